This design comes from an exercise in tuning for small area, a short achievable clock period and few clock cycles per item on the open sky130 flow, not from production work.
RTL that was checked went through simulation tests only; none was proved equivalent to the original.
The runs stand in the order in which they began. Some may have run side by side, so a run need not build on the results above it, and the first need not be the original design.
Not every run is shown, and edits may drop behaviour that the tests do not exercise.
No functional check of the RTL was part of run 2.

[design/flow/constraint.sdc]
create_clock -name core_clock -period 5.0 [get_ports {clk}]
set_input_delay 1.0000 -clock core_clock [delete_from_list [all_inputs] [get_ports {clk}]]
set_output_delay 1.0000 -clock core_clock [all_outputs]
set_load 0.01 [all_outputs]
[design/flow/design.v]
`default_nettype none
package keccak_pkg;
  localparam int lane_w     = 64;
  localparam int n_rounds   = 24;
  localparam int rate_w     = 1088;
  localparam int capacity_w = 512;
  typedef logic [25*lane_w-1:0] state_t;
  typedef logic [lane_w-1:0] lane_t;
  typedef logic [4:0] round_idx_t;
  typedef enum logic {
    idle,
    run
  } perm_state_e;
  function automatic lane_t round_const(round_idx_t r);
    case (r)
      5'd0: round_const = 64'h0000_0000_0000_0001;
      5'd1: round_const = 64'h0000_0000_0000_8082;
      5'd2: round_const = 64'h8000_0000_0000_808a;
      5'd3: round_const = 64'h8000_0000_8000_8000;
      5'd4: round_const = 64'h0000_0000_0000_808b;
      5'd5: round_const = 64'h0000_0000_8000_0001;
      5'd6: round_const = 64'h8000_0000_8000_8081;
      5'd7: round_const = 64'h8000_0000_0000_8009;
      5'd8: round_const = 64'h0000_0000_0000_008a;
      5'd9: round_const = 64'h0000_0000_0000_0088;
      5'd10: round_const = 64'h0000_0000_8000_8009;
      5'd11: round_const = 64'h0000_0000_8000_000a;
      5'd12: round_const = 64'h0000_0000_8000_808b;
      5'd13: round_const = 64'h8000_0000_0000_008b;
      5'd14: round_const = 64'h8000_0000_0000_8089;
      5'd15: round_const = 64'h8000_0000_0000_8003;
      5'd16: round_const = 64'h8000_0000_0000_8002;
      5'd17: round_const = 64'h8000_0000_0000_0080;
      5'd18: round_const = 64'h0000_0000_0000_800a;
      5'd19: round_const = 64'h8000_0000_8000_000a;
      5'd20: round_const = 64'h8000_0000_8000_8081;
      5'd21: round_const = 64'h8000_0000_0000_8080;
      5'd22: round_const = 64'h0000_0000_8000_0001;
      5'd23: round_const = 64'h8000_0000_8000_8008;
      default: round_const = '0;
    endcase
  endfunction
  function automatic int unsigned rho_offset(int unsigned i);
    case (i)
      0: rho_offset = 0;
      1: rho_offset = 1;
      2: rho_offset = 62;
      3: rho_offset = 28;
      4: rho_offset = 27;
      5: rho_offset = 36;
      6: rho_offset = 44;
      7: rho_offset = 6;
      8: rho_offset = 55;
      9: rho_offset = 20;
      10: rho_offset = 3;
      11: rho_offset = 10;
      12: rho_offset = 43;
      13: rho_offset = 25;
      14: rho_offset = 39;
      15: rho_offset = 41;
      16: rho_offset = 45;
      17: rho_offset = 15;
      18: rho_offset = 21;
      19: rho_offset = 8;
      20: rho_offset = 18;
      21: rho_offset = 2;
      22: rho_offset = 61;
      23: rho_offset = 56;
      24: rho_offset = 14;
      default: rho_offset = 0;
    endcase
  endfunction
  function automatic lane_t lane_byte_swap(lane_t v);
    lane_t r;
    for (int b = 0; b < lane_w / 8; b++)
    begin
      r[b*8 +: 8] = v[(lane_w/8 - 1 - b)*8 +: 8];
    end
    lane_byte_swap = r;
  endfunction
endpackage
`default_nettype wire
`default_nettype none
package miner_pkg;
  localparam int header_w     = 608;
  localparam int nonce_w      = 32;
  localparam int target_w     = 64;
  localparam int digest_w     = 256;
  localparam int digest_lanes = 4;
  typedef logic [header_w-1:0] header_t;
  typedef logic [nonce_w-1:0]  nonce_t;
  typedef logic [target_w-1:0] target_t;
  typedef logic [digest_w-1:0] digest_t;
  typedef struct packed {
    header_t header;
    nonce_t  nonce;
  } msg_t;
  localparam logic [7:0] pad_first_byte = 8'h01;
  localparam logic [7:0] pad_last_byte  = 8'h80;
endpackage
`default_nettype wire
`default_nettype none
module keccak_pad
(
  input  miner_pkg::msg_t   msg,
  output keccak_pkg::state_t state
);
  logic [keccak_pkg::rate_w-1:0] rate_block;
  logic [keccak_pkg::rate_w-1:0] rate_lanes;
  assign rate_block = {
    msg,
    miner_pkg::pad_first_byte,
    {(keccak_pkg::rate_w - (miner_pkg::header_w + miner_pkg::nonce_w) - 16){1'b0}},
    miner_pkg::pad_last_byte
  };
  always_comb
  begin
    for (int w = 0; w < keccak_pkg::rate_w / keccak_pkg::lane_w; w++)
    begin
      rate_lanes[w*keccak_pkg::lane_w +: keccak_pkg::lane_w] = keccak_pkg::lane_byte_swap(rate_block[w*keccak_pkg::lane_w +: keccak_pkg::lane_w]);
    end
  end
  assign state = {rate_lanes, {keccak_pkg::capacity_w{1'b0}}};
endmodule
`default_nettype wire
`default_nettype none
module keccak_round
(
  input  keccak_pkg::state_t     state_in,
  input  keccak_pkg::round_idx_t round,
  output keccak_pkg::state_t     state_out
);
  keccak_pkg::lane_t a   [5][5];
  keccak_pkg::lane_t b   [5][5];
  keccak_pkg::lane_t chi [5][5];
  keccak_pkg::lane_t par [5];
  keccak_pkg::lane_t mix [5];
  function automatic keccak_pkg::lane_t rotl(keccak_pkg::lane_t v, int unsigned n);
    rotl = (v << n) | (v >> (keccak_pkg::lane_w - n));
  endfunction
  always_comb
  begin
    for (int y = 0; y < 5; y++)
    begin
      for (int x = 0; x < 5; x++)
      begin
        a[x][y] = state_in[(24 - (5*y + x))*keccak_pkg::lane_w +: keccak_pkg::lane_w];
      end
    end
    for (int x = 0; x < 5; x++)
    begin
      par[x] = a[x][0] ^ a[x][1] ^ a[x][2] ^ a[x][3] ^ a[x][4];
    end
    for (int x = 0; x < 5; x++)
    begin
      mix[x] = par[(x + 4) % 5] ^ rotl(par[(x + 1) % 5], 1);
    end
    for (int y = 0; y < 5; y++)
    begin
      for (int x = 0; x < 5; x++)
      begin
        b[y][(2*x + 3*y) % 5] = rotl(a[x][y] ^ mix[x], keccak_pkg::rho_offset(5*y + x));
      end
    end
    for (int y = 0; y < 5; y++)
    begin
      for (int x = 0; x < 5; x++)
      begin
        chi[x][y] = b[x][y] ^ (~b[(x + 1) % 5][y] & b[(x + 2) % 5][y]);
      end
    end
    chi[0][0] = chi[0][0] ^ keccak_pkg::round_const(round);
    for (int y = 0; y < 5; y++)
    begin
      for (int x = 0; x < 5; x++)
      begin
        state_out[(24 - (5*y + x))*keccak_pkg::lane_w +: keccak_pkg::lane_w] = chi[x][y];
      end
    end
  end
endmodule
`default_nettype wire
`default_nettype none
module keccak_permutation
(
  input  logic   clk,
  input  logic   arst_n,
  input  logic   start,
  input  keccak_pkg::state_t init_state,
  output logic   busy,
  output logic   perm_done,
  output keccak_pkg::state_t perm_state
);
  keccak_pkg::perm_state_e fsm_q;
  keccak_pkg::round_idx_t  round_q;
  keccak_pkg::state_t      state_q;
  keccak_pkg::state_t      round_out;
  logic        last_round;
  keccak_round round0 (
    .state_in  (state_q),
    .round     (round_q),
    .state_out (round_out)
  );
  assign last_round = (round_q == keccak_pkg::round_idx_t'(keccak_pkg::n_rounds - 1));
  always_ff @(posedge clk or negedge arst_n)
  begin
    if (!arst_n)
    begin
      fsm_q     <= keccak_pkg::idle;
      round_q   <= '0;
      perm_done <= 1'b0;
    end
    else
    begin
      perm_done <= 1'b0;
      case (fsm_q)
        keccak_pkg::idle:
        begin
          if (start)
          begin
            fsm_q   <= keccak_pkg::run;
            round_q <= '0;
          end
        end
        keccak_pkg::run:
        begin
          if (last_round)
          begin
            fsm_q     <= keccak_pkg::idle;
            round_q   <= '0;
            perm_done <= 1'b1;
          end
          else
            round_q <= round_q + 1'b1;
        end
      endcase
    end
  end
  always_ff @(posedge clk)
  begin
    if (fsm_q == keccak_pkg::idle && start)
      state_q <= init_state;
    else if (fsm_q == keccak_pkg::run)
      state_q <= round_out;
  end
  assign busy       = (fsm_q == keccak_pkg::run);
  assign perm_state = state_q;
endmodule
`default_nettype wire
`default_nettype none
module hash_target_check
(
  input  logic    clk,
  input  logic    arst_n,
  input  logic    perm_done,
  input  keccak_pkg::state_t  perm_state,
  input  miner_pkg::target_t target,
  output logic    done,
  output miner_pkg::digest_t digest,
  output logic    match
);
  miner_pkg::digest_t digest_next;
  always_comb
  begin
    for (int i = 0; i < miner_pkg::digest_lanes; i++)
    begin
      digest_next[(miner_pkg::digest_lanes - 1 - i)*keccak_pkg::lane_w +: keccak_pkg::lane_w] =
        keccak_pkg::lane_byte_swap(perm_state[(24 - i)*keccak_pkg::lane_w +: keccak_pkg::lane_w]);
    end
  end
  always_ff @(posedge clk or negedge arst_n)
  begin
    if (!arst_n)
    begin
      done   <= 1'b0;
      digest <= '0;
      match  <= 1'b0;
    end
    else
    begin
      done <= perm_done;
      if (perm_done)
      begin
        digest <= digest_next;
        match  <= (digest_next[miner_pkg::target_w-1:0] <= target);
      end
    end
  end
endmodule
`default_nettype wire
`default_nettype none
module keccak_miner_core
(
  input  logic          clk,
  input  logic          arst_n,
  input  logic          start,
  input  logic [607:0]  header,
  input  logic [31:0]   nonce,
  input  logic [63:0]   target,
  output logic          busy,
  output logic          done,
  output logic          match,
  output logic [255:0]  digest
);
  miner_pkg::msg_t   msg;
  keccak_pkg::state_t init_state;
  keccak_pkg::state_t perm_state;
  logic   perm_done;
  miner_pkg::target_t target_q;
  always_ff @(posedge clk)
  begin
    if (start && !busy)
      target_q <= target;
  end
  assign msg.header = header;
  assign msg.nonce  = nonce;
  keccak_pad pad0 (
    .msg   (msg),
    .state (init_state)
  );
  keccak_permutation perm0 (
    .clk        (clk),
    .arst_n     (arst_n),
    .start      (start),
    .init_state (init_state),
    .busy       (busy),
    .perm_done  (perm_done),
    .perm_state (perm_state)
  );
  hash_target_check check0 (
    .clk        (clk),
    .arst_n     (arst_n),
    .perm_done  (perm_done),
    .perm_state (perm_state),
    .target     (target_q),
    .done       (done),
    .digest     (digest),
    .match      (match)
  );
endmodule
`default_nettype wire
[design/flow/config.mk]
export PLATFORM = sky130hd
export DESIGN_NAME = keccak_miner_core
export DESIGN_NICKNAME = keccak_miner_core
export VERILOG_FILES = /design/flow/design.v
export SDC_FILE = /design/flow/constraint.sdc
export NUM_CORES = 4
export LEC_CHECK = 0
export CAP_MARGIN = 40
export CORE_MARGIN = 2
export CORE_UTILIZATION = 30
export SLEW_MARGIN = 40
[design/flow/run.sh]
#!/bin/bash
# synth_recipe.tcl (not shown) runs the flow's synth.tcl, then flattens the netlist and writes it again
# the make line also repeats each setting of config.mk as NAME=value (left out here)
make -C /OpenROAD-flow-scripts/flow DESIGN_CONFIG=/design/flow/config.mk WORK_HOME=/design/flow/orfs CLKGATE_MAP_FILE= SYNTH_SCRIPT=/design/flow/synth_recipe.tcl finish
==> impl_metrics.sql, run 1 <==
INSERT INTO impl_metrics (metric_group, metric, value, unit) VALUES
('synth', 'synth.avg_cell_area', '9.62', 'um2'),
('cts', 'clock_tree.buffer_depth', '4', ''),
('sta', 'final.period_utilization', '85.0', '%'),
('cts', 'post_cts_hold_buffer_count', '1', ''),
('synth', 'ys_ff_latch', '1929', ''),
('drt', 'drcViolationCount', '0', ''),
('synth', 'dominant_cell_by_count_in_the_synthesized_netlist', 'sky130_fd_sc_hd__xnor2_1', ''),
('placement', 'gp_congestion', '1.14', ''),
('floorplan', 'floorplan.initialDensity', '30.1', '%'),
('floorplan', 'num_io_pins', '966', ''),
('finish', 'drive_gt1_share', '19.9', '%'),
('cts', 'h_tree_lvl_count', '5', ''),
('synth', 'syn-instance-count', '12500', ''),
('placement', 'placed_cells', '19300', ''),
('cts', 'cts_setup_buffers', '0', ''),
('floorplan', 'die_w', '636', 'um'),
('finish', 'syn2layout_area_growth', '36.0', '%'),
('setup_path', 'critical_path_peak_fanout', '4', ''),
('cts', 'clockRootBuffer', 'sky130_fd_sc_hd__clkbuf_16', ''),
('sta', 'period_needed', '4.25', 'ns'),
('sta', 'worst_slew_pin_slew', '1.15', 'ns'),
('synth', 'syn-cell-area', '0.120', 'mm2'),
('grt', 'grt_antenna_before_repair', '178', ''),
('cts', 'numCtsBuffers', '267', ''),
('cts', 'clk-insertion-delay-late', '1.00', 'ns'),
('synth', 'yosys-top-cells-area', 'sky130_fd_sc_hd__xnor2_1 (23%), sky130_fd_sc_hd__edfxtp_1 (18%), sky130_fd_sc_hd__dfxtp_1 (16%)', ''),
('floorplan', 'fp.dieArea', '0.404', 'mm2'),
('worst_hold_path', 'hold_class', 'flop to flop', ''),
('finish', 'final_cells', '20000', ''),
('finish', 'fin_util', '40.9', '%'),
('sta', 'hold_slack', '0.490', 'ns'),
('sta', 'finalMaxSlewViolations', '0', ''),
('synth', 'synthArstFlopShare', '13.7', '%'),
('setup_path', 'critical_path.reg2reg.endpoint', 'perm0.state_q[1038]', ''),
('cts', 'post_cts_resized', '0', ''),
('sta', 'max-slew-margin-rel', '23.2', '%'),
('worst_hold_path', 'holdCritStartpoint', 'perm0.state_q[257]', ''),
('synth', 'synth.cells.most_frequent', 'sky130_fd_sc_hd__xnor2_1 (3,195), sky130_fd_sc_hd__nand2_1 (2,106), sky130_fd_sc_hd__o21ai_0 (1,328), sky130_fd_sc_hd__xor2_1 (1,229), sky130_fd_sc_hd__dfxtp_1 (960)', ''),
('worst_hold_path', 'hold_end', 'perm0.state_q[257]', ''),
('synth', 'netlist.area_leader.share', '23.4', '%'),
('setup_path', 'timing.critical_path.to_type', 'flop', ''),
('drt', 'routedWlPerCell', '51.5', 'um'),
('setup_path', 'critPathLaunchType', 'flop', ''),
('sta', 'max_clock_freq', '235', 'MHz'),
('setup_path', 'worst-endpoint-arrival', '4.97', 'ns'),
('grt', 'grt_pass1_wl', '1240', 'mm'),
('drt', 'detailed_routing_iteration_count_for_the_pre_antenna_repair_pass', '6', ''),
('setup_path', 'reg2reg_from', 'perm0.state_q[1489]', ''),
('synth', 'seq_area_frac_synth', '39.2', '%'),
('floorplan', 'rows', '232', ''),
('drt', 'detail_route.iter0.violations', '16400', ''),
('synth', 'synth_area_leader_cell', 'sky130_fd_sc_hd__xnor2_1', ''),
('sta', 'setup-tns-final', '0', 'ns'),
('outcome', 'status', 'no timing/DRC/antenna violations', ''),
('setup_path', 'worst-endpoint-required', '5.72', 'ns'),
('sta', 'setup_viol', '0', ''),
('floorplan', 'area_of_the_core_region', '0.399', 'mm2'),
('sta', 'fin_worst_skew', '0.0499', 'ns'),
('drt', 'detail_route.wirelength', '1030', 'mm'),
('worst_hold_path', 'min_delay_path_depth', '2', ''),
('finish', 'fin_nets', '15100', ''),
('cts', 'cts.sinks', '1929', ''),
('synth', 'synth_top_flop_cell', 'sky130_fd_sc_hd__dfxtp_1', ''),
('run', 'drv.max_cap_violation_count', '0', ''),
('synth', 'synth.lib_cells_used.distinct', '41', ''),
('floorplan', 'die_extent_in_y', '636', 'um'),
('drt', 'routed_via_density', '5.40', ''),
('setup_path', 'r2r_setup_slack', '0.75', 'ns'),
('sta', 'hold_violations', '0', ''),
('grt', 'grt_overflow', '0', ''),
('placement', 'buffer_ports.inserted', '965', '');
[per-layer routing]
layer  share of wire [%]  GRT usage, %  wire, um  vias to the layer above
met3                  11          17.5    117000                     1712
met4                  11          43.2    108000                       58
met5               0.038        0.0354       392                        -
li1                    -             -         -                    44100
met1                  39          60.9    396000                    54700
met2                  39          67.7    405000                     7040
[flip-flops by register name, indices dropped and copies added (netlist names)]
name / flops
check0.done: 1
target_q: 64
check0.match: 1
perm0.perm_done: 1
perm0.state_q: 1600
perm0.round_q: 5
check0.digest: 256
perm0.fsm_q: 1
[cells by family after synthesis]
kind of cell | share of synthesized area [%]
compound gates | 7.20
xor+xnor | 37.5
fa+ha+maj | 0.731
buf+inv | 1.44
flops | 39.2
mux | 2.47
simple gates | 11.4
[critical path, cell delays in order (launching register included)]
cell and delay [ns]:
sky130_fd_sc_hd__edfxtp_1 0.64, sky130_fd_sc_hd__xnor2_1 0.25, sky130_fd_sc_hd__xnor2_1 0.15, sky130_fd_sc_hd__buf_4 0.19, sky130_fd_sc_hd__xnor2_1 0.72, sky130_fd_sc_hd__xnor2_2 0.41, sky130_fd_sc_hd__buf_4 0.29, sky130_fd_sc_hd__xnor2_1 0.57
sky130_fd_sc_hd__nand2b_1 0.15, sky130_fd_sc_hd__xnor2_1 0.15, sky130_fd_sc_hd__o21ai_0 0.46
[worst max-delay path by stage]
stage / endpoint / depth (start not counted) / from / slack, ns
2_1_floorplan: perm0.state_q[1000] / 4 / start / -6.51
5_1_grt: perm0.state_q[1016] / 9 / perm0.state_q[291] / 0.85
6_report: perm0.state_q[1038] / 10 / perm0.state_q[1489] / 0.75
4_1_cts: perm0.state_q[1568] / 10 / perm0.state_q[1588] / 0.83
3_3_place_gp: perm0.state_q[1568] / 10 / perm0.state_q[1588] / 0.81
3_5_place_dp: perm0.state_q[1568] / 10 / perm0.state_q[1588] / 0.84
[final cells by class]
cell class | count | area (um2) | area share (%)
timing repair buffer | 1996 | 18200 | 11.2
sequential | 1929 | 47000 | 28.8
clock buffer | 375 | 7630 | 4.68
inverter | 71 | 283 | 0.174
clock inverter | 113 | 1290 | 0.795
tap | 5265 | 6590 | 4.04
antenna | 141 | 353 | 0.217
multi-input combinational | 10100 | 81600 | 50.1
[placed cells by master (no fill, tap or decap), types with 263 or more instances in the layout]
master / n
sky130_fd_sc_hd__nor2_1: 522
sky130_fd_sc_hd__clkbuf_16: 276
sky130_fd_sc_hd__o21ai_1: 269
sky130_fd_sc_hd__xnor2_2: 683
sky130_fd_sc_hd__clkdlybuf4s50_1: 964
sky130_fd_sc_hd__nand2b_1: 266
sky130_fd_sc_hd__xnor2_4: 313
sky130_fd_sc_hd__xor2_1: 1117
sky130_fd_sc_hd__dfrtp_1: 263
sky130_fd_sc_hd__buf_4: 969
sky130_fd_sc_hd__edfxtp_1: 704
sky130_fd_sc_hd__nor2b_1: 318
sky130_fd_sc_hd__o21ai_0: 1326
sky130_fd_sc_hd__xnor2_1: 2484
sky130_fd_sc_hd__nand2_1: 2106
sky130_fd_sc_hd__dfxtp_1: 959
[through the flow]
| stage | instance area (um2) | setup WS, ns |
|---|---|---|
| global placement | 148000 | 0.806 |
| CTS | 162000 | 0.832 |
| finish | 163000 | 0.749 |
| floorplan | 120000 | -6.51 |
| detailed placement | 153000 | 0.841 |
| global route | 163000 | 0.847 |
Testbench counts, summed over its fixed seeds: cycles 4,808, items 192.
Power of run 1 is left out: the tool's default activity adds up to more than one toggle a clock period on the data nets, which glitch-free logic cannot reach.
==> inputs of run 2 (changes only) <==
--- a/design/flow/design.v
+++ b/design/flow/design.v
@@ -127,11 +127,13 @@
 module keccak_round
 (
-  input  keccak_pkg::state_t     state_in,
+  input  keccak_pkg::state_t     b_in,
   input  keccak_pkg::round_idx_t round,
-  output keccak_pkg::state_t     state_out
+  input  logic                   load,
+  input  keccak_pkg::state_t     init_state,
+  output keccak_pkg::state_t     b_out
 );
+  keccak_pkg::lane_t bi  [5][5];
   keccak_pkg::lane_t a   [5][5];
   keccak_pkg::lane_t b   [5][5];
-  keccak_pkg::lane_t chi [5][5];
   keccak_pkg::lane_t par [5];
   keccak_pkg::lane_t mix [5];
@@ -145,5 +147,23 @@
       for (int x = 0; x < 5; x++)
       begin
-        a[x][y] = state_in[(24 - (5*y + x))*keccak_pkg::lane_w +: keccak_pkg::lane_w];
+        bi[x][y] = b_in[(24 - (5*y + x))*keccak_pkg::lane_w +: keccak_pkg::lane_w];
+      end
+    end
+    for (int y = 0; y < 5; y++)
+    begin
+      for (int x = 0; x < 5; x++)
+      begin
+        a[x][y] = bi[x][y] ^ (~bi[(x + 1) % 5][y] & bi[(x + 2) % 5][y]);
+      end
+    end
+    a[0][0] = a[0][0] ^ keccak_pkg::round_const(round);
+    if (load)
+    begin
+      for (int y = 0; y < 5; y++)
+      begin
+        for (int x = 0; x < 5; x++)
+        begin
+          a[x][y] = init_state[(24 - (5*y + x))*keccak_pkg::lane_w +: keccak_pkg::lane_w];
+        end
       end
     end
@@ -167,13 +187,5 @@
       for (int x = 0; x < 5; x++)
       begin
-        chi[x][y] = b[x][y] ^ (~b[(x + 1) % 5][y] & b[(x + 2) % 5][y]);
-      end
-    end
-    chi[0][0] = chi[0][0] ^ keccak_pkg::round_const(round);
-    for (int y = 0; y < 5; y++)
-    begin
-      for (int x = 0; x < 5; x++)
-      begin
-        state_out[(24 - (5*y + x))*keccak_pkg::lane_w +: keccak_pkg::lane_w] = chi[x][y];
+        b_out[(24 - (5*y + x))*keccak_pkg::lane_w +: keccak_pkg::lane_w] = b[x][y];
       end
     end
@@ -189,61 +201,62 @@
   input  keccak_pkg::state_t init_state,
   output logic   busy,
+  output logic   load,
   output logic   perm_done,
   output keccak_pkg::state_t perm_state
 );
-  keccak_pkg::perm_state_e fsm_q;
+  logic                    run_q;
+  logic                    last_q;
   keccak_pkg::round_idx_t  round_q;
-  keccak_pkg::state_t      state_q;
-  keccak_pkg::state_t      round_out;
-  logic        last_round;
+  keccak_pkg::state_t      b_q;
+  keccak_pkg::state_t      b_next;
+  keccak_pkg::lane_t       fin [4];
+  assign load = !run_q || last_q;
+  assign busy = run_q && !last_q;
   keccak_round round0 (
-    .state_in  (state_q),
-    .round     (round_q),
-    .state_out (round_out)
+    .b_in       (b_q),
+    .round      (round_q),
+    .load       (load),
+    .init_state (init_state),
+    .b_out      (b_next)
   );
-  assign last_round = (round_q == keccak_pkg::round_idx_t'(keccak_pkg::n_rounds - 1));
   always_ff @(posedge clk or negedge arst_n)
   begin
     if (!arst_n)
     begin
-      fsm_q     <= keccak_pkg::idle;
-      round_q   <= '0;
-      perm_done <= 1'b0;
+      run_q   <= 1'b0;
+      last_q  <= 1'b0;
+      round_q <= '0;
     end
     else
     begin
-      perm_done <= 1'b0;
-      case (fsm_q)
-        keccak_pkg::idle:
-        begin
-          if (start)
-          begin
-            fsm_q   <= keccak_pkg::run;
-            round_q <= '0;
-          end
-        end
-        keccak_pkg::run:
-        begin
-          if (last_round)
-          begin
-            fsm_q     <= keccak_pkg::idle;
-            round_q   <= '0;
-            perm_done <= 1'b1;
-          end
-          else
-            round_q <= round_q + 1'b1;
-        end
-      endcase
+      if (load)
+      begin
+        run_q   <= start;
+        last_q  <= 1'b0;
+        round_q <= '0;
+      end
+      else
+      begin
+        last_q  <= (round_q == keccak_pkg::round_idx_t'(keccak_pkg::n_rounds - 2));
+        round_q <= round_q + 1'b1;
+      end
     end
   end
   always_ff @(posedge clk)
   begin
-    if (fsm_q == keccak_pkg::idle && start)
-      state_q <= init_state;
-    else if (fsm_q == keccak_pkg::run)
-      state_q <= round_out;
+    b_q <= b_next;
   end
-  assign busy       = (fsm_q == keccak_pkg::run);
-  assign perm_state = state_q;
+  always_comb
+  begin
+    for (int x = 0; x < 4; x++)
+    begin
+      fin[x] = b_q[(24 - x)*keccak_pkg::lane_w +: keccak_pkg::lane_w]
+             ^ (~b_q[(24 - (x + 1) % 5)*keccak_pkg::lane_w +: keccak_pkg::lane_w]
+                & b_q[(24 - (x + 2) % 5)*keccak_pkg::lane_w +: keccak_pkg::lane_w]);
+    end
+    fin[0] = fin[0] ^ keccak_pkg::round_const(keccak_pkg::round_idx_t'(keccak_pkg::n_rounds - 1));
+  end
+  assign perm_done  = last_q;
+  assign perm_state = {fin[0], fin[1], fin[2], fin[3], {21*keccak_pkg::lane_w{1'b0}}};
 endmodule
 `default_nettype wire
@@ -251,6 +264,4 @@
 module hash_target_check
 (
-  input  logic    clk,
-  input  logic    arst_n,
   input  logic    perm_done,
   input  keccak_pkg::state_t  perm_state,
@@ -260,31 +271,14 @@
   output logic    match
 );
-  miner_pkg::digest_t digest_next;
   always_comb
   begin
     for (int i = 0; i < miner_pkg::digest_lanes; i++)
     begin
-      digest_next[(miner_pkg::digest_lanes - 1 - i)*keccak_pkg::lane_w +: keccak_pkg::lane_w] =
+      digest[(miner_pkg::digest_lanes - 1 - i)*keccak_pkg::lane_w +: keccak_pkg::lane_w] =
         keccak_pkg::lane_byte_swap(perm_state[(24 - i)*keccak_pkg::lane_w +: keccak_pkg::lane_w]);
     end
   end
-  always_ff @(posedge clk or negedge arst_n)
-  begin
-    if (!arst_n)
-    begin
-      done   <= 1'b0;
-      digest <= '0;
-      match  <= 1'b0;
-    end
-    else
-    begin
-      done <= perm_done;
-      if (perm_done)
-      begin
-        digest <= digest_next;
-        match  <= (digest_next[miner_pkg::target_w-1:0] <= target);
-      end
-    end
-  end
+  assign done  = perm_done;
+  assign match = (digest[miner_pkg::target_w-1:0] <= target);
 endmodule
 `default_nettype wire
@@ -307,8 +301,9 @@
   keccak_pkg::state_t perm_state;
   logic   perm_done;
+  logic   load;
   miner_pkg::target_t target_q;
   always_ff @(posedge clk)
   begin
-    if (start && !busy)
+    if (load)
       target_q <= target;
   end
@@ -325,10 +320,9 @@
     .init_state (init_state),
     .busy       (busy),
+    .load       (load),
     .perm_done  (perm_done),
     .perm_state (perm_state)
   );
   hash_target_check check0 (
-    .clk        (clk),
-    .arst_n     (arst_n),
     .perm_done  (perm_done),
     .perm_state (perm_state),
==> impl_metrics.sql, run 2 <==
INSERT INTO impl_metrics (metric_group, metric, value, unit) VALUES
('setup_path', 'critical_path_peak_fanout', '2', ''),
('finish', 'layout.area.seq', '0.0342', 'mm2'),
('synth', 'synth.lib_cells_used.distinct', '57', ''),
('sta', 'fin_worst_skew', '0.0854', 'ns'),
('synth', 'dominant_cell_by_count_in_the_synthesized_netlist', 'sky130_fd_sc_hd__xnor2_1', ''),
('sta', 'worst_slew_pin_slew', '1.17', 'ns'),
('drt', 'routed_via_density', '5.20', ''),
('setup_path', 'timing.critical_path.to_type', 'primary output', ''),
('grt', 'grt_antenna_before_repair', '354', ''),
('drt', 'drcViolationCount', '0', ''),
('grt', 'grt_overflow', '0', ''),
('sta', 'hold_violations', '0', ''),
('cts', 'cts.sinks', '1671', ''),
('setup_path', 'critical_path.reg2reg.endpoint', 'perm0.b_q[113]', ''),
('finish', 'max_flop_register', 'perm0.b_q', ''),
('synth', 'seq_area_frac_synth', '31.5', '%'),
('finish', 'mostFrequentLayoutCell', 'sky130_fd_sc_hd__xnor2_1', ''),
('grt', 'grt_start_max_net_pins', '109', ''),
('grt', 'groute.usage.overall', '46.7', '%'),
('floorplan', 'floorplan.initialDensity', '30.2', '%'),
('synth', 'synth.avg_cell_area', '8.94', 'um2'),
('placement', 'gp_congestion', '1.16', ''),
('setup_path', 'worst-r2r-cell-count', '8', ''),
('setup_path', 'worst-endpoint-arrival', '4.37', 'ns'),
('sta', 'max_clock_freq', '186', 'MHz'),
('synth', 'synth_top_flop_cell', 'sky130_fd_sc_hd__dfxtp_1', ''),
('cts', 'post_cts_hold_buffer_count', '0', ''),
('drt', 'detail_route.wirelength', '887', 'mm'),
('floorplan', 'fp.dieArea', '0.366', 'mm2'),
('finish', 'layout_common_cells', 'sky130_fd_sc_hd__xnor2_1 (3,471), sky130_fd_sc_hd__nor2_1 (1,589), sky130_fd_sc_hd__nor2b_1 (1,586)', ''),
('synth', 'yosys-top-cells-area', 'sky130_fd_sc_hd__dfxtp_1 (30%), sky130_fd_sc_hd__xnor2_1 (29%), sky130_fd_sc_hd__xor2_1 (10%)', ''),
('drt', 'detailed_routing_iteration_count_for_the_pre_antenna_repair_pass', '6', ''),
('worst_hold_path', 'hold_class', 'input pin to asynchronous set/reset pin', ''),
('setup_path', 'r2r_setup_slack', '0.78', 'ns'),
('finish', 'drive_gt1_share', '13.6', '%'),
('cts', 'clock_tree.buffer_depth', '4', ''),
('grt', 'vias_in_the_first_global_route', '90400', ''),
('cts', 'h_tree_lvl_count', '4', ''),
('sta', 'final.period_utilization', '107', '%'),
('grt', 'grt_pass1_wl', '1070', 'mm'),
('sta', 'setup_viol', '1', ''),
('floorplan', 'rows', '220', ''),
('synth', 'syn-cell-area', '0.108', 'mm2'),
('floorplan', 'die_extent_in_y', '605', 'um'),
('run', 'drv.max_cap_violation_count', '0', ''),
('finish', 'area_taken_by_multi_input_logic_gates', '0.0732', 'mm2'),
('sta', 'final_critical_path_setup_slack', '-0.368', 'ns'),
('setup_path', 'critPathLaunchType', 'flop', ''),
('synth', 'synth-warning-count', '11', ''),
('synth', 'syn-instance-count', '12100', ''),
('cts', 'numCtsBuffers', '215', ''),
('sta', 'setup-tns-final', '-0.368', 'ns'),
('synth', 'synth_area_leader_cell', 'sky130_fd_sc_hd__dfxtp_1', ''),
('synth', 'netlist.area_leader.share', '29.6', '%'),
('drt', 'routedWlPerCell', '45.3', 'um'),
('floorplan', 'die_w', '605', 'um'),
('finish', 'final.fill_count', '37000', ''),
('cts', 'cts.clk_slew.worst_paths', '0.06', 'ns'),
('synth', 'number_of_flops_mapped_to_enable_cells_by_yosys', '64', ''),
('finish', 'flip_flop_count_of_the_largest_register_after_layout', '1600', ''),
('outcome', 'so.violations', 'negative setup slack', ''),
('outcome', 'status', 'finished with violations', ''),
('floorplan', 'area_of_the_core_region', '0.359', 'mm2'),
('placement', 'buffer_ports.inserted', '965', ''),
('sta', 'grt_setup_unrepaired', 'true', ''),
('synth', 'synthArstFlopShare', '0.419', '%'),
('drt', 'postRouteAntennaNets', '0', ''),
('placement', 'hpwlAfterDp', '791', 'mm'),
('cts', 'clk-insertion-delay-late', '1.01', 'ns'),
('drt', 'via_count', '102000', ''),
('setup_path', 'worst-endpoint-required', '4.00', 'ns'),
('synth', 'net_count_of_the_mapped_netlist', '12900', ''),
('synth', 'ys_ff_latch', '1671', ''),
('cts', 'tritoncts', 'built', ''),
('sta', 'finalMaxSlewViolations', '0', ''),
('sta', 'period_needed', '5.37', 'ns'),
('synth', 'synth.cells.most_frequent', 'sky130_fd_sc_hd__xnor2_1 (3,567), sky130_fd_sc_hd__dfxtp_1 (1,600), sky130_fd_sc_hd__nor2b_1 (1,599), sky130_fd_sc_hd__nor2_1 (1,589), sky130_fd_sc_hd__xor2_1 (1,239)', ''),
('setup_path', 'critical_path_class', 'flop to primary output', ''),
('setup_path', 'reg2reg_from', 'perm0.last_q', ''),
('finish', 'syn2layout_area_growth', '29.6', '%'),
('drt', 'detail_route.iter0.violations', '15400', ''),
('cts', 'clockRootBuffer', 'sky130_fd_sc_hd__clkbuf_16', ''),
('finish', 'fin_nets', '14600', ''),
('sta', 'max-slew-margin-rel', '21.6', '%'),
('floorplan', 'num_io_pins', '966', ''),
('finish', 'top_regs', 'perm0.b_q: 1600 flops, target_q: 64 flops, perm0.round_q: 5 flops', '');
-- run 2: worst max-delay path, stage by stage, from the launching register on --
cell and delay (ns):
sky130_fd_sc_hd__dfxtp_1 0.31, sky130_fd_sc_hd__nor2b_2 0.15, sky130_fd_sc_hd__xnor2_1 0.20, sky130_fd_sc_hd__inv_1 0.14, sky130_fd_sc_hd__ha_1 0.30, sky130_fd_sc_hd__nand4_1 0.17, sky130_fd_sc_hd__a21oi_2 0.07, sky130_fd_sc_hd__o31ai_1 0.24
sky130_fd_sc_hd__buf_4 0.16, sky130_fd_sc_hd__o211ai_1 0.21, sky130_fd_sc_hd__buf_4 0.24, sky130_fd_sc_hd__a211o_1 0.33, sky130_fd_sc_hd__buf_12 0.16, sky130_fd_sc_hd__a221oi_2 0.24, sky130_fd_sc_hd__buf_4 0.20, sky130_fd_sc_hd__a41o_4 0.16
sky130_fd_sc_hd__buf_6 0.12
-- run 2: through the flow --
step | hold WS (ns) | instance area, um2 | cells | worst slack [ns] | util, %
5_1_grt | 0.393 | 140000 | 19300 | -0.414 | 38.9
6_report | 0.358 | 140000 | 19600 | -0.368 | 39.1
3_5_place_dp | 0.670 | 131000 | 18400 | -0.209 | 36.3
2_1_floorplan | 0.583 | 108000 | 12100 | 1.49 | -
4_1_cts | 0.338 | 138000 | 18800 | -0.432 | 38.5
3_3_place_gp | 0.658 | 130000 | 18400 | -0.264 | 36.2
-- run 2: final cells by class --
cell class | count | area share [%]
multi-input cells | 9811 | 52.1
flip-flops and latches | 1671 | 24.3
clock buffers | 280 | 4.36
repair buffers | 1808 | 11.7
diodes | 813 | 1.45
clock inverters | 113 | 0.988
well taps | 4773 | 4.25
inverters | 319 | 0.852
-- run 2: layer usage --
layer / global-route usage (%) / vias up / share of wire [%]
met5: 0.366 / - / 0.064
met4: 41.5 / 84 / 10
met3: 14.5 / 1985 / 10
met2: 66.8 / 7628 / 41
met1: 56.3 / 50800 / 38
li1: - / 41400 / -
-- run 2: worst max path at each step --
| stage | slack, ns | end | startpoint | depth (start not counted) |
|---|---|---|---|---|
| after floorplan | 1.49 | match | perm0.b_q[1575] | 10 |
| after global placement | -0.26 | match | perm0.b_q[1595] | 16 |
| after detailed placement | -0.21 | match | perm0.b_q[1595] | 16 |
| after CTS | -0.43 | match | perm0.b_q[1593] | 17 |
| after global routing | -0.41 | match | perm0.b_q[1595] | 16 |
| final | -0.37 | match | perm0.b_q[1599] | 16 |
-- run 2: cells by family after synthesis --
group,Yosys count,share of synthesized area [%]
simple gates,3580,16.2
fa+ha+maj,70,0.808
compound gates,1024,5.39
buf+inv,644,2.34
mux,11,0.132
xor+xnor,5126,43.7
flops,1671,31.5
-- run 2: repair_timing --
action	in CTS	in global routing
gates resized for setup	24	43
endpoints found under the hold margin	0	0
endpoints found under the setup margin	1	1
pin swaps	3	10
setup buffers	3	6
gates cloned	0	0
Power of run 2 is left out for the same reason.
==> inputs of run 3 (changes only) <==
--- a/design/flow/design.v
+++ b/design/flow/design.v
@@ -129,5 +129,5 @@
   input  keccak_pkg::state_t     b_in,
   input  keccak_pkg::round_idx_t round,
-  input  logic                   load,
+  input  logic [24:0]            load,
   input  keccak_pkg::state_t     init_state,
   output keccak_pkg::state_t     b_out
@@ -158,12 +158,10 @@
     end
     a[0][0] = a[0][0] ^ keccak_pkg::round_const(round);
-    if (load)
+    for (int y = 0; y < 5; y++)
     begin
-      for (int y = 0; y < 5; y++)
+      for (int x = 0; x < 5; x++)
       begin
-        for (int x = 0; x < 5; x++)
-        begin
+        if (load[5*y + x])
           a[x][y] = init_state[(24 - (5*y + x))*keccak_pkg::lane_w +: keccak_pkg::lane_w];
-        end
       end
     end
@@ -205,16 +203,16 @@
   output keccak_pkg::state_t perm_state
 );
-  logic                    run_q;
-  logic                    last_q;
+  logic                    load_q;
+  logic [24:0]             lane_load_q;
   keccak_pkg::round_idx_t  round_q;
   keccak_pkg::state_t      b_q;
   keccak_pkg::state_t      b_next;
   keccak_pkg::lane_t       fin [4];
-  assign load = !run_q || last_q;
-  assign busy = run_q && !last_q;
+  assign load = load_q;
+  assign busy = !load_q;
   keccak_round round0 (
     .b_in       (b_q),
     .round      (round_q),
-    .load       (load),
+    .load       (lane_load_q),
     .init_state (init_state),
     .b_out      (b_next)
@@ -223,21 +221,37 @@
   begin
     if (!arst_n)
+      lane_load_q <= '1;
+    else
     begin
-      run_q   <= 1'b0;
-      last_q  <= 1'b0;
-      round_q <= '0;
+      for (int i = 0; i < 25; i++)
+      begin
+        if (lane_load_q[i])
+          lane_load_q[i] <= !start;
+        else
+          lane_load_q[i] <= (round_q == keccak_pkg::round_idx_t'(keccak_pkg::n_rounds - 2));
+      end
+    end
+  end
+  always_ff @(posedge clk or negedge arst_n)
+  begin
+    if (!arst_n)
+    begin
+      load_q    <= 1'b1;
+      perm_done <= 1'b0;
+      round_q   <= '0;
     end
     else
     begin
-      if (load)
+      if (load_q)
       begin
-        run_q   <= start;
-        last_q  <= 1'b0;
-        round_q <= '0;
+        load_q    <= !start;
+        perm_done <= 1'b0;
+        round_q   <= '0;
       end
       else
       begin
-        last_q  <= (round_q == keccak_pkg::round_idx_t'(keccak_pkg::n_rounds - 2));
-        round_q <= round_q + 1'b1;
+        load_q    <= (round_q == keccak_pkg::round_idx_t'(keccak_pkg::n_rounds - 2));
+        perm_done <= (round_q == keccak_pkg::round_idx_t'(keccak_pkg::n_rounds - 2));
+        round_q   <= round_q + 1'b1;
       end
     end
@@ -257,5 +271,4 @@
     fin[0] = fin[0] ^ keccak_pkg::round_const(keccak_pkg::round_idx_t'(keccak_pkg::n_rounds - 1));
   end
-  assign perm_done  = last_q;
   assign perm_state = {fin[0], fin[1], fin[2], fin[3], {21*keccak_pkg::lane_w{1'b0}}};
 endmodule
@@ -264,4 +277,6 @@
 module hash_target_check
 (
+  input  logic    clk,
+  input  logic    arst_n,
   input  logic    perm_done,
   input  keccak_pkg::state_t  perm_state,
@@ -271,14 +286,66 @@
   output logic    match
 );
+  miner_pkg::digest_t digest_next;
+  logic                match_next;
+  logic [63:0] gt_l0, eq_l0;
+  logic [31:0] gt_l1, eq_l1;
+  logic [15:0] gt_l2, eq_l2;
+  logic [7:0]  gt_l3, eq_l3;
+  logic [3:0]  gt_l4, eq_l4;
+  logic [1:0]  gt_l5, eq_l5;
   always_comb
   begin
     for (int i = 0; i < miner_pkg::digest_lanes; i++)
     begin
-      digest[(miner_pkg::digest_lanes - 1 - i)*keccak_pkg::lane_w +: keccak_pkg::lane_w] =
+      digest_next[(miner_pkg::digest_lanes - 1 - i)*keccak_pkg::lane_w +: keccak_pkg::lane_w] =
         keccak_pkg::lane_byte_swap(perm_state[(24 - i)*keccak_pkg::lane_w +: keccak_pkg::lane_w]);
     end
   end
-  assign done  = perm_done;
-  assign match = (digest[miner_pkg::target_w-1:0] <= target);
+  always_comb
+  begin
+    for (int i = 0; i < 64; i++)
+    begin
+      gt_l0[i] = digest_next[i] & ~target[i];
+      eq_l0[i] = ~(digest_next[i] ^ target[i]);
+    end
+    for (int i = 0; i < 32; i++)
+    begin
+      gt_l1[i] = gt_l0[2*i+1] | (eq_l0[2*i+1] & gt_l0[2*i]);
+      eq_l1[i] = eq_l0[2*i+1] & eq_l0[2*i];
+    end
+    for (int i = 0; i < 16; i++)
+    begin
+      gt_l2[i] = gt_l1[2*i+1] | (eq_l1[2*i+1] & gt_l1[2*i]);
+      eq_l2[i] = eq_l1[2*i+1] & eq_l1[2*i];
+    end
+    for (int i = 0; i < 8; i++)
+    begin
+      gt_l3[i] = gt_l2[2*i+1] | (eq_l2[2*i+1] & gt_l2[2*i]);
+      eq_l3[i] = eq_l2[2*i+1] & eq_l2[2*i];
+    end
+    for (int i = 0; i < 4; i++)
+    begin
+      gt_l4[i] = gt_l3[2*i+1] | (eq_l3[2*i+1] & gt_l3[2*i]);
+      eq_l4[i] = eq_l3[2*i+1] & eq_l3[2*i];
+    end
+    for (int i = 0; i < 2; i++)
+    begin
+      gt_l5[i] = gt_l4[2*i+1] | (eq_l4[2*i+1] & gt_l4[2*i]);
+      eq_l5[i] = eq_l4[2*i+1] & eq_l4[2*i];
+    end
+    match_next = ~(gt_l5[1] | (eq_l5[1] & gt_l5[0]));
+  end
+  always_ff @(posedge clk or negedge arst_n)
+  begin
+    if (!arst_n)
+      done <= 1'b0;
+    else
+      done <= perm_done;
+  end
+  always_ff @(posedge clk)
+  begin
+    digest <= digest_next;
+    match  <= match_next;
+  end
 endmodule
 `default_nettype wire
@@ -325,4 +392,6 @@
   );
   hash_target_check check0 (
+    .clk        (clk),
+    .arst_n     (arst_n),
     .perm_done  (perm_done),
     .perm_state (perm_state),
--- a/design/flow/config.mk
+++ b/design/flow/config.mk
@@ -6,6 +6,7 @@
 export NUM_CORES = 4
 export LEC_CHECK = 0
-export CAP_MARGIN = 40
+export CAP_MARGIN = 20
 export CORE_MARGIN = 2
-export CORE_UTILIZATION = 30
-export SLEW_MARGIN = 40
+export CORE_UTILIZATION = 55
+export SETUP_SLACK_MARGIN = 1.8
+export SLEW_MARGIN = 20
==> impl_metrics.sql, run 3 <==
INSERT INTO impl_metrics (metric_group, metric, value, unit) VALUES
('cts', 'post_cts_hold_buffer_count', '0', ''),
('synth', 'syn-instance-count', '10200', ''),
('outcome', 'outcome.stop_stage', 'global routing', ''),
('synth', 'synth_top_flop_cell', 'sky130_fd_sc_hd__dfxtp_1', ''),
('placement', 'hpwlAfterDp', '578', 'mm'),
('placement', 'gp_congestion', '1.31', ''),
('synth', 'synth.cells.most_frequent', 'sky130_fd_sc_hd__xnor2_1 (2,430), sky130_fd_sc_hd__dfxtp_1 (1,857), sky130_fd_sc_hd__xor2_1 (1,191), sky130_fd_sc_hd__nor2_1 (973), sky130_fd_sc_hd__nor2b_1 (939)', ''),
('sta', 'timing.repair.worst_endpoint_type', 'register input', ''),
('synth', 'syn-cell-area', '0.111', 'mm2'),
('cts', 'h_tree_lvl_count', '4', ''),
('cts', 'cts.sinks', '1954', ''),
('synth', 'synth-warning-count', '11', ''),
('synth', 'ys_ff_latch', '1954', ''),
('sta', 'last_reported_worst_endpoint_of_the_global_route_repair_pass', 'check0.match$_DFF_P_/D', ''),
('grt', 'grt_start_max_net_pins', '37', ''),
('synth', 'yosys-top-cells-area', 'sky130_fd_sc_hd__dfxtp_1 (33%), sky130_fd_sc_hd__xnor2_1 (19%), sky130_fd_sc_hd__xor2_1 (9.4%)', ''),
('synth', 'synthArstFlopShare', '1.69', '%'),
('synth', 'net_count_of_the_mapped_netlist', '10900', ''),
('synth', 'dominant_cell_by_count_in_the_synthesized_netlist', 'sky130_fd_sc_hd__xnor2_1', ''),
('cts', 'clock_tree.buffer_depth', '3', ''),
('synth', 'netlist.area_leader.share', '33.4', '%'),
('synth', 'synth.avg_cell_area', '11.0', 'um2'),
('outcome', 'run.stop_error', '[ERROR GRT-0232] Routing congestion too high. Check the congestion heatmap in the GUI.', ''),
('grt', 'groute.usage.overall', '71.2', '%'),
('floorplan', 'floorplan.initialDensity', '55.2', '%'),
('outcome', 'status', 'aborted with a tool error', ''),
('floorplan', 'rows', '165', ''),
('synth', 'number_of_flops_mapped_to_enable_cells_by_yosys', '64', ''),
('floorplan', 'die_w', '454', 'um'),
('grt', 'grt_overflow', '21', ''),
('synth', 'synth.lib_cells_used.distinct', '61', ''),
('cts', 'numCtsBuffers', '214', ''),
('floorplan', 'die_extent_in_y', '454', 'um'),
('placement', 'buffer_ports.inserted', '965', ''),
('synth', 'synth_area_leader_cell', 'sky130_fd_sc_hd__dfxtp_1', ''),
('floorplan', 'num_io_pins', '966', ''),
('cts', 'clockRootBuffer', 'sky130_fd_sc_hd__clkbuf_16', ''),
('synth', 'seq_area_frac_synth', '35.9', '%');
[run 3: per-layer routing]
layer / overflow / GRT usage, %
met4: 6 / 69.1
met5: 0 / 25.5
met3: 0 / 53.5
met1: 0 / 72.8
met2: 15 / 88.5
[run 3: how the worst max path moves through the flow]
stage,from,endpoint,slack (ns)
after floorplan,perm0.round_q[0],perm0.b_q[1531],2.26
after global placement,header[369],perm0.b_q[1335],0.21
after detailed placement,perm0.b_q[1283],check0.match,0.36
after CTS,perm0.lane_load_q[2],perm0.b_q[1513],1.57
[run 3: what timing repair did]
item,CTS
cloned,1
pin swaps,142
resized for setup,1137
endpoints found under the setup margin,1385
setup buffers,251
[run 3: through the flow]
step	instances	utilization, %	hold WS [ns]	instance area, um2	setup slack (ns)
2_1_floorplan	10200	-	0.331	111000	2.26
3_3_place_gp	14200	63.6	0.334	128000	0.214
3_5_place_dp	14200	63.7	0.337	128000	0.356
4_1_cts	14800	73.2	0.273	148000	1.57
[run 3: cell families after synthesis]
logic type / after synthesis / synth area share (%)
compound gates: 80 / 0.464
xor+xnor: 4490 / 43.1
fa+ha+maj: 69 / 0.776
buf+inv: 259 / 1.15
flops: 1954 / 35.9
mux: 662 / 5.99
simple gates: 2638 / 12.6
Testbench counts for the RTL of run 3, summed over its fixed seeds: cycles 4,616, items 192.
==> inputs of run 4 (changes only) <==
--- a/design/flow/design.v
+++ b/design/flow/design.v
@@ -129,5 +129,5 @@
   input  keccak_pkg::state_t     b_in,
   input  keccak_pkg::round_idx_t round,
-  input  logic [24:0]            load,
+  input  logic [79:0]            load,
   input  keccak_pkg::state_t     init_state,
   output keccak_pkg::state_t     b_out
@@ -162,6 +162,9 @@
       for (int x = 0; x < 5; x++)
       begin
-        if (load[5*y + x])
-          a[x][y] = init_state[(24 - (5*y + x))*keccak_pkg::lane_w +: keccak_pkg::lane_w];
+        for (int z = 0; z < keccak_pkg::lane_w; z++)
+        begin
+          if (load[16*x + z/4])
+            a[x][y][z] = init_state[(24 - (5*y + x))*keccak_pkg::lane_w + z];
+        end
       end
     end
@@ -204,5 +207,5 @@
 );
   logic                    load_q;
-  logic [24:0]             lane_load_q;
+  logic [79:0]             lane_load_q;
   keccak_pkg::round_idx_t  round_q;
   keccak_pkg::state_t      b_q;
@@ -224,5 +227,5 @@
     else
     begin
-      for (int i = 0; i < 25; i++)
+      for (int i = 0; i < 80; i++)
       begin
         if (lane_load_q[i])
==> design/flow/flow/run.sh (new file) <==
#!/bin/bash
# The standard layout, with every input and output port buffered by the
# smallest buffer cell instead of the one buffer_ports picks by default.
set -euo pipefail
export BUFFER_PORTS_ARGS="-buffer_cell sky130_fd_sc_hd__buf_1"
bash standard.sh > standard_flow.log 2>&1
==> design/flow/standard.sh (new file) <==
#!/bin/bash
# synth_recipe.tcl (not shown) runs the flow's synth.tcl, then flattens the netlist and writes it again
# the make line also repeats each setting of config.mk as NAME=value (left out here)
make -C /OpenROAD-flow-scripts/flow DESIGN_CONFIG=/design/flow/config.mk WORK_HOME=/design/flow/orfs CLKGATE_MAP_FILE= SYNTH_SCRIPT=/design/flow/synth_recipe.tcl "${@:-finish}"
--- a/design/flow/config.mk
+++ b/design/flow/config.mk
@@ -8,5 +8,5 @@
 export CAP_MARGIN = 20
 export CORE_MARGIN = 2
-export CORE_UTILIZATION = 55
+export CORE_UTILIZATION = 45
 export SETUP_SLACK_MARGIN = 1.8
 export SLEW_MARGIN = 20
removed: design/flow/run.sh
==> impl_metrics.sql, run 4 <==
INSERT INTO impl_metrics (metric_group, metric, value, unit) VALUES
('finish', 'top_regs', 'perm0.b_q: 1600 flops, check0.digest: 256 flops, perm0.lane_load_q: 80 flops', ''),
('cts', 'clock_tree.buffer_depth', '3', ''),
('synth', 'synth-warning-count', '11', ''),
('finish', 'fin_util', '55.8', '%'),
('grt', 'vias_in_the_first_global_route', '88900', ''),
('setup_path', 'critical_path.reg2reg.endpoint', 'check0.match', ''),
('floorplan', 'num_io_pins', '966', ''),
('setup_path', 'worst-endpoint-required', '5.75', 'ns'),
('floorplan', 'rows', '185', ''),
('placement', 'dp_slack', '0.415', 'ns'),
('setup_path', 'worst-endpoint-arrival', '4.46', 'ns'),
('setup_path', 'critical_path_peak_fanout', '4', ''),
('cts', 'clk-insertion-delay-late', '0.92', 'ns'),
('run', 'drv.max_cap_violation_count', '0', ''),
('cts', 'h_tree_lvl_count', '4', ''),
('grt', 'groute.usage.overall', '56.5', '%'),
('synth', 'netlist.area_leader.share', '33.0', '%'),
('sta', 'max_clock_freq', '269', 'MHz'),
('synth', 'yosys-top-cells-area', 'sky130_fd_sc_hd__xnor2_1 (33%), sky130_fd_sc_hd__dfxtp_1 (32%), sky130_fd_sc_hd__mux2i_1 (8.5%)', ''),
('finish', 'final_cells', '17100', ''),
('finish', 'area_taken_by_multi_input_logic_gates', '0.0778', 'mm2'),
('drt', 'drcViolationCount', '0', ''),
('floorplan', 'area_of_the_core_region', '0.255', 'mm2'),
('cts', 'tritoncts', 'built', ''),
('sta', 'period_needed', '3.71', 'ns'),
('outcome', 'status', 'no timing/DRC/antenna violations', ''),
('sta', 'fin_worst_skew', '0.0574', 'ns'),
('floorplan', 'floorplan.initialDensity', '45.4', '%'),
('cts', 'cts.clk_slew.worst_paths', '0.08', 'ns'),
('synth', 'synth.avg_cell_area', '10.1', 'um2'),
('drt', 'postRouteAntennaNets', '0', ''),
('sta', 'hold_violations', '0', ''),
('worst_hold_path', 'hold_class', 'input pin to asynchronous set/reset pin', ''),
('synth', 'synth.cells.most_frequent', 'sky130_fd_sc_hd__xnor2_1 (4,346), sky130_fd_sc_hd__dfxtp_1 (1,857), sky130_fd_sc_hd__nor2b_1 (1,137), sky130_fd_sc_hd__nor2_1 (995), sky130_fd_sc_hd__mux2i_1 (984)', ''),
('cts', 'clockRootBuffer', 'sky130_fd_sc_hd__clkbuf_16', ''),
('placement', 'buffer_ports.inserted', '965', ''),
('synth', 'synth_compound_gate_area_share', '0.618', '%'),
('synth', 'synth_top_flop_cell', 'sky130_fd_sc_hd__dfxtp_1', ''),
('setup_path', 'critPathLaunchType', 'flop', ''),
('synth', 'synth_xor_xnor_area_share', '40.1', '%'),
('grt', 'grt_start_max_net_pins', '82', ''),
('setup_path', 'worst-r2r-cell-count', '9', ''),
('floorplan', 'die_w', '511', 'um'),
('placement', 'gp_congestion', '1.17', ''),
('synth', 'synth_area_leader_cell', 'sky130_fd_sc_hd__xnor2_1', ''),
('synth', 'seq_area_frac_synth', '35.9', '%'),
('finish', 'fin_area', '0.142', 'mm2'),
('synth', 'number_of_flops_mapped_to_enable_cells_by_yosys', '64', ''),
('placement', 'postPlaceCellArea', '0.127', 'mm2'),
('setup_path', 'reg2reg_from', 'perm0.b_q[1316]', ''),
('cts', 'cts.sinks', '2009', ''),
('finish', 'syn2layout_area_growth', '23.0', '%'),
('grt', 'grt_overflow', '0', ''),
('synth', 'ys_ff_latch', '2009', ''),
('floorplan', 'fp.dieArea', '0.261', 'mm2'),
('finish', 'layout.area.seq', '0.0416', 'mm2'),
('drt', 'detail_route.iter0.violations', '16400', ''),
('drt', 'routedWlPerCell', '44.5', 'um'),
('sta', 'max-slew-margin-rel', '8.31', '%'),
('drt', 'detail_route.wirelength', '763', 'mm'),
('finish', 'final.fill_count', '22900', ''),
('setup_path', 'critical_path_class', 'flop to flop', ''),
('synth', 'syn-cell-area', '0.115', 'mm2'),
('cts', 'post_cts_hold_buffer_count', '0', ''),
('setup_path', 'timing.critical_path.to_type', 'flop', ''),
('sta', 'grt_setup_unrepaired', 'true', ''),
('sta', 'final_critical_path_setup_slack', '1.29', 'ns'),
('synth', 'post_synth_mux_area_share', '8.76', '%'),
('finish', 'max_flop_register', 'perm0.b_q', ''),
('synth', 'synth_adder_area_share', '0.748', '%'),
('placement', 'placed_cells', '16000', ''),
('cts', 'numCtsBuffers', '224', ''),
('synth', 'synthArstFlopShare', '4.38', '%'),
('drt', 'routed_via_density', '5.87', ''),
('synth', 'net_count_of_the_mapped_netlist', '12300', ''),
('synth', 'synthSimpleGateAreaFrac', '12.3', '%'),
('finish', 'mostFrequentLayoutCell', 'sky130_fd_sc_hd__xnor2_1', ''),
('finish', 'fin_nets', '13700', ''),
('grt', 'grt_antenna_before_repair', '340', ''),
('sta', 'final.period_utilization', '74.3', '%'),
('finish', 'flip_flop_count_of_the_largest_register_after_layout', '1600', ''),
('grt', 'grt_pass1_wl', '939', 'mm'),
('synth', 'dominant_cell_by_count_in_the_synthesized_netlist', 'sky130_fd_sc_hd__xnor2_1', ''),
('synth', 'synth.lib_cells_used.distinct', '55', ''),
('finish', 'layout_common_cells', 'sky130_fd_sc_hd__xnor2_1 (3,949), sky130_fd_sc_hd__dfxtp_1 (1,754), sky130_fd_sc_hd__nor2b_1 (1,136)', ''),
('synth', 'syn-instance-count', '11500', ''),
('sta', 'worst_slew_pin_slew', '1.37', 'ns'),
('setup_path', 'r2r_setup_slack', '1.29', 'ns'),
('floorplan', 'die_extent_in_y', '511', 'um'),
('sta', 'finalMaxSlewViolations', '0', ''),
('finish', 'drive_gt1_share', '14.6', '%'),
('drt', 'via_count', '101000', ''),
('drt', 'detailed_routing_iteration_count_for_the_pre_antenna_repair_pass', '6', ''),
('synth', 'largest_family_of_logic_cells_by_synthesized_area', 'XOR/XNOR gates', ''),
('placement', 'hpwlAfterDp', '663', 'mm'),
('sta', 'setup_viol', '0', '');
[run 4: changes by cell type after synthesis, sizes merged, moves of 168 or more]
| cell | change |
|---|---|
| xor2 | -885 |
| xnor2 | +1842 |
| inv | +168 |
| nor2b | +204 |
| mux2i | +342 |
| nand2b | -170 |
| xnor3 | -327 |
[run 4: final cells by class]
class | instances | area share (%)
inverters | 239 | 0.631
multi-input cells | 8965 | 54.7
repair buffers | 1478 | 5.46
flip-flops and latches | 2009 | 29.3
clock inverters | 139 | 1.38
well taps | 3366 | 2.96
clock buffers | 285 | 4.41
diodes | 659 | 1.16
[run 4: cells by family (layout without fill, tap and decap cells)]
family / after synthesis / in the layout
AOI/OAI and AO/OA: 113 / 113
muxes: 1001 / 1001
adders and majority gates: 69 / 69
buffers and inverters: 501 / 2141
other: 0 / 659
and+or+nand+nor: 2665 / 2665
xor gates and xnor gates: 5117 / 5117
DFF: 2009 / 2009
[run 4: how the worst max path moves through the flow]
stage / start / end / slack (ns)
floorplan: perm0.b_q[1289] / check0.match / 2.31
global placement: perm0.b_q[215] / perm0.b_q[736] / -0.30
detailed placement: perm0.b_q[1284] / check0.match / 0.42
CTS: perm0.b_q[1323] / check0.match / 1.47
global route: perm0.b_q[1149] / perm0.b_q[835] / 1.43
finish: perm0.b_q[1316] / check0.match / 1.29
[run 4: through the flow]
| step | hold WS (ns) | TNS (ns) |
|---|---|---|
| after global routing | 0.197 | 0 |
| after detailed placement | 0.345 | 0 |
| final | 0.232 | 0 |
| after floorplan | 0.331 | 0 |
| after global placement | 0.339 | -0.334 |
| after CTS | 0.162 | 0 |
[run 4: repair_timing]
| item | CTS | global route |
|---|---|---|
| pin swaps | 21 | 30 |
| setup endpoints to repair | 657 | 299 |
| gates resized for setup | 482 | 226 |
| setup buffers | 20 | 7 |
[run 4: layer usage]
metal	GRT usage [%]	wire, um	vias to the layer above
met5	0	650	-
met4	54.6	90200	98
met3	25.2	113000	2400
met2	73.7	286000	9259
met1	67.5	273000	49600
li1	-	-	39200
[run 4: critical path: stages, from the launching register on]
cell and delay (ns):
sky130_fd_sc_hd__dfxtp_1 0.34, sky130_fd_sc_hd__nand2b_1 0.18, sky130_fd_sc_hd__xnor2_2 0.18, sky130_fd_sc_hd__ha_2 0.48, sky130_fd_sc_hd__nand4_1 0.45, sky130_fd_sc_hd__or2_4 0.47
sky130_fd_sc_hd__nor4_4 0.49, sky130_fd_sc_hd__o21ai_0 0.19, sky130_fd_sc_hd__o211ai_1 0.62, sky130_fd_sc_hd__a21oi_1 0.13
Testbench counts for the RTL of run 4, summed over its fixed seeds: cycles 4,616, items 192.
Power of run 4 is left out for the same reason.
==> inputs of run 5 (changes only) <==
==> design/flow/run.sh (new file) <==
#!/bin/bash
# synth_recipe.tcl (not shown) runs the flow's synth.tcl, then flattens the netlist and writes it again
# the make line also repeats each setting of config.mk as NAME=value (left out here)
make -C /OpenROAD-flow-scripts/flow DESIGN_CONFIG=/design/flow/config.mk WORK_HOME=/design/flow/orfs CLKGATE_MAP_FILE= SYNTH_SCRIPT=/design/flow/synth_recipe.tcl finish
removed: design/flow/flow/run.sh
removed: design/flow/standard.sh
==> impl_metrics.sql, run 5 <==
INSERT INTO impl_metrics (metric_group, metric, value, unit) VALUES
('synth', 'synth.lib_cells_used.distinct', '55', ''),
('sta', 'final.period_utilization', '86.7', '%'),
('worst_hold_path', 'holdCritStartpoint', 'perm0.perm_done', ''),
('setup_path', 'cp_cell_sequence', 'nand2b_1 > xnor2_1 > ha_1 > nand3_2 > nor4_2 > buf_4 > buf_8 > o211ai_1 > o32a_1 > o211ai_1 > a21oi_1', ''),
('synth', 'synth.cells.most_frequent', 'sky130_fd_sc_hd__xnor2_1 (4,346), sky130_fd_sc_hd__dfxtp_1 (1,857), sky130_fd_sc_hd__nor2b_1 (1,137), sky130_fd_sc_hd__nor2_1 (995), sky130_fd_sc_hd__mux2i_1 (984)', ''),
('synth', 'netlist.area_leader.share', '33.0', '%'),
('grt', 'grt_pass1_wl', '931', 'mm'),
('sta', 'max-slew-margin-rel', '8.88', '%'),
('placement', 'placed_cells', '16000', ''),
('drt', 'drcViolationCount', '0', ''),
('grt', 'grt_start_max_net_pins', '82', ''),
('run', 'drv.max_cap_violation_count', '0', ''),
('floorplan', 'die_extent_in_y', '511', 'um'),
('setup_path', 'timing.critical_path.to_type', 'flop', ''),
('grt', 'groute.usage.overall', '56.0', '%'),
('finish', 'layout_common_cells', 'sky130_fd_sc_hd__xnor2_1 (3,959), sky130_fd_sc_hd__dfxtp_1 (1,747), sky130_fd_sc_hd__nor2b_1 (1,136)', ''),
('cts', 'clk-insertion-delay-late', '0.94', 'ns'),
('floorplan', 'num_io_pins', '966', ''),
('finish', 'fin_util', '58.2', '%'),
('worst_hold_path', 'hold_end', 'check0.done', ''),
('outcome', 'status', 'no timing/DRC/antenna violations', ''),
('finish', 'final_cells', '17200', ''),
('cts', 'post_cts_hold_buffer_count', '0', ''),
('synth', 'dominant_cell_by_count_in_the_synthesized_netlist', 'sky130_fd_sc_hd__xnor2_1', ''),
('setup_path', 'crit_path_max_incr_delay', '0.55', 'ns'),
('sta', 'setup_viol', '0', ''),
('drt', 'detail_route.iter0.violations', '16400', ''),
('setup_path', 'worst-endpoint-arrival', '5.09', 'ns'),
('sta', 'period_needed', '4.34', 'ns'),
('placement', 'hpwlAfterDp', '658', 'mm'),
('cts', 'numCtsBuffers', '224', ''),
('worst_hold_path', 'hold_class', 'flop to flop', ''),
('placement', 'postPlaceCellArea', '0.133', 'mm2'),
('synth', 'number_of_flops_mapped_to_enable_cells_by_yosys', '64', ''),
('cts', 'clock_tree.buffer_depth', '3', ''),
('synth', 'synth_top_flop_cell', 'sky130_fd_sc_hd__dfxtp_1', ''),
('drt', 'postRouteAntennaNets', '0', ''),
('synth', 'net_count_of_the_mapped_netlist', '12300', ''),
('sta', 'hold_violations', '0', ''),
('cts', 'cts.clk_slew.worst_paths', '0.07', 'ns'),
('placement', 'dp_slack', '0.113', 'ns'),
('setup_path', 'critical_path_peak_fanout', '4', ''),
('synth', 'syn-instance-count', '11500', ''),
('synth', 'ys_ff_latch', '2009', ''),
('floorplan', 'floorplan.initialDensity', '45.4', '%'),
('finish', 'final.fill_count', '22000', ''),
('sta', 'final_critical_path_setup_slack', '0.663', 'ns'),
('drt', 'detailed_routing_iteration_count_for_the_pre_antenna_repair_pass', '8', ''),
('floorplan', 'fp.dieArea', '0.261', 'mm2'),
('setup_path', 'r2r_setup_slack', '0.66', 'ns'),
('synth', 'yosys-top-cells-area', 'sky130_fd_sc_hd__xnor2_1 (33%), sky130_fd_sc_hd__dfxtp_1 (32%), sky130_fd_sc_hd__mux2i_1 (8.5%)', ''),
('setup_path', 'crit_top_cell', 'sky130_fd_sc_hd__o211ai_1', ''),
('synth', 'synthArstFlopShare', '4.38', '%'),
('floorplan', 'die_w', '511', 'um'),
('finish', 'fin_nets', '13700', ''),
('finish', 'mostFrequentLayoutCell', 'sky130_fd_sc_hd__xnor2_1', ''),
('synth', 'synth.avg_cell_area', '10.1', 'um2'),
('grt', 'vias_in_the_first_global_route', '89700', ''),
('finish', 'flip_flop_count_of_the_largest_register_after_layout', '1600', ''),
('placement', 'gp_congestion', '1.20', ''),
('finish', 'max_flop_register', 'perm0.b_q', ''),
('cts', 'clockRootBuffer', 'sky130_fd_sc_hd__clkbuf_16', ''),
('placement', 'buffer_ports.inserted', '965', ''),
('sta', 'max_clock_freq', '231', 'MHz'),
('cts', 'h_tree_lvl_count', '4', ''),
('finish', 'area_taken_by_multi_input_logic_gates', '0.0778', 'mm2'),
('setup_path', 'critical_path.reg2reg.endpoint', 'check0.match', ''),
('grt', 'grt_overflow', '0', ''),
('synth', 'synth_area_leader_cell', 'sky130_fd_sc_hd__xnor2_1', ''),
('setup_path', 'reg2reg_from', 'perm0.b_q[1325]', ''),
('sta', 'finalMaxSlewViolations', '0', ''),
('synth', 'syn-cell-area', '0.115', 'mm2'),
('setup_path', 'worst-r2r-cell-count', '11', ''),
('drt', 'detail_route.wirelength', '759', 'mm'),
('setup_path', 'worst-endpoint-required', '5.76', 'ns'),
('finish', 'top_regs', 'perm0.b_q: 1600 flops, check0.digest: 256 flops, perm0.lane_load_q: 80 flops', ''),
('drt', 'routedWlPerCell', '44.2', 'um'),
('setup_path', 'crit_path_top_delay_cell', 'sky130_fd_sc_hd__o211ai_1', ''),
('finish', 'drive_gt1_share', '14.8', '%'),
('finish', 'fin_area', '0.148', 'mm2'),
('sta', 'grt_setup_unrepaired', 'true', ''),
('finish', 'layout.area.seq', '0.0416', 'mm2'),
('sta', 'worst_slew_pin_slew', '1.36', 'ns'),
('drt', 'via_count', '100000', ''),
('floorplan', 'rows', '185', ''),
('cts', 'tritoncts', 'built', ''),
('worst_hold_path', 'min_delay_path_depth', '0', ''),
('floorplan', 'area_of_the_core_region', '0.255', 'mm2'),
('synth', 'seq_area_frac_synth', '35.9', '%'),
('grt', 'grt_antenna_before_repair', '333', ''),
('setup_path', 'critPathLaunchType', 'flop', ''),
('drt', 'routed_via_density', '5.82', ''),
('setup_path', 'critical_path_class', 'flop to flop', ''),
('synth', 'synth-warning-count', '11', ''),
('finish', 'syn2layout_area_growth', '28.3', '%'),
('cts', 'cts.sinks', '2009', ''),
('sta', 'fin_worst_skew', '0.0571', 'ns');
## run 5: cells by family after synthesis
group,Yosys count,share of synthesized area (%)
multiplexers,1001,8.76
AO/OA/AOI/OAI,113,0.618
buffers and inverters,501,1.64
adder cells (fa/ha/maj),69,0.748
AND/OR/NAND/NOR,2665,12.3
XOR/XNOR,5117,40.1
flip-flops,2009,35.9
## run 5: worst max-delay path by stage
stage,from,endpoint,slack [ns],cells past startpoint
final,perm0.b_q[1325],check0.match,0.66,11
after global routing,perm0.b_q[1297],check0.match,1.02,13
after CTS,perm0.b_q[1316],check0.match,0.98,12
after detailed placement,perm0.b_q[1315],check0.match,0.11,12
after global placement,perm0.b_q[1315],check0.match,-2.62,10
after floorplan,perm0.b_q[1289],check0.match,2.31,11
## run 5: what timing repair did
action,CTS,global route
resized for setup,533,220
setup buffers,18,25
setup endpoints to repair,682,332
pin swaps,32,34
## run 5: area by class of cell
| class | instances | share of cell area [%] |
|---|---|---|
| flip-flops and latches | 2009 | 28.1 |
| clock buffers | 318 | 4.40 |
| clock inverters | 106 | 1.03 |
| multi-input cells | 8965 | 52.5 |
| repair buffers | 1506 | 9.42 |
| diodes | 663 | 1.12 |
| well taps | 3366 | 2.84 |
| inverters | 239 | 0.606 |
## run 5: layer usage
metal	routed length, um	up-vias	track usage, %
met3	112000	2377	24.7
met1	268000	49200	66.2
met5	923	-	0.329
met2	289000	9017	74.2
met4	89000	102	54.1
li1	-	39300	-
## run 5: critical path, delay by kind of cell (launching register included)
family / cells / cell delay (ns)
xor+xnor: 1 / 0.49
fa+ha+maj: 1 / 0.25
flops: 1 / 0.42
buf+inv: 2 / 0.39
compound gates: 4 / 1.64
simple gates: 3 / 0.94
## run 5: stage by stage
stage	TNS [ns]	hold slack [ns]
3_3_place_gp	-2.62	0.334
3_5_place_dp	0	0.347
2_1_floorplan	0	0.331
5_1_grt	0	0.377
4_1_cts	0	0.361
6_report	0	0.357
Power of run 5 is left out for the same reason.
==> inputs of run 6 (changes only) <==
--- a/design/flow/design.v
+++ b/design/flow/design.v
@@ -127,13 +127,11 @@
 module keccak_round
 (
-  input  keccak_pkg::state_t     b_in,
+  input  keccak_pkg::state_t     state_in,
   input  keccak_pkg::round_idx_t round,
-  input  logic [79:0]            load,
-  input  keccak_pkg::state_t     init_state,
-  output keccak_pkg::state_t     b_out
+  output keccak_pkg::state_t     state_out
 );
-  keccak_pkg::lane_t bi  [5][5];
   keccak_pkg::lane_t a   [5][5];
   keccak_pkg::lane_t b   [5][5];
+  keccak_pkg::lane_t chi [5][5];
   keccak_pkg::lane_t par [5];
   keccak_pkg::lane_t mix [5];
@@ -147,24 +145,5 @@
       for (int x = 0; x < 5; x++)
       begin
-        bi[x][y] = b_in[(24 - (5*y + x))*keccak_pkg::lane_w +: keccak_pkg::lane_w];
-      end
-    end
-    for (int y = 0; y < 5; y++)
-    begin
-      for (int x = 0; x < 5; x++)
-      begin
-        a[x][y] = bi[x][y] ^ (~bi[(x + 1) % 5][y] & bi[(x + 2) % 5][y]);
-      end
-    end
-    a[0][0] = a[0][0] ^ keccak_pkg::round_const(round);
-    for (int y = 0; y < 5; y++)
-    begin
-      for (int x = 0; x < 5; x++)
-      begin
-        for (int z = 0; z < keccak_pkg::lane_w; z++)
-        begin
-          if (load[16*x + z/4])
-            a[x][y][z] = init_state[(24 - (5*y + x))*keccak_pkg::lane_w + z];
-        end
+        a[x][y] = state_in[(24 - (5*y + x))*keccak_pkg::lane_w +: keccak_pkg::lane_w];
       end
     end
@@ -188,5 +167,13 @@
       for (int x = 0; x < 5; x++)
       begin
-        b_out[(24 - (5*y + x))*keccak_pkg::lane_w +: keccak_pkg::lane_w] = b[x][y];
+        chi[x][y] = b[x][y] ^ (~b[(x + 1) % 5][y] & b[(x + 2) % 5][y]);
+      end
+    end
+    chi[0][0] = chi[0][0] ^ keccak_pkg::round_const(round);
+    for (int y = 0; y < 5; y++)
+    begin
+      for (int x = 0; x < 5; x++)
+      begin
+        state_out[(24 - (5*y + x))*keccak_pkg::lane_w +: keccak_pkg::lane_w] = chi[x][y];
       end
     end
@@ -207,40 +194,22 @@
 );
   logic                    load_q;
-  logic [79:0]             lane_load_q;
+  logic                    last_q;
   keccak_pkg::round_idx_t  round_q;
-  keccak_pkg::state_t      b_q;
-  keccak_pkg::state_t      b_next;
-  keccak_pkg::lane_t       fin [4];
+  keccak_pkg::state_t      state_q;
+  keccak_pkg::state_t      round_out;
   assign load = load_q;
   assign busy = !load_q;
   keccak_round round0 (
-    .b_in       (b_q),
-    .round      (round_q),
-    .load       (lane_load_q),
-    .init_state (init_state),
-    .b_out      (b_next)
+    .state_in  (state_q),
+    .round     (round_q),
+    .state_out (round_out)
   );
   always_ff @(posedge clk or negedge arst_n)
   begin
     if (!arst_n)
-      lane_load_q <= '1;
-    else
     begin
-      for (int i = 0; i < 80; i++)
-      begin
-        if (lane_load_q[i])
-          lane_load_q[i] <= !start;
-        else
-          lane_load_q[i] <= (round_q == keccak_pkg::round_idx_t'(keccak_pkg::n_rounds - 2));
-      end
-    end
-  end
-  always_ff @(posedge clk or negedge arst_n)
-  begin
-    if (!arst_n)
-    begin
-      load_q    <= 1'b1;
-      perm_done <= 1'b0;
-      round_q   <= '0;
+      load_q  <= 1'b1;
+      last_q  <= 1'b0;
+      round_q <= '0;
     end
     else
@@ -248,13 +217,13 @@
       if (load_q)
       begin
-        load_q    <= !start;
-        perm_done <= 1'b0;
-        round_q   <= '0;
+        load_q  <= !start;
+        last_q  <= 1'b0;
+        round_q <= '0;
       end
       else
       begin
-        load_q    <= (round_q == keccak_pkg::round_idx_t'(keccak_pkg::n_rounds - 2));
-        perm_done <= (round_q == keccak_pkg::round_idx_t'(keccak_pkg::n_rounds - 2));
-        round_q   <= round_q + 1'b1;
+        load_q  <= (round_q == keccak_pkg::round_idx_t'(keccak_pkg::n_rounds - 2));
+        last_q  <= (round_q == keccak_pkg::round_idx_t'(keccak_pkg::n_rounds - 2));
+        round_q <= round_q + 1'b1;
       end
     end
@@ -262,17 +231,11 @@
   always_ff @(posedge clk)
   begin
-    b_q <= b_next;
-  end
-  always_comb
-  begin
-    for (int x = 0; x < 4; x++)
-    begin
-      fin[x] = b_q[(24 - x)*keccak_pkg::lane_w +: keccak_pkg::lane_w]
-             ^ (~b_q[(24 - (x + 1) % 5)*keccak_pkg::lane_w +: keccak_pkg::lane_w]
-                & b_q[(24 - (x + 2) % 5)*keccak_pkg::lane_w +: keccak_pkg::lane_w]);
-    end
-    fin[0] = fin[0] ^ keccak_pkg::round_const(keccak_pkg::round_idx_t'(keccak_pkg::n_rounds - 1));
+    if (load_q)
+      state_q <= init_state;
+    else
+      state_q <= round_out;
   end
-  assign perm_state = {fin[0], fin[1], fin[2], fin[3], {21*keccak_pkg::lane_w{1'b0}}};
+  assign perm_done  = last_q;
+  assign perm_state = round_out;
 endmodule
 `default_nettype wire
@@ -291,10 +254,6 @@
   miner_pkg::digest_t digest_next;
   logic                match_next;
-  logic [63:0] gt_l0, eq_l0;
-  logic [31:0] gt_l1, eq_l1;
-  logic [15:0] gt_l2, eq_l2;
-  logic [7:0]  gt_l3, eq_l3;
-  logic [3:0]  gt_l4, eq_l4;
-  logic [1:0]  gt_l5, eq_l5;
+  logic                held;
+  miner_pkg::target_t  target_held;
   always_comb
   begin
@@ -305,10 +264,18 @@
     end
   end
+  logic [63:0] gt_l0, eq_l0;
+  logic [31:0] gt_l1, eq_l1;
+  logic [15:0] gt_l2, eq_l2;
+  logic [7:0]  gt_l3, eq_l3;
+  logic [7:0]  gt_q, eq_q;
+  logic [3:0]  gt_l4, eq_l4;
+  logic [1:0]  gt_l5, eq_l5;
+  logic        cmp_q;
   always_comb
   begin
     for (int i = 0; i < 64; i++)
     begin
-      gt_l0[i] = digest_next[i] & ~target[i];
-      eq_l0[i] = ~(digest_next[i] ^ target[i]);
+      gt_l0[i] = digest[i] & ~target_held[i];
+      eq_l0[i] = ~(digest[i] ^ target_held[i]);
     end
     for (int i = 0; i < 32; i++)
@@ -329,6 +296,6 @@
     for (int i = 0; i < 4; i++)
     begin
-      gt_l4[i] = gt_l3[2*i+1] | (eq_l3[2*i+1] & gt_l3[2*i]);
-      eq_l4[i] = eq_l3[2*i+1] & eq_l3[2*i];
+      gt_l4[i] = gt_q[2*i+1] | (eq_q[2*i+1] & gt_q[2*i]);
+      eq_l4[i] = eq_q[2*i+1] & eq_q[2*i];
     end
     for (int i = 0; i < 2; i++)
@@ -342,12 +309,24 @@
   begin
     if (!arst_n)
-      done <= 1'b0;
+    begin
+      held  <= 1'b0;
+      cmp_q <= 1'b0;
+      done  <= 1'b0;
+    end
     else
-      done <= perm_done;
+    begin
+      held  <= perm_done;
+      cmp_q <= held;
+      done  <= cmp_q;
+    end
   end
   always_ff @(posedge clk)
   begin
-    digest <= digest_next;
-    match  <= match_next;
+    target_held <= target;
+    gt_q        <= gt_l3;
+    eq_q        <= eq_l3;
+    match       <= match_next;
+    if (perm_done)
+      digest <= digest_next;
   end
 endmodule
==> design/flow/flow/run.sh (new file) <==
#!/bin/bash
# The standard layout, with every input and output port buffered by the
# smallest buffer cell instead of the one buffer_ports picks by default.
set -euo pipefail
export BUFFER_PORTS_ARGS="-buffer_cell sky130_fd_sc_hd__buf_1"
bash standard.sh > standard_flow.log 2>&1
==> design/flow/standard.sh (new file) <==
#!/bin/bash
# synth_recipe.tcl (not shown) runs the flow's synth.tcl, then flattens the netlist and writes it again
# the make line also repeats each setting of config.mk as NAME=value (left out here)
make -C /OpenROAD-flow-scripts/flow DESIGN_CONFIG=/design/flow/config.mk WORK_HOME=/design/flow/orfs CLKGATE_MAP_FILE= SYNTH_SCRIPT=/design/flow/synth_recipe.tcl "${@:-finish}"
removed: design/flow/run.sh
==> impl_metrics.sql, run 6 <==
INSERT INTO impl_metrics (metric_group, metric, value, unit) VALUES
('outcome', 'status', 'finished with violations', ''),
('outcome', 'so.violations', 'max-capacitance violations, max-slew violations', ''),
('cts', 'clock_tree.buffer_depth', '3', ''),
('grt', 'grt_start_max_net_pins', '131', ''),
('grt', 'groute.usage.overall', '59.1', '%'),
('floorplan', 'die_w', '493', 'um'),
('finish', 'max_flop_register', 'perm0.state_q', ''),
('finish', 'layout_common_cells', 'sky130_fd_sc_hd__xnor2_1 (2,908), sky130_fd_sc_hd__dfxtp_1 (1,677), sky130_fd_sc_hd__nor2_1 (1,430)', ''),
('finish', 'fin_area', '0.136', 'mm2'),
('synth', 'synthArstFlopShare', '0.498', '%'),
('floorplan', 'rows', '179', ''),
('sta', 'max-slew-margin-rel', '-6.70', '%'),
('synth', 'synth-warning-count', '10', ''),
('floorplan', 'fp.dieArea', '0.243', 'mm2'),
('placement', 'buffer_ports.inserted', '965', ''),
('finish', 'final.fill_count', '20700', ''),
('drt', 'detail_route.iter0.violations', '15900', ''),
('drt', 'routedWlPerCell', '46.5', 'um'),
('drt', 'routed_via_density', '5.94', ''),
('placement', 'gp_congestion', '1.31', ''),
('synth', 'yosys-top-cells-area', 'sky130_fd_sc_hd__dfxtp_1 (31%), sky130_fd_sc_hd__xnor2_1 (29%), sky130_fd_sc_hd__edfxtp_1 (8.9%)', ''),
('grt', 'grt_antenna_before_repair', '97', ''),
('setup_path', 'timing.critical_path.to_type', 'flop', ''),
('drt', 'detailed_routing_iteration_count_for_the_pre_antenna_repair_pass', '9', ''),
('finish', 'final_cells', '15900', ''),
('synth', 'syn-instance-count', '10900', ''),
('run', 'drv.max_cap_violation_count', '1', ''),
('sta', 'grt_setup_unrepaired', 'true', ''),
('placement', 'hpwlAfterDp', '644', 'mm'),
('synth', 'synth.avg_cell_area', '9.85', 'um2'),
('cts', 'cts.sinks', '2010', ''),
('sta', 'setup-tns-final', '0', 'ns'),
('finish', 'flip_flop_count_of_the_largest_register_after_layout', '1600', ''),
('setup_path', 'crit_path_top_delay_cell', 'sky130_fd_sc_hd__xor2_4', ''),
('grt', 'grt_pass1_wl', '911', 'mm'),
('drt', 'detail_route.wirelength', '740', 'mm'),
('floorplan', 'num_io_pins', '966', ''),
('synth', 'number_of_flops_mapped_to_enable_cells_by_yosys', '320', ''),
('setup_path', 'worst-endpoint-required', '5.80', 'ns'),
('sta', 'fin_worst_skew', '0.0544', 'ns'),
('finish', 'fin_nets', '13200', ''),
('sta', 'finalMaxSlewViolations', '4', ''),
('sta', 'period_needed', '3.59', 'ns'),
('setup_path', 'crit_top_cell', 'sky130_fd_sc_hd__xnor2_1', ''),
('synth', 'syn-cell-area', '0.107', 'mm2'),
('synth', 'net_count_of_the_mapped_netlist', '11700', ''),
('placement', 'postPlaceCellArea', '0.122', 'mm2'),
('synth', 'synth_area_leader_cell', 'sky130_fd_sc_hd__dfxtp_1', ''),
('sta', 'setup_viol', '0', ''),
('placement', 'placed_cells', '15300', ''),
('sta', 'final.period_utilization', '71.7', '%'),
('setup_path', 'worst-endpoint-arrival', '4.38', 'ns'),
('worst_hold_path', 'hold_class', 'input pin to asynchronous set/reset pin', ''),
('synth', 'ys_ff_latch', '2010', ''),
('synth', 'synth_top_flop_cell', 'sky130_fd_sc_hd__dfxtp_1', ''),
('setup_path', 'cp_cell_sequence', 'xnor2_1 > xnor2_1 > xnor2_1 > xnor2_2 > xor2_4 > nand2b_1 > xnor2_1 > mux2_2', ''),
('sta', 'hold_violations', '0', ''),
('setup_path', 'critical_path_peak_fanout', '5', ''),
('floorplan', 'area_of_the_core_region', '0.238', 'mm2'),
('sta', 'worst_slew_pin_slew', '1.59', 'ns'),
('synth', 'synth.cells.most_frequent', 'sky130_fd_sc_hd__xnor2_1 (3,542), sky130_fd_sc_hd__dfxtp_1 (1,680), sky130_fd_sc_hd__nor2_1 (1,430), sky130_fd_sc_hd__xor2_1 (1,082), sky130_fd_sc_hd__nand2_1 (845)', ''),
('finish', 'drive_gt1_share', '17.0', '%'),
('floorplan', 'die_extent_in_y', '493', 'um'),
('finish', 'mostFrequentLayoutCell', 'sky130_fd_sc_hd__xnor2_1', ''),
('sta', 'final_critical_path_setup_slack', '1.41', 'ns'),
('setup_path', 'critical_path_class', 'flop to flop', ''),
('setup_path', 'critPathLaunchType', 'flop', ''),
('synth', 'dominant_cell_by_count_in_the_synthesized_netlist', 'sky130_fd_sc_hd__xnor2_1', ''),
('drt', 'via_count', '94600', ''),
('finish', 'syn2layout_area_growth', '26.4', '%'),
('drt', 'postRouteAntennaNets', '0', ''),
('grt', 'vias_in_the_first_global_route', '85400', ''),
('synth', 'synth.lib_cells_used.distinct', '33', ''),
('floorplan', 'floorplan.initialDensity', '45.2', '%'),
('cts', 'tritoncts', 'built', ''),
('grt', 'grt_overflow', '0', ''),
('sta', 'max_clock_freq', '279', 'MHz'),
('drt', 'drcViolationCount', '0', ''),
('finish', 'top_regs', 'perm0.state_q: 1600 flops, check0.digest: 256 flops', ''),
('setup_path', 'crit_path_max_incr_delay', '0.88', 'ns'),
('synth', 'netlist.area_leader.share', '31.3', '%'),
('cts', 'cts.clk_slew.worst_paths', '0.07', 'ns'),
('cts', 'numCtsBuffers', '228', ''),
('cts', 'clk-insertion-delay-late', '0.95', 'ns'),
('placement', 'dp_slack', '0.979', 'ns'),
('cts', 'h_tree_lvl_count', '4', ''),
('cts', 'clockRootBuffer', 'sky130_fd_sc_hd__clkbuf_16', ''),
('synth', 'seq_area_frac_synth', '40.5', '%');
==> run 6: critical path: cells and delay by family, from the launching register on <==
| kind | cells | cell delay, ns |
|---|---|---|
| AND/OR/NAND/NOR | 1 | 0.19 |
| flip-flops | 1 | 0.48 |
| XOR/XNOR | 6 | 2.43 |
| multiplexers | 1 | 0.34 |
==> run 6: per-layer routing <==
layer | share of wire, % | track usage, % | wire length [um] | vias up
li1 | - | - | - | 37100
met1 | 33 | 65.1 | 247000 | 46400
met2 | 37 | 75.6 | 272000 | 8664
met3 | 17 | 35.3 | 124000 | 2326
met4 | 13 | 59.2 | 93500 | 52
met5 | 0.50 | 2.50 | 3700 | -
==> run 6: what timing repair did <==
item,in CTS,in global routing
setup buffers,9,38
pin swaps,6,31
hold buffers,0,0
setup endpoints to repair,486,373
gates resized for setup,266,237
==> run 6: cells by family (layout without fill, tap and decap cells) <==
logic type                 Yosys count  in the layout  synth area share [%]
xor gates and xnor gates          4810           4810                  40.5
and+or+nand+nor                   3001           3001                  12.2
DFF                               2010           2010                  40.5
AOI/OAI and AO/OA                  462            462                  2.27
buffers and inverters              293           2023                  1.02
muxes                              259            259                  2.72
adders and majority gates           69             69                 0.804
other                                0            122                     0
==> run 6: through the flow <==
stage | hold WS (ns) | util [%]
after floorplan | 0.323 | -
after global placement | 0.324 | 51.0
after detailed placement | 0.327 | 51.3
after CTS | 0.0287 | 55.7
after global routing | 0.0805 | 57.0
final | 0.0286 | 57.1
==> run 6: final cells by class <==
type,count,area (um2),share of cell area [%]
Sequential cell,2010,43500,32.0
Clock inverter,123,1590,1.17
Tap cell,3167,3960,2.92
Inverter,67,264,0.194
Antenna cell,122,305,0.225
Multi-Input combinational cell,8601,71200,52.4
Clock buffer,313,6460,4.76
Timing Repair Buffer,1520,8510,6.27
==> run 6: path summary, 6_finish.rpt <==
check,depth (start not counted),endpoint,slack (ns),start
worst max-delay path,8,perm0.state_q[1516],1.41,perm0.state_q[1024]
worst min-delay path,1,perm0.round_q[2],0.03,arst_n
worst max register to register,8,perm0.state_q[1516],1.41,perm0.state_q[1024]
worst min register to register,0,check0.target_held[26],0.34,target_q[26]
max in group asynchronous,1,perm0.last_q,4.57,arst_n
min in group core_clock,1,target_q[3],0.22,target[3]
Testbench counts for the RTL of run 6, summed over its fixed seeds: cycles 4,632, items 192.
Power of run 6 is left out for the same reason.
==> inputs of run 7 (changes only) <==
--- a/design/flow/config.mk
+++ b/design/flow/config.mk
@@ -9,4 +9,4 @@
 export CORE_MARGIN = 2
 export CORE_UTILIZATION = 45
-export SETUP_SLACK_MARGIN = 1.8
+export SETUP_SLACK_MARGIN = 2.2
 export SLEW_MARGIN = 20
==> impl_metrics.sql, run 7 <==
INSERT INTO impl_metrics (metric_group, metric, value, unit) VALUES
('setup_path', 'reg2reg_from', 'perm0.state_q[1192]', ''),
('synth', 'synth.lib_cells_used.distinct', '33', ''),
('cts', 'clock_tree.buffer_depth', '3', ''),
('sta', 'setup-tns-final', '0', 'ns'),
('floorplan', 'num_io_pins', '966', ''),
('synth', 'synth.avg_cell_area', '9.85', 'um2'),
('placement', 'hpwlAfterDp', '641', 'mm'),
('drt', 'routed_via_density', '5.93', ''),
('worst_hold_path', 'hold_class', 'input pin to asynchronous set/reset pin', ''),
('outcome', 'status', 'no timing/DRC/antenna violations', ''),
('finish', 'mostFrequentLayoutCell', 'sky130_fd_sc_hd__xnor2_1', ''),
('sta', 'max_clock_freq', '330', 'MHz'),
('synth', 'seq_area_frac_synth', '40.5', '%'),
('synth', 'synth_top_flop_cell', 'sky130_fd_sc_hd__dfxtp_1', ''),
('floorplan', 'area_of_the_core_region', '0.238', 'mm2'),
('setup_path', 'worst-r2r-cell-count', '10', ''),
('sta', 'hold_violations', '0', ''),
('floorplan', 'fp.dieArea', '0.243', 'mm2'),
('sta', 'period_needed', '3.03', 'ns'),
('finish', 'layout.area.seq', '0.0436', 'mm2'),
('drt', 'via_count', '97700', ''),
('grt', 'grt_antenna_before_repair', '86', ''),
('finish', 'area_taken_by_multi_input_logic_gates', '0.0810', 'mm2'),
('sta', 'finalMaxSlewViolations', '0', ''),
('placement', 'buffer_ports.inserted', '965', ''),
('cts', 'clk-insertion-delay-late', '0.92', 'ns'),
('setup_path', 'worst-endpoint-required', '5.77', 'ns'),
('cts', 'numCtsBuffers', '226', ''),
('sta', 'fin_worst_skew', '0.0330', 'ns'),
('sta', 'max-slew-margin-rel', '24.7', '%'),
('grt', 'grt_start_max_net_pins', '181', ''),
('synth', 'syn-cell-area', '0.107', 'mm2'),
('grt', 'vias_in_the_first_global_route', '87700', ''),
('sta', 'grt_setup_unrepaired', 'true', ''),
('finish', 'fin_nets', '13800', ''),
('drt', 'detail_route.wirelength', '750', 'mm'),
('setup_path', 'timing.critical_path.to_type', 'flop', ''),
('synth', 'netlist.area_leader.share', '31.3', '%'),
('synth', 'synth.cells.most_frequent', 'sky130_fd_sc_hd__xnor2_1 (3,542), sky130_fd_sc_hd__dfxtp_1 (1,680), sky130_fd_sc_hd__nor2_1 (1,430), sky130_fd_sc_hd__xor2_1 (1,082), sky130_fd_sc_hd__nand2_1 (845)', ''),
('synth', 'synthArstFlopShare', '0.498', '%'),
('finish', 'top_regs', 'perm0.state_q: 1600 flops, check0.digest: 256 flops', ''),
('floorplan', 'die_w', '493', 'um'),
('synth', 'yosys-top-cells-area', 'sky130_fd_sc_hd__dfxtp_1 (31%), sky130_fd_sc_hd__xnor2_1 (29%), sky130_fd_sc_hd__edfxtp_1 (8.9%)', ''),
('cts', 'cts.clk_slew.worst_paths', '0.06', 'ns'),
('synth', 'synth-warning-count', '10', ''),
('sta', 'setup_viol', '0', ''),
('sta', 'final.period_utilization', '60.7', '%'),
('drt', 'drcViolationCount', '0', ''),
('finish', 'final.fill_count', '18700', ''),
('sta', 'worst_slew_pin_slew', '1.13', 'ns'),
('finish', 'drive_gt1_share', '25.6', '%'),
('run', 'drv.max_cap_violation_count', '0', ''),
('finish', 'layout_common_cells', 'sky130_fd_sc_hd__xnor2_1 (2,421), sky130_fd_sc_hd__dfxtp_1 (1,618), sky130_fd_sc_hd__nor2_1 (1,426)', ''),
('synth', 'net_count_of_the_mapped_netlist', '11700', ''),
('drt', 'routedWlPerCell', '45.6', 'um'),
('synth', 'dominant_cell_by_count_in_the_synthesized_netlist', 'sky130_fd_sc_hd__xnor2_1', ''),
('setup_path', 'end_point_of_the_critical_path', 'perm0.state_q[210]', ''),
('synth', 'synth_area_leader_cell', 'sky130_fd_sc_hd__dfxtp_1', ''),
('setup_path', 'critical_path.reg2reg.endpoint', 'perm0.state_q[210]', ''),
('finish', 'syn2layout_area_growth', '42.3', '%'),
('setup_path', 'crit_path_start', 'perm0.state_q[1192]', ''),
('drt', 'detail_route.iter0.violations', '15500', ''),
('cts', 'tritoncts', 'built', ''),
('floorplan', 'floorplan.initialDensity', '45.2', '%'),
('synth', 'syn-instance-count', '10900', ''),
('setup_path', 'critPathLaunchType', 'flop', ''),
('floorplan', 'die_extent_in_y', '493', 'um'),
('setup_path', 'worst-endpoint-arrival', '3.80', 'ns'),
('drt', 'detailed_routing_iteration_count_for_the_pre_antenna_repair_pass', '9', ''),
('setup_path', 'critical_path_peak_fanout', '4', ''),
('synth', 'ys_ff_latch', '2010', ''),
('synth', 'number_of_flops_mapped_to_enable_cells_by_yosys', '320', ''),
('cts', 'clockRootBuffer', 'sky130_fd_sc_hd__clkbuf_16', ''),
('cts', 'h_tree_lvl_count', '4', ''),
('setup_path', 'critical_path_class', 'flop to flop', ''),
('setup_path', 'r2r_setup_slack', '1.97', 'ns'),
('grt', 'grt_overflow', '0', ''),
('finish', 'max_flop_register', 'perm0.state_q', ''),
('cts', 'cts.sinks', '2010', ''),
('placement', 'gp_congestion', '1.35', ''),
('floorplan', 'rows', '179', ''),
('grt', 'grt_pass1_wl', '919', 'mm'),
('finish', 'flip_flop_count_of_the_largest_register_after_layout', '1600', ''),
('grt', 'groute.usage.overall', '59.5', '%'),
('drt', 'postRouteAntennaNets', '0', '');
## run 7: cell count changes in the layout (fill, tap and decap cells not counted), moves of 59 or more
cell / before / now
sky130_fd_sc_hd__xor2_1: 956 / 874
sky130_fd_sc_hd__xnor2_4: 166 / 570
sky130_fd_sc_hd__xnor2_2: 599 / 682
sky130_fd_sc_hd__xnor2_1: 2908 / 2421
sky130_fd_sc_hd__dfxtp_1: 1677 / 1618
sky130_fd_sc_hd__xor2_4: 64 / 151
sky130_fd_sc_hd__buf_12: 54 / 291
sky130_fd_sc_hd__buf_4: 491 / 827
## run 7: critical path, cell delays in order (launching register included)
cell and delay, ns:
sky130_fd_sc_hd__dfxtp_1 0.63, sky130_fd_sc_hd__xnor2_1 0.17, sky130_fd_sc_hd__xnor2_1 0.36, sky130_fd_sc_hd__xnor2_2 0.25, sky130_fd_sc_hd__xnor2_4 0.42, sky130_fd_sc_hd__buf_4 0.19
sky130_fd_sc_hd__xnor2_1 0.16, sky130_fd_sc_hd__buf_4 0.30, sky130_fd_sc_hd__nand2b_1 0.16, sky130_fd_sc_hd__xnor2_1 0.16, sky130_fd_sc_hd__nor2_1 0.07
## run 7: worst min path at each step
stage and endpoint:
6_report check0.done, 5_1_grt perm0.last_q, 4_1_cts perm0.last_q, 3_5_place_dp check0.target_held[1], 3_3_place_gp check0.target_held[7], 2_1_floorplan check0.target_held[0]
## run 7: cell families after synthesis
| family | synth area share, % |
|---|---|
| multiplexers | 2.72 |
| buffers and inverters | 1.02 |
| flip-flops | 40.5 |
| AND/OR/NAND/NOR | 12.2 |
| AO/OA/AOI/OAI | 2.27 |
| adder cells (fa/ha/maj) | 0.804 |
| XOR/XNOR | 40.5 |
## run 7: metal layers
metal  up-vias  GRT usage (%)  share of wire, %  routed length (um)
met4        70           61.6                13               99600
met5         -           8.90              0.52                3870
li1      38300              -                 -                   -
met3      2765           38.7                18              131000
met1     47800           63.1                32              243000
met2      8798           75.3                36              273000
## run 7: stage by stage
| step | setup slack [ns] | hold slack [ns] | instance area, um2 | utilization [%] | std cells |
|---|---|---|---|---|---|
| after floorplan | 2.23 | 0.323 | 107000 | - | 10900 |
| after global placement | 1.11 | 0.324 | 121000 | 50.9 | 15300 |
| after detailed placement | 1.21 | 0.327 | 121000 | 51.1 | 15300 |
| after CTS | 1.88 | 0.168 | 143000 | 60.4 | 16000 |
| after global routing | 1.96 | 0.233 | 153000 | 64.3 | 16400 |
| final | 1.97 | 0.173 | 153000 | 64.3 | 16500 |
## run 7: layout make-up
type / count / share of cell area (%)
flip-flops and latches: 2010 / 28.5
repair buffers: 2108 / 10.4
inverters: 67 / 0.182
well taps: 3167 / 2.59
clock inverters: 140 / 1.04
repair inverters: 1 / 0.00736
multi-input cells: 8601 / 53.0
clock buffers: 290 / 4.12
diodes: 79 / 0.129
## run 7: repair_timing
action / 4_1_cts / 5_1_grt
pin swaps: 185 / 276
setup endpoints to repair: 1570 / 1140
resized for setup: 1194 / 538
hold buffers: 0 / 0
cloned: 0 / 1
endpoints found under the hold margin: 0 / 0
setup buffers: 260 / 412
Power of run 7 is left out for the same reason.
==> inputs of run 8 (changes only) <==
--- a/design/flow/design.v
+++ b/design/flow/design.v
@@ -194,4 +194,5 @@
 );
   logic                    load_q;
+  logic                    busy_q;
   logic                    last_q;
   keccak_pkg::round_idx_t  round_q;
@@ -199,5 +200,5 @@
   keccak_pkg::state_t      round_out;
   assign load = load_q;
-  assign busy = !load_q;
+  assign busy = busy_q;
   keccak_round round0 (
     .state_in  (state_q),
@@ -210,4 +211,5 @@
     begin
       load_q  <= 1'b1;
+      busy_q  <= 1'b0;
       last_q  <= 1'b0;
       round_q <= '0;
@@ -218,4 +220,5 @@
       begin
         load_q  <= !start;
+        busy_q  <= start;
         last_q  <= 1'b0;
         round_q <= '0;
@@ -224,4 +227,5 @@
       begin
         load_q  <= (round_q == keccak_pkg::round_idx_t'(keccak_pkg::n_rounds - 2));
+        busy_q  <= (round_q != keccak_pkg::round_idx_t'(keccak_pkg::n_rounds - 2));
         last_q  <= (round_q == keccak_pkg::round_idx_t'(keccak_pkg::n_rounds - 2));
         round_q <= round_q + 1'b1;
--- a/design/flow/config.mk
+++ b/design/flow/config.mk
@@ -6,7 +6,7 @@
 export NUM_CORES = 4
 export LEC_CHECK = 0
-export CAP_MARGIN = 20
+export CAP_MARGIN = 40
 export CORE_MARGIN = 2
 export CORE_UTILIZATION = 45
-export SETUP_SLACK_MARGIN = 2.2
-export SLEW_MARGIN = 20
+export SETUP_SLACK_MARGIN = 1.8
+export SLEW_MARGIN = 40
==> impl_metrics.sql, run 8 <==
INSERT INTO impl_metrics (metric_group, metric, value, unit) VALUES
('synth', 'syn-instance-count', '10900', ''),
('finish', 'max_flop_register', 'perm0.state_q', ''),
('floorplan', 'die_w', '492', 'um'),
('synth', 'netlist.area_leader.share', '31.4', '%'),
('cts', 'cts.sinks', '2011', ''),
('synth', 'yosys-top-cells-area', 'sky130_fd_sc_hd__dfxtp_1 (31%), sky130_fd_sc_hd__xnor2_1 (29%), sky130_fd_sc_hd__edfxtp_1 (9.0%)', ''),
('finish', 'drive_gt1_share', '17.4', '%'),
('floorplan', 'num_io_pins', '966', ''),
('drt', 'postRouteAntennaNets', '0', ''),
('setup_path', 'critical_path_peak_fanout', '3', ''),
('cts', 'tritoncts', 'built', ''),
('floorplan', 'die_extent_in_y', '492', 'um'),
('synth', 'synth.avg_cell_area', '9.83', 'um2'),
('drt', 'routedWlPerCell', '45.9', 'um'),
('finish', 'fin_util', '57.7', '%'),
('drt', 'routed_via_density', '5.93', ''),
('setup_path', 'worst-endpoint-required', '5.78', 'ns'),
('floorplan', 'rows', '179', ''),
('floorplan', 'fp.dieArea', '0.242', 'mm2'),
('synth', 'synth_area_leader_cell', 'sky130_fd_sc_hd__dfxtp_1', ''),
('finish', 'mostFrequentLayoutCell', 'sky130_fd_sc_hd__xnor2_1', ''),
('synth', 'syn-cell-area', '0.107', 'mm2'),
('grt', 'vias_in_the_first_global_route', '86800', ''),
('grt', 'grt_start_max_net_pins', '128', ''),
('setup_path', 'critPathLaunchType', 'flop', ''),
('grt', 'grt_pass1_wl', '898', 'mm'),
('sta', 'max_clock_freq', '292', 'MHz'),
('grt', 'grt_overflow', '0', ''),
('setup_path', 'critical_path_class', 'flop to flop', ''),
('run', 'drv.max_cap_violation_count', '0', ''),
('finish', 'top_regs', 'perm0.state_q: 1600 flops, check0.digest: 256 flops', ''),
('floorplan', 'area_of_the_core_region', '0.237', 'mm2'),
('sta', 'worst_slew_pin_slew', '1.08', 'ns'),
('sta', 'grt_setup_unrepaired', 'true', ''),
('synth', 'synthArstFlopShare', '0.547', '%'),
('finish', 'fin_nets', '13200', ''),
('cts', 'cts.clk_slew.worst_paths', '0.07', 'ns'),
('setup_path', 'timing.critical_path.to_type', 'flop', ''),
('drt', 'via_count', '94100', ''),
('synth', 'ys_ff_latch', '2011', ''),
('drt', 'detailed_routing_iteration_count_for_the_pre_antenna_repair_pass', '10', ''),
('sta', 'period_needed', '3.43', 'ns'),
('sta', 'finalMaxSlewViolations', '0', ''),
('cts', 'clk-insertion-delay-late', '0.94', 'ns'),
('finish', 'syn2layout_area_growth', '27.7', '%'),
('sta', 'fin_worst_skew', '0.0438', 'ns'),
('setup_path', 'worst-endpoint-arrival', '4.21', 'ns'),
('synth', 'synth_top_flop_cell', 'sky130_fd_sc_hd__dfxtp_1', ''),
('placement', 'buffer_ports.inserted', '965', ''),
('synth', 'net_count_of_the_mapped_netlist', '11700', ''),
('synth', 'synth.lib_cells_used.distinct', '34', ''),
('cts', 'clockRootBuffer', 'sky130_fd_sc_hd__clkbuf_16', ''),
('floorplan', 'floorplan.initialDensity', '45.2', '%'),
('drt', 'detail_route.wirelength', '728', 'mm'),
('synth', 'dominant_cell_by_count_in_the_synthesized_netlist', 'sky130_fd_sc_hd__xnor2_1', ''),
('outcome', 'status', 'no timing/DRC/antenna violations', ''),
('synth', 'synth-warning-count', '10', ''),
('synth', 'synth.cells.most_frequent', 'sky130_fd_sc_hd__xnor2_1 (3,574), sky130_fd_sc_hd__dfxtp_1 (1,680), sky130_fd_sc_hd__nor2_1 (1,432), sky130_fd_sc_hd__xor2_1 (1,077), sky130_fd_sc_hd__nand2_1 (847)', ''),
('cts', 'h_tree_lvl_count', '4', ''),
('sta', 'final_critical_path_setup_slack', '1.57', 'ns'),
('grt', 'groute.usage.overall', '58.1', '%'),
('placement', 'dp_slack', '1.19', 'ns'),
('synth', 'seq_area_frac_synth', '40.6', '%'),
('sta', 'setup-tns-final', '0', 'ns'),
('cts', 'clock_tree.buffer_depth', '3', ''),
('sta', 'setup_viol', '0', ''),
('finish', 'layout_common_cells', 'sky130_fd_sc_hd__xnor2_1 (2,855), sky130_fd_sc_hd__dfxtp_1 (1,677), sky130_fd_sc_hd__nor2_1 (1,431)', ''),
('worst_hold_path', 'hold_class', 'input pin to asynchronous set/reset pin', ''),
('placement', 'hpwlAfterDp', '636', 'mm'),
('finish', 'flip_flop_count_of_the_largest_register_after_layout', '1600', ''),
('drt', 'detail_route.iter0.violations', '15500', ''),
('grt', 'grt_antenna_before_repair', '79', ''),
('drt', 'drcViolationCount', '0', ''),
('sta', 'max-slew-margin-rel', '27.7', '%'),
('placement', 'gp_congestion', '1.36', ''),
('sta', 'final.period_utilization', '68.5', '%'),
('cts', 'numCtsBuffers', '226', ''),
('synth', 'number_of_flops_mapped_to_enable_cells_by_yosys', '320', ''),
('sta', 'hold_violations', '0', '');
-- run 8: changes by cell type in the layout (fill, tap and decap cells not counted), sizes merged, moves of 3 or more --
cell,before,now
nand2b,391,376
inv,76,80
clkinvlp,25,22
bufinv,28,25
nor2b,315,324
clkinv,79,75
clkbuf,290,297
xnor2,3673,3687
xor2,1137,1123
buf,2108,1506
-- run 8: path summary, 6_finish.rpt --
kind | startpoint | to | slack (ns) | cells past startpoint
max | perm0.state_q[1476] | perm0.state_q[617] | 1.57 | 11
min | arst_n | check0.done | 0.1 | 1
max reg2reg | perm0.state_q[1476] | perm0.state_q[617] | 1.57 | 11
min reg2reg | target_q[18] | check0.target_held[18] | 0.31 | 0
max in group asynchronous | arst_n | perm0.last_q | 4.39 | 1
min in group core_clock | target[24] | target_q[24] | 0.23 | 1
-- run 8: kinds of logic after synthesis --
kind of cell	share of synthesized area, %
and+or+nand+nor	12.2
DFF	40.6
AOI/OAI and AO/OA	2.26
xor gates and xnor gates	40.4
adders and majority gates	0.805
buffers and inverters	1.04
muxes	2.75
-- run 8: repair_timing --
item,4_1_cts,5_1_grt
pin swaps,16,21
setup buffers,20,30
hold endpoints to repair,0,0
gates resized for setup,105,86
endpoints found under the setup margin,171,204
hold buffers,0,0
-- run 8: critical path: stages (launching register included) --
cell and delay [ns]:
sky130_fd_sc_hd__dfxtp_1 0.73, sky130_fd_sc_hd__xnor2_1 0.19, sky130_fd_sc_hd__xnor2_1 0.21, sky130_fd_sc_hd__xnor2_2 0.44, sky130_fd_sc_hd__xnor2_2 0.21, sky130_fd_sc_hd__buf_4 0.22
sky130_fd_sc_hd__buf_4 0.16, sky130_fd_sc_hd__xnor2_1 0.39, sky130_fd_sc_hd__buf_4 0.33, sky130_fd_sc_hd__nor2b_1 0.19, sky130_fd_sc_hd__xnor2_1 0.14, sky130_fd_sc_hd__nor2_1 0.06
-- run 8: layout make-up --
cell class,instances,area (um2)
well taps,3167,3960
fillers,20500,100000
clock inverters,131,1500
flip-flops and latches,2011,43500
multi-input cells,8599,72800
clock buffers,297,6300
repair buffers,1506,8420
diodes,81,203
inverters,71,267
-- run 8: stage by stage --
step	std cells	hold WS [ns]	instance area, um2
2_1_floorplan	10900	0.323	107000
3_3_place_gp	15300	0.325	121000
3_5_place_dp	15300	0.327	126000
4_1_cts	15700	0.0932	135000
5_1_grt	15800	0.147	137000
6_report	15900	0.0966	137000
-- run 8: routing by layer --
layer,vias to the layer above,track usage (%),wire (um)
met5,-,5.93,2120
met4,44,59.1,93700
met3,2412,35.5,123000
met2,8400,74.8,268000
met1,46100,62.6,241000
li1,37100,-,-
Testbench counts for the RTL of run 8, summed over its fixed seeds: cycles 4,632, items 192.
Power of run 8 is left out for the same reason.
==> inputs of run 9 (changes only) <==
--- a/design/flow/config.mk
+++ b/design/flow/config.mk
@@ -6,7 +6,7 @@
 export NUM_CORES = 4
 export LEC_CHECK = 0
-export CAP_MARGIN = 40
+export CAP_MARGIN = 30
 export CORE_MARGIN = 2
-export CORE_UTILIZATION = 45
-export SETUP_SLACK_MARGIN = 1.8
-export SLEW_MARGIN = 40
+export CORE_UTILIZATION = 50
+export SETUP_SLACK_MARGIN = 2.2
+export SLEW_MARGIN = 30
==> impl_metrics.sql, run 9 <==
INSERT INTO impl_metrics (metric_group, metric, value, unit) VALUES
('sta', 'max-slew-margin-rel', '19.5', '%'),
('floorplan', 'num_io_pins', '966', ''),
('cts', 'tritoncts', 'built', ''),
('sta', 'period_needed', '3.10', 'ns'),
('synth', 'synth-warning-count', '10', ''),
('setup_path', 'critical_path_class', 'flop to flop', ''),
('drt', 'routed.top_layer', 'met5', ''),
('sta', 'final.period_utilization', '62.0', '%'),
('drt', 'routed_via_density', '6.20', ''),
('finish', 'flip_flop_count_of_the_largest_register_after_layout', '1600', ''),
('synth', 'ys_ff_latch', '2011', ''),
('sta', 'setup_viol', '0', ''),
('floorplan', 'fp.dieArea', '0.218', 'mm2'),
('sta', 'finalMaxSlewViolations', '0', ''),
('placement', 'hpwlAfterDp', '600', 'mm'),
('cts', 'clockRootBuffer', 'sky130_fd_sc_hd__clkbuf_16', ''),
('floorplan', 'floorplan.initialDensity', '50.1', '%'),
('grt', 'grt_pass1_wl', '873', 'mm'),
('synth', 'synthArstFlopShare', '0.547', '%'),
('synth', 'yosys-top-cells-area', 'sky130_fd_sc_hd__dfxtp_1 (31%), sky130_fd_sc_hd__xnor2_1 (29%), sky130_fd_sc_hd__edfxtp_1 (9.0%)', ''),
('drt', 'postRouteAntennaNets', '0', ''),
('cts', 'numCtsBuffers', '221', ''),
('finish', 'max_flop_register', 'perm0.state_q', ''),
('drt', 'detailed_routing_iteration_count_for_the_pre_antenna_repair_pass', '10', ''),
('setup_path', 'critical_path_peak_fanout', '5', ''),
('drt', 'met2WireLength', '258', 'mm'),
('placement', 'gp_congestion', '1.34', ''),
('sta', 'max_clock_freq', '323', 'MHz'),
('setup_path', 'worst-endpoint-required', '5.80', 'ns'),
('grt', 'grt_overflow', '0', ''),
('setup_path', 'critPathLaunchType', 'flop', ''),
('finish', 'layout_common_cells', 'sky130_fd_sc_hd__xnor2_1 (2,464), sky130_fd_sc_hd__dfxtp_1 (1,627), sky130_fd_sc_hd__nor2_1 (1,431)', ''),
('drt', 'routedWlPerCell', '44.3', 'um'),
('cts', 'clk-insertion-delay-late', '0.99', 'ns'),
('setup_path', 'worst-endpoint-arrival', '3.90', 'ns'),
('synth', 'netlist.area_leader.share', '31.4', '%'),
('sta', 'worst_slew_pin_slew', '1.20', 'ns'),
('finish', 'mostFrequentLayoutCell', 'sky130_fd_sc_hd__xnor2_1', ''),
('floorplan', 'rows', '170', ''),
('synth', 'synth.avg_cell_area', '9.83', 'um2'),
('sta', 'fin_worst_skew', '0.0748', 'ns'),
('outcome', 'status', 'no timing/DRC/antenna violations', ''),
('cts', 'post_cts_hold_buffer_count', '0', ''),
('drt', 'via_count', '99600', ''),
('synth', 'seq_area_frac_synth', '40.6', '%'),
('sta', 'hold_violations', '0', ''),
('cts', 'h_tree_lvl_count', '4', ''),
('finish', 'top_regs', 'perm0.state_q: 1600 flops, check0.digest: 256 flops', ''),
('synth', 'dominant_cell_by_count_in_the_synthesized_netlist', 'sky130_fd_sc_hd__xnor2_1', ''),
('cts', 'cts.clk_slew.worst_paths', '0.06', 'ns'),
('placement', 'buffer_ports.inserted', '965', ''),
('synth', 'synth.lib_cells_used.distinct', '34', ''),
('sta', 'grt_setup_unrepaired', 'true', ''),
('drt', 'detail_route.wirelength', '712', 'mm'),
('grt', 'vias_in_the_first_global_route', '87700', ''),
('synth', 'syn-instance-count', '10900', ''),
('sta', 'setup-tns-final', '0', 'ns'),
('synth', 'synth_area_leader_cell', 'sky130_fd_sc_hd__dfxtp_1', ''),
('synth', 'number_of_flops_mapped_to_enable_cells_by_yosys', '320', ''),
('synth', 'net_count_of_the_mapped_netlist', '11700', ''),
('grt', 'grt_start_max_net_pins', '116', ''),
('synth', 'synth_top_flop_cell', 'sky130_fd_sc_hd__dfxtp_1', ''),
('finish', 'drive_gt1_share', '24.6', '%'),
('finish', 'syn2layout_area_growth', '40.5', '%'),
('synth', 'synth.cells.most_frequent', 'sky130_fd_sc_hd__xnor2_1 (3,574), sky130_fd_sc_hd__dfxtp_1 (1,680), sky130_fd_sc_hd__nor2_1 (1,432), sky130_fd_sc_hd__xor2_1 (1,077), sky130_fd_sc_hd__nand2_1 (847)', ''),
('setup_path', 'timing.critical_path.to_type', 'flop', ''),
('synth', 'syn-cell-area', '0.107', 'mm2'),
('grt', 'grt_antenna_before_repair', '91', ''),
('finish', 'fin_nets', '13700', ''),
('floorplan', 'area_of_the_core_region', '0.214', 'mm2'),
('drt', 'drt-met1-wl', '221', 'mm'),
('drt', 'detail_route.iter0.violations', '17700', ''),
('drt', 'met3WireLength', '129', 'mm'),
('floorplan', 'die_w', '467', 'um'),
('worst_hold_path', 'hold_class', 'input pin to asynchronous set/reset pin', ''),
('floorplan', 'die_extent_in_y', '467', 'um'),
('run', 'drv.max_cap_violation_count', '0', ''),
('grt', 'groute.usage.overall', '62.4', '%'),
('cts', 'clock_tree.buffer_depth', '3', ''),
('cts', 'cts.sinks', '2011', ''),
('drt', 'drcViolationCount', '0', '');
==> run 9: final timing paths <==
check | from | to | slack, ns | cells after the start
worst max-delay path | perm0.state_q[506] | perm0.state_q[1128] | 1.90 | 9
worst max register to register | perm0.state_q[506] | perm0.state_q[1128] | 1.90 | 9
max in group asynchronous | arst_n | perm0.last_q | 4.51 | 1
worst min-delay path | arst_n | perm0.last_q | 0.04 | 1
worst min register to register | target_q[29] | check0.target_held[29] | 0.32 | 0
min in group core_clock | target[0] | target_q[0] | 0.19 | 1
==> run 9: cells by family after synthesis <==
kind of cell	Yosys count	share of synthesized area, %
simple gates	2999	12.2
flops	2011	40.6
fa+ha+maj	69	0.805
compound gates	461	2.26
mux	260	2.75
buf+inv	297	1.04
xor+xnor	4810	40.4
==> run 9: cell type report <==
cell class / instances / area (um2)
Antenna cell: 81 / 203
Multi-Input combinational cell: 8599 / 79900
Sequential cell: 2011 / 43600
Clock inverter: 148 / 1870
Inverter: 71 / 267
Timing Repair Buffer: 2049 / 15300
Clock buffer: 276 / 6050
Fill cell: 15500 / 63300
Tap cell: 2838 / 3550
==> run 9: repair_timing <==
item,CTS,global route
setup buffers,214,424
setup endpoints to repair,1448,1135
gates resized for setup,961,521
pin swaps,162,277
==> run 9: per-layer routing <==
layer | global-route usage [%] | up-vias
met5 | 10.3 | -
met4 | 65.0 | 86
met3 | 42.2 | 3389
met2 | 80.2 | 9716
met1 | 63.8 | 48200
li1 | - | 38200
==> run 9: worst max-delay path, stage by stage (launching register included) <==
cell	delay (ns)
sky130_fd_sc_hd__dfxtp_1	0.50
sky130_fd_sc_hd__xor2_1	0.36
sky130_fd_sc_hd__xnor2_1	0.18
sky130_fd_sc_hd__xnor2_2	0.39
sky130_fd_sc_hd__xnor2_2	0.25
sky130_fd_sc_hd__xor2_1	0.21
sky130_fd_sc_hd__buf_4	0.37
sky130_fd_sc_hd__nand2b_1	0.14
sky130_fd_sc_hd__xnor2_1	0.14
sky130_fd_sc_hd__o21ai_0	0.35
==> run 9: metrics by stage <==
| step | cell area, um2 | hold slack, ns | setup slack, ns | util [%] | cells |
|---|---|---|---|---|---|
| 2_1_floorplan | 107000 | 0.323 | 2.33 | - | 10900 |
| 3_3_place_gp | 120000 | 0.324 | 0.786 | 56.0 | 14900 |
| 3_5_place_dp | 122000 | 0.327 | 1.11 | 57.0 | 14900 |
| 4_1_cts | 141000 | 0.0970 | 1.89 | 66.0 | 15600 |
| 5_1_grt | 151000 | 0.110 | 1.89 | 70.4 | 16000 |
| 6_report | 151000 | 0.0377 | 1.90 | 70.4 | 16100 |
Power of run 9 is left out for the same reason.
==> inputs of run 10 (changes only) <==
--- a/design/flow/config.mk
+++ b/design/flow/config.mk
@@ -9,4 +9,4 @@
 export CORE_MARGIN = 2
 export CORE_UTILIZATION = 50
-export SETUP_SLACK_MARGIN = 2.2
+export SETUP_SLACK_MARGIN = 2.0
 export SLEW_MARGIN = 30
==> impl_metrics.sql, run 10 <==
INSERT INTO impl_metrics (metric_group, metric, value, unit) VALUES
('outcome', 'status', 'no timing/DRC/antenna violations', ''),
('synth', 'number_of_flops_mapped_to_enable_cells_by_yosys', '320', ''),
('synth', 'syn-instance-count', '10900', ''),
('finish', 'flip_flop_count_of_the_largest_register_after_layout', '1600', ''),
('grt', 'grt_overflow', '0', ''),
('cts', 'h_tree_lvl_count', '4', ''),
('synth', 'synth_top_flop_cell', 'sky130_fd_sc_hd__dfxtp_1', ''),
('sta', 'period_needed', '3.37', 'ns'),
('finish', 'syn2layout_area_growth', '30.3', '%'),
('synth', 'yosys-top-cells-area', 'sky130_fd_sc_hd__dfxtp_1 (31%), sky130_fd_sc_hd__xnor2_1 (29%), sky130_fd_sc_hd__edfxtp_1 (9.0%)', ''),
('placement', 'placed_cells', '14900', ''),
('setup_path', 'critical_path_class', 'flop to flop', ''),
('setup_path', 'timing.critical_path.to_type', 'flop', ''),
('synth', 'net_count_of_the_mapped_netlist', '11700', ''),
('sta', 'max-slew-margin-rel', '14.3', '%'),
('setup_path', 'crit_path_top_delay_cell', 'sky130_fd_sc_hd__xnor2_2', ''),
('drt', 'routedWlPerCell', '44.7', 'um'),
('placement', 'buffer_ports.inserted', '965', ''),
('sta', 'hold_slack', '0.0895', 'ns'),
('setup_path', 'crit_path_max_incr_delay', '0.89', 'ns'),
('floorplan', 'die_w', '467', 'um'),
('setup_path', 'worst-endpoint-arrival', '4.14', 'ns'),
('grt', 'grt_antenna_before_repair', '84', ''),
('setup_path', 'cp_cell_sequence', 'xnor2_1 > xnor2_1 > xnor2_1 > xor2_2 > xnor2_2 > nor2_1 > xor2_1 > nor2_1', ''),
('synth', 'dominant_cell_by_count_in_the_synthesized_netlist', 'sky130_fd_sc_hd__xnor2_1', ''),
('cts', 'post_cts_hold_buffer_count', '0', ''),
('finish', 'fin_util', '65.3', '%'),
('sta', 'fin_worst_skew', '0.0538', 'ns'),
('drt', 'drt-met1-wl', '222', 'mm'),
('synth', 'syn-cell-area', '0.107', 'mm2'),
('synth', 'synth-warning-count', '10', ''),
('drt', 'met3WireLength', '124', 'mm'),
('grt', 'grt_start_max_net_pins', '116', ''),
('cts', 'tritoncts', 'built', ''),
('cts', 'cts.clk_slew.worst_paths', '0.06', 'ns'),
('synth', 'synth.lib_cells_used.distinct', '34', ''),
('cts', 'cts.sinks', '2011', ''),
('cts', 'clock_tree.buffer_depth', '3', ''),
('run', 'drv.max_cap_violation_count', '0', ''),
('setup_path', 'worst-endpoint-required', '5.77', 'ns'),
('synth', 'ys_ff_latch', '2011', ''),
('grt', 'groute.usage.overall', '61.7', '%'),
('grt', 'grt_pass1_wl', '864', 'mm'),
('sta', 'hold_violations', '0', ''),
('drt', 'drcViolationCount', '0', ''),
('synth', 'synthArstFlopShare', '0.547', '%'),
('synth', 'seq_area_frac_synth', '40.6', '%'),
('finish', 'max_flop_register', 'perm0.state_q', ''),
('finish', 'drive_gt1_share', '18.7', '%'),
('synth', 'synth.cells.most_frequent', 'sky130_fd_sc_hd__xnor2_1 (3,574), sky130_fd_sc_hd__dfxtp_1 (1,680), sky130_fd_sc_hd__nor2_1 (1,432), sky130_fd_sc_hd__xor2_1 (1,077), sky130_fd_sc_hd__nand2_1 (847)', ''),
('drt', 'met2WireLength', '255', 'mm'),
('placement', 'hpwlAfterDp', '600', 'mm'),
('drt', 'routed_via_density', '6.15', ''),
('drt', 'detailed_routing_iteration_count_for_the_pre_antenna_repair_pass', '10', ''),
('worst_hold_path', 'hold_class', 'input pin to asynchronous set/reset pin', ''),
('setup_path', 'critical_path_peak_fanout', '5', ''),
('setup_path', 'critPathLaunchType', 'flop', ''),
('floorplan', 'fp.dieArea', '0.218', 'mm2'),
('floorplan', 'floorplan.initialDensity', '50.1', '%'),
('drt', 'via_count', '96100', ''),
('finish', 'top_regs', 'perm0.state_q: 1600 flops, check0.digest: 256 flops', ''),
('sta', 'max_clock_freq', '297', 'MHz'),
('synth', 'synth_area_leader_cell', 'sky130_fd_sc_hd__dfxtp_1', ''),
('sta', 'grt_setup_unrepaired', 'true', ''),
('floorplan', 'die_extent_in_y', '467', 'um'),
('placement', 'gp_congestion', '1.34', ''),
('grt', 'vias_in_the_first_global_route', '86200', ''),
('sta', 'worst_slew_pin_slew', '1.28', 'ns'),
('sta', 'setup_viol', '0', ''),
('finish', 'fin_nets', '13300', ''),
('finish', 'final_cells', '15600', ''),
('finish', 'mostFrequentLayoutCell', 'sky130_fd_sc_hd__xnor2_1', ''),
('synth', 'netlist.area_leader.share', '31.4', '%'),
('finish', 'layout_common_cells', 'sky130_fd_sc_hd__xnor2_1 (2,762), sky130_fd_sc_hd__dfxtp_1 (1,674), sky130_fd_sc_hd__nor2_1 (1,432)', ''),
('cts', 'clk-insertion-delay-late', '0.93', 'ns'),
('drt', 'routed.top_layer', 'met5', ''),
('finish', 'final.fill_count', '17000', ''),
('floorplan', 'num_io_pins', '966', ''),
('floorplan', 'area_of_the_core_region', '0.214', 'mm2'),
('synth', 'synth.avg_cell_area', '9.83', 'um2'),
('setup_path', 'crit_top_cell', 'sky130_fd_sc_hd__xnor2_1', ''),
('sta', 'final.period_utilization', '67.4', '%'),
('cts', 'clockRootBuffer', 'sky130_fd_sc_hd__clkbuf_16', ''),
('cts', 'numCtsBuffers', '221', ''),
('sta', 'setup-tns-final', '0', 'ns'),
('sta', 'finalMaxSlewViolations', '0', ''),
('drt', 'detail_route.wirelength', '698', 'mm'),
('drt', 'detail_route.iter0.violations', '15900', ''),
('floorplan', 'rows', '170', ''),
('drt', 'postRouteAntennaNets', '0', '');
## run 10: cell counts after synthesis
Identical to the previous run, type by type.
## run 10: worst paths after layout
check	start	endpoint	slack (ns)	cells after the start
setup / recovery	perm0.state_q[1346]	perm0.state_q[413]	1.63	8
hold / removal	arst_n	perm0.last_q	0.09	1
setup reg to reg	perm0.state_q[1346]	perm0.state_q[413]	1.63	8
hold reg to reg	target_q[29]	check0.target_held[29]	0.32	0
max in group asynchronous	arst_n	perm0.last_q	4.45	1
min in group core_clock	target[13]	target_q[13]	0.25	1
## run 10: per-layer routing
metal	vias up	global-route usage, %
li1	37200	-
met1	46400	62.8
met2	9245	79.3
met3	3077	42.5
met4	68	64.2
met5	-	8.67
## run 10: layout make-up
cell class,instances,area (um2),share of cell area [%]
diodes,102,255,0.183
well taps,2838,3550,2.54
repair buffers,1573,9860,7.06
inverters,71,267,0.191
flip-flops and latches,2011,43500,31.2
multi-input cells,8599,74300,53.2
clock inverters,148,1870,1.34
clock buffers,276,6050,4.33
## run 10: logic make-up after synthesis
logic type | after synthesis | synth area share [%]
flip-flops | 2011 | 40.6
AND/OR/NAND/NOR | 2999 | 12.2
buffers and inverters | 297 | 1.04
multiplexers | 260 | 2.75
AO/OA/AOI/OAI | 461 | 2.26
XOR/XNOR | 4810 | 40.4
adder cells (fa/ha/maj) | 69 | 0.805
## run 10: what timing repair did
action / CTS / global route
setup endpoints to repair: 767 / 709
setup buffers: 55 / 106
pin swaps: 41 / 90
resized for setup: 417 / 355
hold endpoints to repair: 0 / 0
## run 10: stage by stage
stage | instance area [um2] | setup WS, ns
after global placement | 120000 | 0.786
after CTS | 134000 | 1.77
after global routing | 139000 | 1.77
after detailed placement | 122000 | 1.11
final | 140000 | 1.63
after floorplan | 107000 | 2.33
## run 10: critical path, delay by kind of cell (launching register included)
kind | cells | cell delay [ns]
xor gates and xnor gates | 6 | 2.37
DFF | 1 | 0.61
and+or+nand+nor | 2 | 0.24
Power of run 10 is left out for the same reason.
==> inputs of run 11 (changes only) <==
--- a/design/flow/config.mk
+++ b/design/flow/config.mk
@@ -8,5 +8,7 @@
 export CAP_MARGIN = 30
 export CORE_MARGIN = 2
-export CORE_UTILIZATION = 50
-export SETUP_SLACK_MARGIN = 2.0
+export CORE_UTILIZATION = 45
+export CTS_CLUSTER_DIAMETER = 90
+export CTS_CLUSTER_SIZE = 22
+export SETUP_SLACK_MARGIN = 2.2
 export SLEW_MARGIN = 30
==> impl_metrics.sql, run 11 <==
INSERT INTO impl_metrics (metric_group, metric, value, unit) VALUES
('setup_path', 'timing.critical_path.to_type', 'flop', ''),
('synth', 'synth_compound_gate_area_share', '2.26', '%'),
('synth', 'seq_area_frac_synth', '40.6', '%'),
('floorplan', 'rows', '179', ''),
('sta', 'hold_violations', '0', ''),
('setup_path', 'worst-r2r-cell-count', '9', ''),
('cts', 'cts.sinks', '2011', ''),
('grt', 'globalRouteMet2Util', '75.1', '%'),
('drt', 'detail_route.wirelength', '738', 'mm'),
('placement', 'gp_congestion', '1.36', ''),
('setup_path', 'crit_path_top_delay_cell', 'sky130_fd_sc_hd__xnor2_2', ''),
('finish', 'flip_flop_count_of_the_largest_register_after_layout', '1600', ''),
('cts', 'h_tree_lvl_count', '4', ''),
('synth', 'number_of_flops_mapped_to_enable_cells_by_yosys', '320', ''),
('setup_path', 'r2r_setup_slack', '1.88', 'ns'),
('sta', 'grt_setup_unrepaired', 'true', ''),
('synth', 'net_count_of_the_mapped_netlist', '11700', ''),
('grt', 'grtUsageMet1', '63.2', '%'),
('cts', 'clockRootBuffer', 'sky130_fd_sc_hd__clkbuf_16', ''),
('cts', 'tritoncts', 'built', ''),
('finish', 'mostFrequentLayoutCell', 'sky130_fd_sc_hd__xnor2_1', ''),
('run', 'drv.max_cap_violation_count', '0', ''),
('finish', 'layout_common_cells', 'sky130_fd_sc_hd__xnor2_1 (2,426), sky130_fd_sc_hd__dfxtp_1 (1,590), sky130_fd_sc_hd__nor2_1 (1,427)', ''),
('finish', 'fin_util', '62.6', '%'),
('synth', 'synth.lib_cells_used.distinct', '34', ''),
('finish', 'max_flop_register', 'perm0.state_q', ''),
('placement', 'hpwlAfterDp', '635', 'mm'),
('drt', 'detailed_routing_iteration_count_for_the_pre_antenna_repair_pass', '10', ''),
('synth', 'largest_family_of_logic_cells_by_synthesized_area', 'XOR/XNOR gates', ''),
('drt', 'postRouteAntennaNets', '0', ''),
('setup_path', 'reg2reg_from', 'perm0.state_q[1220]', ''),
('synth', 'dominant_cell_by_count_in_the_synthesized_netlist', 'sky130_fd_sc_hd__xnor2_1', ''),
('floorplan', 'area_of_the_core_region', '0.237', 'mm2'),
('synth', 'synth_area_leader_cell', 'sky130_fd_sc_hd__dfxtp_1', ''),
('synth', 'synthSimpleGateAreaFrac', '12.2', '%'),
('synth', 'synthArstFlopShare', '0.547', '%'),
('sta', 'max_clock_freq', '320', 'MHz'),
('finish', 'drive_gt1_share', '24.6', '%'),
('floorplan', 'die_w', '492', 'um'),
('finish', 'syn2layout_area_growth', '38.6', '%'),
('setup_path', 'crit_path_start', 'perm0.state_q[1220]', ''),
('cts', 'numCtsBuffers', '135', ''),
('floorplan', 'fp.dieArea', '0.242', 'mm2'),
('sta', 'final_critical_path_setup_slack', '1.88', 'ns'),
('grt', 'groute.usage.overall', '58.6', '%'),
('cts', 'post_cts_hold_buffer_count', '0', ''),
('finish', 'final.fill_count', '19200', ''),
('sta', 'worst_slew_pin_slew', '1.36', 'ns'),
('sta', 'setup-tns-final', '0', 'ns'),
('drt', 'via_count', '97100', ''),
('floorplan', 'floorplan.initialDensity', '45.2', '%'),
('worst_hold_path', 'hold_class', 'input pin to asynchronous set/reset pin', ''),
('finish', 'fin_nets', '13700', ''),
('setup_path', 'critical_path_peak_fanout', '4', ''),
('synth', 'synth_top_flop_cell', 'sky130_fd_sc_hd__dfxtp_1', ''),
('grt', 'grtUsageMet3', '35.5', '%'),
('grt', 'grt_pass1_wl', '906', 'mm'),
('cts', 'clock_tree.buffer_depth', '3', ''),
('grt', 'vias_in_the_first_global_route', '87600', ''),
('synth', 'ys_ff_latch', '2011', ''),
('floorplan', 'num_io_pins', '966', ''),
('setup_path', 'worst-endpoint-arrival', '3.88', 'ns'),
('synth', 'syn-cell-area', '0.107', 'mm2'),
('sta', 'max-slew-margin-rel', '8.60', '%'),
('synth', 'yosys-top-cells-area', 'sky130_fd_sc_hd__dfxtp_1 (31%), sky130_fd_sc_hd__xnor2_1 (29%), sky130_fd_sc_hd__edfxtp_1 (9.0%)', ''),
('outcome', 'status', 'no timing/DRC/antenna violations', ''),
('drt', 'routedWlPerCell', '45.3', 'um'),
('sta', 'finalMaxSlewViolations', '0', ''),
('grt', 'grt_start_max_net_pins', '128', ''),
('drt', 'detail_route.iter0.violations', '16200', ''),
('synth', 'synth.avg_cell_area', '9.83', 'um2'),
('grt', 'grt_antenna_before_repair', '93', ''),
('cts', 'cts.clk_slew.worst_paths', '0.09', 'ns'),
('sta', 'period_needed', '3.12', 'ns'),
('grt', 'grt-busiest-layer', 'met2', ''),
('sta', 'fin_worst_skew', '0.0401', 'ns'),
('finish', 'layout.area.seq', '0.0437', 'mm2'),
('placement', 'buffer_ports.inserted', '965', ''),
('synth', 'syn-instance-count', '10900', ''),
('synth', 'synth-warning-count', '10', ''),
('grt', 'grt_overflow', '0', ''),
('setup_path', 'critical_path_class', 'flop to flop', ''),
('setup_path', 'critPathLaunchType', 'flop', ''),
('synth', 'synth.cells.most_frequent', 'sky130_fd_sc_hd__xnor2_1 (3,574), sky130_fd_sc_hd__dfxtp_1 (1,680), sky130_fd_sc_hd__nor2_1 (1,432), sky130_fd_sc_hd__xor2_1 (1,077), sky130_fd_sc_hd__nand2_1 (847)', ''),
('cts', 'clk-insertion-delay-late', '0.89', 'ns'),
('setup_path', 'critical_path.reg2reg.endpoint', 'perm0.state_q[352]', ''),
('finish', 'top_regs', 'perm0.state_q: 1600 flops, check0.digest: 256 flops', ''),
('synth', 'synth_xor_xnor_area_share', '40.4', '%'),
('finish', 'area_taken_by_multi_input_logic_gates', '0.0802', 'mm2'),
('drt', 'routed_via_density', '5.97', ''),
('setup_path', 'cp_cell_sequence', 'xnor2_1 > xnor2_1 > xnor2_2 > xnor2_2 > buf_4 > xnor2_2 > nand2b_1 > xnor2_1 > nor2_1', ''),
('synth', 'netlist.area_leader.share', '31.4', '%'),
('setup_path', 'worst-endpoint-required', '5.76', 'ns'),
('sta', 'final.period_utilization', '62.5', '%'),
('synth', 'synth_adder_area_share', '0.805', '%'),
('sta', 'setup_viol', '0', ''),
('drt', 'drcViolationCount', '0', ''),
('placement', 'dp_slack', '1.22', 'ns'),
('floorplan', 'die_extent_in_y', '492', 'um'),
('setup_path', 'crit_path_max_incr_delay', '1.03', 'ns'),
('synth', 'post_synth_mux_area_share', '2.75', '%');
-- run 11: area by class of cell --
class / instances / area share (%)
Antenna cell: 88 / 0.148
Inverter: 71 / 0.179
Timing Repair Buffer: 2097 / 10.6
Multi-Input combinational cell: 8599 / 54.0
Clock buffer: 172 / 2.51
Clock inverter: 72 / 0.529
Tap cell: 3167 / 2.67
Sequential cell: 2011 / 29.4
-- run 11: logic make-up (layout without fill, tap and decap cells) --
logic type | count (synthesis) | count (layout)
DFF | 2011 | 2011
other | 0 | 88
AOI/OAI and AO/OA | 461 | 461
buffers and inverters | 297 | 2412
and+or+nand+nor | 2999 | 2999
xor gates and xnor gates | 4810 | 4810
muxes | 260 | 260
adders and majority gates | 69 | 69
-- run 11: how the worst max path moves through the flow --
| stage | end | slack (ns) | cells after the start |
|---|---|---|---|
| 2_1_floorplan | perm0.state_q[1344] | 2.33 | 4 |
| 3_3_place_gp | perm0.state_q[972] | 0.81 | 8 |
| 3_5_place_dp | perm0.state_q[972] | 1.22 | 8 |
| 4_1_cts | perm0.state_q[1299] | 1.98 | 8 |
| 5_1_grt | perm0.state_q[352] | 1.81 | 9 |
| 6_report | perm0.state_q[352] | 1.88 | 9 |
-- run 11: routing by layer --
layer  share of wire, %  routed length (um)
met1                 33              240000
met5               0.43                3200
met2                 37              270000
met3                 17              126000
met4                 13               98300
-- run 11: per-stage QoR --
stage / hold WS, ns / area [um2] / cells
6_report: 0.163 / 149000 / 16300
5_1_grt: 0.194 / 148000 / 16200
4_1_cts: 0.123 / 140000 / 15800
3_5_place_dp: 0.327 / 123000 / 15300
3_3_place_gp: 0.325 / 121000 / 15300
2_1_floorplan: 0.323 / 107000 / 10900
-- run 11: worst max-delay path: cells and delay by family, from the launching register on --
family | cells | cell delay [ns]
xor+xnor | 6 | 2.07
flops | 1 | 0.46
buf+inv | 1 | 0.23
simple gates | 2 | 0.22
-- run 11: repair_timing --
item,in CTS,in global routing
setup buffers,259,377
endpoints found under the setup margin,1593,1015
gates resized for setup,1041,503
pin swaps,197,275
Power of run 11 is left out for the same reason.
==> inputs of run 12 (changes only) <==
--- a/design/flow/config.mk
+++ b/design/flow/config.mk
@@ -11,4 +11,4 @@
 export CTS_CLUSTER_DIAMETER = 90
 export CTS_CLUSTER_SIZE = 22
-export SETUP_SLACK_MARGIN = 2.2
+export SETUP_SLACK_MARGIN = 2.4
 export SLEW_MARGIN = 30
==> impl_metrics.sql, run 12 <==
INSERT INTO impl_metrics (metric_group, metric, value, unit) VALUES
('synth', 'dominant_cell_by_count_in_the_synthesized_netlist', 'sky130_fd_sc_hd__xnor2_1', ''),
('outcome', 'status', 'no timing/DRC/antenna violations', ''),
('setup_path', 'crit_path_top_delay_cell', 'sky130_fd_sc_hd__xnor2_4', ''),
('synth', 'synthArstFlopShare', '0.547', '%'),
('grt', 'grt_pass1_wl', '938', 'mm'),
('drt', 'drcViolationCount', '0', ''),
('cts', 'tritoncts', 'built', ''),
('synth', 'syn-instance-count', '10900', ''),
('sta', 'hold_violations', '0', ''),
('drt', 'detail_route.wirelength', '770', 'mm'),
('setup_path', 'timing.critical_path.to_type', 'flop', ''),
('setup_path', 'critPathLaunchType', 'flop', ''),
('setup_path', 'critical_path_class', 'flop to flop', ''),
('grt', 'grt_overflow', '0', ''),
('finish', 'fin_nets', '14500', ''),
('sta', 'worst_slew_pin_slew', '1.04', 'ns'),
('grt', 'groute.usage.overall', '60.4', '%'),
('sta', 'fin_worst_skew', '0.0380', 'ns'),
('worst_hold_path', 'hold_class', 'input pin to asynchronous set/reset pin', ''),
('cts', 'post_cts_hold_buffer_count', '0', ''),
('drt', 'detailed_routing_iteration_count_for_the_pre_antenna_repair_pass', '13', ''),
('synth', 'synth_top_flop_cell', 'sky130_fd_sc_hd__dfxtp_1', ''),
('placement', 'gp_congestion', '1.33', ''),
('finish', 'top_regs', 'perm0.state_q: 1600 flops, check0.digest: 256 flops', ''),
('synth', 'seq_area_frac_synth', '40.6', '%'),
('synth', 'syn-cell-area', '0.107', 'mm2'),
('synth', 'synth.avg_cell_area', '9.83', 'um2'),
('floorplan', 'die_w', '492', 'um'),
('drt', 'routed_via_density', '6.09', ''),
('finish', 'syn2layout_area_growth', '53.1', '%'),
('cts', 'numCtsBuffers', '131', ''),
('cts', 'h_tree_lvl_count', '4', ''),
('floorplan', 'area_of_the_core_region', '0.237', 'mm2'),
('floorplan', 'die_extent_in_y', '492', 'um'),
('synth', 'synth.lib_cells_used.distinct', '34', ''),
('setup_path', 'cp_cell_sequence', 'xnor2_2 > xnor2_1 > xnor2_2 > buf_4 > xnor2_4 > xnor2_4 > nand2b_1 > xnor2_1 > nor2_1', ''),
('floorplan', 'num_io_pins', '966', ''),
('placement', 'dp_slack', '1.15', 'ns'),
('cts', 'cts.sinks', '2011', ''),
('drt', 'postRouteAntennaNets', '0', ''),
('synth', 'net_count_of_the_mapped_netlist', '11700', ''),
('drt', 'routedWlPerCell', '45.1', 'um'),
('sta', 'hold_slack', '0.0988', 'ns'),
('sta', 'final.period_utilization', '58.9', '%'),
('setup_path', 'r2r_setup_slack', '2.06', 'ns'),
('synth', 'synth.cells.most_frequent', 'sky130_fd_sc_hd__xnor2_1 (3,574), sky130_fd_sc_hd__dfxtp_1 (1,680), sky130_fd_sc_hd__nor2_1 (1,432), sky130_fd_sc_hd__xor2_1 (1,077), sky130_fd_sc_hd__nand2_1 (847)', ''),
('floorplan', 'fp.dieArea', '0.242', 'mm2'),
('setup_path', 'worst-endpoint-required', '5.79', 'ns'),
('synth', 'synth_area_leader_cell', 'sky130_fd_sc_hd__dfxtp_1', ''),
('cts', 'cts.clk_slew.worst_paths', '0.09', 'ns'),
('grt', 'vias_in_the_first_global_route', '92100', ''),
('sta', 'finalMaxSlewViolations', '0', ''),
('finish', 'max_flop_register', 'perm0.state_q', ''),
('finish', 'flip_flop_count_of_the_largest_register_after_layout', '1600', ''),
('drt', 'detail_route.iter0.violations', '17600', ''),
('sta', 'period_needed', '2.94', 'ns'),
('synth', 'yosys-top-cells-area', 'sky130_fd_sc_hd__dfxtp_1 (31%), sky130_fd_sc_hd__xnor2_1 (29%), sky130_fd_sc_hd__edfxtp_1 (9.0%)', ''),
('finish', 'fin_area', '0.164', 'mm2'),
('placement', 'hpwlAfterDp', '639', 'mm'),
('sta', 'setup_viol', '0', ''),
('sta', 'max_clock_freq', '340', 'MHz'),
('placement', 'postPlaceCellArea', '0.123', 'mm2'),
('cts', 'clk-insertion-delay-late', '0.92', 'ns'),
('sta', 'setup-tns-final', '0', 'ns'),
('sta', 'grt_setup_unrepaired', 'true', ''),
('synth', 'ys_ff_latch', '2011', ''),
('placement', 'buffer_ports.inserted', '965', ''),
('grt', 'grt_start_max_net_pins', '111', ''),
('setup_path', 'critical_path_peak_fanout', '5', ''),
('setup_path', 'worst-endpoint-arrival', '3.74', 'ns'),
('drt', 'via_count', '104000', ''),
('run', 'drv.max_cap_violation_count', '0', ''),
('finish', 'mostFrequentLayoutCell', 'sky130_fd_sc_hd__xnor2_1', ''),
('cts', 'clockRootBuffer', 'sky130_fd_sc_hd__clkbuf_16', ''),
('sta', 'final_critical_path_setup_slack', '2.06', 'ns'),
('finish', 'drive_gt1_share', '35.3', '%'),
('cts', 'clock_tree.buffer_depth', '3', ''),
('sta', 'max-slew-margin-rel', '29.9', '%'),
('finish', 'layout_common_cells', 'sky130_fd_sc_hd__xnor2_1 (2,151), sky130_fd_sc_hd__nor2_1 (1,418), sky130_fd_sc_hd__buf_4 (1,281)', ''),
('grt', 'grt_antenna_before_repair', '92', ''),
('floorplan', 'floorplan.initialDensity', '45.2', '%'),
('setup_path', 'crit_path_max_incr_delay', '0.84', 'ns'),
('synth', 'synth-warning-count', '10', ''),
('synth', 'netlist.area_leader.share', '31.4', '%'),
('floorplan', 'rows', '179', ''),
('synth', 'number_of_flops_mapped_to_enable_cells_by_yosys', '320', '');
## run 12: cell count changes in the layout (fill, tap and decap cells not counted), sizes merged
cell and change:
buf +805, clkbuf +3, clkinv +6, clkinvlp -4
diode +4, inv -10
## run 12: cells by family (layout without fill, tap and decap cells)
logic type	count (synthesis)	after routing	synth area share (%)
other cells	0	92	0
simple gates	2999	2999	12.2
flops	2011	2011	40.6
xor+xnor	4810	4810	40.4
buf+inv	297	3212	1.04
mux	260	260	2.75
compound gates	461	461	2.26
fa+ha+maj	69	69	0.805
## run 12: final timing paths
check | to | cells past startpoint | startpoint
min | check0.held | 1 | arst_n
min in group core_clock | target_q[14] | 1 | target[14]
max | perm0.state_q[192] | 9 | perm0.state_q[1560]
max in group asynchronous | perm0.last_q | 1 | arst_n
max reg2reg | perm0.state_q[192] | 9 | perm0.state_q[1560]
min reg2reg | check0.target_held[49] | 0 | target_q[49]
## run 12: repair_timing
item,4_1_cts,5_1_grt
setup endpoints to repair,1845,1340
resized for setup,1798,1064
pin swaps,606,514
setup buffers,870,573
## run 12: stage by stage
stage	std cells	utilization [%]
CTS	16400	64.1
floorplan	10900	-
finish	17100	69.2
detailed placement	15300	51.8
global placement	15300	50.8
global route	17000	69.1
## run 12: worst max-delay path, delay by kind of cell, from the launching register on
family	cells	cell delay, ns
buf+inv	1	0.18
xor+xnor	6	1.99
simple gates	2	0.26
flops	1	0.36
## run 12: final cells by class
type | count | area (um2)
diodes | 92 | 230
clock buffers | 175 | 3710
clock inverters | 64 | 723
fillers | 17100 | 73200
inverters | 71 | 267
multi-input cells | 8599 | 85700
flip-flops and latches | 2011 | 44400
well taps | 3167 | 3960
repair buffers | 2902 | 25300
## run 12: metal layers
metal	up-vias	share of wire [%]	global-route usage, %
met5	-	0.39	4.52
met1	50700	31	63.7
met3	3593	18	38.0
met2	10100	37	78.3
met4	58	14	62.6
li1	39500	-	-
Power of run 12 is left out for the same reason.
==> inputs of run 13 (changes only) <==
--- a/design/flow/config.mk
+++ b/design/flow/config.mk
@@ -11,4 +11,4 @@
 export CTS_CLUSTER_DIAMETER = 90
 export CTS_CLUSTER_SIZE = 22
-export SETUP_SLACK_MARGIN = 2.4
+export SETUP_SLACK_MARGIN = 2.0
 export SLEW_MARGIN = 30
==> impl_metrics.sql, run 13 <==
INSERT INTO impl_metrics (metric_group, metric, value, unit) VALUES
('placement', 'postPlaceCellArea', '0.123', 'mm2'),
('setup_path', 'crit_path_top_delay_cell', 'sky130_fd_sc_hd__xnor2_4', ''),
('grt', 'groute.usage.overall', '58.1', '%'),
('finish', 'mostFrequentLayoutCell', 'sky130_fd_sc_hd__xnor2_1', ''),
('floorplan', 'fp.dieArea', '0.242', 'mm2'),
('grt', 'grt_pass1_wl', '898', 'mm'),
('sta', 'final_critical_path_setup_slack', '1.71', 'ns'),
('synth', 'synth.avg_cell_area', '9.83', 'um2'),
('finish', 'top_regs', 'perm0.state_q: 1600 flops, check0.digest: 256 flops', ''),
('synth', 'synth_top_flop_cell', 'sky130_fd_sc_hd__dfxtp_1', ''),
('floorplan', 'rows', '179', ''),
('cts', 'clock_tree.buffer_depth', '3', ''),
('synth', 'synth_area_leader_cell', 'sky130_fd_sc_hd__dfxtp_1', ''),
('sta', 'hold_violations', '0', ''),
('drt', 'detail_route.iter0.violations', '15500', ''),
('setup_path', 'worst-endpoint-required', '5.71', 'ns'),
('setup_path', 'crit_top_cell', 'sky130_fd_sc_hd__xnor2_1', ''),
('synth', 'synthArstFlopShare', '0.547', '%'),
('drt', 'detailed_routing_iteration_count_for_the_pre_antenna_repair_pass', '9', ''),
('cts', 'cts.sinks', '2011', ''),
('synth', 'synth.lib_cells_used.distinct', '34', ''),
('grt', 'grt_overflow', '0', ''),
('placement', 'gp_congestion', '1.36', ''),
('finish', 'drive_gt1_share', '18.9', '%'),
('synth', 'net_count_of_the_mapped_netlist', '11700', ''),
('grt', 'vias_in_the_first_global_route', '86000', ''),
('run', 'drv.max_cap_violation_count', '0', ''),
('grt', 'grt_antenna_before_repair', '83', ''),
('drt', 'via_count', '94100', ''),
('sta', 'setup-tns-final', '0', 'ns'),
('finish', 'fin_area', '0.138', 'mm2'),
('sta', 'setup_viol', '0', ''),
('finish', 'max_flop_register', 'perm0.state_q', ''),
('cts', 'tritoncts', 'built', ''),
('worst_hold_path', 'hold_class', 'input pin to asynchronous set/reset pin', ''),
('floorplan', 'die_extent_in_y', '492', 'um'),
('finish', 'fin_nets', '13200', ''),
('cts', 'numCtsBuffers', '135', ''),
('setup_path', 'cp_num_buf_inv', '0', ''),
('drt', 'detail_route.wirelength', '728', 'mm'),
('synth', 'number_of_flops_mapped_to_enable_cells_by_yosys', '320', ''),
('sta', 'final.period_utilization', '65.8', '%'),
('synth', 'yosys-top-cells-area', 'sky130_fd_sc_hd__dfxtp_1 (31%), sky130_fd_sc_hd__xnor2_1 (29%), sky130_fd_sc_hd__edfxtp_1 (9.0%)', ''),
('finish', 'layout_common_cells', 'sky130_fd_sc_hd__xnor2_1 (2,685), sky130_fd_sc_hd__dfxtp_1 (1,666), sky130_fd_sc_hd__nor2_1 (1,430)', ''),
('drt', 'routedWlPerCell', '46.0', 'um'),
('setup_path', 'critPathLaunchType', 'flop', ''),
('drt', 'routed_via_density', '5.95', ''),
('synth', 'syn-cell-area', '0.107', 'mm2'),
('drt', 'postRouteAntennaNets', '0', ''),
('synth', 'dominant_cell_by_count_in_the_synthesized_netlist', 'sky130_fd_sc_hd__xnor2_1', ''),
('finish', 'flip_flop_count_of_the_largest_register_after_layout', '1600', ''),
('setup_path', 'cp_cell_sequence', 'xnor2_1 > xnor2_1 > xnor2_2 > xnor2_4 > xnor2_4 > nand2b_1 > xnor2_1 > nor2_1', ''),
('setup_path', 'crit_path_max_incr_delay', '0.72', 'ns'),
('floorplan', 'die_w', '492', 'um'),
('setup_path', 'critical_path_peak_fanout', '5', ''),
('sta', 'period_needed', '3.29', 'ns'),
('floorplan', 'area_of_the_core_region', '0.237', 'mm2'),
('finish', 'final.fill_count', '20300', ''),
('grt', 'grt_start_max_net_pins', '128', ''),
('finish', 'final_cells', '15800', ''),
('synth', 'seq_area_frac_synth', '40.6', '%'),
('synth', 'ys_ff_latch', '2011', ''),
('placement', 'buffer_ports.inserted', '965', ''),
('cts', 'cts.clk_slew.worst_paths', '0.10', 'ns'),
('placement', 'hpwlAfterDp', '635', 'mm'),
('setup_path', 'timing.critical_path.to_type', 'flop', ''),
('drt', 'drcViolationCount', '0', ''),
('finish', 'syn2layout_area_growth', '29.0', '%'),
('cts', 'h_tree_lvl_count', '4', ''),
('sta', 'max-slew-margin-rel', '9.39', '%'),
('setup_path', 'worst_path_dominant_cell_family', 'XOR/XNOR gates', ''),
('cts', 'clockRootBuffer', 'sky130_fd_sc_hd__clkbuf_16', ''),
('synth', 'synth.cells.most_frequent', 'sky130_fd_sc_hd__xnor2_1 (3,574), sky130_fd_sc_hd__dfxtp_1 (1,680), sky130_fd_sc_hd__nor2_1 (1,432), sky130_fd_sc_hd__xor2_1 (1,077), sky130_fd_sc_hd__nand2_1 (847)', ''),
('synth', 'syn-instance-count', '10900', ''),
('floorplan', 'floorplan.initialDensity', '45.2', '%'),
('synth', 'netlist.area_leader.share', '31.4', '%'),
('sta', 'fin_worst_skew', '0.0356', 'ns'),
('outcome', 'status', 'no timing/DRC/antenna violations', ''),
('placement', 'dp_slack', '1.22', 'ns'),
('sta', 'grt_setup_unrepaired', 'true', ''),
('floorplan', 'num_io_pins', '966', ''),
('setup_path', 'critical_path_class', 'flop to flop', ''),
('sta', 'finalMaxSlewViolations', '0', ''),
('cts', 'clk-insertion-delay-late', '0.88', 'ns'),
('synth', 'synth-warning-count', '10', ''),
('sta', 'max_clock_freq', '304', 'MHz'),
('sta', 'worst_slew_pin_slew', '1.35', 'ns'),
('cts', 'post_cts_hold_buffer_count', '0', ''),
('placement', 'placed_cells', '15300', ''),
('setup_path', 'worst-endpoint-arrival', '4.00', 'ns');
-- run 13: changes by cell type in the layout (fill, tap and decap cells not counted), moves of 339 or more --
cell                      delta
sky130_fd_sc_hd__buf_12    -400
sky130_fd_sc_hd__xnor2_1   +534
sky130_fd_sc_hd__buf_4     -743
sky130_fd_sc_hd__dfxtp_2   -413
sky130_fd_sc_hd__xnor2_4   -339
sky130_fd_sc_hd__dfxtp_1   +491
-- run 13: stage by stage --
| step | utilization, % | hold WS (ns) |
|---|---|---|
| after floorplan | - | 0.323 |
| after global placement | 50.8 | 0.325 |
| after detailed placement | 51.8 | 0.327 |
| after CTS | 56.0 | 0.123 |
| after global routing | 58.2 | 0.192 |
| final | 58.3 | 0.145 |
-- run 13: metal layers --
| metal | up-vias | GRT usage (%) | share of wire (%) |
|---|---|---|---|
| met5 | - | 6.73 | 0.46 |
| met4 | 54 | 59.2 | 13 |
| met3 | 2391 | 34.6 | 17 |
| met2 | 8301 | 74.8 | 37 |
| met1 | 46300 | 63.2 | 33 |
| li1 | 37100 | - | - |
-- run 13: final timing paths --
| kind | start | to | slack (ns) | cells after the start |
|---|---|---|---|---|
| min reg2reg | target_q[6] | check0.target_held[6] | 0.34 | 0 |
| min in group core_clock | target[11] | target_q[11] | 0.29 | 1 |
| min | arst_n | perm0.round_q[2] | 0.15 | 1 |
| max | perm0.state_q[606] | perm0.state_q[198] | 1.71 | 8 |
| max in group asynchronous | arst_n | perm0.last_q | 4.34 | 1 |
| max reg2reg | perm0.state_q[606] | perm0.state_q[198] | 1.71 | 8 |
-- run 13: cell type report --
class	count	area (um2)	area share, %
inverter	71	267	0.193
clock inverter	72	786	0.568
antenna	82	205	0.148
sequential	2011	43500	31.5
multi-input combinational	8599	75400	54.5
timing repair buffer	1645	10400	7.55
clock buffer	172	3730	2.69
tap	3167	3960	2.86
-- run 13: what timing repair did --
| item | CTS | global route |
|---|---|---|
| setup buffers | 63 | 120 |
| gates resized for setup | 514 | 364 |
| pin swaps | 53 | 96 |
| setup endpoints to repair | 957 | 727 |
| endpoints found under the hold margin | 0 | 0 |
-- run 13: cell families after synthesis --
family          synth area share (%)
xor+xnor                        40.4
mux                             2.75
buf+inv                         1.04
flops                           40.6
fa+ha+maj                      0.805
compound gates                  2.26
simple gates                    12.2
Power of run 13 is left out for the same reason.
==> inputs of run 14 (changes only) <==
--- a/design/flow/config.mk
+++ b/design/flow/config.mk
@@ -11,4 +11,4 @@
 export CTS_CLUSTER_DIAMETER = 90
 export CTS_CLUSTER_SIZE = 22
-export SETUP_SLACK_MARGIN = 2.0
+export SETUP_SLACK_MARGIN = 1.8
 export SLEW_MARGIN = 30
==> impl_metrics.sql, run 14 <==
INSERT INTO impl_metrics (metric_group, metric, value, unit) VALUES
('outcome', 'status', 'no timing/DRC/antenna violations', ''),
('synth', 'seq_area_frac_synth', '40.6', '%'),
('cts', 'clk-insertion-delay-late', '0.88', 'ns'),
('sta', 'fin_worst_skew', '0.0357', 'ns'),
('drt', 'drcViolationCount', '0', ''),
('synth', 'yosys-top-cells-area', 'sky130_fd_sc_hd__dfxtp_1 (31%), sky130_fd_sc_hd__xnor2_1 (29%), sky130_fd_sc_hd__edfxtp_1 (9.0%)', ''),
('setup_path', 'timing.critical_path.to_type', 'flop', ''),
('grt', 'grt_pass1_wl', '895', 'mm'),
('grt', 'grt_overflow', '0', ''),
('drt', 'routed_via_density', '5.91', ''),
('grt', 'grt_start_max_net_pins', '128', ''),
('grt', 'vias_in_the_first_global_route', '85400', ''),
('placement', 'hpwlAfterDp', '635', 'mm'),
('cts', 'clock_tree.buffer_depth', '3', ''),
('sta', 'hold_violations', '0', ''),
('finish', 'layout_common_cells', 'sky130_fd_sc_hd__xnor2_1 (2,940), sky130_fd_sc_hd__dfxtp_1 (1,678), sky130_fd_sc_hd__nor2_1 (1,431)', ''),
('sta', 'setup-tns-final', '0', 'ns'),
('drt', 'detail_route.iter0.violations', '14800', ''),
('setup_path', 'critical_path_peak_fanout', '5', ''),
('grt', 'grt_antenna_before_repair', '80', ''),
('setup_path', 'worst-endpoint-arrival', '4.21', 'ns'),
('cts', 'cts.sinks', '2011', ''),
('floorplan', 'floorplan.initialDensity', '45.2', '%'),
('synth', 'ys_ff_latch', '2011', ''),
('drt', 'detail_route.wirelength', '725', 'mm'),
('synth', 'synth.lib_cells_used.distinct', '34', ''),
('finish', 'top_regs', 'perm0.state_q: 1600 flops, check0.digest: 256 flops', ''),
('floorplan', 'fp.dieArea', '0.242', 'mm2'),
('placement', 'buffer_ports.inserted', '965', ''),
('synth', 'netlist.area_leader.share', '31.4', '%'),
('finish', 'fin_nets', '13100', ''),
('synth', 'number_of_flops_mapped_to_enable_cells_by_yosys', '320', ''),
('sta', 'final_critical_path_setup_slack', '1.54', 'ns'),
('floorplan', 'area_of_the_core_region', '0.237', 'mm2'),
('sta', 'finalMaxSlewViolations', '0', ''),
('floorplan', 'die_w', '492', 'um'),
('cts', 'tritoncts', 'built', ''),
('setup_path', 'cp_cell_sequence', 'xnor2_1 > xnor2_1 > xnor2_2 > xnor2_2 > xnor2_2 > nor2b_1 > xnor2_1 > nor2_1', ''),
('sta', 'setup_viol', '0', ''),
('cts', 'cts.clk_slew.worst_paths', '0.10', 'ns'),
('sta', 'max_clock_freq', '289', 'MHz'),
('sta', 'max-slew-margin-rel', '13.7', '%'),
('drt', 'routedWlPerCell', '46.2', 'um'),
('setup_path', 'critical_path.reg2reg.endpoint', 'perm0.state_q[399]', ''),
('synth', 'net_count_of_the_mapped_netlist', '11700', ''),
('floorplan', 'die_extent_in_y', '492', 'um'),
('floorplan', 'rows', '179', ''),
('grt', 'groute.usage.overall', '57.9', '%'),
('sta', 'final.period_utilization', '69.1', '%'),
('sta', 'hold_slack', '0.139', 'ns'),
('drt', 'detailed_routing_iteration_count_for_the_pre_antenna_repair_pass', '9', ''),
('finish', 'final_cells', '15700', ''),
('setup_path', 'reg2reg_from', 'perm0.state_q[947]', ''),
('cts', 'clockRootBuffer', 'sky130_fd_sc_hd__clkbuf_16', ''),
('synth', 'synth_area_leader_cell', 'sky130_fd_sc_hd__dfxtp_1', ''),
('setup_path', 'end_point_of_the_critical_path', 'perm0.state_q[399]', ''),
('synth', 'synthArstFlopShare', '0.547', '%'),
('worst_hold_path', 'hold_class', 'input pin to asynchronous set/reset pin', ''),
('setup_path', 'crit_path_start', 'perm0.state_q[947]', ''),
('run', 'drv.max_cap_violation_count', '0', ''),
('setup_path', 'worst-endpoint-required', '5.75', 'ns'),
('setup_path', 'critPathLaunchType', 'flop', ''),
('sta', 'worst_slew_pin_slew', '1.28', 'ns'),
('finish', 'drive_gt1_share', '15.6', '%'),
('synth', 'dominant_cell_by_count_in_the_synthesized_netlist', 'sky130_fd_sc_hd__xnor2_1', ''),
('setup_path', 'worst-r2r-cell-count', '8', ''),
('setup_path', 'r2r_setup_slack', '1.54', 'ns'),
('drt', 'postRouteAntennaNets', '0', ''),
('synth', 'syn-instance-count', '10900', ''),
('floorplan', 'num_io_pins', '966', ''),
('sta', 'period_needed', '3.46', 'ns'),
('cts', 'h_tree_lvl_count', '4', ''),
('cts', 'post_cts_hold_buffer_count', '0', ''),
('cts', 'numCtsBuffers', '135', ''),
('sta', 'grt_setup_unrepaired', 'true', ''),
('finish', 'flip_flop_count_of_the_largest_register_after_layout', '1600', ''),
('finish', 'mostFrequentLayoutCell', 'sky130_fd_sc_hd__xnor2_1', ''),
('setup_path', 'crit_path_top_delay_cell', 'sky130_fd_sc_hd__xnor2_2', ''),
('finish', 'max_flop_register', 'perm0.state_q', ''),
('synth', 'synth_top_flop_cell', 'sky130_fd_sc_hd__dfxtp_1', ''),
('finish', 'syn2layout_area_growth', '23.5', '%'),
('synth', 'synth.avg_cell_area', '9.83', 'um2'),
('finish', 'final.fill_count', '20900', ''),
('placement', 'placed_cells', '15300', ''),
('synth', 'synth.cells.most_frequent', 'sky130_fd_sc_hd__xnor2_1 (3,574), sky130_fd_sc_hd__dfxtp_1 (1,680), sky130_fd_sc_hd__nor2_1 (1,432), sky130_fd_sc_hd__xor2_1 (1,077), sky130_fd_sc_hd__nand2_1 (847)', ''),
('synth', 'syn-cell-area', '0.107', 'mm2'),
('synth', 'synth-warning-count', '10', ''),
('placement', 'dp_slack', '1.22', 'ns'),
('setup_path', 'crit_path_max_incr_delay', '0.87', 'ns'),
('setup_path', 'critical_path_class', 'flop to flop', ''),
('placement', 'gp_congestion', '1.36', ''),
('drt', 'via_count', '92800', '');
## run 14: cell count changes in the layout (fill, tap and decap cells not counted), sizes merged
cell / change
clkbuf: +1
buf: -124
diode: -2
## run 14: critical path: cells and delay by family, from the launching register on
family,cells,cell delay (ns)
XOR/XNOR,6,2.41
flip-flops,1,0.64
AND/OR/NAND/NOR,2,0.27
## run 14: what timing repair did
action / 4_1_cts / 5_1_grt
pin swaps: 12 / 26
setup endpoints to repair: 341 / 296
gates resized for setup: 193 / 163
setup buffers: 19 / 38
## run 14: how the worst min path moves through the flow
stage	depth (start not counted)	start	slack (ns)	endpoint
floorplan	0	target_q[0]	0.32	check0.target_held[0]
global placement	0	target_q[63]	0.32	check0.target_held[63]
detailed placement	0	target_q[11]	0.33	check0.target_held[11]
CTS	1	arst_n	0.12	perm0.round_q[0]
global route	1	arst_n	0.19	perm0.round_q[0]
finish	1	arst_n	0.14	perm0.round_q[3]
## run 14: layout make-up
class | count | area (um2) | share of cell area [%]
Inverter | 71 | 267 | 0.201
Clock buffer | 172 | 3730 | 2.81
Tap cell | 3167 | 3960 | 2.99
Multi-Input combinational cell | 8599 | 71300 | 53.9
Antenna cell | 80 | 200 | 0.151
Sequential cell | 2011 | 43500 | 32.9
Timing Repair Buffer | 1522 | 8600 | 6.50
Clock inverter | 72 | 786 | 0.593
## run 14: logic make-up (layout without fill, tap and decap cells)
| family | count (synthesis) | in the layout | synth area share [%] |
|---|---|---|---|
| AND/OR/NAND/NOR | 2999 | 2999 | 12.2 |
| adder cells (fa/ha/maj) | 69 | 69 | 0.805 |
| multiplexers | 260 | 260 | 2.75 |
| flip-flops | 2011 | 2011 | 40.6 |
| buffers and inverters | 297 | 1837 | 1.04 |
| AO/OA/AOI/OAI | 461 | 461 | 2.26 |
| other | 0 | 80 | 0 |
| XOR/XNOR | 4810 | 4810 | 40.4 |
## run 14: routing by layer
metal	global-route usage (%)	routed length [um]	share of wire [%]	vias to the layer above
li1	-	-	-	36800
met1	62.7	240000	33	45600
met2	74.0	265000	37	8057
met3	35.3	122000	17	2219
met4	60.2	94500	13	36
met5	3.42	2930	0.40	-
## run 14: per-stage QoR
stage	area [um2]	util [%]
finish	132000	55.8
floorplan	107000	-
global route	132000	55.7
detailed placement	123000	51.8
global placement	121000	50.8
CTS	130000	54.6
Power of run 14 is left out for the same reason.

## port drivers added, routing unchanged
The results above use ideal ports. As a check the final layouts listed here were re-extracted and re-timed, cells and wires unchanged.
Step 1: set_driving_cell puts a clkbuf_16 on clk and a buf_2 on each other input, an assumption about the parent block.
Step 2 adds t to the input delays and takes it off the output delays; t is the mean of the earliest and latest rising clock arrival at the registers after step 1. Input paths then give back, and output paths get back, about the clock's delay inside the block.
a / b / c = no drivers / after step 1 / after step 2; a / b = the first two.
| run | t (ns) | setup WS [ns] | hold WS [ns] | worst setup path at the end | worst register clock-pin slew, ns |
|---|---|---|---|---|---|
| run 1 | 1.106 | 0.749 / 0.749 / 0.749 | 0.490 / 0.459 / 0.490 | register to register | 0.08 / 0.08 |
| run 2 | 1.082 | -0.368 / -0.486 / 0.596 | 0.358 / 0.265 / 0.683 | register to output | 0.07 / 0.07 |
| run 4 | 1.011 | 1.286 / 1.286 / 1.286 | 0.232 / 0.148 / 0.355 | register to register | 0.08 / 0.08 |
| run 5 | 1.032 | 0.663 / 0.663 / 0.663 | 0.357 / 0.357 / 0.357 | register to register | 0.08 / 0.08 |
| run 6 | 1.037 | 1.413 / 1.413 / 1.413 | 0.029 / 0.030 / 0.336 | register to register | 0.07 / 0.07 |
| run 7 | 1.024 | 1.966 / 1.966 / 1.966 | 0.173 / 0.083 / 0.322 | register to register | 0.07 / 0.07 |
| run 8 | 1.034 | 1.574 / 1.574 / 1.574 | 0.097 / 0.005 / 0.310 | register to register | 0.07 / 0.07 |
| run 9 | 1.065 | 1.901 / 1.901 / 1.901 | 0.038 / -0.049 / 0.315 | register to register | 0.07 / 0.07 |
| run 10 | 1.020 | 1.631 / 1.631 / 1.631 | 0.089 / 0.000 / 0.315 | register to register | 0.07 / 0.07 |
| run 11 | 0.980 | 1.877 / 1.877 / 1.877 | 0.163 / 0.078 / 0.341 | register to register | 0.11 / 0.11 |
| run 12 | 1.018 | 2.055 / 2.055 / 2.055 | 0.099 / 0.008 / 0.347 | register to register | 0.11 / 0.11 |
| run 13 | 0.976 | 1.708 / 1.708 / 1.708 | 0.145 / 0.057 / 0.343 | register to register | 0.11 / 0.11 |
| run 14 | 0.980 | 1.545 / 1.545 / 1.545 | 0.139 / 0.049 / 0.343 | register to register | 0.11 / 0.11 |
